This is an optimization exercise on Yosys and OpenROAD, whose aim is small area, not a production implementation. RTL that was checked went through simulation tests only; none was proved equivalent to the original. Order is by start time. A run may have started before the one above it ended, and the first run may already hold edits. The series may have gaps, and a smaller design here may also do less where the tests do not look. No functional check of the RTL was part of runs 1 to 4. Power figures rest on the tool's default switching activity, not on a simulated workload.

[design/flow/run.sh]
#!/bin/bash
# synth_recipe.tcl (not shown) runs the flow's synth.tcl, then flattens the netlist and writes it again
# the make line also repeats each setting of config.mk as NAME=value (left out here)
make -C /OpenROAD-flow-scripts/flow DESIGN_CONFIG=/design/flow/config.mk WORK_HOME=/design/flow/orfs CLKGATE_MAP_FILE= SYNTH_SCRIPT=/design/flow/synth_recipe.tcl finish
[design/flow/constraint.sdc]
create_clock -name core_clock -period 12.0 [get_ports {i_clk}]
set_input_delay 2.4000 -clock core_clock [delete_from_list [all_inputs] [get_ports {i_clk}]]
set_output_delay 2.4000 -clock core_clock [all_outputs]
set_load 0.01 [all_outputs]
[design/flow/config.mk]
export PLATFORM = sky130hd
export DESIGN_NAME = ffe_lms_adapt
export DESIGN_NICKNAME = ffe_lms_adapt
export VERILOG_FILES = /design/flow/design.v
export SDC_FILE = /design/flow/constraint.sdc
export NUM_CORES = 4
export LEC_CHECK = 0
export CAP_MARGIN = 20
export CORE_MARGIN = 2
export CORE_UTILIZATION = 40
export SLEW_MARGIN = 20
[design/flow/design.v]
package ffe_pkg;
    localparam int FRAC_BITS    = 7;
    localparam int PAM2_POS     = 128;
    localparam int PAM2_NEG     = -128;
    localparam int MU_TRAIN_DEF = 6;
    localparam int MU_TRACK_DEF = 9;
    typedef enum logic [1:0] {
        ST_INIT  = 2'd0,
        ST_TRAIN = 2'd1,
        ST_TRACK = 2'd2,
        ST_HOLD  = 2'd3
    } lms_state_t;
endpackage
module lms_tap_update
#(
    parameter int IN_BW    = 11,
    parameter int OUT_BW   = 9,
    parameter int COEF_BW  = 9,
    parameter int ACC_EXT  = 8,
    parameter int MU_TRAIN = ffe_pkg::MU_TRAIN_DEF,
    parameter int MU_TRACK = ffe_pkg::MU_TRACK_DEF,
    parameter bit INIT_ONE = 1'b0
) (
    input  logic                      i_clk,
    input  logic                      i_rst,
    input  logic                      i_restart,
    input  logic                      i_upd,
    input  logic                      i_train,
    input  logic signed [OUT_BW:0]    i_err,
    input  logic signed [IN_BW-1:0]   i_x,
    output logic        [COEF_BW-1:0] o_coef
);
    localparam int ACC_BW  = COEF_BW + ACC_EXT;
    localparam int PROD_BW = OUT_BW + 1 + IN_BW;
    localparam int D_BW    = PROD_BW + 1;
    localparam int SUM_BW  = ((D_BW > ACC_BW) ? D_BW : ACC_BW) + 1;
    localparam logic signed [ACC_BW-1:0]  ACC_INIT = INIT_ONE ? ACC_BW'(ffe_pkg::PAM2_POS << ACC_EXT) : '0;
    localparam logic signed [ACC_BW-1:0]  ACC_MAX  = {1'b0, {(ACC_BW-1){1'b1}}};
    localparam logic signed [ACC_BW-1:0]  ACC_MIN  = {1'b1, {(ACC_BW-1){1'b0}}};
    localparam logic signed [SUM_BW-1:0]  SUM_MAX  = SUM_BW'(ACC_MAX);
    localparam logic signed [SUM_BW-1:0]  SUM_MIN  = SUM_BW'(ACC_MIN);
    localparam logic        [COEF_BW-1:0] COEF_INIT = ACC_INIT[ACC_BW-1:ACC_EXT];
    logic signed [ACC_BW-1:0]  acc_q, acc_nxt;
    logic        [COEF_BW-1:0] coef_q;
    logic signed [D_BW-1:0]    d;
    logic signed [SUM_BW-1:0]  acc_ext, d_ext, sum;
    logic signed [PROD_BW-1:0] prod;
    logic signed [D_BW-1:0]    prod2;
    assign prod  = PROD_BW'(i_err) * PROD_BW'(i_x);
    assign prod2 = {prod, 1'b0};
    assign d     = i_train ? (prod2 >>> MU_TRAIN) : (prod2 >>> MU_TRACK);
    assign acc_ext = SUM_BW'(acc_q);
    assign d_ext   = SUM_BW'(d);
    assign sum     = acc_ext + d_ext;
    always_comb begin
        acc_nxt = sum[ACC_BW-1:0];
        if (sum > SUM_MAX) begin
            acc_nxt = ACC_MAX;
        end else if (sum < SUM_MIN) begin
            acc_nxt = ACC_MIN;
        end
    end
    always_ff @(posedge i_clk or posedge i_rst) begin
        if (i_rst) begin
            acc_q  <= ACC_INIT;
            coef_q <= COEF_INIT;
        end else if (i_restart) begin
            acc_q  <= ACC_INIT;
            coef_q <= COEF_INIT;
        end else begin
            if (i_upd) begin
                acc_q <= acc_nxt;
            end
            coef_q <= acc_q[ACC_BW-1:ACC_EXT];
        end
    end
    assign o_coef = coef_q;
endmodule
module ffe_lms_adapt
#(
    parameter int IN_BW      = 11,
    parameter int OUT_BW     = 9,
    parameter int COEF_BW    = 9,
    parameter int N_COEF     = 7,
    parameter int ACC_EXT    = 8,
    parameter int MU_TRAIN   = ffe_pkg::MU_TRAIN_DEF,
    parameter int MU_TRACK   = ffe_pkg::MU_TRACK_DEF,
    parameter int TRAIN_LEN  = 1024,
    parameter int CENTER_TAP = 3
) (
    input  logic                       i_clk,
    input  logic                       i_rst,
    input  logic                       i_en,
    input  logic [IN_BW-1:0]           i_data,
    input  logic [OUT_BW-1:0]          i_ffe_out,
    input  logic                       i_adapt_en,
    input  logic                       i_restart,
    output logic [COEF_BW*N_COEF-1:0]  o_coefs,
    output logic [OUT_BW:0]            o_error,
    output logic [1:0]                 o_state,
    output logic                       o_trained
);
    localparam int CNT_BW = $clog2(TRAIN_LEN + 1);
    localparam logic signed [OUT_BW:0] SYM_POS = (OUT_BW+1)'(ffe_pkg::PAM2_POS);
    localparam logic signed [OUT_BW:0] SYM_NEG = (OUT_BW+1)'(ffe_pkg::PAM2_NEG);
    ffe_pkg::lms_state_t state_q, state_d;
    logic [CNT_BW-1:0]        train_cnt_q;
    logic                     trained_q;
    logic signed [IN_BW-1:0]  dly_q  [1:N_COEF-1];
    logic signed [IN_BW-1:0]  taps   [N_COEF];
    logic signed [IN_BW-1:0]  snap_q [N_COEF];
    logic                     v1_q;
    logic                     train_mode_q;
    logic signed [OUT_BW:0]   err_q, err_d, ffe_ext, sym;
    logic                     capture, cnt_done;
    always_comb begin
        taps[0] = $signed(i_data);
        for (int unsigned k = 1; k < N_COEF; k++) begin
            taps[k] = dly_q[k];
        end
    end
    always_ff @(posedge i_clk or posedge i_rst) begin
        if (i_rst) begin
            for (int unsigned k = 1; k < N_COEF; k++) begin
                dly_q[k] <= '0;
            end
        end else if (i_en) begin
            dly_q[1] <= $signed(i_data);
            for (int unsigned k = 2; k < N_COEF; k++) begin
                dly_q[k] <= dly_q[k-1];
            end
        end
    end
    assign ffe_ext = (OUT_BW+1)'($signed(i_ffe_out));
    assign sym     = i_ffe_out[OUT_BW-1] ? SYM_NEG : SYM_POS;
    assign err_d   = sym - ffe_ext;
    assign capture  = i_en && i_adapt_en && !i_restart && ((state_q == ffe_pkg::ST_TRAIN) || (state_q == ffe_pkg::ST_TRACK));
    assign cnt_done = v1_q && !trained_q && (train_cnt_q == CNT_BW'(TRAIN_LEN - 1));
    always_comb begin
        state_d = state_q;
        case (state_q)
            ffe_pkg::ST_INIT:  state_d = i_adapt_en ? ffe_pkg::ST_TRAIN : ffe_pkg::ST_HOLD;
            ffe_pkg::ST_TRAIN: begin
                if (!i_adapt_en) begin
                    state_d = ffe_pkg::ST_HOLD;
                end else if (cnt_done) begin
                    state_d = ffe_pkg::ST_TRACK;
                end
            end
            ffe_pkg::ST_TRACK: begin
                if (!i_adapt_en) begin
                    state_d = ffe_pkg::ST_HOLD;
                end
            end
            ffe_pkg::ST_HOLD: begin
                if (i_adapt_en) begin
                    state_d = (trained_q || cnt_done) ? ffe_pkg::ST_TRACK : ffe_pkg::ST_TRAIN;
                end
            end
            default:  state_d = ffe_pkg::ST_INIT;
        endcase
        if (i_restart) begin
            state_d = ffe_pkg::ST_INIT;
        end
    end
    always_ff @(posedge i_clk or posedge i_rst) begin
        if (i_rst) begin
            state_q <= ffe_pkg::ST_INIT;
        end else begin
            state_q <= state_d;
        end
    end
    always_ff @(posedge i_clk or posedge i_rst) begin
        if (i_rst) begin
            train_cnt_q <= '0;
            trained_q   <= 1'b0;
        end else if (i_restart) begin
            train_cnt_q <= '0;
            trained_q   <= 1'b0;
        end else if (v1_q && !trained_q) begin
            train_cnt_q <= train_cnt_q + 1'b1;
            if (cnt_done) begin
                trained_q <= 1'b1;
            end
        end
    end
    always_ff @(posedge i_clk or posedge i_rst) begin
        if (i_rst) begin
            v1_q         <= 1'b0;
            train_mode_q <= 1'b0;
            err_q        <= '0;
            for (int unsigned k = 0; k < N_COEF; k++) begin
                snap_q[k] <= '0;
            end
        end else begin
            v1_q <= capture;
            if (capture) begin
                err_q        <= err_d;
                train_mode_q <= (state_q == ffe_pkg::ST_TRAIN);
                for (int unsigned k = 0; k < N_COEF; k++) begin
                    snap_q[k] <= taps[k];
                end
            end
        end
    end
    for (genvar k = 0; k < N_COEF; k++) begin : g_tap
        lms_tap_update #(
            .IN_BW    (IN_BW),
            .OUT_BW   (OUT_BW),
            .COEF_BW  (COEF_BW),
            .ACC_EXT  (ACC_EXT),
            .MU_TRAIN (MU_TRAIN),
            .MU_TRACK (MU_TRACK),
            .INIT_ONE (k == CENTER_TAP)
        ) u_tap (
            .i_clk     (i_clk),
            .i_rst     (i_rst),
            .i_restart (i_restart),
            .i_upd     (v1_q),
            .i_train   (train_mode_q),
            .i_err     (err_q),
            .i_x       (snap_q[k]),
            .o_coef    (o_coefs[COEF_BW*k +: COEF_BW])
        );
    end
    assign o_error   = err_q;
    assign o_state   = state_q;
    assign o_trained = trained_q;
endmodule
==> qor.yml, run 1 <==
grt:
  grt_pass1_vias: 37700
  overflow: 0
  antenna_found_initial: 2
  grt_usage_pct: 19.7
  grt_max_degree: 172
  grt_first_pass_wirelength_mm: 201
cts:
  clkLatencyLatePin_ns: 0.64
  hold_buffers: 0
  clockBufferDepth: 3
  cts_resized: 0
  cts_tree: "done"
  clock_sinks: 351
  htree_levels: 2
  cts_setup_buffers: 0
  cts-root-buf: "clkbuf_16"
  cts_buffers: 47
  clkSlewWorstSetupHoldPaths_ns: 0.06
die:
  fp.coreArea_um2: 122000
  die_x_um: 356
  initial_utilization_pct: 40.4
  die_y_um: 356
  die_area_um2: 126000
  fp-row-count: 128
  io_pins: 101
synth:
  ys_ff_latch: 351
  syn_inst: 5512
  avgSynthCellArea_um2: 8.97
  async_flop_share_pct: 100
  synth_warnings: 9
  synth_area_um2: 49400
  synth_edf_count: 0
  syn_nets: 6705
  ys_seq_area_share_pct: 17.8
  ys.flop_type: "dfrtp_1"
  synth.distinct_cells: 91
layout:
  nNetsFinal: 6645
  final_cells: 7114
  diodes: 0
  fillers: 11900
  final_common_cell: "inv_1"
  drive_above_1_share_pct: 4.94
  syn2layout_area_growth_pct: 8.26
  most-common-layout-cells: "1005 x inv_1, 830 x nand2_1, 693 x fa_1"
routing:
  drtPass1Iterations: 5
  vias: 36100
  vias_per_cell: 5.07
  final_antenna_net_count: 0
  routed_wl_mm: 121
  wl_per_cell_um: 16.9
  drc: 0
  drt_iter0_markers: 1858
setup_path:
  crit_arrival_ns: 9.79
  r2r-end: "g_tap[3].u_tap.acc_q[0]"
  crit_path_end_kind: "flip-flop"
  r2r_setup_slack_ns: 2.78
  r2r-start: "err_q[6]"
  crit_top_cell: "fa_1"
  cp-start-kind: "flip-flop"
  cp_data_required_time_ns: 12.57
  cp_slowest_stage_delay_ns: 0.97
  rr_worst_depth: 26
  crit_type: "flip-flop to flip-flop"
  crit_path_top_delay_cell: "dfrtp_2"
  path_max_fanout: 42
sta:
  hold_viol: 0
  setup-violations-final: 0
  fin_crit_sh_pct: 76.8
  rsz0062_at_grt: "false"
  worstMarginPinSlew_ns: 1.01
  setup_tns_ns: 0
  fin_crit_ns: 9.22
  relSlewSlack_pct: 32.9
  slew_violations: 0
  skew_ns: 0.0308
  max_freq_mhz: 109
run_status:
  status: "timing/DRC/antenna clean"
worst_hold_path:
  hold_depth: 2
  min-delay-start: "dly_q[6][7]"
  hp-class: "flip-flop to flip-flop"
  min_to: "snap_q[6][7]"
placement:
  place_hpwl_mm: 92.0
  place_inst: 7028
  io_buffers: 99
  routabilityCongestion: 0.855
job:
  drv_cap: 0
## through the flow
step / hold slack (ns) / setup WS [ns] / util, % / cell area [µm²]
2_1_floorplan: 0.435 / 4.15 / - / 49400
3_3_place_gp: 0.457 / 2.98 / 42.4 / 51800
3_5_place_dp: 0.456 / 2.91 / 42.4 / 51800
4_1_cts: 0.463 / 2.90 / 43.8 / 53500
5_1_grt: 0.486 / 2.27 / 43.8 / 53500
6_report: 0.461 / 2.78 / 43.8 / 53500
## flip-flops by register name, summed over array words and instances, names as in the netlist
register	count
v1_q	1
g_tap.u_tap.coef_q	63
train_cnt_q	11
g_tap.u_tap.acc_q	119
trained_q	1
state_q	2
train_mode_q	1
dly_q	66
snap_q	77
err_q	10
## worst max-delay path by stage
| stage | start | end | slack (ns) | cells after the start |
|---|---|---|---|---|
| 2_1_floorplan | err_q[2] | g_tap[4].u_tap.acc_q[14] | 4.15 | 29 |
| 3_3_place_gp | err_q[6] | g_tap[3].u_tap.acc_q[9] | 2.98 | 26 |
| 3_5_place_dp | err_q[6] | g_tap[3].u_tap.acc_q[11] | 2.91 | 26 |
| 4_1_cts | err_q[6] | g_tap[3].u_tap.acc_q[11] | 2.90 | 26 |
| 5_1_grt | err_q[6] | g_tap[3].u_tap.acc_q[0] | 2.27 | 26 |
| 6_report | err_q[6] | g_tap[3].u_tap.acc_q[0] | 2.78 | 26 |
## area by class of cell
cell class              instances  area (µm²)  share of cell area, %
clock inverters                24         320                  0.599
flip-flops and latches        351        8800                   16.5
multi-input cells            3902       35900                   67.1
well taps                    1625        2030                   3.80
repair buffers                141        1330                   2.49
inverters                    1009        3790                   7.09
clock buffers                  62        1310                   2.45
## critical path: cells and delay by family, from the launching register on
family | cells | cell delay (ns)
buffers and inverters | 4 | 0.78
DFF | 1 | 0.97
and+or+nand+nor | 4 | 0.53
xor gates and xnor gates | 1 | 0.54
adders and majority gates | 7 | 3.20
AOI/OAI and AO/OA | 10 | 3.08
## layer usage
layer	part of all wire, %	GRT usage, %
met5	0.0058	0
met4	2.0	4.25
met3	3.7	2.19
met2	45	32.0
met1	49	28.3
## Yosys cell counts (all sizes together), types with 6 or more instances
master / count / area share (%)
a211o: 19 / 0.34
a211oi: 34 / 0.52
a21boi: 12 / 0.18
a21o: 63 / 0.96
a21oi: 149 / 1.5
a221o: 23 / 0.47
a22oi: 12 / 0.18
a311oi: 10 / 0.18
a31oi: 18 / 0.30
a41oi: 6 / 0.12
and2: 302 / 3.8
and3: 23 / 0.29
and4: 6 / 0.11
buf: 18 / 0.18
clkbuf: 232 / 1.8
dfrtp: 349 / 18
fa: 693 / 28
ha: 475 / 12
inv: 1009 / 7.7
mux2: 96 / 2.2
mux2i: 27 / 0.55
nand2: 830 / 6.3
nand2b: 52 / 0.66
nand3: 45 / 0.46
nand3b: 6 / 0.091
nand4: 23 / 0.29
nor2: 207 / 1.6
nor2b: 88 / 1.1
nor3: 37 / 0.39
o2111ai: 7 / 0.12
o211ai: 29 / 0.44
o21a: 34 / 0.52
o21ai: 169 / 1.7
o21bai: 19 / 0.29
o221ai: 8 / 0.14
o2bb2ai: 6 / 0.11
o31a: 6 / 0.11
o31ai: 16 / 0.24
or2: 9 / 0.12
or3: 22 / 0.29
xnor2: 182 / 3.2
xor2: 71 / 1.3
## cells by family after synthesis
logic type                 Yosys count  synth area share [%]
and+or+nand+nor                   1665                  15.7
xor gates and xnor gates           253                  4.48
AOI/OAI and AO/OA                  689                  9.47
DFF                                351                  17.8
muxes                              123                  2.73
buffers and inverters             1259                  9.61
adders and majority gates         1172                  40.2
Power of run 1 is left out: the tool's default activity adds up to more than one toggle a clock period on the data nets, which glitch-free logic cannot reach.
==> run 2, diff against run 1 <==
==> design/flow/design.v (replaced) <==
package ffe_pkg;
    localparam int FRAC_BITS    = 7;
    localparam int PAM2_POS     = 128;
    localparam int PAM2_NEG     = -128;
    localparam int MU_TRAIN_DEF = 6;
    localparam int MU_TRACK_DEF = 9;
    typedef enum logic [1:0] {
        ST_INIT  = 2'd0,
        ST_TRAIN = 2'd1,
        ST_TRACK = 2'd2,
        ST_HOLD  = 2'd3
    } lms_state_t;
endpackage
module lms_tap_update
#(
    parameter bit INIT_ONE = 1'b0
) (
    input  logic                     i_clk,
    input  logic                     i_rst,
    input  logic                     i_restart,
    input  logic [4:0]               i_one,
    input  logic [4:0]               i_two,
    input  logic [4:0]               i_neg,
    input  logic                     i_train,
    input  logic signed [10:0]       i_x,
    output logic        [8:0]        o_coef
);
    localparam logic [16:0] ACC_INIT  = INIT_ONE ? 17'(128 << 8) : 17'd0;
    localparam logic [8:0]  COEF_INIT = ACC_INIT[16:8];
    logic [16:0] acc_q, acc_nxt;
    logic [8:0]  coef_q;
    logic [17:0] sum;
    wire  [10:0] x = i_x;
    wire [4:0] one = i_one, two = i_two, neg = i_neg;
    wire p0 = (one[0] & x[0]) ^ neg[0];
    wire p1 = ((one[0] & x[1]) | (two[0] & x[0])) ^ neg[0];
    wire p2 = ((one[0] & x[2]) | (two[0] & x[1])) ^ neg[0];
    wire p3 = ((one[0] & x[3]) | (two[0] & x[2])) ^ neg[0];
    wire p4 = ((one[0] & x[4]) | (two[0] & x[3])) ^ neg[0];
    wire p5 = ((one[0] & x[5]) | (two[0] & x[4])) ^ neg[0];
    wire p6 = ((one[0] & x[6]) | (two[0] & x[5])) ^ neg[0];
    wire p7 = ((one[0] & x[7]) | (two[0] & x[6])) ^ neg[0];
    wire p8 = ((one[0] & x[8]) | (two[0] & x[7])) ^ neg[0];
    wire p9 = ((one[0] & x[9]) | (two[0] & x[8])) ^ neg[0];
    wire p10 = ((one[0] & x[10]) | (two[0] & x[9])) ^ neg[0];
    wire p11 = ~(((one[0] & x[10]) | (two[0] & x[10])) ^ neg[0]);
    wire p12 = (one[1] & x[0]) ^ neg[1];
    wire p13 = ((one[1] & x[1]) | (two[1] & x[0])) ^ neg[1];
    wire p14 = ((one[1] & x[2]) | (two[1] & x[1])) ^ neg[1];
    wire p15 = ((one[1] & x[3]) | (two[1] & x[2])) ^ neg[1];
    wire p16 = ((one[1] & x[4]) | (two[1] & x[3])) ^ neg[1];
    wire p17 = ((one[1] & x[5]) | (two[1] & x[4])) ^ neg[1];
    wire p18 = ((one[1] & x[6]) | (two[1] & x[5])) ^ neg[1];
    wire p19 = ((one[1] & x[7]) | (two[1] & x[6])) ^ neg[1];
    wire p20 = ((one[1] & x[8]) | (two[1] & x[7])) ^ neg[1];
    wire p21 = ((one[1] & x[9]) | (two[1] & x[8])) ^ neg[1];
    wire p22 = ((one[1] & x[10]) | (two[1] & x[9])) ^ neg[1];
    wire p23 = ~(((one[1] & x[10]) | (two[1] & x[10])) ^ neg[1]);
    wire p24 = (one[2] & x[0]) ^ neg[2];
    wire p25 = ((one[2] & x[1]) | (two[2] & x[0])) ^ neg[2];
    wire p26 = ((one[2] & x[2]) | (two[2] & x[1])) ^ neg[2];
    wire p27 = ((one[2] & x[3]) | (two[2] & x[2])) ^ neg[2];
    wire p28 = ((one[2] & x[4]) | (two[2] & x[3])) ^ neg[2];
    wire p29 = ((one[2] & x[5]) | (two[2] & x[4])) ^ neg[2];
    wire p30 = ((one[2] & x[6]) | (two[2] & x[5])) ^ neg[2];
    wire p31 = ((one[2] & x[7]) | (two[2] & x[6])) ^ neg[2];
    wire p32 = ((one[2] & x[8]) | (two[2] & x[7])) ^ neg[2];
    wire p33 = ((one[2] & x[9]) | (two[2] & x[8])) ^ neg[2];
    wire p34 = ((one[2] & x[10]) | (two[2] & x[9])) ^ neg[2];
    wire p35 = ~(((one[2] & x[10]) | (two[2] & x[10])) ^ neg[2]);
    wire p36 = (one[3] & x[0]) ^ neg[3];
    wire p37 = ((one[3] & x[1]) | (two[3] & x[0])) ^ neg[3];
    wire p38 = ((one[3] & x[2]) | (two[3] & x[1])) ^ neg[3];
    wire p39 = ((one[3] & x[3]) | (two[3] & x[2])) ^ neg[3];
    wire p40 = ((one[3] & x[4]) | (two[3] & x[3])) ^ neg[3];
    wire p41 = ((one[3] & x[5]) | (two[3] & x[4])) ^ neg[3];
    wire p42 = ((one[3] & x[6]) | (two[3] & x[5])) ^ neg[3];
    wire p43 = ((one[3] & x[7]) | (two[3] & x[6])) ^ neg[3];
    wire p44 = ((one[3] & x[8]) | (two[3] & x[7])) ^ neg[3];
    wire p45 = ((one[3] & x[9]) | (two[3] & x[8])) ^ neg[3];
    wire p46 = ((one[3] & x[10]) | (two[3] & x[9])) ^ neg[3];
    wire p47 = ~(((one[3] & x[10]) | (two[3] & x[10])) ^ neg[3]);
    wire p48 = (one[4] & x[0]) ^ neg[4];
    wire p49 = ((one[4] & x[1]) | (two[4] & x[0])) ^ neg[4];
    wire p50 = ((one[4] & x[2]) | (two[4] & x[1])) ^ neg[4];
    wire p51 = ((one[4] & x[3]) | (two[4] & x[2])) ^ neg[4];
    wire p52 = ((one[4] & x[4]) | (two[4] & x[3])) ^ neg[4];
    wire p53 = ((one[4] & x[5]) | (two[4] & x[4])) ^ neg[4];
    wire p54 = ((one[4] & x[6]) | (two[4] & x[5])) ^ neg[4];
    wire p55 = ((one[4] & x[7]) | (two[4] & x[6])) ^ neg[4];
    wire p56 = ((one[4] & x[8]) | (two[4] & x[7])) ^ neg[4];
    wire p57 = ((one[4] & x[9]) | (two[4] & x[8])) ^ neg[4];
    wire p58 = ((one[4] & x[10]) | (two[4] & x[9])) ^ neg[4];
    wire s59 = p6 ^ p16;
    wire c60 = p6 & p16;
    wire s61 = p7 ^ p17;
    wire c62 = p7 & p17;
    wire s63 = p8 ^ p18 ^ p28;
    wire c64 = (p8 & p18) | (p8 & p28) | (p18 & p28);
    wire s65 = p38 ^ p48;
    wire c66 = p38 & p48;
    wire s67 = p9 ^ p19 ^ p29;
    wire c68 = (p9 & p19) | (p9 & p29) | (p19 & p29);
    wire s69 = p39 ^ p49;
    wire c70 = p39 & p49;
    wire s71 = p10 ^ p20 ^ p30;
    wire c72 = (p10 & p20) | (p10 & p30) | (p20 & p30);
    wire s73 = p40 ^ p50;
    wire c74 = p40 & p50;
    wire s75 = p11 ^ p21 ^ p31;
    wire c76 = (p11 & p21) | (p11 & p31) | (p21 & p31);
    wire s77 = ~(p41 ^ p51);
    wire c78 = p41 | p51;
    wire s79 = p22 ^ p32 ^ p42;
    wire c80 = (p22 & p32) | (p22 & p42) | (p32 & p42);
    wire s81 = ~p52;
    wire s82 = p23 ^ p33 ^ p43;
    wire c83 = (p23 & p33) | (p23 & p43) | (p33 & p43);
    wire s84 = p34 ^ p44;
    wire c85 = p34 & p44;
    wire s86 = p4 ^ p14;
    wire c87 = p4 & p14;
    wire s88 = p5 ^ p15;
    wire c89 = p5 & p15;
    wire s90 = s59 ^ p26 ^ p36;
    wire c91 = (s59 & p26) | (s59 & p36) | (p26 & p36);
    wire s92 = c60 ^ s61 ^ p27;
    wire c93 = (c60 & s61) | (c60 & p27) | (s61 & p27);
    wire s94 = c62 ^ s63 ^ s65;
    wire c95 = (c62 & s63) | (c62 & s65) | (s63 & s65);
    wire s96 = c64 ^ c66 ^ s67;
    wire c97 = (c64 & c66) | (c64 & s67) | (c66 & s67);
    wire s98 = c68 ^ c70 ^ s71;
    wire c99 = (c68 & c70) | (c68 & s71) | (c70 & s71);
    wire s100 = c72 ^ c74 ^ s75;
    wire c101 = (c72 & c74) | (c72 & s75) | (c74 & s75);
    wire s102 = c76 ^ c78 ^ s79;
    wire c103 = (c76 & c78) | (c76 & s79) | (c78 & s79);
    wire s104 = c80 ^ p52 ^ s82;
    wire c105 = (c80 & p52) | (c80 & s82) | (p52 & s82);
    wire s106 = c83 ^ s84 ^ p54;
    wire c107 = (c83 & s84) | (c83 & p54) | (s84 & p54);
    wire s108 = c85 ^ p35 ^ p45;
    wire c109 = (c85 & p35) | (c85 & p45) | (p35 & p45);
    wire s110 = p46 ^ p56;
    wire c111 = p46 & p56;
    wire s112 = p2 ^ p12;
    wire c113 = p2 & p12;
    wire s114 = p3 ^ p13;
    wire c115 = p3 & p13;
    wire s116 = s86 ^ p24 ^ neg[2];
    wire c117 = (s86 & p24) | (s86 & neg[2]) | (p24 & neg[2]);
    wire s118 = c87 ^ s88 ^ p25;
    wire c119 = (c87 & s88) | (c87 & p25) | (s88 & p25);
    wire s120 = c89 ^ s90 ^ neg[3];
    wire c121 = (c89 & s90) | (c89 & neg[3]) | (s90 & neg[3]);
    wire s122 = c91 ^ s92 ^ p37;
    wire c123 = (c91 & s92) | (c91 & p37) | (s92 & p37);
    wire s124 = c93 ^ s94 ^ neg[4];
    wire c125 = (c93 & s94) | (c93 & neg[4]) | (s94 & neg[4]);
    wire s126 = c95 ^ s96 ^ s69;
    wire c127 = (c95 & s96) | (c95 & s69) | (s96 & s69);
    wire s128 = c97 ^ s98 ^ s73;
    wire c129 = (c97 & s98) | (c97 & s73) | (s98 & s73);
    wire s130 = c99 ^ s100 ^ s77;
    wire c131 = (c99 & s100) | (c99 & s77) | (s100 & s77);
    wire s132 = c101 ^ s102 ^ s81;
    wire c133 = (c101 & s102) | (c101 & s81) | (s102 & s81);
    wire s134 = c103 ^ s104 ^ p53;
    wire c135 = (c103 & s104) | (c103 & p53) | (s104 & p53);
    wire s136 = ~(c105 ^ s106);
    wire c137 = c105 | s106;
    wire s138 = c107 ^ s108 ^ p55;
    wire c139 = (c107 & s108) | (c107 & p55) | (s108 & p55);
    wire s140 = ~(c109 ^ s110);
    wire c141 = c109 | s110;
    wire s142 = c111 ^ p47 ^ p57;
    wire c143 = (c111 & p47) | (c111 & p57) | (p47 & p57);
    wire s144 = ~p58;
    wire c145 = p0 & neg[0];
    wire c146 = p1 & c145;
    wire c147 = (s112 & neg[1]) | (s112 & c146) | (neg[1] & c146);
    wire c148 = (c113 & s114) | (c113 & c147) | (s114 & c147);
    wire c149 = (c115 & s116) | (c115 & c148) | (s116 & c148);
    wire s150 = c117 ^ s118 ^ c149;
    wire c151 = (c117 & s118) | (c117 & c149) | (s118 & c149);
    wire s152 = c119 ^ s120 ^ c151;
    wire c153 = (c119 & s120) | (c119 & c151) | (s120 & c151);
    wire s154 = c121 ^ s122 ^ c153;
    wire c155 = (c121 & s122) | (c121 & c153) | (s122 & c153);
    wire s156 = c123 ^ s124 ^ c155;
    wire c157 = (c123 & s124) | (c123 & c155) | (s124 & c155);
    wire s158 = c125 ^ s126 ^ c157;
    wire c159 = (c125 & s126) | (c125 & c157) | (s126 & c157);
    wire s160 = c127 ^ s128 ^ c159;
    wire c161 = (c127 & s128) | (c127 & c159) | (s128 & c159);
    wire s162 = c129 ^ s130 ^ c161;
    wire c163 = (c129 & s130) | (c129 & c161) | (s130 & c161);
    wire s164 = c131 ^ s132 ^ c163;
    wire c165 = (c131 & s132) | (c131 & c163) | (s132 & c163);
    wire s166 = c133 ^ s134 ^ c165;
    wire c167 = (c133 & s134) | (c133 & c165) | (s134 & c165);
    wire s168 = c135 ^ s136 ^ c167;
    wire c169 = (c135 & s136) | (c135 & c167) | (s136 & c167);
    wire s170 = c137 ^ s138 ^ c169;
    wire c171 = (c137 & s138) | (c137 & c169) | (s138 & c169);
    wire s172 = c139 ^ s140 ^ c171;
    wire c173 = (c139 & s140) | (c139 & c171) | (s140 & c171);
    wire s174 = c141 ^ s142 ^ c173;
    wire c175 = (c141 & s142) | (c141 & c173) | (s142 & c173);
    wire s176 = c143 ^ s144 ^ c175;
    wire c177 = (c143 & s144) | (c143 & c175) | (s144 & c175);
    wire [13:0] q = {s176, s174, s172, s170, s168, s166, s164, s162, s160, s158, s156, s154, s152, s150};
    wire [13:0] d = i_train ? q : {{3{q[13]}}, q[13:3]};
    wire s178 = acc_q[0] ^ d[0];
    wire c179 = acc_q[0] & d[0];
    wire s180 = acc_q[1] ^ d[1] ^ c179;
    wire c181 = (acc_q[1] & d[1]) | (acc_q[1] & c179) | (d[1] & c179);
    wire s182 = acc_q[2] ^ d[2] ^ c181;
    wire c183 = (acc_q[2] & d[2]) | (acc_q[2] & c181) | (d[2] & c181);
    wire s184 = acc_q[3] ^ d[3] ^ c183;
    wire c185 = (acc_q[3] & d[3]) | (acc_q[3] & c183) | (d[3] & c183);
    wire s186 = acc_q[4] ^ d[4] ^ c185;
    wire c187 = (acc_q[4] & d[4]) | (acc_q[4] & c185) | (d[4] & c185);
    wire s188 = acc_q[5] ^ d[5] ^ c187;
    wire c189 = (acc_q[5] & d[5]) | (acc_q[5] & c187) | (d[5] & c187);
    wire s190 = acc_q[6] ^ d[6] ^ c189;
    wire c191 = (acc_q[6] & d[6]) | (acc_q[6] & c189) | (d[6] & c189);
    wire s192 = acc_q[7] ^ d[7] ^ c191;
    wire c193 = (acc_q[7] & d[7]) | (acc_q[7] & c191) | (d[7] & c191);
    wire s194 = acc_q[8] ^ d[8] ^ c193;
    wire c195 = (acc_q[8] & d[8]) | (acc_q[8] & c193) | (d[8] & c193);
    wire s196 = acc_q[9] ^ d[9] ^ c195;
    wire c197 = (acc_q[9] & d[9]) | (acc_q[9] & c195) | (d[9] & c195);
    wire s198 = acc_q[10] ^ d[10] ^ c197;
    wire c199 = (acc_q[10] & d[10]) | (acc_q[10] & c197) | (d[10] & c197);
    wire s200 = acc_q[11] ^ d[11] ^ c199;
    wire c201 = (acc_q[11] & d[11]) | (acc_q[11] & c199) | (d[11] & c199);
    wire s202 = acc_q[12] ^ d[12] ^ c201;
    wire c203 = (acc_q[12] & d[12]) | (acc_q[12] & c201) | (d[12] & c201);
    wire s204 = acc_q[13] ^ d[13] ^ c203;
    wire c205 = (acc_q[13] & d[13]) | (acc_q[13] & c203) | (d[13] & c203);
    wire s206 = acc_q[14] ^ d[13] ^ c205;
    wire c207 = (acc_q[14] & d[13]) | (acc_q[14] & c205) | (d[13] & c205);
    wire s208 = acc_q[15] ^ d[13] ^ c207;
    wire c209 = (acc_q[15] & d[13]) | (acc_q[15] & c207) | (d[13] & c207);
    wire s210 = acc_q[16] ^ d[13] ^ c209;
    wire c211 = (acc_q[16] & d[13]) | (acc_q[16] & c209) | (d[13] & c209);
    wire s212 = acc_q[16] ^ d[13] ^ c211;
    wire c213 = (acc_q[16] & d[13]) | (acc_q[16] & c211) | (d[13] & c211);
    assign sum = {s212, s210, s208, s206, s204, s202, s200, s198, s196, s194, s192, s190, s188, s186, s184, s182, s180, s178};
    always_comb begin
        acc_nxt = sum[16:0];
        if (sum[17] != sum[16]) begin
            acc_nxt = {sum[17], {16{~sum[17]}}};
        end
    end
    always_ff @(posedge i_clk or posedge i_rst) begin
        if (i_rst) begin
            acc_q  <= ACC_INIT;
            coef_q <= COEF_INIT;
        end else if (i_restart) begin
            acc_q  <= ACC_INIT;
            coef_q <= COEF_INIT;
        end else begin
            acc_q  <= acc_nxt;
            coef_q <= acc_q[16:8];
        end
    end
    assign o_coef = coef_q;
endmodule
module ffe_lms_adapt
#(
    parameter int IN_BW      = 11,
    parameter int OUT_BW     = 9,
    parameter int COEF_BW    = 9,
    parameter int N_COEF     = 7,
    parameter int ACC_EXT    = 8,
    parameter int MU_TRAIN   = ffe_pkg::MU_TRAIN_DEF,
    parameter int MU_TRACK   = ffe_pkg::MU_TRACK_DEF,
    parameter int TRAIN_LEN  = 1024,
    parameter int CENTER_TAP = 3
) (
    input  logic                       i_clk,
    input  logic                       i_rst,
    input  logic                       i_en,
    input  logic [IN_BW-1:0]           i_data,
    input  logic [OUT_BW-1:0]          i_ffe_out,
    input  logic                       i_adapt_en,
    input  logic                       i_restart,
    output logic [COEF_BW*N_COEF-1:0]  o_coefs,
    output logic [OUT_BW:0]            o_error,
    output logic [1:0]                 o_state,
    output logic                       o_trained
);
    ffe_pkg::lms_state_t state_q, state_d;
    logic [9:0]   train_cnt_q;
    logic         trained_q;
    logic [10:0]  dly_q [1:7];
    logic         v1_q;
    logic         train_mode_q;
    logic [8:0]   err_q, err_d;
    logic         capture, cnt_done;
    always_ff @(posedge i_clk or posedge i_rst) begin
        if (i_rst) begin
            for (int unsigned k = 1; k < 8; k++) begin
                dly_q[k] <= '0;
            end
        end else if (i_en) begin
            dly_q[1] <= i_data;
            for (int unsigned k = 2; k < 8; k++) begin
                dly_q[k] <= dly_q[k-1];
            end
        end
    end
    assign err_d = 9'd128 - {1'b0, i_ffe_out[7:0]};
    assign capture  = i_en && i_adapt_en && !i_restart && ((state_q == ffe_pkg::ST_TRAIN) || (state_q == ffe_pkg::ST_TRACK));
    assign cnt_done = v1_q && !trained_q && (train_cnt_q == 10'h3ff);
    always_comb begin
        state_d = state_q;
        case (state_q)
            ffe_pkg::ST_INIT:  state_d = i_adapt_en ? ffe_pkg::ST_TRAIN : ffe_pkg::ST_HOLD;
            ffe_pkg::ST_TRAIN: begin
                if (!i_adapt_en) begin
                    state_d = ffe_pkg::ST_HOLD;
                end else if (cnt_done) begin
                    state_d = ffe_pkg::ST_TRACK;
                end
            end
            ffe_pkg::ST_TRACK: begin
                if (!i_adapt_en) begin
                    state_d = ffe_pkg::ST_HOLD;
                end
            end
            default: begin  
                if (i_adapt_en) begin
                    state_d = (trained_q || cnt_done) ? ffe_pkg::ST_TRACK : ffe_pkg::ST_TRAIN;
                end
            end
        endcase
        if (i_restart) begin
            state_d = ffe_pkg::ST_INIT;
        end
    end
    always_ff @(posedge i_clk or posedge i_rst) begin
        if (i_rst) begin
            state_q <= ffe_pkg::ST_INIT;
        end else begin
            state_q <= state_d;
        end
    end
    always_ff @(posedge i_clk or posedge i_rst) begin
        if (i_rst) begin
            train_cnt_q <= '0;
            trained_q   <= 1'b0;
        end else if (i_restart) begin
            train_cnt_q <= '0;
            trained_q   <= 1'b0;
        end else if (v1_q && !trained_q) begin
            train_cnt_q <= train_cnt_q + 1'b1;
            if (cnt_done) begin
                trained_q <= 1'b1;
            end
        end
    end
    always_ff @(posedge i_clk or posedge i_rst) begin
        if (i_rst) begin
            v1_q         <= 1'b0;
            train_mode_q <= 1'b0;
            err_q        <= '0;
        end else begin
            v1_q <= capture;
            if (capture) begin
                err_q        <= err_d;
                train_mode_q <= (state_q == ffe_pkg::ST_TRAIN);
            end
        end
    end
    logic [10:0] mb;
    logic [4:0]  b_one, b_two, b_neg;
    assign mb = v1_q ? {{err_q[8], err_q, 1'b0}} : 11'd0;
    for (genvar j = 0; j < 5; j++) begin : g_booth
        assign b_neg[j] = mb[2*j+2];
        assign b_one[j] = mb[2*j+1] ^ mb[2*j];
        assign b_two[j] = (mb[2*j+2] & ~mb[2*j+1] & ~mb[2*j]) | (~mb[2*j+2] & mb[2*j+1] & mb[2*j]);
    end
    for (genvar k = 0; k < N_COEF; k++) begin : g_tap
        lms_tap_update #(
            .INIT_ONE (k == CENTER_TAP)
        ) u_tap (
            .i_clk     (i_clk),
            .i_rst     (i_rst),
            .i_restart (i_restart),
            .i_one     (b_one),
            .i_two     (b_two),
            .i_neg     (b_neg),
            .i_train   (train_mode_q),
            .i_x       (dly_q[k+1]),
            .o_coef    (o_coefs[COEF_BW*k +: COEF_BW])
        );
    end
    assign o_error   = {err_q[8], err_q};
    assign o_state   = state_q;
    assign o_trained = trained_q;
endmodule
==> run 2 against run 1 <==
  * Still clean
  * Non-clock buffer count rose by 248
  * Core utilization rose by 3.7 points
  * Worst hold slack improved by 0.037 ns
  * Final area fell by 34%
  * Fmax fell by 21%
  * Count of clock-buffer cells in the layout fell by 18
  * Routed wire length fell by 37%
==> qor.yml, run 2 <==
run_status:
  status: "timing/DRC/antenna clean"
synth:
  yosysMostFrequentCell: "inv_1"
  ys.flop_type: "dfrtp_1"
  synth_warnings: 5
  synth_area_um2: 29800
  synth.distinct_cells: 54
  ys_seq_area_share_pct: 23.8
  synth_area_leader_cell: "fa_1"
  synth_edf_count: 0
  async_flop_share_pct: 100
  avgSynthCellArea_um2: 9.96
  syn_inst: 2990
  synth_common_cells: "396 x inv_1, 393 x fa_1, 282 x xnor2_1, 281 x dfrtp_1, 208 x nand2_1"
  yosysTopAreaCellShare_pct: 26.4
  syn_nets: 3519
  ys_ff_latch: 283
  synthTopCellsByArea: "fa_1 26%, dfrtp_1 24%, xnor2_1 8.3%, a22oi_1 5.1%, inv_1 5.0%"
routing:
  drtPass1Iterations: 7
  vias: 21400
  final_antenna_net_count: 0
  wl_per_cell_um: 18.3
  routed_wl_mm: 76.0
  drt_iter0_markers: 1387
  drc: 0
  vias_per_cell: 5.15
layout:
  largest_register_ffs: 119
  regMostFlops: "g_tap.u_tap.acc_q"
  nNetsFinal: 3678
  reg_top3: "g_tap.u_tap.acc_q x119, dly_q x77, g_tap.u_tap.coef_q x63"
  syn2layout_area_growth_pct: 18.2
  diodes: 0
  most-common-layout-cells: "394 x inv_1, 281 x xnor2_1, 277 x dfrtp_1"
  drive_above_1_share_pct: 21.1
  design_area_um2: 35200
  final_common_cell: "inv_1"
  post-route-util_pct: 47.5
cts:
  cts_buffers: 36
  clkLatencyLatePin_ns: 0.56
  clkSlewWorstSetupHoldPaths_ns: 0.06
  cts-root-buf: "clkbuf_16"
  cts_tree: "done"
  clockBufferDepth: 3
  clock_sinks: 283
  htree_levels: 2
die:
  fp.coreArea_um2: 74100
  initial_utilization_pct: 40.2
  die_y_um: 277
  io_pins: 101
  die_area_um2: 76600
  die_x_um: 277
  fp-row-count: 100
sta:
  hold_viol: 0
  fin_crit_sh_pct: 97.2
  skew_ns: 0.0241
  setup-violations-final: 0
  max_freq_mhz: 85.7
  relSlewSlack_pct: 31.2
  whs_ns: 0.498
  fin_crit_ns: 11.67
  worstMarginPinSlew_ns: 1.03
  slew_violations: 0
grt:
  grt_max_degree: 100
  grt_usage_pct: 20.2
  overflow: 0
  grt_pass1_vias: 23000
  grt_first_pass_wirelength_mm: 126
  antenna_found_initial: 1
setup_path:
  crit_path_end_kind: "flip-flop"
  cp-start-kind: "flip-flop"
  crit_top_cell: "fa_2"
  crit_arrival_ns: 12.12
  cp_slowest_stage_delay_ns: 0.55
  crit_type: "flip-flop to flip-flop"
  path_max_fanout: 7
  cp_data_required_time_ns: 12.45
  crit_path_top_delay_cell: "fa_2"
job:
  drv_cap: 0
placement:
  routabilityCongestion: 0.897
  dpl-instance-area_um2: 33200
  io_buffers: 99
  place_hpwl_mm: 57.0
worst_hold_path:
  hp-class: "flip-flop to flip-flop"
[run 2: timing repair]
item                       in CTS  in global routing
resized for setup              82                100
hold buffers                    0                  0
setup endpoints to repair     116                113
pin swaps                      13                 27
cloned                          0                  3
setup buffers                   8                  7
[run 2: path summary, 6_finish.rpt]
path / slack (ns) / end / startpoint / cells past startpoint
setup / recovery: 0.33 / g_tap[3].u_tap.acc_q[6] / err_q[1] / 40
hold reg to reg: 0.50 / g_tap[2].u_tap.coef_q[8] / g_tap[2].u_tap.acc_q[16] / 2
max in group asynchronous: 8.10 / err_q[1] / i_rst / 3
min in group asynchronous: 2.38 / g_tap[2].u_tap.acc_q[14] / i_rst / 2
setup reg to reg: 0.33 / g_tap[3].u_tap.acc_q[6] / err_q[1] / 40
hold / removal: 0.50 / g_tap[2].u_tap.coef_q[8] / g_tap[2].u_tap.acc_q[16] / 2
[run 2: routing by layer]
metal	track usage (%)	wire, µm	up-vias
li1	-	-	9870
met3	2.39	3080	129
met5	0	0	-
met4	6.09	2250	0
met1	28.2	34600	10800
met2	33.0	36000	518
[run 2: cells by family (layout without fill, tap and decap cells)]
kind of cell | count (synthesis) | count (layout) | share of synthesized area (%)
buf+inv | 665 | 852 | 8.86
mux | 162 | 162 | 5.94
simple gates | 458 | 458 | 7.29
xor+xnor | 344 | 344 | 10.1
fa+ha+maj | 512 | 512 | 31.4
flops | 283 | 283 | 23.8
compound gates | 566 | 566 | 12.6
[run 2: cell type report]
cell class / count / area [µm²]
clock buffer: 44 / 1010
clock inverter: 22 / 280
fill: 6771 / 38900
multi-input combinational: 2042 / 20600
inverter: 397 / 1500
sequential: 283 / 7090
timing repair buffer: 389 / 3510
tap: 969 / 1210
[run 2: critical path: cells and delay by family (launching register included)]
family | cells | cell delay [ns]
compound gates | 4 | 0.51
xor+xnor | 1 | 0.19
buf+inv | 7 | 0.72
mux | 1 | 0.30
fa+ha+maj | 23 | 8.48
flops | 1 | 0.47
simple gates | 4 | 0.90
[run 2: metrics by stage]
stage,worst slack (ns),cells,TNS (ns)
floorplan,0.00937,2990,0
CTS,0.0106,4136,0
detailed placement,-0.785,4062,-72.57
global route,-0.0107,4146,-0.0302
finish,0.331,4146,0
global placement,-0.642,4062,-59.88
Power of run 2 is not shown: the default activity estimate is doubtful for this run.
==> run 3, diff against run 2 <==
==> design/flow/design.v (replaced) <==
package ffe_pkg;
    localparam int FRAC_BITS    = 7;
    localparam int PAM2_POS     = 128;
    localparam int PAM2_NEG     = -128;
    localparam int MU_TRAIN_DEF = 6;
    localparam int MU_TRACK_DEF = 9;
    typedef enum logic [1:0] {
        ST_INIT  = 2'd0,
        ST_TRAIN = 2'd1,
        ST_TRACK = 2'd2,
        ST_HOLD  = 2'd3
    } lms_state_t;
endpackage
module lms_tap_update
#(
    parameter bit INIT_ONE = 1'b0
) (
    input  logic                     i_clk,
    input  logic                     i_rst,
    input  logic                     i_restart,
    input  logic [3:0]               i_one,
    input  logic [3:0]               i_two,
    input  logic [3:0]               i_neg,
    input  logic                     i_train,
    input  logic signed [10:0]       i_x,
    output logic        [8:0]        o_coef
);
    localparam logic [16:0] ACC_INIT  = INIT_ONE ? 17'(128 << 8) : 17'd0;
    localparam logic [8:0]  COEF_INIT = ACC_INIT[16:8];
    logic [16:0] acc_q, acc_nxt;
    logic [8:0]  coef_q;
    logic [17:0] sum;
    wire  [10:0] x = i_x;
    wire [3:0] one = i_one, two = i_two, neg = i_neg;
    wire p0 = (one[0] & x[0]) ^ neg[0];
    wire p1 = ((one[0] & x[1]) | (two[0] & x[0])) ^ neg[0];
    wire p2 = ((one[0] & x[2]) | (two[0] & x[1])) ^ neg[0];
    wire p3 = ((one[0] & x[3]) | (two[0] & x[2])) ^ neg[0];
    wire p4 = ((one[0] & x[4]) | (two[0] & x[3])) ^ neg[0];
    wire p5 = ((one[0] & x[5]) | (two[0] & x[4])) ^ neg[0];
    wire p6 = ((one[0] & x[6]) | (two[0] & x[5])) ^ neg[0];
    wire p7 = ((one[0] & x[7]) | (two[0] & x[6])) ^ neg[0];
    wire p8 = ((one[0] & x[8]) | (two[0] & x[7])) ^ neg[0];
    wire p9 = ((one[0] & x[9]) | (two[0] & x[8])) ^ neg[0];
    wire p10 = ((one[0] & x[10]) | (two[0] & x[9])) ^ neg[0];
    wire p11 = ~(((one[0] & x[10]) | (two[0] & x[10])) ^ neg[0]);
    wire p12 = (one[1] & x[0]) ^ neg[1];
    wire p13 = ((one[1] & x[1]) | (two[1] & x[0])) ^ neg[1];
    wire p14 = ((one[1] & x[2]) | (two[1] & x[1])) ^ neg[1];
    wire p15 = ((one[1] & x[3]) | (two[1] & x[2])) ^ neg[1];
    wire p16 = ((one[1] & x[4]) | (two[1] & x[3])) ^ neg[1];
    wire p17 = ((one[1] & x[5]) | (two[1] & x[4])) ^ neg[1];
    wire p18 = ((one[1] & x[6]) | (two[1] & x[5])) ^ neg[1];
    wire p19 = ((one[1] & x[7]) | (two[1] & x[6])) ^ neg[1];
    wire p20 = ((one[1] & x[8]) | (two[1] & x[7])) ^ neg[1];
    wire p21 = ((one[1] & x[9]) | (two[1] & x[8])) ^ neg[1];
    wire p22 = ((one[1] & x[10]) | (two[1] & x[9])) ^ neg[1];
    wire p23 = ~(((one[1] & x[10]) | (two[1] & x[10])) ^ neg[1]);
    wire p24 = (one[2] & x[0]) ^ neg[2];
    wire p25 = ((one[2] & x[1]) | (two[2] & x[0])) ^ neg[2];
    wire p26 = ((one[2] & x[2]) | (two[2] & x[1])) ^ neg[2];
    wire p27 = ((one[2] & x[3]) | (two[2] & x[2])) ^ neg[2];
    wire p28 = ((one[2] & x[4]) | (two[2] & x[3])) ^ neg[2];
    wire p29 = ((one[2] & x[5]) | (two[2] & x[4])) ^ neg[2];
    wire p30 = ((one[2] & x[6]) | (two[2] & x[5])) ^ neg[2];
    wire p31 = ((one[2] & x[7]) | (two[2] & x[6])) ^ neg[2];
    wire p32 = ((one[2] & x[8]) | (two[2] & x[7])) ^ neg[2];
    wire p33 = ((one[2] & x[9]) | (two[2] & x[8])) ^ neg[2];
    wire p34 = ((one[2] & x[10]) | (two[2] & x[9])) ^ neg[2];
    wire p35 = ~(((one[2] & x[10]) | (two[2] & x[10])) ^ neg[2]);
    wire p36 = (one[3] & x[0]) ^ neg[3];
    wire p37 = ((one[3] & x[1]) | (two[3] & x[0])) ^ neg[3];
    wire p38 = ((one[3] & x[2]) | (two[3] & x[1])) ^ neg[3];
    wire p39 = ((one[3] & x[3]) | (two[3] & x[2])) ^ neg[3];
    wire p40 = ((one[3] & x[4]) | (two[3] & x[3])) ^ neg[3];
    wire p41 = ((one[3] & x[5]) | (two[3] & x[4])) ^ neg[3];
    wire p42 = ((one[3] & x[6]) | (two[3] & x[5])) ^ neg[3];
    wire p43 = ((one[3] & x[7]) | (two[3] & x[6])) ^ neg[3];
    wire p44 = ((one[3] & x[8]) | (two[3] & x[7])) ^ neg[3];
    wire p45 = ((one[3] & x[9]) | (two[3] & x[8])) ^ neg[3];
    wire p46 = ((one[3] & x[10]) | (two[3] & x[9])) ^ neg[3];
    wire p47 = ~(((one[3] & x[10]) | (two[3] & x[10])) ^ neg[3]);
    wire s48 = p6 ^ p16;
    wire c49 = p6 & p16;
    wire s50 = p7 ^ p17;
    wire c51 = p7 & p17;
    wire s52 = p8 ^ p18;
    wire c53 = p8 & p18;
    wire s54 = p9 ^ p19;
    wire c55 = p9 & p19;
    wire s56 = p10 ^ p20;
    wire c57 = p10 & p20;
    wire s58 = p11 ^ p21 ^ p31;
    wire c59 = (p11 & p21) | (p11 & p31) | (p21 & p31);
    wire s60 = p22 ^ p32;
    wire c61 = p22 & p32;
    wire s62 = p4 ^ p14;
    wire c63 = p4 & p14;
    wire s64 = p5 ^ p15;
    wire c65 = p5 & p15;
    wire s66 = s48 ^ p26 ^ p36;
    wire c67 = (s48 & p26) | (s48 & p36) | (p26 & p36);
    wire s68 = c49 ^ s50 ^ p27;
    wire c69 = (c49 & s50) | (c49 & p27) | (s50 & p27);
    wire s70 = c51 ^ s52 ^ p28;
    wire c71 = (c51 & s52) | (c51 & p28) | (s52 & p28);
    wire s72 = c53 ^ s54 ^ p29;
    wire c73 = (c53 & s54) | (c53 & p29) | (s54 & p29);
    wire s74 = c55 ^ s56 ^ p30;
    wire c75 = (c55 & s56) | (c55 & p30) | (s56 & p30);
    wire s76 = c57 ^ s58 ^ p41;
    wire c77 = (c57 & s58) | (c57 & p41) | (s58 & p41);
    wire s78 = c59 ^ s60 ^ p42;
    wire c79 = (c59 & s60) | (c59 & p42) | (s60 & p42);
    wire s80 = c61 ^ p23 ^ p33;
    wire c81 = (c61 & p23) | (c61 & p33) | (p23 & p33);
    wire s82 = p34 ^ p44;
    wire c83 = p34 & p44;
    wire s84 = p2 ^ p12;
    wire c85 = p2 & p12;
    wire s86 = p3 ^ p13;
    wire c87 = p3 & p13;
    wire s88 = s62 ^ p24 ^ neg[2];
    wire c89 = (s62 & p24) | (s62 & neg[2]) | (p24 & neg[2]);
    wire s90 = c63 ^ s64 ^ p25;
    wire c91 = (c63 & s64) | (c63 & p25) | (s64 & p25);
    wire s92 = c65 ^ s66 ^ neg[3];
    wire c93 = (c65 & s66) | (c65 & neg[3]) | (s66 & neg[3]);
    wire s94 = c67 ^ s68 ^ p37;
    wire c95 = (c67 & s68) | (c67 & p37) | (s68 & p37);
    wire s96 = c69 ^ s70 ^ p38;
    wire c97 = (c69 & s70) | (c69 & p38) | (s70 & p38);
    wire s98 = c71 ^ s72 ^ p39;
    wire c99 = (c71 & s72) | (c71 & p39) | (s72 & p39);
    wire s100 = c73 ^ s74 ^ p40;
    wire c101 = (c73 & s74) | (c73 & p40) | (s74 & p40);
    wire s102 = ~(c75 ^ s76);
    wire c103 = c75 | s76;
    wire s104 = ~(c77 ^ s78);
    wire c105 = c77 | s78;
    wire s106 = c79 ^ s80 ^ p43;
    wire c107 = (c79 & s80) | (c79 & p43) | (s80 & p43);
    wire s108 = ~(c81 ^ s82);
    wire c109 = c81 | s82;
    wire s110 = c83 ^ p35 ^ p45;
    wire c111 = (c83 & p35) | (c83 & p45) | (p35 & p45);
    wire s112 = ~p46;
    wire c113 = p0 & neg[0];
    wire c114 = p1 & c113;
    wire c115 = (s84 & neg[1]) | (s84 & c114) | (neg[1] & c114);
    wire c116 = (c85 & s86) | (c85 & c115) | (s86 & c115);
    wire c117 = (c87 & s88) | (c87 & c116) | (s88 & c116);
    wire s118 = c89 ^ s90 ^ c117;
    wire c119 = (c89 & s90) | (c89 & c117) | (s90 & c117);
    wire s120 = c91 ^ s92 ^ c119;
    wire c121 = (c91 & s92) | (c91 & c119) | (s92 & c119);
    wire s122 = c93 ^ s94 ^ c121;
    wire c123 = (c93 & s94) | (c93 & c121) | (s94 & c121);
    wire s124 = c95 ^ s96 ^ c123;
    wire c125 = (c95 & s96) | (c95 & c123) | (s96 & c123);
    wire s126 = c97 ^ s98 ^ c125;
    wire c127 = (c97 & s98) | (c97 & c125) | (s98 & c125);
    wire s128 = c99 ^ s100 ^ c127;
    wire c129 = (c99 & s100) | (c99 & c127) | (s100 & c127);
    wire s130 = c101 ^ s102 ^ c129;
    wire c131 = (c101 & s102) | (c101 & c129) | (s102 & c129);
    wire s132 = c103 ^ s104 ^ c131;
    wire c133 = (c103 & s104) | (c103 & c131) | (s104 & c131);
    wire s134 = c105 ^ s106 ^ c133;
    wire c135 = (c105 & s106) | (c105 & c133) | (s106 & c133);
    wire s136 = c107 ^ s108 ^ c135;
    wire c137 = (c107 & s108) | (c107 & c135) | (s108 & c135);
    wire s138 = c109 ^ s110 ^ c137;
    wire c139 = (c109 & s110) | (c109 & c137) | (s110 & c137);
    wire s140 = c111 ^ s112 ^ c139;
    wire c141 = (c111 & s112) | (c111 & c139) | (s112 & c139);
    wire s142 = p46 ^ p47 ^ c141;
    wire c143 = (p46 & p47) | (p46 & c141) | (p47 & c141);
    wire [12:0] q = {s142, s140, s138, s136, s134, s132, s130, s128, s126, s124, s122, s120, s118};
    wire [12:0] d = i_train ? q : {{3{q[12]}}, q[12:3]};
    wire s144 = acc_q[0] ^ d[0];
    wire c145 = acc_q[0] & d[0];
    wire s146 = acc_q[1] ^ d[1] ^ c145;
    wire c147 = (acc_q[1] & d[1]) | (acc_q[1] & c145) | (d[1] & c145);
    wire s148 = acc_q[2] ^ d[2] ^ c147;
    wire c149 = (acc_q[2] & d[2]) | (acc_q[2] & c147) | (d[2] & c147);
    wire s150 = acc_q[3] ^ d[3] ^ c149;
    wire c151 = (acc_q[3] & d[3]) | (acc_q[3] & c149) | (d[3] & c149);
    wire s152 = acc_q[4] ^ d[4] ^ c151;
    wire c153 = (acc_q[4] & d[4]) | (acc_q[4] & c151) | (d[4] & c151);
    wire s154 = acc_q[5] ^ d[5] ^ c153;
    wire c155 = (acc_q[5] & d[5]) | (acc_q[5] & c153) | (d[5] & c153);
    wire s156 = acc_q[6] ^ d[6] ^ c155;
    wire c157 = (acc_q[6] & d[6]) | (acc_q[6] & c155) | (d[6] & c155);
    wire s158 = acc_q[7] ^ d[7] ^ c157;
    wire c159 = (acc_q[7] & d[7]) | (acc_q[7] & c157) | (d[7] & c157);
    wire s160 = acc_q[8] ^ d[8] ^ c159;
    wire c161 = (acc_q[8] & d[8]) | (acc_q[8] & c159) | (d[8] & c159);
    wire s162 = acc_q[9] ^ d[9] ^ c161;
    wire c163 = (acc_q[9] & d[9]) | (acc_q[9] & c161) | (d[9] & c161);
    wire s164 = acc_q[10] ^ d[10] ^ c163;
    wire c165 = (acc_q[10] & d[10]) | (acc_q[10] & c163) | (d[10] & c163);
    wire s166 = acc_q[11] ^ d[11] ^ c165;
    wire c167 = (acc_q[11] & d[11]) | (acc_q[11] & c165) | (d[11] & c165);
    wire s168 = acc_q[12] ^ d[12] ^ c167;
    wire c169 = (acc_q[12] & d[12]) | (acc_q[12] & c167) | (d[12] & c167);
    wire s170 = acc_q[13] ^ d[12] ^ c169;
    wire c171 = (acc_q[13] & d[12]) | (acc_q[13] & c169) | (d[12] & c169);
    wire s172 = acc_q[14] ^ d[12] ^ c171;
    wire c173 = (acc_q[14] & d[12]) | (acc_q[14] & c171) | (d[12] & c171);
    wire s174 = acc_q[15] ^ d[12] ^ c173;
    wire c175 = (acc_q[15] & d[12]) | (acc_q[15] & c173) | (d[12] & c173);
    wire s176 = acc_q[16] ^ d[12] ^ c175;
    wire c177 = (acc_q[16] & d[12]) | (acc_q[16] & c175) | (d[12] & c175);
    wire s178 = acc_q[16] ^ d[12] ^ c177;
    wire c179 = (acc_q[16] & d[12]) | (acc_q[16] & c177) | (d[12] & c177);
    assign sum = {s178, s176, s174, s172, s170, s168, s166, s164, s162, s160, s158, s156, s154, s152, s150, s148, s146, s144};
    always_comb begin
        acc_nxt = sum[16:0];
        if (sum[17] != sum[16]) begin
            acc_nxt = {sum[17], {16{~sum[17]}}};
        end
    end
    always_ff @(posedge i_clk or posedge i_rst) begin
        if (i_rst) begin
            acc_q  <= ACC_INIT;
            coef_q <= COEF_INIT;
        end else if (i_restart) begin
            acc_q  <= ACC_INIT;
            coef_q <= COEF_INIT;
        end else begin
            acc_q  <= acc_nxt;
            coef_q <= acc_q[16:8];
        end
    end
    assign o_coef = coef_q;
endmodule
module ffe_lms_adapt
#(
    parameter int IN_BW      = 11,
    parameter int OUT_BW     = 9,
    parameter int COEF_BW    = 9,
    parameter int N_COEF     = 7,
    parameter int ACC_EXT    = 8,
    parameter int MU_TRAIN   = ffe_pkg::MU_TRAIN_DEF,
    parameter int MU_TRACK   = ffe_pkg::MU_TRACK_DEF,
    parameter int TRAIN_LEN  = 1024,
    parameter int CENTER_TAP = 3
) (
    input  logic                       i_clk,
    input  logic                       i_rst,
    input  logic                       i_en,
    input  logic [IN_BW-1:0]           i_data,
    input  logic [OUT_BW-1:0]          i_ffe_out,
    input  logic                       i_adapt_en,
    input  logic                       i_restart,
    output logic [COEF_BW*N_COEF-1:0]  o_coefs,
    output logic [OUT_BW:0]            o_error,
    output logic [1:0]                 o_state,
    output logic                       o_trained
);
    ffe_pkg::lms_state_t state_q, state_d;
    logic [9:0]   train_cnt_q;
    logic         trained_q;
    logic [10:0]  dly_q [1:7];
    logic         v1_q;
    logic         train_mode_q;
    logic [7:0]   err_q, err_d;
    logic [8:0]   err_neg;
    logic         capture, cnt_done;
    always_ff @(posedge i_clk or posedge i_rst) begin
        if (i_rst) begin
            for (int unsigned k = 1; k < 8; k++) begin
                dly_q[k] <= '0;
            end
        end else if (i_en) begin
            dly_q[1] <= i_data;
            for (int unsigned k = 2; k < 8; k++) begin
                dly_q[k] <= dly_q[k-1];
            end
        end
    end
    assign err_d = {~i_ffe_out[7], i_ffe_out[6:0]};
    assign err_neg = 9'd0 - {err_q[7], err_q};
    assign capture  = i_en && i_adapt_en && !i_restart && ((state_q == ffe_pkg::ST_TRAIN) || (state_q == ffe_pkg::ST_TRACK));
    assign cnt_done = v1_q && !trained_q && (train_cnt_q == 10'h3ff);
    always_comb begin
        state_d = state_q;
        case (state_q)
            ffe_pkg::ST_INIT:  state_d = i_adapt_en ? ffe_pkg::ST_TRAIN : ffe_pkg::ST_HOLD;
            ffe_pkg::ST_TRAIN: begin
                if (!i_adapt_en) begin
                    state_d = ffe_pkg::ST_HOLD;
                end else if (cnt_done) begin
                    state_d = ffe_pkg::ST_TRACK;
                end
            end
            ffe_pkg::ST_TRACK: begin
                if (!i_adapt_en) begin
                    state_d = ffe_pkg::ST_HOLD;
                end
            end
            default: begin  
                if (i_adapt_en) begin
                    state_d = (trained_q || cnt_done) ? ffe_pkg::ST_TRACK : ffe_pkg::ST_TRAIN;
                end
            end
        endcase
        if (i_restart) begin
            state_d = ffe_pkg::ST_INIT;
        end
    end
    always_ff @(posedge i_clk or posedge i_rst) begin
        if (i_rst) begin
            state_q <= ffe_pkg::ST_INIT;
        end else begin
            state_q <= state_d;
        end
    end
    always_ff @(posedge i_clk or posedge i_rst) begin
        if (i_rst) begin
            train_cnt_q <= '0;
            trained_q   <= 1'b0;
        end else if (i_restart) begin
            train_cnt_q <= '0;
            trained_q   <= 1'b0;
        end else if (v1_q && !trained_q) begin
            train_cnt_q <= train_cnt_q + 1'b1;
            if (cnt_done) begin
                trained_q <= 1'b1;
            end
        end
    end
    always_ff @(posedge i_clk or posedge i_rst) begin
        if (i_rst) begin
            v1_q         <= 1'b0;
            train_mode_q <= 1'b0;
            err_q        <= '0;
        end else begin
            v1_q <= capture;
            if (capture) begin
                err_q        <= err_d;
                train_mode_q <= (state_q == ffe_pkg::ST_TRAIN);
            end
        end
    end
    logic [8:0] mb;
    logic [3:0] b_one, b_two, b_neg;
    assign mb = v1_q ? {~err_q, 1'b1} : 9'd0;
    for (genvar j = 0; j < 4; j++) begin : g_booth
        assign b_neg[j] = mb[2*j+2];
        assign b_one[j] = mb[2*j+1] ^ mb[2*j];
        assign b_two[j] = (mb[2*j+2] & ~mb[2*j+1] & ~mb[2*j]) | (~mb[2*j+2] & mb[2*j+1] & mb[2*j]);
    end
    for (genvar k = 0; k < N_COEF; k++) begin : g_tap
        lms_tap_update #(
            .INIT_ONE (k == CENTER_TAP)
        ) u_tap (
            .i_clk     (i_clk),
            .i_rst     (i_rst),
            .i_restart (i_restart),
            .i_one     (b_one),
            .i_two     (b_two),
            .i_neg     (b_neg),
            .i_train   (train_mode_q),
            .i_x       (dly_q[k+1]),
            .o_coef    (o_coefs[COEF_BW*k +: COEF_BW])
        );
    end
    assign o_error   = {err_neg[8], err_neg};
    assign o_state   = state_q;
    assign o_trained = trained_q;
endmodule
--- a/design/flow/config.mk
+++ b/design/flow/config.mk
@@ -5,7 +5,10 @@
 export SDC_FILE = /design/flow/constraint.sdc
 export NUM_CORES = 4
 export LEC_CHECK = 0
-export CAP_MARGIN = 20
+export ABC_AREA = 1
+export CAP_MARGIN = 0
 export CORE_MARGIN = 2
 export CORE_UTILIZATION = 40
-export SLEW_MARGIN = 20
+export CTS_BUF_LIST = sky130_fd_sc_hd__clkbuf_4 sky130_fd_sc_hd__clkbuf_8
+export CTS_CLUSTER_SIZE = 30
+export SLEW_MARGIN = 0
==> run 3 against run 2 <==
  * Via count down 4.9%
  * Still clean on timing, DRC and antenna
  * Clock skew is 0.011 ns higher
  * Final area down 12%
  * Register-to-register slack improved by 0.15 ns
  * Area after synthesis is 11% lower
  * Die area is 11% lower
  * Count of clock-buffer cells in the layout increased by 33
  * Sequential cell count is 1 lower
  * First-iteration DRC count up 3.6%
  * Fmax increased by 1.3%
  * Routed wire length down 9.2%
==> qor.yml, run 3 <==
run_status:
  status: "timing/DRC/antenna clean"
layout:
  fillers: 6299
  most-common-layout-cells: "476 x inv_1, 345 x nand2_1, 308 x xor2_1"
  regMostFlops: "g_tap.u_tap.acc_q"
  drive_above_1_share_pct: 13.9
  reg_top3: "g_tap.u_tap.acc_q x119, dly_q x77, g_tap.u_tap.coef_q x63"
  largest_register_ffs: 119
  final_common_cell: "inv_1"
  syn2layout_area_growth_pct: 17.8
  nNetsFinal: 3593
grt:
  overflow: 0
  grt_usage_pct: 20.6
  grt_pass1_vias: 20300
  met3_usage_pct: 3.81
  grt_first_pass_wirelength_mm: 112
  globalRouteMet1Util_pct: 29.7
  grt_max_degree: 105
  gr-max-usage-layer: "met2"
  antenna_found_initial: 1
  grt_use_met2_pct: 31.3
setup_path:
  path_max_fanout: 13
  r2r-end: "g_tap[4].u_tap.acc_q[0]"
  rr_worst_depth: 44
  crit_path_top_delay_cell: "fa_1"
  crit_path_end_kind: "flip-flop"
  crit_top_cell: "fa_1"
  crit_arrival_ns: 12.06
  cp_slowest_stage_delay_ns: 0.52
  cp_data_required_time_ns: 12.54
  crit_type: "flip-flop to flip-flop"
  r2r-start: "err_q[1]"
  r2r_setup_slack_ns: 0.48
  cp-start-kind: "flip-flop"
synth:
  synth_area_um2: 26400
  syn_nets: 3417
  syn_inst: 2964
  ys_seq_area_share_pct: 26.7
  ys.flop_type: "dfrtp_1"
  synth_edf_count: 0
  synth_area_leader_cell: "dfrtp_1"
  synth_common_cells: "478 x inv_1, 351 x nand2_1, 317 x fa_1, 308 x xor2_1, 280 x dfrtp_1"
  synth_warnings: 5
  yosysTopAreaCellShare_pct: 26.5
  synth.distinct_cells: 39
  avgSynthCellArea_um2: 8.91
  ys_ff_latch: 282
  yosysMostFrequentCell: "inv_1"
  async_flop_share_pct: 100
  synthTopCellsByArea: "dfrtp_1 27%, fa_1 24%, xor2_1 10%, inv_1 6.8%, o22ai_1 6.1%"
routing:
  drt_iter0_markers: 1437
  vias: 20300
  vias_per_cell: 5.01
  wl_per_cell_um: 17.0
  drtPass1Iterations: 8
  final_antenna_net_count: 0
  drc: 0
  routed_wl_mm: 69.0
sta:
  worst_slack_ns: 0.479
  whs_ns: 0.484
  slew_violations: 0
  skew_ns: 0.0356
  hold_viol: 0
  fin_crit_ns: 11.52
  worstMarginPinSlew_ns: 1.07
  fin_crit_sh_pct: 96.0
  max_freq_mhz: 86.8
  relSlewSlack_pct: 28.1
  setup-violations-final: 0
worst_hold_path:
  min-delay-start: "g_tap[4].u_tap.acc_q[16]"
  hold_depth: 2
  hp-class: "flip-flop to flip-flop"
  min_to: "g_tap[4].u_tap.coef_q[8]"
die:
  fp-row-count: 94
  die_x_um: 261
  initial_utilization_pct: 40.3
  io_pins: 101
  die_area_um2: 68100
  fp.coreArea_um2: 65500
  die_y_um: 261
cts:
  hold_buffers: 0
  htree_levels: 2
  cts_tree: "done"
  clkSlewWorstSetupHoldPaths_ns: 0.06
  clockBufferDepth: 3
  clkLatencyLatePin_ns: 0.67
  cts-root-buf: "clkbuf_8"
  cts_buffers: 55
  cts_setup_buffers: 0
  clock_sinks: 282
placement:
  io_buffers: 99
  place_hpwl_mm: 50.6
  dp_slack_ns: -0.169
  routabilityCongestion: 0.862
job:
  drv_cap: 0
==> run 3: worst max-delay path by stage <==
| stage | cells after the start | slack, ns | end | start |
|---|---|---|---|---|
| after floorplan | 44 | 0.0005 | g_tap[3].u_tap.acc_q[10] | v1_q |
| after detailed placement | 42 | -0.17 | g_tap[2].u_tap.acc_q[4] | v1_q |
| after global routing | 48 | -0.02 | g_tap[0].u_tap.acc_q[14] | err_q[1] |
| after global placement | 41 | -0.14 | g_tap[6].u_tap.acc_q[12] | v1_q |
| final | 44 | 0.48 | g_tap[4].u_tap.acc_q[0] | err_q[1] |
| after CTS | 43 | -0.006 | g_tap[0].u_tap.acc_q[14] | err_q[1] |
==> run 3: what timing repair did <==
action,4_1_cts,5_1_grt
pin swaps,8,21
gates cloned,3,4
endpoints found under the setup margin,111,119
resized for setup,52,92
==> run 3: area by class of cell <==
class / count / area, µm² / area share (%)
diodes: 1 / 2.50 / 0.00805
clock buffers: 77 / 991 / 3.19
clock inverters: 26 / 320 / 1.03
inverters: 539 / 2030 / 6.55
multi-input cells: 1969 / 16800 / 54.0
flip-flops and latches: 282 / 7060 / 22.7
well taps: 864 / 1080 / 3.48
repair buffers: 293 / 2810 / 9.05
==> run 3: metal layers <==
metal  wire, µm  vias up  share of wire, %
met3       4230      113               6.1
met4       2050        0               3.0
met1      32100     9917                47
li1           -     9733                 -
met5          0        -                 0
met2      30600      548                44
==> run 3: cells by family (layout without fill, tap and decap cells) <==
kind of cell | count (synthesis) | after routing | synth area share (%)
other | 0 | 1 | 0
AND/OR/NAND/NOR | 634 | 634 | 9.64
buffers and inverters | 713 | 935 | 10.8
flip-flops | 282 | 282 | 26.7
adder cells (fa/ha/maj) | 428 | 428 | 29.3
XOR/XNOR | 311 | 311 | 10.3
AO/OA/AOI/OAI | 596 | 596 | 13.2
==> run 3: metrics by stage <==
step	instance area, µm²	utilization [%]	std cells	setup TNS, ns
6_report	31100	47.4	4051	0
5_1_grt	31100	47.4	4051	-0.0568
4_1_cts	30800	47.0	4046	-0.00637
3_5_place_dp	29300	44.7	3940	-12.55
3_3_place_gp	29300	44.7	3940	-7.57
2_1_floorplan	26400	-	2964	0
==> run 3: worst max-delay path, delay by kind of cell (launching register included) <==
| kind | cells | cell delay [ns] |
|---|---|---|
| AOI/OAI and AO/OA | 3 | 0.46 |
| xor gates and xnor gates | 1 | 0.16 |
| adders and majority gates | 23 | 8.95 |
| buffers and inverters | 11 | 0.98 |
| DFF | 1 | 0.41 |
| and+or+nand+nor | 6 | 0.44 |
Power of run 3 is not shown: the default activity estimate is doubtful for this run.
==> run 4, diff against run 3 <==
==> design/flow/config.mk (replaced) <==
export PLATFORM = sky130hd
export DESIGN_NAME = ffe_lms_adapt
export DESIGN_NICKNAME = ffe_lms_adapt
export VERILOG_FILES = /design/flow/design.v
export SDC_FILE = /design/flow/constraint.sdc
export NUM_CORES = 4
export LEC_CHECK = 0
export ABC_AREA = 1
export CAP_MARGIN = 20
export CORE_MARGIN = 2
export CORE_UTILIZATION = 40
export SLEW_MARGIN = 20
==> run 4 against run 3 <==
  * Clock skew down 0.025 ns
  * Via count shrank 0.43%
  * Sequential cell count unchanged
  * Critical endpoint is now g_tap[2].u_tap.acc_q[1]
  * Synthesized cell count did not move
  * Highest routed layer unchanged
  * Core utilization about the same
  * Register-to-register slack got worse by 0.02 ns
  * Die area unchanged
  * Non-clock buffer count stayed put
  * Fmax is 0.20% lower
  * Critical path type unchanged
==> qor.yml, run 4 <==
synth:
  synth_common_cells: "478 x inv_1, 351 x nand2_1, 317 x fa_1, 308 x xor2_1, 280 x dfrtp_1"
  ys_ff_latch: 282
  synth.distinct_cells: 39
  synth_edf_count: 0
  async_flop_share_pct: 100
  ys.flop_type: "dfrtp_1"
  synth_warnings: 5
  yosysTopAreaCellShare_pct: 26.5
  ys_seq_area_share_pct: 26.7
  syn_inst: 2964
  synthTopCellsByArea: "dfrtp_1 27%, fa_1 24%, xor2_1 10%, inv_1 6.8%, o22ai_1 6.1%"
  synth_area_leader_cell: "dfrtp_1"
  avgSynthCellArea_um2: 8.91
  syn_nets: 3417
  synth_area_um2: 26400
  yosysMostFrequentCell: "inv_1"
sta:
  skew_ns: 0.0103
  worstMarginPinSlew_ns: 1.04
  whs_ns: 0.490
  hold_viol: 0
  fin_crit_ns: 11.54
  slew_violations: 0
  setup-violations-final: 0
  fin_crit_sh_pct: 96.2
  relSlewSlack_pct: 30.0
  max_freq_mhz: 86.6
setup_path:
  crit_type: "flip-flop to flip-flop"
  crit_top_cell: "fa_1"
  cp_data_required_time_ns: 12.48
  r2r_setup_slack_ns: 0.46
  r2r-start: "err_q[1]"
  crit_arrival_ns: 12.02
  cp-start-kind: "flip-flop"
  crit_path_end_kind: "flip-flop"
  rr_worst_depth: 40
  cp_slowest_stage_delay_ns: 0.63
  path_max_fanout: 17
  cp-startpoint: "err_q[1]"
  crit_path_top_delay_cell: "fa_2"
layout:
  regMostFlops: "g_tap.u_tap.acc_q"
  most-common-layout-cells: "476 x inv_1, 345 x nand2_1, 308 x xor2_1"
  final_common_cell: "inv_1"
  reg_top3: "g_tap.u_tap.acc_q x119, dly_q x77, g_tap.u_tap.coef_q x63"
  nNetsFinal: 3575
  largest_register_ffs: 119
  diodes: 0
  syn2layout_area_growth_pct: 17.7
  drive_above_1_share_pct: 12.7
  design_area_um2: 31100
run_status:
  status: "timing/DRC/antenna clean"
worst_hold_path:
  min-delay-start: "dly_q[2][3]"
  hp-class: "flip-flop to flip-flop"
  hold_depth: 2
placement:
  dpl-instance-area_um2: 29300
  io_buffers: 99
  place_hpwl_mm: 50.6
  routabilityCongestion: 0.862
die:
  die_x_um: 261
  fp.coreArea_um2: 65500
  io_pins: 101
  fp-row-count: 94
  initial_utilization_pct: 40.3
  die_area_um2: 68100
  die_y_um: 261
grt:
  grt_pass1_vias: 20200
  grt_first_pass_wirelength_mm: 112
  grt_max_degree: 105
  overflow: 0
  grt_usage_pct: 20.7
  antenna_found_initial: 0
cts:
  cts_tree: "done"
  clockBufferDepth: 3
  htree_levels: 2
  clock_sinks: 282
  clkSlewWorstSetupHoldPaths_ns: 0.06
  cts-root-buf: "clkbuf_16"
  cts_buffers: 37
  clkLatencyLatePin_ns: 0.56
  hold_buffers: 0
routing:
  routed_wl_mm: 69.2
  final_antenna_net_count: 0
  drc: 0
  wl_per_cell_um: 17.2
  drtPass1Iterations: 6
  vias_per_cell: 5.04
  vias: 20200
  drt_iter0_markers: 1406
job:
  drv_cap: 0
[run 4: path summary, 6_finish.rpt]
path / end
worst min-delay path: dly_q[3][3]
min in group asynchronous: g_tap[1].u_tap.coef_q[6]
max in group asynchronous: g_tap[6].u_tap.acc_q[12]
worst max register to register: g_tap[2].u_tap.acc_q[1]
worst min register to register: dly_q[3][3]
worst max-delay path: g_tap[2].u_tap.acc_q[1]
[run 4: cell families (layout without fill, tap and decap cells)]
group	count (synthesis)	after routing	share of synthesized area, %
adder cells (fa/ha/maj)	428	428	29.3
AND/OR/NAND/NOR	634	634	9.64
buffers and inverters	713	898	10.8
flip-flops	282	282	26.7
AO/OA/AOI/OAI	596	596	13.2
XOR/XNOR	311	311	10.3
[run 4: critical path: cells and delay by family, from the launching register on]
| family | cells | cell delay [ns] |
|---|---|---|
| buf+inv | 11 | 1.32 |
| xor+xnor | 1 | 0.11 |
| simple gates | 2 | 0.14 |
| flops | 1 | 0.42 |
| compound gates | 3 | 0.32 |
| fa+ha+maj | 23 | 9.15 |
[run 4: area by class of cell]
| cell class | count | area, µm² |
|---|---|---|
| well taps | 864 | 1080 |
| flip-flops and latches | 282 | 7060 |
| clock buffers | 50 | 1040 |
| repair buffers | 293 | 2810 |
| clock inverters | 16 | 256 |
| fillers | 6252 | 34400 |
| multi-input cells | 1969 | 16800 |
| inverters | 539 | 2030 |
[run 4: timing repair]
action,4_1_cts,5_1_grt
cloned,4,3
setup buffers,0,0
resized for setup,52,88
setup endpoints to repair,112,119
pin swaps,7,21
[run 4: per-layer routing]
metal,part of all wire [%],GRT usage (%)
met2,45,31.7
met3,5.5,3.59
met4,3.0,6.38
met1,47,29.9
met5,0,0
[run 4: stage by stage]
stage	utilization (%)	worst slack [ns]	std cells	TNS, ns
floorplan	-	0.000547	2964	0
global placement	44.7	-0.135	3940	-7.57
detailed placement	44.7	-0.169	3940	-12.55
CTS	47.0	0.00248	4010	0
global route	47.4	-0.0249	4013	-0.176
finish	47.4	0.456	4013	0
Power of run 4 is not shown: the default activity estimate is doubtful for this run.
==> run 5, diff against run 4 <==
--- a/design/flow/design.v
+++ b/design/flow/design.v
@@ -90,131 +90,179 @@
     wire c55 = p9 & p19;
     wire s56 = p10 ^ p20;
     wire c57 = p10 & p20;
-    wire s58 = p11 ^ p21 ^ p31;
-    wire c59 = (p11 & p21) | (p11 & p31) | (p21 & p31);
-    wire s60 = p22 ^ p32;
-    wire c61 = p22 & p32;
-    wire s62 = p4 ^ p14;
-    wire c63 = p4 & p14;
-    wire s64 = p5 ^ p15;
-    wire c65 = p5 & p15;
-    wire s66 = s48 ^ p26 ^ p36;
-    wire c67 = (s48 & p26) | (s48 & p36) | (p26 & p36);
-    wire s68 = c49 ^ s50 ^ p27;
-    wire c69 = (c49 & s50) | (c49 & p27) | (s50 & p27);
-    wire s70 = c51 ^ s52 ^ p28;
-    wire c71 = (c51 & s52) | (c51 & p28) | (s52 & p28);
-    wire s72 = c53 ^ s54 ^ p29;
-    wire c73 = (c53 & s54) | (c53 & p29) | (s54 & p29);
-    wire s74 = c55 ^ s56 ^ p30;
-    wire c75 = (c55 & s56) | (c55 & p30) | (s56 & p30);
-    wire s76 = c57 ^ s58 ^ p41;
-    wire c77 = (c57 & s58) | (c57 & p41) | (s58 & p41);
-    wire s78 = c59 ^ s60 ^ p42;
-    wire c79 = (c59 & s60) | (c59 & p42) | (s60 & p42);
-    wire s80 = c61 ^ p23 ^ p33;
-    wire c81 = (c61 & p23) | (c61 & p33) | (p23 & p33);
-    wire s82 = p34 ^ p44;
-    wire c83 = p34 & p44;
-    wire s84 = p2 ^ p12;
-    wire c85 = p2 & p12;
-    wire s86 = p3 ^ p13;
-    wire c87 = p3 & p13;
-    wire s88 = s62 ^ p24 ^ neg[2];
-    wire c89 = (s62 & p24) | (s62 & neg[2]) | (p24 & neg[2]);
-    wire s90 = c63 ^ s64 ^ p25;
-    wire c91 = (c63 & s64) | (c63 & p25) | (s64 & p25);
-    wire s92 = c65 ^ s66 ^ neg[3];
-    wire c93 = (c65 & s66) | (c65 & neg[3]) | (s66 & neg[3]);
-    wire s94 = c67 ^ s68 ^ p37;
-    wire c95 = (c67 & s68) | (c67 & p37) | (s68 & p37);
-    wire s96 = c69 ^ s70 ^ p38;
-    wire c97 = (c69 & s70) | (c69 & p38) | (s70 & p38);
-    wire s98 = c71 ^ s72 ^ p39;
-    wire c99 = (c71 & s72) | (c71 & p39) | (s72 & p39);
-    wire s100 = c73 ^ s74 ^ p40;
-    wire c101 = (c73 & s74) | (c73 & p40) | (s74 & p40);
-    wire s102 = ~(c75 ^ s76);
-    wire c103 = c75 | s76;
-    wire s104 = ~(c77 ^ s78);
-    wire c105 = c77 | s78;
-    wire s106 = c79 ^ s80 ^ p43;
-    wire c107 = (c79 & s80) | (c79 & p43) | (s80 & p43);
-    wire s108 = ~(c81 ^ s82);
-    wire c109 = c81 | s82;
-    wire s110 = c83 ^ p35 ^ p45;
-    wire c111 = (c83 & p35) | (c83 & p45) | (p35 & p45);
-    wire s112 = ~p46;
-    wire c113 = p0 & neg[0];
-    wire c114 = p1 & c113;
-    wire c115 = (s84 & neg[1]) | (s84 & c114) | (neg[1] & c114);
-    wire c116 = (c85 & s86) | (c85 & c115) | (s86 & c115);
-    wire c117 = (c87 & s88) | (c87 & c116) | (s88 & c116);
-    wire s118 = c89 ^ s90 ^ c117;
-    wire c119 = (c89 & s90) | (c89 & c117) | (s90 & c117);
-    wire s120 = c91 ^ s92 ^ c119;
-    wire c121 = (c91 & s92) | (c91 & c119) | (s92 & c119);
-    wire s122 = c93 ^ s94 ^ c121;
-    wire c123 = (c93 & s94) | (c93 & c121) | (s94 & c121);
-    wire s124 = c95 ^ s96 ^ c123;
-    wire c125 = (c95 & s96) | (c95 & c123) | (s96 & c123);
-    wire s126 = c97 ^ s98 ^ c125;
-    wire c127 = (c97 & s98) | (c97 & c125) | (s98 & c125);
-    wire s128 = c99 ^ s100 ^ c127;
-    wire c129 = (c99 & s100) | (c99 & c127) | (s100 & c127);
-    wire s130 = c101 ^ s102 ^ c129;
-    wire c131 = (c101 & s102) | (c101 & c129) | (s102 & c129);
-    wire s132 = c103 ^ s104 ^ c131;
-    wire c133 = (c103 & s104) | (c103 & c131) | (s104 & c131);
-    wire s134 = c105 ^ s106 ^ c133;
-    wire c135 = (c105 & s106) | (c105 & c133) | (s106 & c133);
-    wire s136 = c107 ^ s108 ^ c135;
-    wire c137 = (c107 & s108) | (c107 & c135) | (s108 & c135);
-    wire s138 = c109 ^ s110 ^ c137;
-    wire c139 = (c109 & s110) | (c109 & c137) | (s110 & c137);
-    wire s140 = c111 ^ s112 ^ c139;
-    wire c141 = (c111 & s112) | (c111 & c139) | (s112 & c139);
-    wire s142 = p46 ^ p47 ^ c141;
-    wire c143 = (p46 & p47) | (p46 & c141) | (p47 & c141);
-    wire [12:0] q = {s142, s140, s138, s136, s134, s132, s130, s128, s126, s124, s122, s120, s118};
+    wire t58 = p11 ^ p21;
+    wire s59 = t58 ^ p31;
+    wire c60 = (p11 & p21) | (t58 & p31);
+    wire s61 = p22 ^ p32;
+    wire c62 = p22 & p32;
+    wire s63 = p4 ^ p14;
+    wire c64 = p4 & p14;
+    wire s65 = p5 ^ p15;
+    wire c66 = p5 & p15;
+    wire t67 = s48 ^ p26;
+    wire s68 = t67 ^ p36;
+    wire c69 = (s48 & p26) | (t67 & p36);
+    wire t70 = c49 ^ s50;
+    wire s71 = t70 ^ p27;
+    wire c72 = (c49 & s50) | (t70 & p27);
+    wire t73 = c51 ^ s52;
+    wire s74 = t73 ^ p28;
+    wire c75 = (c51 & s52) | (t73 & p28);
+    wire t76 = c53 ^ s54;
+    wire s77 = t76 ^ p29;
+    wire c78 = (c53 & s54) | (t76 & p29);
+    wire t79 = c55 ^ s56;
+    wire s80 = t79 ^ p30;
+    wire c81 = (c55 & s56) | (t79 & p30);
+    wire t82 = c57 ^ s59;
+    wire s83 = t82 ^ p41;
+    wire c84 = (c57 & s59) | (t82 & p41);
+    wire t85 = c60 ^ s61;
+    wire s86 = t85 ^ p42;
+    wire c87 = (c60 & s61) | (t85 & p42);
+    wire t88 = c62 ^ p23;
+    wire s89 = t88 ^ p33;
+    wire c90 = (c62 & p23) | (t88 & p33);
+    wire s91 = p34 ^ p44;
+    wire c92 = p34 & p44;
+    wire s93 = p2 ^ p12;
+    wire c94 = p2 & p12;
+    wire s95 = p3 ^ p13;
+    wire c96 = p3 & p13;
+    wire t97 = s63 ^ p24;
+    wire s98 = t97 ^ neg[2];
+    wire c99 = (s63 & p24) | (t97 & neg[2]);
+    wire t100 = c64 ^ s65;
+    wire s101 = t100 ^ p25;
+    wire c102 = (c64 & s65) | (t100 & p25);
+    wire t103 = c66 ^ s68;
+    wire s104 = t103 ^ neg[3];
+    wire c105 = (c66 & s68) | (t103 & neg[3]);
+    wire t106 = c69 ^ s71;
+    wire s107 = t106 ^ p37;
+    wire c108 = (c69 & s71) | (t106 & p37);
+    wire t109 = c72 ^ s74;
+    wire s110 = t109 ^ p38;
+    wire c111 = (c72 & s74) | (t109 & p38);
+    wire t112 = c75 ^ s77;
+    wire s113 = t112 ^ p39;
+    wire c114 = (c75 & s77) | (t112 & p39);
+    wire t115 = c78 ^ s80;
+    wire s116 = t115 ^ p40;
+    wire c117 = (c78 & s80) | (t115 & p40);
+    wire s118 = ~(c81 ^ s83);
+    wire c119 = c81 | s83;
+    wire s120 = ~(c84 ^ s86);
+    wire c121 = c84 | s86;
+    wire t122 = c87 ^ s89;
+    wire s123 = t122 ^ p43;
+    wire c124 = (c87 & s89) | (t122 & p43);
+    wire s125 = ~(c90 ^ s91);
+    wire c126 = c90 | s91;
+    wire t127 = c92 ^ p35;
+    wire s128 = t127 ^ p45;
+    wire c129 = (c92 & p35) | (t127 & p45);
+    wire s130 = ~p46;
+    wire c131 = p0 & neg[0];
+    wire c132 = p1 & c131;
+    wire c133 = (s93 & neg[1]) | (s93 & c132) | (neg[1] & c132);
+    wire c134 = (c94 & s95) | (c94 & c133) | (s95 & c133);
+    wire c135 = (c96 & s98) | (c96 & c134) | (s98 & c134);
+    wire t136 = c99 ^ s101;
+    wire s137 = t136 ^ c135;
+    wire c138 = (c99 & s101) | (t136 & c135);
+    wire t139 = c102 ^ s104;
+    wire s140 = t139 ^ c138;
+    wire c141 = (c102 & s104) | (t139 & c138);
+    wire t142 = c105 ^ s107;
+    wire s143 = t142 ^ c141;
+    wire c144 = (c105 & s107) | (t142 & c141);
+    wire t145 = c108 ^ s110;
+    wire s146 = t145 ^ c144;
+    wire c147 = (c108 & s110) | (t145 & c144);
+    wire t148 = c111 ^ s113;
+    wire s149 = t148 ^ c147;
+    wire c150 = (c111 & s113) | (t148 & c147);
+    wire t151 = c114 ^ s116;
+    wire s152 = t151 ^ c150;
+    wire c153 = (c114 & s116) | (t151 & c150);
+    wire t154 = c117 ^ s118;
+    wire s155 = t154 ^ c153;
+    wire c156 = (c117 & s118) | (t154 & c153);
+    wire t157 = c119 ^ s120;
+    wire s158 = t157 ^ c156;
+    wire c159 = (c119 & s120) | (t157 & c156);
+    wire t160 = c121 ^ s123;
+    wire s161 = t160 ^ c159;
+    wire c162 = (c121 & s123) | (t160 & c159);
+    wire t163 = c124 ^ s125;
+    wire s164 = t163 ^ c162;
+    wire c165 = (c124 & s125) | (t163 & c162);
+    wire t166 = c126 ^ s128;
+    wire s167 = t166 ^ c165;
+    wire c168 = (c126 & s128) | (t166 & c165);
+    wire t169 = c129 ^ s130;
+    wire s170 = t169 ^ c168;
+    wire c171 = (c129 & s130) | (t169 & c168);
+    wire t172 = p46 ^ p47;
+    wire s173 = t172 ^ c171;
+    wire c174 = (p46 & p47) | (t172 & c171);
+    wire [12:0] q = {s173, s170, s167, s164, s161, s158, s155, s152, s149, s146, s143, s140, s137};
     wire [12:0] d = i_train ? q : {{3{q[12]}}, q[12:3]};
-    wire s144 = acc_q[0] ^ d[0];
-    wire c145 = acc_q[0] & d[0];
-    wire s146 = acc_q[1] ^ d[1] ^ c145;
-    wire c147 = (acc_q[1] & d[1]) | (acc_q[1] & c145) | (d[1] & c145);
-    wire s148 = acc_q[2] ^ d[2] ^ c147;
-    wire c149 = (acc_q[2] & d[2]) | (acc_q[2] & c147) | (d[2] & c147);
-    wire s150 = acc_q[3] ^ d[3] ^ c149;
-    wire c151 = (acc_q[3] & d[3]) | (acc_q[3] & c149) | (d[3] & c149);
-    wire s152 = acc_q[4] ^ d[4] ^ c151;
-    wire c153 = (acc_q[4] & d[4]) | (acc_q[4] & c151) | (d[4] & c151);
-    wire s154 = acc_q[5] ^ d[5] ^ c153;
-    wire c155 = (acc_q[5] & d[5]) | (acc_q[5] & c153) | (d[5] & c153);
-    wire s156 = acc_q[6] ^ d[6] ^ c155;
-    wire c157 = (acc_q[6] & d[6]) | (acc_q[6] & c155) | (d[6] & c155);
-    wire s158 = acc_q[7] ^ d[7] ^ c157;
-    wire c159 = (acc_q[7] & d[7]) | (acc_q[7] & c157) | (d[7] & c157);
-    wire s160 = acc_q[8] ^ d[8] ^ c159;
-    wire c161 = (acc_q[8] & d[8]) | (acc_q[8] & c159) | (d[8] & c159);
-    wire s162 = acc_q[9] ^ d[9] ^ c161;
-    wire c163 = (acc_q[9] & d[9]) | (acc_q[9] & c161) | (d[9] & c161);
-    wire s164 = acc_q[10] ^ d[10] ^ c163;
-    wire c165 = (acc_q[10] & d[10]) | (acc_q[10] & c163) | (d[10] & c163);
-    wire s166 = acc_q[11] ^ d[11] ^ c165;
-    wire c167 = (acc_q[11] & d[11]) | (acc_q[11] & c165) | (d[11] & c165);
-    wire s168 = acc_q[12] ^ d[12] ^ c167;
-    wire c169 = (acc_q[12] & d[12]) | (acc_q[12] & c167) | (d[12] & c167);
-    wire s170 = acc_q[13] ^ d[12] ^ c169;
-    wire c171 = (acc_q[13] & d[12]) | (acc_q[13] & c169) | (d[12] & c169);
-    wire s172 = acc_q[14] ^ d[12] ^ c171;
-    wire c173 = (acc_q[14] & d[12]) | (acc_q[14] & c171) | (d[12] & c171);
-    wire s174 = acc_q[15] ^ d[12] ^ c173;
-    wire c175 = (acc_q[15] & d[12]) | (acc_q[15] & c173) | (d[12] & c173);
-    wire s176 = acc_q[16] ^ d[12] ^ c175;
-    wire c177 = (acc_q[16] & d[12]) | (acc_q[16] & c175) | (d[12] & c175);
-    wire s178 = acc_q[16] ^ d[12] ^ c177;
-    wire c179 = (acc_q[16] & d[12]) | (acc_q[16] & c177) | (d[12] & c177);
-    assign sum = {s178, s176, s174, s172, s170, s168, s166, s164, s162, s160, s158, s156, s154, s152, s150, s148, s146, s144};
+    wire s175 = acc_q[0] ^ d[0];
+    wire c176 = acc_q[0] & d[0];
+    wire t177 = acc_q[1] ^ d[1];
+    wire s178 = t177 ^ c176;
+    wire c179 = (acc_q[1] & d[1]) | (t177 & c176);
+    wire t180 = acc_q[2] ^ d[2];
+    wire s181 = t180 ^ c179;
+    wire c182 = (acc_q[2] & d[2]) | (t180 & c179);
+    wire t183 = acc_q[3] ^ d[3];
+    wire s184 = t183 ^ c182;
+    wire c185 = (acc_q[3] & d[3]) | (t183 & c182);
+    wire t186 = acc_q[4] ^ d[4];
+    wire s187 = t186 ^ c185;
+    wire c188 = (acc_q[4] & d[4]) | (t186 & c185);
+    wire t189 = acc_q[5] ^ d[5];
+    wire s190 = t189 ^ c188;
+    wire c191 = (acc_q[5] & d[5]) | (t189 & c188);
+    wire t192 = acc_q[6] ^ d[6];
+    wire s193 = t192 ^ c191;
+    wire c194 = (acc_q[6] & d[6]) | (t192 & c191);
+    wire t195 = acc_q[7] ^ d[7];
+    wire s196 = t195 ^ c194;
+    wire c197 = (acc_q[7] & d[7]) | (t195 & c194);
+    wire t198 = acc_q[8] ^ d[8];
+    wire s199 = t198 ^ c197;
+    wire c200 = (acc_q[8] & d[8]) | (t198 & c197);
+    wire t201 = acc_q[9] ^ d[9];
+    wire s202 = t201 ^ c200;
+    wire c203 = (acc_q[9] & d[9]) | (t201 & c200);
+    wire t204 = acc_q[10] ^ d[10];
+    wire s205 = t204 ^ c203;
+    wire c206 = (acc_q[10] & d[10]) | (t204 & c203);
+    wire t207 = acc_q[11] ^ d[11];
+    wire s208 = t207 ^ c206;
+    wire c209 = (acc_q[11] & d[11]) | (t207 & c206);
+    wire t210 = acc_q[12] ^ d[12];
+    wire s211 = t210 ^ c209;
+    wire c212 = (acc_q[12] & d[12]) | (t210 & c209);
+    wire t213 = acc_q[13] ^ d[12];
+    wire s214 = t213 ^ c212;
+    wire c215 = (acc_q[13] & d[12]) | (t213 & c212);
+    wire t216 = acc_q[14] ^ d[12];
+    wire s217 = t216 ^ c215;
+    wire c218 = (acc_q[14] & d[12]) | (t216 & c215);
+    wire t219 = acc_q[15] ^ d[12];
+    wire s220 = t219 ^ c218;
+    wire c221 = (acc_q[15] & d[12]) | (t219 & c218);
+    wire t222 = acc_q[16] ^ d[12];
+    wire s223 = t222 ^ c221;
+    wire c224 = (acc_q[16] & d[12]) | (t222 & c221);
+    wire t225 = acc_q[16] ^ d[12];
+    wire s226 = t225 ^ c224;
+    wire c227 = (acc_q[16] & d[12]) | (t225 & c224);
+    assign sum = {s226, s223, s220, s217, s214, s211, s208, s205, s202, s199, s196, s193, s190, s187, s184, s181, s178, s175};
     always_comb begin
         acc_nxt = sum[16:0];
         if (sum[17] != sum[16]) begin
==> run 5 against run 4 <==
  * Global-route usage is essentially flat
  * Sequential share of layout area grew 0.24 points
  * Count of clock-buffer cells in the layout shrank 3
  * Worst setup slack lost 0.099 ns
  * Area after synthesis shrank 2.2%
  * Register-to-register slack lost 0.099 ns
  * Clock skew grew 0.011 ns
  * First-iteration DRC count shrank 9.9%
  * Critical endpoint is now g_tap[1].u_tap.acc_q[1]
==> qor.yml, run 5 <==
run_status:
  status: "timing/DRC/antenna clean"
grt:
  overflow: 0
  gr-max-usage-layer: "met2"
  grt_usage_pct: 20.7
  grt_use_met2_pct: 33.2
  grt_first_pass_wirelength_mm: 112
  met3_usage_pct: 2.32
  antenna_found_initial: 0
  grt_max_degree: 161
  grt_pass1_vias: 20700
  globalRouteMet1Util_pct: 29.9
sta:
  fin_crit_ns: 11.64
  whs_ns: 0.472
  relSlewSlack_pct: 37.8
  skew_ns: 0.0208
  slew_violations: 0
  hold_viol: 0
  setup-violations-final: 0
  fin_crit_sh_pct: 97.0
  max_freq_mhz: 85.9
  worstMarginPinSlew_ns: 0.933
synth:
  syn_inst: 2803
  synthTopCellsByArea: "dfrtp_1 27%, fa_1 24%, xor2_1 11%, o22ai_1 5.8%, ha_1 5.4%"
  yosysMostFrequentCell: "inv_1"
  ys.flop_type: "dfrtp_1"
  synth_compound_area_share_pct: 13.7
  async_flop_share_pct: 100
  synth_warnings: 5
  synth-adder-area-share_pct: 29.8
  yosysTopAreaCellShare_pct: 27.2
  avgSynthCellArea_um2: 9.21
  syn_nets: 3254
  muxShareOfSynthArea_pct: 0.931
  synth_common_cells: "355 x inv_1, 315 x fa_1, 310 x xor2_1, 280 x dfrtp_1, 272 x nand2_1"
  synth-simple-area-share_pct: 8.46
  ys_ff_latch: 282
  synth_area_um2: 25800
  synth_edf_count: 0
  synth_comb_area_leader: "adder cells"
  ys_seq_area_share_pct: 27.4
  synth_area_leader_cell: "dfrtp_1"
  synth-xor-area-share_pct: 10.6
  synth.distinct_cells: 33
die:
  die_y_um: 258
  fp.coreArea_um2: 64100
  initial_utilization_pct: 40.3
  fp-row-count: 93
  die_x_um: 258
  io_pins: 101
  die_area_um2: 66600
cts:
  cts-root-buf: "clkbuf_16"
  clockBufferDepth: 3
  clock_sinks: 282
  clkSlewWorstSetupHoldPaths_ns: 0.06
  clkLatencyLatePin_ns: 0.56
  htree_levels: 2
  hold_buffers: 0
  cts_tree: "done"
  cts_buffers: 35
placement:
  io_buffers: 99
  place_hpwl_mm: 50.6
  routabilityCongestion: 0.906
routing:
  wl_per_cell_um: 17.6
  drc: 0
  vias_per_cell: 5.19
  drtPass1Iterations: 5
  vias: 20100
  final_antenna_net_count: 0
  routed_wl_mm: 68.2
  drt_iter0_markers: 1267
setup_path:
  cp_slowest_stage_delay_ns: 0.60
  crit_path_end_kind: "flip-flop"
  crit_type: "flip-flop to flip-flop"
  crit_path_top_delay_cell: "fa_2"
  path_max_fanout: 16
  cp-start-kind: "flip-flop"
  cp_data_required_time_ns: 12.47
  crit_top_cell: "fa_2"
  rr_worst_depth: 41
  crit_arrival_ns: 12.12
job:
  drv_cap: 0
layout:
  final_common_cell: "inv_1"
  reg_top3: "g_tap.u_tap.acc_q x119, dly_q x77, g_tap.u_tap.coef_q x63"
  fillers: 5914
  drive_above_1_share_pct: 15.5
  largest_register_ffs: 119
  most-common-layout-cells: "352 x inv_1, 310 x xor2_1, 278 x dfrtp_1"
  syn2layout_area_growth_pct: 19.1
  nNetsFinal: 3450
  diodes: 0
  regMostFlops: "g_tap.u_tap.acc_q"
worst_hold_path:
  hp-class: "flip-flop to flip-flop"
  hold_depth: 2
==> run 5: cell types whose count changed in the layout (fill, tap and decap cells not counted), moves of 8 or more <==
cell      change
a21oi_1      +27
buf_4        +51
clkinv_1      +8
fa_1         -35
fa_2         +33
inv_1       -124
mux2i_1      +22
nand2_1      -82
nand3_1      -16
nor2_1       +24
o22ai_1      -16
==> run 5: what timing repair did <==
action	in CTS	in global routing
setup endpoints to repair	118	118
resized for setup	106	56
cloned	6	1
hold endpoints to repair	0	0
setup buffers	8	0
pin swaps	12	16
==> run 5: worst paths after layout <==
check / endpoint / slack (ns) / start
worst max-delay path: g_tap[1].u_tap.acc_q[1] / 0.36 / err_q[1]
worst min-delay path: dly_q[6][8] / 0.47 / dly_q[5][8]
worst max register to register: g_tap[1].u_tap.acc_q[1] / 0.36 / err_q[1]
worst min register to register: dly_q[6][8] / 0.47 / dly_q[5][8]
max in group asynchronous: v1_q / 8.06 / i_rst
min in group asynchronous: g_tap[0].u_tap.coef_q[1] / 2.44 / i_rst
==> run 5: worst max-delay path: cells and delay by family (launching register included) <==
| family | cells | cell delay, ns |
|---|---|---|
| DFF | 1 | 0.42 |
| adders and majority gates | 23 | 9.25 |
| and+or+nand+nor | 5 | 0.40 |
| AOI/OAI and AO/OA | 2 | 0.24 |
| muxes | 1 | 0.12 |
| buffers and inverters | 9 | 1.05 |
| xor gates and xnor gates | 1 | 0.10 |
==> run 5: logic make-up (layout without fill, tap and decap cells) <==
logic type | after synthesis | after routing
simple gates | 554 | 554
mux | 24 | 24
buf+inv | 601 | 819
xor+xnor | 311 | 311
compound gates | 605 | 605
fa+ha+maj | 426 | 426
flops | 282 | 282
==> run 5: cell type report <==
type	count	area, µm²	area share (%)
clock buffers	47	971	3.16
clock inverters	12	116	0.378
inverters	424	1600	5.22
multi-input cells	1920	16800	54.7
flip-flops and latches	282	7060	23.0
well taps	855	1070	3.48
repair buffers	336	3120	10.1
==> run 5: per-stage QoR <==
| step | worst slack, ns | cell area (µm²) | instances | setup TNS, ns | util [%] |
|---|---|---|---|---|---|
| CTS | 0.00432 | 30600 | 3875 | 0 | 47.7 |
| global route | -0.00574 | 30700 | 3876 | -0.00735 | 48.0 |
| finish | 0.356 | 30700 | 3876 | 0 | 48.0 |
| global placement | -0.414 | 29000 | 3802 | -32.92 | 45.2 |
| floorplan | 0.00631 | 25900 | 2803 | 0 | - |
| detailed placement | -0.582 | 29000 | 3802 | -51.23 | 45.2 |
==> run 5: per-layer routing <==
metal  part of all wire [%]  up-vias
met4                    2.3        0
met5                      0        -
met2                     47      535
met3                    4.8       91
met1                     46    10100
li1                       -     9399
Power of run 5 is not shown: the default activity estimate is doubtful for this run.
==> run 6, diff against run 5 <==
--- a/design/flow/design.v
+++ b/design/flow/design.v
@@ -26,9 +26,7 @@
     output logic        [8:0]        o_coef
 );
     localparam logic [16:0] ACC_INIT  = INIT_ONE ? 17'(128 << 8) : 17'd0;
-    localparam logic [8:0]  COEF_INIT = ACC_INIT[16:8];
     logic [16:0] acc_q, acc_nxt;
-    logic [8:0]  coef_q;
     logic [17:0] sum;
     wire  [10:0] x = i_x;
     wire [3:0] one = i_one, two = i_two, neg = i_neg;
@@ -271,17 +269,14 @@
     end
     always_ff @(posedge i_clk or posedge i_rst) begin
         if (i_rst) begin
-            acc_q  <= ACC_INIT;
-            coef_q <= COEF_INIT;
+            acc_q <= ACC_INIT;
         end else if (i_restart) begin
-            acc_q  <= ACC_INIT;
-            coef_q <= COEF_INIT;
+            acc_q <= ACC_INIT;
         end else begin
-            acc_q  <= acc_nxt;
-            coef_q <= acc_q[16:8];
+            acc_q <= acc_nxt;
         end
     end
-    assign o_coef = coef_q;
+    assign o_coef = acc_q[16:8];
 endmodule
 module ffe_lms_adapt
 #(
@@ -310,25 +305,33 @@
     ffe_pkg::lms_state_t state_q, state_d;
     logic [9:0]   train_cnt_q;
     logic         trained_q;
+    logic [10:0]  x0_q;
+    logic         en_q;
     logic [10:0]  dly_q [1:7];
-    logic         v1_q;
-    logic         train_mode_q;
-    logic [7:0]   err_q, err_d;
+    logic         v1_q, g_q;
+    logic         train_mode_q, mode2_q;
+    logic [7:0]   err_q, err_d, err2_q;
     logic [8:0]   err_neg;
     logic         capture, cnt_done;
     always_ff @(posedge i_clk or posedge i_rst) begin
         if (i_rst) begin
+            x0_q <= '0;
+            en_q <= 1'b0;
             for (int unsigned k = 1; k < 8; k++) begin
                 dly_q[k] <= '0;
             end
-        end else if (i_en) begin
-            dly_q[1] <= i_data;
-            for (int unsigned k = 2; k < 8; k++) begin
-                dly_q[k] <= dly_q[k-1];
+        end else begin
+            x0_q <= i_data;
+            en_q <= i_en;
+            if (en_q) begin
+                dly_q[1] <= x0_q;
+                for (int unsigned k = 2; k < 8; k++) begin
+                    dly_q[k] <= dly_q[k-1];
+                end
             end
         end
     end
-    assign err_d = {~i_ffe_out[7], i_ffe_out[6:0]};
+    assign err_d   = {~i_ffe_out[7], i_ffe_out[6:0]};
     assign err_neg = 9'd0 - {err_q[7], err_q};
     assign capture  = i_en && i_adapt_en && !i_restart && ((state_q == ffe_pkg::ST_TRAIN) || (state_q == ffe_pkg::ST_TRACK));
     assign cnt_done = v1_q && !trained_q && (train_cnt_q == 10'h3ff);
@@ -382,10 +385,16 @@
     always_ff @(posedge i_clk or posedge i_rst) begin
         if (i_rst) begin
             v1_q         <= 1'b0;
+            g_q          <= 1'b0;
             train_mode_q <= 1'b0;
+            mode2_q      <= 1'b0;
             err_q        <= '0;
+            err2_q       <= '0;
         end else begin
-            v1_q <= capture;
+            v1_q    <= capture;
+            g_q     <= v1_q && !i_restart;
+            mode2_q <= train_mode_q;
+            err2_q  <= err_q;
             if (capture) begin
                 err_q        <= err_d;
                 train_mode_q <= (state_q == ffe_pkg::ST_TRAIN);
@@ -394,7 +403,7 @@
     end
     logic [8:0] mb;
     logic [3:0] b_one, b_two, b_neg;
-    assign mb = v1_q ? {~err_q, 1'b1} : 9'd0;
+    assign mb = g_q ? {~err2_q, 1'b1} : 9'd0;
     for (genvar j = 0; j < 4; j++) begin : g_booth
         assign b_neg[j] = mb[2*j+2];
         assign b_one[j] = mb[2*j+1] ^ mb[2*j];
@@ -410,7 +419,7 @@
             .i_one     (b_one),
             .i_two     (b_two),
             .i_neg     (b_neg),
-            .i_train   (train_mode_q),
+            .i_train   (mode2_q),
             .i_x       (dly_q[k+1]),
             .o_coef    (o_coefs[COEF_BW*k +: COEF_BW])
         );
==> run 6 against run 5 <==
  * Sequential cell count is 41 lower
  * Fmax about the same
  * Routed wire length fell by 5.5%
  * Cell count decreased by 5.6%
  * Non-clock buffer count shrank 54
  * Synthesized cell count decreased by 3.0%
  * Via count shrank 4.9%
  * Register-to-register slack hardly changed
  * Clock skew is 0.0041 ns lower
  * First-iteration DRC count is 1.2% higher
  * Sequential share of layout area down 2.0 points
  * Highest routed layer unchanged
==> qor.yml, run 6 <==
setup_path:
  crit_type: "flip-flop to flip-flop"
  crit_path_top_delay_cell: "fa_2"
  crit_arrival_ns: 12.16
  cp_slowest_stage_delay_ns: 0.59
  r2r-start: "err2_q[1]"
  crit_top_cell: "fa_2"
  path_max_fanout: 8
  cp-startpoint: "err2_q[1]"
  cp-start-kind: "flip-flop"
  crit_path_end_kind: "flip-flop"
  r2r_setup_slack_ns: 0.35
  cp_data_required_time_ns: 12.50
layout:
  most-common-layout-cells: "305 x xor2_1, 304 x inv_1, 270 x nand2_1"
  syn2layout_area_growth_pct: 15.1
  final_cells: 3659
  final_common_cell: "xor2_1"
  nNetsFinal: 3257
  post-route-util_pct: 46.6
  design_area_um2: 28700
  drive_above_1_share_pct: 13.0
  regMostFlops: "g_tap.u_tap.acc_q"
  largest_register_ffs: 119
  reg_top3: "g_tap.u_tap.acc_q x119, dly_q x77, x0_q x11"
  diodes: 0
sta:
  setup_tns_ns: 0
  max_freq_mhz: 85.8
  fin_crit_ns: 11.65
  relSlewSlack_pct: 22.0
  fin_crit_sh_pct: 97.1
  slew_violations: 0
  whs_ns: 0.388
  skew_ns: 0.0166
  worstMarginPinSlew_ns: 1.17
  worst_slack_ns: 0.347
  setup-violations-final: 0
  hold_viol: 0
placement:
  dpl-instance-area_um2: 27200
  place_inst: 3596
  dp_slack_ns: -0.365
  place_hpwl_mm: 48.3
  io_buffers: 99
  routabilityCongestion: 0.886
die:
  fp-row-count: 91
  die_x_um: 254
  initial_utilization_pct: 40.5
  io_pins: 101
  die_area_um2: 64400
  die_y_um: 254
  fp.coreArea_um2: 61700
cts:
  htree_levels: 1
  cts_buffers: 29
  clockBufferDepth: 3
  clkSlewWorstSetupHoldPaths_ns: 0.06
  clock_sinks: 241
  cts-root-buf: "clkbuf_16"
  cts_tree: "done"
  clkLatencyLatePin_ns: 0.58
pwr:
  p_total_mw: 7.15
  powerDensity_nw_per_um2: 249
  power.leakage_nw: 12.9
  combPwrFrac_pct: 69.4
  power_switching_mw: 3.37
  p_seq_share_pct: 17.5
  intPower_mw: 3.77
  max-vdd-ir-drop_mv: 0.176
  switching_share_pct: 47.2
  clkPwrFrac_pct: 13.1
synth:
  synth_area_leader_cell: "fa_1"
  ys_ff_latch: 241
  synth.distinct_cells: 37
  synth_warnings: 5
  syn_nets: 3175
  async_flop_share_pct: 100
  synthTopCellsByArea: "fa_1 26%, dfrtp_1 24%, xor2_1 11%, o22ai_1 6.5%, ha_1 5.6%"
  ys_seq_area_share_pct: 24.2
  syn_inst: 2719
  avgSynthCellArea_um2: 9.18
  synth_area_um2: 25000
  synth_common_cells: "320 x fa_1, 305 x inv_1, 305 x xor2_1, 279 x nand2_1, 258 x o22ai_1"
  yosysTopAreaCellShare_pct: 25.7
  synth_edf_count: 0
  yosysMostFrequentCell: "fa_1"
  ys.flop_type: "dfrtp_1"
routing:
  vias_per_cell: 5.23
  drt_iter0_markers: 1282
  final_antenna_net_count: 0
  drtPass1Iterations: 5
  routed_wl_mm: 64.4
  wl_per_cell_um: 17.6
  vias: 19100
  drc: 0
run_status:
  status: "timing/DRC/antenna clean"
worst_hold_path:
  hp-class: "flip-flop to flip-flop"
  min-delay-start: "train_mode_q"
grt:
  overflow: 0
  grt_max_degree: 126
  grt_usage_pct: 20.5
  antenna_found_initial: 0
  grt_first_pass_wirelength_mm: 106
  grt_pass1_vias: 19800
job:
  drv_cap: 0
[run 6: cell types whose count changed in the layout (fill, tap and decap cells not counted), moves of 8 or more]
| cell | before | now |
|---|---|---|
| o22ai_2 | 25 | 12 |
| fa_2 | 106 | 82 |
| inv_1 | 352 | 304 |
| nor2_1 | 223 | 168 |
| o21ai_1 | 7 | 15 |
| o22ai_1 | 240 | 252 |
| buf_4 | 199 | 145 |
| dfrtp_1 | 278 | 237 |
| o21ai_0 | 160 | 146 |
| fa_1 | 209 | 238 |
[run 6: power by group through the flow]
stage               registers, mW  clock network, mW  logic (mW)
floorplan                    1.21                  0        3.43
global placement             1.26                  0        4.52
detailed placement           1.27                  0        4.72
CTS                          1.25              0.961        4.81
global route                 1.28              0.998        5.69
finish                       1.25              0.937        4.96
[run 6: what timing repair did]
item / in CTS / in global routing
setup buffers: 1 / 7
hold buffers: 0 / 0
pin swaps: 7 / 21
cloned: 0 / 3
setup endpoints to repair: 114 / 116
hold endpoints to repair: 0 / 0
resized for setup: 58 / 93
[run 6: per-layer routing]
metal | global-route usage (%) | routed length (µm) | vias up | share of wire, %
met1 | 28.1 | 28800 | 9617 | 45
met4 | 5.61 | 1610 | 0 | 2.5
met2 | 34.1 | 30600 | 504 | 47
met5 | 0 | 0 | - | 0
li1 | - | - | 8920 | -
met3 | 2.44 | 3380 | 93 | 5.2
[run 6: kinds of logic (layout without fill, tap and decap cells)]
family,Yosys count,count (layout),synth area share [%]
buffers and inverters,603,706,10.9
adder cells (fa/ha/maj),431,431,31.2
XOR/XNOR,308,308,10.8
flip-flops,241,241,24.2
multiplexers,25,25,1.00
AO/OA/AOI/OAI,601,601,13.7
AND/OR/NAND/NOR,510,510,8.19
[run 6: worst max-delay path: cells and delay by family, from the launching register on]
kind,cells,cell delay (ns)
adders and majority gates,22,9.01
and+or+nand+nor,9,1.18
DFF,1,0.40
AOI/OAI and AO/OA,3,0.34
buffers and inverters,2,0.31
muxes,1,0.17
xor gates and xnor gates,1,0.16
[run 6: final cells by class]
type / instances / area, µm²
clock buffers: 35 / 768
clock inverters: 17 / 230
fillers: 5877 / 33000
inverters: 372 / 1410
multi-input cells: 1875 / 16600
flip-flops and latches: 241 / 6040
well taps: 837 / 1050
repair buffers: 282 / 2680
[run 6: path summary, 6_finish.rpt]
path                                             to  cells past startpoint
setup / recovery            g_tap[0].u_tap.acc_q[0]                     38
hold / removal                              mode2_q                      0
setup reg to reg            g_tap[0].u_tap.acc_q[0]                     38
hold reg to reg                             mode2_q                      0
max in group asynchronous                       g_q                      3
min in group asynchronous  g_tap[0].u_tap.acc_q[14]                      2
==> run 7, diff against run 6 <==
==> design/flow/flow/run.sh (new file) <==
#!/bin/bash
# The standard layout, with the port buffers made from the smallest plain buffer.
set -euo pipefail
bash standard.sh "BUFFER_PORTS_ARGS=-buffer_cell sky130_fd_sc_hd__buf_1" finish > orfs_make.log 2>&1
==> design/flow/standard.sh (new file) <==
#!/bin/bash
# synth_recipe.tcl (not shown) runs the flow's synth.tcl, then flattens the netlist and writes it again
# the make line also repeats each setting of config.mk as NAME=value (left out here)
make -C /OpenROAD-flow-scripts/flow DESIGN_CONFIG=/design/flow/config.mk WORK_HOME=/design/flow/orfs CLKGATE_MAP_FILE= SYNTH_SCRIPT=/design/flow/synth_recipe.tcl "${@:-finish}"
removed: design/flow/run.sh
==> run 7 against run 6 <==
  * Critical path depth down 1
  * Fmax about the same
  * Sequential share of layout area up 0.33 points
  * Area after synthesis unchanged
  * Cell count up 0.74%
  * Via count up 0.49%
==> qor.yml, run 7 <==
cts:
  clkSlewWorstSetupHoldPaths_ns: 0.06
  cts_tree: "done"
  clock_sinks: 241
  clkLatencyLatePin_ns: 0.60
  htree_levels: 1
  hold_buffers: 0
  cts_buffers: 30
  cts-root-buf: "clkbuf_16"
  clockBufferDepth: 3
setup_path:
  crit_family: "adder cells"
  r2r_setup_slack_ns: 0.36
  crit_arrival_ns: 12.12
  cp_slowest_stage_delay_ns: 0.56
  path_buf_inv: 5
  path_max_fanout: 16
  cp-start-kind: "flip-flop"
  crit_type: "flip-flop to flip-flop"
  crit_path_end_kind: "flip-flop"
  rr_worst_depth: 37
  cp_data_required_time_ns: 12.47
  crit_path_top_delay_cell: "fa_1"
  crit_cells: 37
synth:
  syn_inst: 2719
  synth_warnings: 5
  yosysTopAreaCellShare_pct: 25.7
  avgSynthCellArea_um2: 9.18
  yosysMostFrequentCell: "fa_1"
  synth_edf_count: 0
  syn_nets: 3175
  synth-simple-area-share_pct: 8.19
  synth.distinct_cells: 37
  ys_seq_area_share_pct: 24.2
  async_flop_share_pct: 100
  synth-adder-area-share_pct: 31.2
  synth_area_um2: 25000
  synth_area_leader_cell: "fa_1"
  muxShareOfSynthArea_pct: 1.00
  synth-xor-area-share_pct: 10.8
  synthTopCellsByArea: "fa_1 26%, dfrtp_1 24%, xor2_1 11%, o22ai_1 6.5%, ha_1 5.6%"
  synth_compound_area_share_pct: 13.7
  ys_ff_latch: 241
  synth_comb_area_leader: "adder cells"
  ys.flop_type: "dfrtp_1"
  synth_common_cells: "320 x fa_1, 305 x inv_1, 305 x xor2_1, 279 x nand2_1, 258 x o22ai_1"
die:
  io_pins: 101
  die_y_um: 254
  die_area_um2: 64400
  die_x_um: 254
  fp-row-count: 91
  initial_utilization_pct: 40.5
  fp.coreArea_um2: 61700
pwr:
  clkPwrFrac_pct: 12.9
  power_switching_mw: 3.40
  p_seq_share_pct: 17.7
  p_total_mw: 7.05
  max-vdd-ir-drop_mv: 0.199
  switching_share_pct: 48.2
  combPwrFrac_pct: 69.3
  intPower_mw: 3.65
  power.leakage_nw: 12.8
  powerDensity_nw_per_um2: 249
sta:
  setup-violations-final: 0
  relSlewSlack_pct: 26.1
  fin_crit_ns: 11.64
  slew_violations: 0
  fin_crit_sh_pct: 97.0
  hold_viol: 0
  max_freq_mhz: 85.9
  worstMarginPinSlew_ns: 1.11
  skew_ns: 0.0138
worst_hold_path:
  hp-class: "flip-flop to flip-flop"
  hold_depth: 0
layout:
  design_area_um2: 28300
  final_cells: 3686
  regMostFlops: "g_tap.u_tap.acc_q"
  largest_register_ffs: 119
  reg_top3: "g_tap.u_tap.acc_q x119, dly_q x77, x0_q x11"
  nNetsFinal: 3282
  final_common_cell: "xor2_1"
  drive_above_1_share_pct: 14.3
  most-common-layout-cells: "305 x xor2_1, 304 x inv_1, 269 x nand2_1"
  syn2layout_area_growth_pct: 13.3
  diodes: 0
routing:
  wl_per_cell_um: 18.2
  routed_wl_mm: 67.1
  vias_per_cell: 5.22
  drtPass1Iterations: 5
  drt_iter0_markers: 1351
  vias: 19200
  final_antenna_net_count: 0
  drc: 0
grt:
  grt_first_pass_wirelength_mm: 109
  antenna_found_initial: 0
  grt_pass1_vias: 20300
  grt_usage_pct: 21.1
  overflow: 0
  grt_max_degree: 113
job:
  drv_cap: 0
run_status:
  status: "timing/DRC/antenna clean"
placement:
  io_buffers: 99
  place_inst: 3620
  routabilityCongestion: 0.897
  dpl-instance-area_um2: 26700
  place_hpwl_mm: 49.8
==> run 7: cell counts after synthesis <==
Identical to the previous run, type by type.
==> run 7: per-stage QoR <==
stage          setup WS (ns)  util [%]  TNS (ns)  hold slack (ns)
2_1_floorplan        0.00327         -         0            0.354
6_report               0.358      45.8         0            0.395
3_5_place_dp          -0.392      43.3    -35.58            0.381
4_1_cts              0.00136      45.3         0            0.403
3_3_place_gp          -0.280      43.3    -20.18            0.372
5_1_grt              -0.0189      45.8   -0.0351            0.417
==> run 7: routing by layer <==
layer	vias up	wire, µm	track usage (%)
met2	550	31500	34.6
met4	0	2110	6.42
met5	-	0	0
met3	118	3800	2.94
li1	8959	-	-
met1	9601	29800	29.1
==> run 7: cells by family after synthesis <==
kind of cell    Yosys count
compound gates          601
mux                      25
xor+xnor                308
simple gates            510
fa+ha+maj               431
flops                   241
buf+inv                 603
==> run 7: final timing paths <==
kind,start,end
worst max-delay path,err2_q[1],g_tap[1].u_tap.acc_q[1]
worst min-delay path,train_mode_q,mode2_q
worst max register to register,err2_q[1],g_tap[1].u_tap.acc_q[1]
worst min register to register,train_mode_q,mode2_q
max in group asynchronous,i_rst,en_q
min in group asynchronous,i_rst,g_tap[0].u_tap.acc_q[12]
==> run 7: area by class of cell <==
class,count,area (µm²)
Clock buffer,43,881
Clock inverter,12,103
Fill cell,5959,33400
Inverter,372,1410
Multi-Input combinational cell,1875,16600
Sequential cell,241,6040
Tap cell,837,1050
Timing Repair Buffer,306,2240
==> run 7: power by group through the flow <==
stage | logic [mW] | registers (mW) | clock network, mW
finish | 4.89 | 1.25 | 0.912
floorplan | 3.43 | 1.21 | 0
CTS | 4.78 | 1.25 | 0.938
detailed placement | 4.62 | 1.26 | 0
global route | 5.63 | 1.28 | 0.967
global placement | 4.41 | 1.26 | 0
==> run 7: repair_timing <==
item | CTS | global route
gates resized for setup | 66 | 82
gates cloned | 4 | 3
pin swaps | 6 | 28
setup buffers | 2 | 3
setup endpoints to repair | 117 | 118
==> run 8, diff against run 7 <==
--- a/design/flow/design.v
+++ b/design/flow/design.v
@@ -308,9 +308,9 @@
     logic [10:0]  x0_q;
     logic         en_q;
     logic [10:0]  dly_q [1:7];
-    logic         v1_q, g_q;
+    logic         v1_q;
     logic         train_mode_q, mode2_q;
-    logic [7:0]   err_q, err_d, err2_q;
+    logic [7:0]   err_q, err_d;
     logic [8:0]   err_neg;
     logic         capture, cnt_done;
     always_ff @(posedge i_clk or posedge i_rst) begin
@@ -332,9 +332,17 @@
         end
     end
     assign err_d   = {~i_ffe_out[7], i_ffe_out[6:0]};
-    assign err_neg = 9'd0 - {err_q[7], err_q};
+    assign err_neg[0] = err_q[0];
+    for (genvar i = 1; i < 9; i++) begin : g_neg
+        assign err_neg[i] = (i < 8 ? err_q[i] : err_q[7]) ^ (|err_q[i-1:0]);
+    end
     assign capture  = i_en && i_adapt_en && !i_restart && ((state_q == ffe_pkg::ST_TRAIN) || (state_q == ffe_pkg::ST_TRACK));
     assign cnt_done = v1_q && !trained_q && (train_cnt_q == 10'h3ff);
+    logic [9:0] cnt_inc;
+    assign cnt_inc[0] = ~train_cnt_q[0];
+    for (genvar i = 1; i < 10; i++) begin : g_inc
+        assign cnt_inc[i] = train_cnt_q[i] ^ (&train_cnt_q[i-1:0]);
+    end
     always_comb begin
         state_d = state_q;
         case (state_q)
@@ -376,7 +384,7 @@
             train_cnt_q <= '0;
             trained_q   <= 1'b0;
         end else if (v1_q && !trained_q) begin
-            train_cnt_q <= train_cnt_q + 1'b1;
+            train_cnt_q <= cnt_inc;
             if (cnt_done) begin
                 trained_q <= 1'b1;
             end
@@ -385,16 +393,12 @@
     always_ff @(posedge i_clk or posedge i_rst) begin
         if (i_rst) begin
             v1_q         <= 1'b0;
-            g_q          <= 1'b0;
             train_mode_q <= 1'b0;
             mode2_q      <= 1'b0;
             err_q        <= '0;
-            err2_q       <= '0;
         end else begin
             v1_q    <= capture;
-            g_q     <= v1_q && !i_restart;
             mode2_q <= train_mode_q;
-            err2_q  <= err_q;
             if (capture) begin
                 err_q        <= err_d;
                 train_mode_q <= (state_q == ffe_pkg::ST_TRAIN);
@@ -402,12 +406,24 @@
         end
     end
     logic [8:0] mb;
+    logic [3:0] bd_one, bd_two, bd_neg;
     logic [3:0] b_one, b_two, b_neg;
-    assign mb = g_q ? {~err2_q, 1'b1} : 9'd0;
+    assign mb = (v1_q && !i_restart) ? {~err_q, 1'b1} : 9'd0;
     for (genvar j = 0; j < 4; j++) begin : g_booth
-        assign b_neg[j] = mb[2*j+2];
-        assign b_one[j] = mb[2*j+1] ^ mb[2*j];
-        assign b_two[j] = (mb[2*j+2] & ~mb[2*j+1] & ~mb[2*j]) | (~mb[2*j+2] & mb[2*j+1] & mb[2*j]);
+        assign bd_neg[j] = mb[2*j+2];
+        assign bd_one[j] = mb[2*j+1] ^ mb[2*j];
+        assign bd_two[j] = (mb[2*j+2] & ~mb[2*j+1] & ~mb[2*j]) | (~mb[2*j+2] & mb[2*j+1] & mb[2*j]);
+    end
+    always_ff @(posedge i_clk or posedge i_rst) begin
+        if (i_rst) begin
+            b_one <= '0;
+            b_two <= '0;
+            b_neg <= '0;
+        end else begin
+            b_one <= bd_one;
+            b_two <= bd_two;
+            b_neg <= bd_neg;
+        end
     end
     for (genvar k = 0; k < N_COEF; k++) begin : g_tap
         lms_tap_update #(
==> design/flow/flow/run.sh (replaced) <==
#!/bin/bash
# The standard layout, with two changes:
#  - after the standard synthesis, flow/netopt.py removes inverters around the adder cells
#    (logic and registers unchanged; see the script);
#  - the port buffers are the smallest plain buffer.
set -euo pipefail
R=orfs/results/sky130hd/ffe_lms_adapt/base
bash standard.sh synth > orfs_synth.log 2>&1
python3 flow/netopt.py $R/1_2_yosys.v $R/1_2_yosys_opt.v > netopt.log 2>&1
cp $R/1_2_yosys.v $R/1_2_yosys_std.v
mv $R/1_2_yosys_opt.v $R/1_2_yosys.v
rm -f $R/1_synth.odb
bash standard.sh "BUFFER_PORTS_ARGS=-buffer_cell sky130_fd_sc_hd__buf_1" finish > orfs_make.log 2>&1
==> design/flow/flow/netopt.py (new file) <==
#!/usr/bin/env python3
"""Local clean-up of the synthesized netlist around the adder cells.

Yosys extracts half and full adders in whichever polarity it finds them, and then needs
inverters around them. This script, on the flat gate-level netlist (1_2_yosys.v):
 1. replaces a half adder whose outputs only feed inverters by the inverted gates
    (xnor2 for the inverted sum, nand2 for the inverted carry; xor2/and2 for an output used
    directly), removing those inverters;
 2. picks a polarity for every full adder (a full adder is self-dual:
    FA(~a, ~b, ~c) = (~sum, ~cout)) that needs the fewest inverters, and rebuilds all
    inverters with at most one per source net.
Every used net keeps its logic function; registers are not touched.

usage: netopt.py IN.v OUT.v
"""
import re, sys, random, math

OUT_PINS = {'X', 'Y', 'Q', 'Q_N', 'COUT', 'SUM', 'HI', 'LO', 'GCLK'}
txt = open(sys.argv[1]).read()
cell_re = re.compile(r'^(\s*)(sky130_fd_sc_hd__\w+)\s+(\S+)\s*\((.*?)\);\n', re.S | re.M)
pin_re = re.compile(r'\.(\w+)\(([^()]*)\)')
ms = list(cell_re.finditer(txt))
head = txt[:ms[0].start()]
tail = txt[ms[-1].end():]
for a, b in zip(ms, ms[1:]):
    assert txt[a.end():b.start()].strip() == '', 'unexpected text between cells'
assert tail.strip() == 'endmodule', tail[:200]
cells = []
for m in ms:
    pins = [(p, n.strip()) for p, n in pin_re.findall(m.group(4))]
    cells.append({'type': m.group(2), 'name': m.group(3), 'pins': dict(pins)})

port_names = set(m.group(3) for m in re.finditer(r'^\s*(input|output|inout)\s+(\[[^\]]*\]\s*)?(\S+);', head, re.M))
def is_port(net):
    net = net.strip()
    b = net.split(' ')[0] if net.startswith('\\') else net.split('[')[0]
    return b in port_names
def kind(c):
    m = re.match(r'sky130_fd_sc_hd__(\w+?)_\d+$', c['type'])
    return m.group(1) if m else c['type']
def is_inv(c):
    return kind(c) in ('inv', 'clkinv')

new_wires = []
def fresh(prefix):
    n = f'_{prefix}{len(new_wires)}_'
    new_wires.append(n)
    return n

def index():
    drv, lds = {}, {}
    for i, c in enumerate(cells):
        if c is None:
            continue
        for p, n in c['pins'].items():
            if p in OUT_PINS:
                drv[n] = (i, p)
            else:
                lds.setdefault(n, []).append((i, p))
    return drv, lds

# ---- step 1: half adders
drv, lds = index()
n_ha = {'inv_inv': 0, 'dir_inv': 0, 'inv_dir': 0}
cnt = 0
def inv_only(net):
    """If every load of net is an inverter (and net is no port), return those inverter indices."""
    if is_port(net):
        return None
    L = lds.get(net, [])
    if not L or any(not is_inv(cells[i]) for i, p in L):
        return None
    for i, p in L:
        if is_port(cells[i]['pins']['Y']):
            return None
    return [i for i, p in L]
def merge_inverters(invs):
    """Keep the first inverter's output net; move the other inverters' loads onto it."""
    keep = cells[invs[0]]['pins']['Y']
    for i in invs[1:]:
        y = cells[i]['pins']['Y']
        for j, p in lds.get(y, []):
            cells[j]['pins'][p] = keep
        cells[i] = None
    cells[invs[0]] = None
    return keep
for i, c in enumerate(list(cells)):
    if c is None or kind(c) != 'ha':
        continue
    s, co = c['pins']['SUM'], c['pins']['COUT']
    a, b = c['pins']['A'], c['pins']['B']
    si, ci = inv_only(s), inv_only(co)
    s_used = bool(lds.get(s)) or is_port(s)
    c_used = bool(lds.get(co)) or is_port(co)
    if si is not None and ci is not None:
        ys = merge_inverters(si); yc = merge_inverters(ci)
        cells[i] = {'type': 'sky130_fd_sc_hd__xnor2_1', 'name': c['name'] + '_xn', 'pins': {'A': a, 'B': b, 'Y': ys}}
        cells.append({'type': 'sky130_fd_sc_hd__nand2_1', 'name': c['name'] + '_nd', 'pins': {'A': a, 'B': b, 'Y': yc}})
        n_ha['inv_inv'] += 1
    elif ci is not None and s_used:
        yc = merge_inverters(ci)
        cells[i] = {'type': 'sky130_fd_sc_hd__xor2_1', 'name': c['name'] + '_xo', 'pins': {'A': a, 'B': b, 'X': s}}
        cells.append({'type': 'sky130_fd_sc_hd__nand2_1', 'name': c['name'] + '_nd', 'pins': {'A': a, 'B': b, 'Y': yc}})
        n_ha['dir_inv'] += 1
    elif si is not None and c_used:
        ys = merge_inverters(si)
        cells[i] = {'type': 'sky130_fd_sc_hd__xnor2_1', 'name': c['name'] + '_xn', 'pins': {'A': a, 'B': b, 'Y': ys}}
        cells.append({'type': 'sky130_fd_sc_hd__and2_1', 'name': c['name'] + '_an', 'pins': {'A': a, 'B': b, 'X': co}})
        n_ha['inv_dir'] += 1
    # keep lds consistent enough: recompute after every change
    drv, lds = index()
cells = [c for c in cells if c is not None]
sys.stderr.write(f'netopt: half adders replaced {n_ha}\n')

# ---- step 2: full adder polarity
drv, lds = index()
removable = set(i for i, c in enumerate(cells) if is_inv(c) and not is_port(c['pins']['Y']))
def resolve(net):
    par = 0
    k = 0
    while net in drv and drv[net][0] in removable:
        net = cells[drv[net][0]]['pins']['A']
        par ^= 1
        k += 1
        assert k < 1000
    return net, par
fa_idx = [i for i, c in enumerate(cells) if kind(c) == 'fa']
flippable = [i for i in fa_idx if not any(is_port(cells[i]['pins'][p]) for p in ('SUM', 'COUT'))]
pol = {i: 0 for i in fa_idx}
loads = []
for i, c in enumerate(cells):
    if i in removable:
        continue
    for p, n in c['pins'].items():
        if p in OUT_PINS:
            continue
        s, par = resolve(n)
        loads.append((i, p, s, par))
# nets that feed output ports through removable inverters: the port net itself is a load
by_src = {}
for k, (i, p, s, par) in enumerate(loads):
    by_src.setdefault(s, []).append(k)
def src_pol(s):
    d = drv.get(s)
    return pol.get(d[0], 0) if d else 0
def load_pol(k):
    return pol.get(loads[k][0], 0)
def src_cost(s):
    ps = src_pol(s)
    for k in by_src[s]:
        if ps ^ loads[k][3] ^ load_pol(k):
            return 1
    return 0
touch = {i: set() for i in fa_idx}
for i in fa_idx:
    for p in ('SUM', 'COUT'):
        if cells[i]['pins'][p] in by_src:
            touch[i].add(cells[i]['pins'][p])
for k, (i, p, s, par) in enumerate(loads):
    if i in touch:
        touch[i].add(s)
cur = sum(src_cost(s) for s in by_src)
n_before = sum(1 for c in cells if is_inv(c))
random.seed(1)
best, best_pol = cur, dict(pol)
T = 2.0
if flippable:
    for step in range(300000):
        i = random.choice(flippable)
        old = sum(src_cost(s) for s in touch[i])
        pol[i] ^= 1
        d = sum(src_cost(s) for s in touch[i]) - old
        if d <= 0 or random.random() < math.exp(-d / T):
            cur += d
            if cur < best:
                best, best_pol = cur, dict(pol)
        else:
            pol[i] ^= 1
        T = max(0.02, T * 0.99997)
pol = best_pol
sys.stderr.write(f'netopt: inverters {n_before} -> {best} ({sum(pol.values())} full adders flipped)\n')

inv_of = {}
conn = {}
for k, (i, p, s, par) in enumerate(loads):
    if src_pol(s) ^ par ^ load_pol(k):
        if s not in inv_of:
            inv_of[s] = fresh('np')
        conn[(i, p)] = inv_of[s]
    else:
        conn[(i, p)] = s
def vnet(n):
    return n + ' ' if n.startswith('\\') else n
out = [head]
for w in new_wires:
    out.append(f'  wire {w};\n')
for i, c in enumerate(cells):
    if i in removable:
        continue
    pins = ',\n'.join(f'    .{p}({vnet(conn.get((i, p), n))})' for p, n in c['pins'].items())
    out.append(f"  {c['type']} {vnet(c['name'])} (\n{pins}\n  );\n")
for s, nn in inv_of.items():
    out.append(f'  sky130_fd_sc_hd__inv_1 {nn}inv (\n    .A({vnet(s)}),\n    .Y({nn})\n  );\n')
out.append(tail)
open(sys.argv[2], 'w').write(''.join(out))
==> run 8 against run 7 <==
  * Clock skew up 0.016 ns
  * Global-route usage fell by 0.54 points
  * Cell count decreased by 6.1%
  * Worst hold slack worse by 0.013 ns
  * Combinational power fell by 8.6%
  * Fmax increased by 0.42%
  * Non-clock buffer count decreased by 82
==> qor.yml, run 8 <==
run_status:
  status: "timing/DRC/antenna clean"
layout:
  post-route-util_pct: 44.5
  drive_above_1_share_pct: 9.44
  most-common-layout-cells: "359 x nand2_1, 324 x xor2_1, 294 x fa_1"
  fillers: 5670
  final_common_cell: "nand2_1"
  nNetsFinal: 3037
  final_cells: 3462
  reg_top3: "g_tap.u_tap.acc_q x119, dly_q x77, x0_q x11"
  diodes: 0
  regMostFlops: "g_tap.u_tap.acc_q"
  syn2layout_area_growth_pct: 9.96
  largest_register_ffs: 119
routing:
  drc: 0
  wl_per_cell_um: 18.8
  routed_wl_mm: 65.2
  vias_per_cell: 5.40
  drtPass1Iterations: 7
  drt_iter0_markers: 1282
  vias: 18700
  final_antenna_net_count: 0
setup_path:
  crit_top_cell: "fa_1"
  rr_worst_depth: 35
  r2r_setup_slack_ns: 0.41
  cp_slowest_stage_delay_ns: 0.56
  crit_arrival_ns: 12.07
  cp-start-kind: "flip-flop"
  crit_type: "flip-flop to flip-flop"
  crit_path_end_kind: "flip-flop"
  crit_path_top_delay_cell: "fa_1"
  r2r-start: "b_two[0]"
  cp_data_required_time_ns: 12.48
  r2r-end: "g_tap[3].u_tap.acc_q[6]"
  path_max_fanout: 18
placement:
  place_inst: 3383
  place_hpwl_mm: 47.6
  routabilityCongestion: 0.905
  io_buffers: 99
job:
  drv_cap: 0
die:
  fp.coreArea_um2: 60500
  die_area_um2: 63200
  die_x_um: 251
  fp-row-count: 90
  io_pins: 101
  die_y_um: 251
  initial_utilization_pct: 40.5
synth:
  syn_inst: 2630
  synth_warnings: 5
  synth_area_um2: 24500
  avgSynthCellArea_um2: 9.31
  syn_nets: 3011
cts:
  clkSlewWorstSetupHoldPaths_ns: 0.06
  clockBufferDepth: 3
  cts_buffers: 30
  htree_levels: 1
  cts-root-buf: "clkbuf_16"
  cts_tree: "done"
  clock_sinks: 244
  hold_buffers: 0
  clkLatencyLatePin_ns: 0.60
sta:
  max_freq_mhz: 86.3
  rsz0062_at_grt: "false"
  setup-violations-final: 0
  setup_tns_ns: 0
  relSlewSlack_pct: 32.2
  worstMarginPinSlew_ns: 1.02
  fin_crit_ns: 11.59
  skew_ns: 0.0300
  slew_violations: 0
  hold_viol: 0
  fin_crit_sh_pct: 96.6
pwr:
  power.leakage_nw: 12.0
  max-vdd-ir-drop_mv: 0.225
  powerDensity_nw_per_um2: 248
  p_total_mw: 6.67
worst_hold_path:
  hold_depth: 0
  min_to: "mode2_q"
  hp-class: "flip-flop to flip-flop"
  min-delay-start: "train_mode_q"
grt:
  overflow: 0
  grt_pass1_vias: 19500
  antenna_found_initial: 1
  grt_first_pass_wirelength_mm: 104
  grt_usage_pct: 20.6
  grt_max_degree: 123
run 8: layout make-up:
cell class                      instances  area, µm²  area share, %
Sequential cell                       244       6120           22.8
Timing Repair Buffer                  224       1600           5.93
Clock inverter                         21        234          0.869
Inverter                              212        817           3.04
Multi-Input combinational cell       1944      16400           60.8
Clock buffer                           35        810           3.01
Tap cell                              782        978           3.64
run 8: how the worst max path moves through the flow:
| stage | startpoint | to | depth (start not counted) |
|---|---|---|---|
| floorplan | b_two[0] | g_tap[4].u_tap.acc_q[10] | 34 |
| global placement | b_two[0] | g_tap[4].u_tap.acc_q[4] | 33 |
| detailed placement | b_one[0] | g_tap[4].u_tap.acc_q[4] | 33 |
| CTS | b_one[0] | g_tap[4].u_tap.acc_q[4] | 33 |
| global route | b_one[0] | g_tap[2].u_tap.acc_q[12] | 39 |
| finish | b_two[0] | g_tap[3].u_tap.acc_q[6] | 35 |
run 8: metrics by stage:
step | area, µm² | hold slack (ns) | setup slack, ns
after floorplan | 24500 | 0.354 | 0.317
final | 26900 | 0.382 | 0.407
after global routing | 26900 | 0.395 | 0.00201
after global placement | 25500 | 0.372 | 0.215
after detailed placement | 25500 | 0.372 | 0.0894
after CTS | 26500 | 0.387 | 0.000319
run 8: report_power, final:
part | internal (mW) | switching [mW] | leakage [nW]
sequential | 1.07 | 0.172 | 3.16
combinational | 1.80 | 2.67 | 8.37
clock | 0.552 | 0.402 | 0.500
total | 3.43 | 3.24 | 12.0
run 8: repair_timing:
| item | 4_1_cts | 5_1_grt |
|---|---|---|
| setup buffers | 0 | 18 |
| gates resized for setup | 0 | 55 |
| endpoints found under the setup margin | 0 | 115 |
| hold endpoints to repair | 0 | 0 |
run 8: metal layers:
metal  up-vias  routed length (µm)  global-route usage [%]
met2       592               31700                    34.4
li1       8520                   -                       -
met4         0                2320                    7.41
met5         -                   0                       0
met3       108                3640                    2.21
met1      9467               27500                    27.8
run 8: worst max-delay path: cells and delay by family, from the launching register on:
kind | cells | cell delay [ns]
AOI/OAI and AO/OA | 2 | 0.29
buffers and inverters | 5 | 0.69
and+or+nand+nor | 4 | 0.56
DFF | 1 | 0.39
xor gates and xnor gates | 2 | 0.39
adders and majority gates | 22 | 9.11
==> run 9, diff against run 8 <==
==> design/flow/run.sh (new file) <==
#!/bin/bash
# synth_recipe.tcl (not shown) runs the flow's synth.tcl, then flattens the netlist and writes it again
# the make line also repeats each setting of config.mk as NAME=value (left out here)
make -C /OpenROAD-flow-scripts/flow DESIGN_CONFIG=/design/flow/config.mk WORK_HOME=/design/flow/orfs CLKGATE_MAP_FILE= SYNTH_SCRIPT=/design/flow/synth_recipe.tcl finish
removed: design/flow/flow/run.sh
removed: design/flow/flow/netopt.py
removed: design/flow/standard.sh
==> run 9 against run 8 <==
  * Still clean
  * Global-route usage shrank 0.15 points
  * Critical endpoint is now g_tap[2].u_tap.acc_q[10]
  * Critical path type unchanged
  * Worst hold slack lost 0.0049 ns
  * First-iteration DRC count grew 9.6%
==> qor.yml, run 9 <==
run_status:
  status: "timing/DRC/antenna clean"
placement:
  io_buffers: 99
  place_hpwl_mm: 48.1
  dp_slack_ns: 0.0212
  place_inst: 3518
  routabilityCongestion: 0.883
sta:
  slew_violations: 0
  worst_slack_ns: 0.378
  setup-violations-final: 0
  fin_crit_sh_pct: 96.9
  max_freq_mhz: 86.0
  whs_ns: 0.377
  relSlewSlack_pct: 39.0
  worstMarginPinSlew_ns: 0.916
  hold_viol: 0
  fin_crit_ns: 11.62
  skew_ns: 0.0281
synth:
  synth_area_leader_cell: "fa_1"
  yosysMostFrequentCell: "fa_1"
  synth_common_cells: "320 x fa_1, 314 x xor2_1, 300 x nand2_1, 281 x inv_1, 269 x o22ai_1"
  async_flop_share_pct: 100
  yosysTopAreaCellShare_pct: 25.7
  syn_inst: 2686
  ys_ff_latch: 244
  ys_seq_area_share_pct: 24.5
  ys.flop_type: "dfrtp_1"
  avgSynthCellArea_um2: 9.28
  synth_edf_count: 0
  syn_nets: 3147
  synthTopCellsByArea: "fa_1 26%, dfrtp_1 24%, xor2_1 11%, o22ai_1 6.7%, ha_1 5.8%"
  synth_area_um2: 24900
  synth.distinct_cells: 34
  synth_warnings: 5
grt:
  grt_usage_pct: 20.5
  grt_pass1_vias: 19800
  grt_max_degree: 109
  antenna_found_initial: 0
  grt_first_pass_wirelength_mm: 106
  overflow: 0
setup_path:
  cp_data_required_time_ns: 12.51
  crit_type: "flip-flop to flip-flop"
  path_max_fanout: 13
  crit_top_cell: "fa_1"
  crit_path_end_kind: "flip-flop"
  path_buf_inv: 6
  crit_family: "adder cells"
  rr_worst_depth: 35
  crit_path_top_delay_cell: "fa_2"
  r2r-end: "g_tap[2].u_tap.acc_q[10]"
  cp-start-kind: "flip-flop"
  cp_slowest_stage_delay_ns: 0.58
  r2r-start: "b_one[0]"
  crit_arrival_ns: 12.13
  crit_cells: 35
  r2r_setup_slack_ns: 0.38
pwr:
  max-vdd-ir-drop_mv: 0.189
  powerDensity_nw_per_um2: 244
  p_total_mw: 6.90
  power.leakage_nw: 13.0
die:
  io_pins: 101
  die_area_um2: 64300
  initial_utilization_pct: 40.4
  fp-row-count: 91
  die_y_um: 254
  die_x_um: 254
  fp.coreArea_um2: 61700
layout:
  nNetsFinal: 3201
  drive_above_1_share_pct: 10.7
  final_cells: 3601
  post-route-util_pct: 45.8
  diodes: 0
  multi_input_area_um2: 16300
  regMostFlops: "g_tap.u_tap.acc_q"
  fillers: 5947
  seqCellArea_um2: 6130
  reg_top3: "g_tap.u_tap.acc_q x119, dly_q x77, x0_q x11"
  most-common-layout-cells: "314 x xor2_1, 300 x nand2_1, 289 x fa_1"
  syn2layout_area_growth_pct: 13.5
  largest_register_ffs: 119
  final_common_cell: "xor2_1"
routing:
  final_antenna_net_count: 0
  drt_iter0_markers: 1405
  vias: 18900
  routed_wl_mm: 65.5
  drc: 0
  drtPass1Iterations: 8
  wl_per_cell_um: 18.2
  vias_per_cell: 5.25
cts:
  clkLatencyLatePin_ns: 0.61
  cts-root-buf: "clkbuf_16"
  clockBufferDepth: 3
  clkSlewWorstSetupHoldPaths_ns: 0.06
  htree_levels: 1
  hold_buffers: 0
  cts_buffers: 31
  clock_sinks: 244
  cts_tree: "done"
worst_hold_path:
  hold_depth: 0
  hp-class: "flip-flop to flip-flop"
  min-delay-start: "train_mode_q"
  min_to: "mode2_q"
job:
  drv_cap: 0
run 9: metal layers:
layer	global-route usage (%)	vias up	wire, µm
met5	0	-	0
met2	34.6	560	31600
met1	27.1	9548	27900
li1	-	8698	-
met4	6.57	0	2170
met3	2.93	105	3860
run 9: final cells by class:
type / count / area share [%]
multi-input cells: 1864 / 57.7
flip-flops and latches: 244 / 21.7
repair buffers: 250 / 8.48
inverters: 348 / 4.71
well taps: 837 / 3.70
clock buffers: 37 / 2.93
clock inverters: 20 / 0.814
repair inverters: 1 / 0.0177
run 9: power by group:
part	internal [mW]	switching (mW)	leakage [nW]
registers	1.07	0.166	3.15
logic	1.99	2.69	9.34
clock network	0.579	0.401	0.529
total	3.64	3.26	13.0
run 9: what timing repair did:
action	CTS	global route
setup buffers	0	20
endpoints found under the setup margin	20	101
cloned	0	6
pin swaps	0	3
endpoints found under the hold margin	0	0
resized for setup	3	70
run 9: worst max-delay path by stage:
stage | from | end
finish | b_one[0] | g_tap[2].u_tap.acc_q[10]
CTS | b_two[0] | g_tap[5].u_tap.acc_q[15]
global placement | b_one[0] | g_tap[6].u_tap.acc_q[0]
detailed placement | b_one[0] | g_tap[6].u_tap.acc_q[13]
floorplan | b_two[0] | g_tap[4].u_tap.acc_q[10]
global route | b_neg[1] | g_tap[5].u_tap.acc_q[15]
run 9: cells by family after synthesis:
family,synth area share (%)
xor+xnor,11.4
flops,24.5
compound gates,12.6
buf+inv,10.4
fa+ha+maj,31.5
mux,1.32
simple gates,8.19
run 9: stage by stage:
step                instance area (µm²)  setup TNS (ns)
CTS                               27800               0
detailed placement                26800               0
global placement                  26800               0
floorplan                         24900               0
finish                            28300               0
global route                      28300         -0.0580
==> run 10, diff against run 9 <==
==> design/flow/flow/run.sh (new file) <==
#!/bin/bash
# The standard layout, with two changes:
#  - after the standard synthesis, flow/netopt.py removes inverters around the adder cells
#    (logic and registers unchanged; see the script);
#  - the port buffers are the smallest plain buffer.
set -euo pipefail
R=orfs/results/sky130hd/ffe_lms_adapt/base
bash standard.sh synth > orfs_synth.log 2>&1
python3 flow/netopt.py $R/1_2_yosys.v $R/1_2_yosys_opt.v > netopt.log 2>&1
cp $R/1_2_yosys.v $R/1_2_yosys_std.v
mv $R/1_2_yosys_opt.v $R/1_2_yosys.v
rm -f $R/1_synth.odb
bash standard.sh "BUFFER_PORTS_ARGS=-buffer_cell sky130_fd_sc_hd__buf_1" finish > orfs_make.log 2>&1
==> design/flow/flow/netopt.py (new file) <==
#!/usr/bin/env python3
"""Local clean-up of the synthesized netlist around the adder cells.

Yosys extracts half and full adders in whichever polarity it finds them, and then needs
inverters around them. This script, on the flat gate-level netlist (1_2_yosys.v):
 1. replaces a half adder whose outputs only feed inverters by the inverted gates
    (xnor2 for the inverted sum, nand2 for the inverted carry; xor2/and2 for an output used
    directly), removing those inverters;
 2. picks a polarity for every full adder (a full adder is self-dual:
    FA(~a, ~b, ~c) = (~sum, ~cout)) that needs the fewest inverters, and rebuilds all
    inverters with at most one per source net.
Every used net keeps its logic function; registers are not touched.

usage: netopt.py IN.v OUT.v
"""
import re, sys, random, math

OUT_PINS = {'X', 'Y', 'Q', 'Q_N', 'COUT', 'SUM', 'HI', 'LO', 'GCLK'}
txt = open(sys.argv[1]).read()
cell_re = re.compile(r'^(\s*)(sky130_fd_sc_hd__\w+)\s+(\S+)\s*\((.*?)\);\n', re.S | re.M)
pin_re = re.compile(r'\.(\w+)\(([^()]*)\)')
ms = list(cell_re.finditer(txt))
head = txt[:ms[0].start()]
tail = txt[ms[-1].end():]
for a, b in zip(ms, ms[1:]):
    assert txt[a.end():b.start()].strip() == '', 'unexpected text between cells'
assert tail.strip() == 'endmodule', tail[:200]
cells = []
for m in ms:
    pins = [(p, n.strip()) for p, n in pin_re.findall(m.group(4))]
    cells.append({'type': m.group(2), 'name': m.group(3), 'pins': dict(pins)})

port_names = set(m.group(3) for m in re.finditer(r'^\s*(input|output|inout)\s+(\[[^\]]*\]\s*)?(\S+);', head, re.M))
def is_port(net):
    net = net.strip()
    b = net.split(' ')[0] if net.startswith('\\') else net.split('[')[0]
    return b in port_names
def kind(c):
    m = re.match(r'sky130_fd_sc_hd__(\w+?)_\d+$', c['type'])
    return m.group(1) if m else c['type']
def is_inv(c):
    return kind(c) in ('inv', 'clkinv')

new_wires = []
def fresh(prefix):
    n = f'_{prefix}{len(new_wires)}_'
    new_wires.append(n)
    return n

def index():
    drv, lds = {}, {}
    for i, c in enumerate(cells):
        if c is None:
            continue
        for p, n in c['pins'].items():
            if p in OUT_PINS:
                drv[n] = (i, p)
            else:
                lds.setdefault(n, []).append((i, p))
    return drv, lds

# ---- step 1: half adders
drv, lds = index()
n_ha = {'inv_inv': 0, 'dir_inv': 0, 'inv_dir': 0}
cnt = 0
def inv_only(net):
    """If every load of net is an inverter (and net is no port), return those inverter indices."""
    if is_port(net):
        return None
    L = lds.get(net, [])
    if not L or any(not is_inv(cells[i]) for i, p in L):
        return None
    for i, p in L:
        if is_port(cells[i]['pins']['Y']):
            return None
    return [i for i, p in L]
def merge_inverters(invs):
    """Keep the first inverter's output net; move the other inverters' loads onto it."""
    keep = cells[invs[0]]['pins']['Y']
    for i in invs[1:]:
        y = cells[i]['pins']['Y']
        for j, p in lds.get(y, []):
            cells[j]['pins'][p] = keep
        cells[i] = None
    cells[invs[0]] = None
    return keep
for i, c in enumerate(list(cells)):
    if c is None or kind(c) != 'ha':
        continue
    s, co = c['pins']['SUM'], c['pins']['COUT']
    a, b = c['pins']['A'], c['pins']['B']
    si, ci = inv_only(s), inv_only(co)
    s_used = bool(lds.get(s)) or is_port(s)
    c_used = bool(lds.get(co)) or is_port(co)
    if si is not None and ci is not None:
        ys = merge_inverters(si); yc = merge_inverters(ci)
        cells[i] = {'type': 'sky130_fd_sc_hd__xnor2_1', 'name': c['name'] + '_xn', 'pins': {'A': a, 'B': b, 'Y': ys}}
        cells.append({'type': 'sky130_fd_sc_hd__nand2_1', 'name': c['name'] + '_nd', 'pins': {'A': a, 'B': b, 'Y': yc}})
        n_ha['inv_inv'] += 1
    elif ci is not None and s_used:
        yc = merge_inverters(ci)
        cells[i] = {'type': 'sky130_fd_sc_hd__xor2_1', 'name': c['name'] + '_xo', 'pins': {'A': a, 'B': b, 'X': s}}
        cells.append({'type': 'sky130_fd_sc_hd__nand2_1', 'name': c['name'] + '_nd', 'pins': {'A': a, 'B': b, 'Y': yc}})
        n_ha['dir_inv'] += 1
    elif si is not None and c_used:
        ys = merge_inverters(si)
        cells[i] = {'type': 'sky130_fd_sc_hd__xnor2_1', 'name': c['name'] + '_xn', 'pins': {'A': a, 'B': b, 'Y': ys}}
        cells.append({'type': 'sky130_fd_sc_hd__and2_1', 'name': c['name'] + '_an', 'pins': {'A': a, 'B': b, 'X': co}})
        n_ha['inv_dir'] += 1
    # keep lds consistent enough: recompute after every change
    drv, lds = index()
cells = [c for c in cells if c is not None]
sys.stderr.write(f'netopt: half adders replaced {n_ha}\n')

# ---- step 2: polarity of full adders and of gates that come in both polarities
# A full adder is self-dual; xor2/xnor2, nand2/and2, nor2/or2 swap for their complement.
COMPL = {
    'xor2_1': ('xnor2_1', 'X', 'Y', 0.0), 'xnor2_1': ('xor2_1', 'Y', 'X', 0.0),
    'nand2_1': ('and2_1', 'Y', 'X', 2.5), 'and2_1': ('nand2_1', 'X', 'Y', -2.5),
    'nor2_1': ('or2_1', 'Y', 'X', 2.5), 'or2_1': ('nor2_1', 'X', 'Y', -2.5),
}
INV_AREA = 3.75
drv, lds = index()
removable = set(i for i, c in enumerate(cells) if is_inv(c) and not is_port(c['pins']['Y']))
def resolve(net):
    par = 0
    k = 0
    while net in drv and drv[net][0] in removable:
        net = cells[drv[net][0]]['pins']['A']
        par ^= 1
        k += 1
        assert k < 1000
    return net, par
def short(c):
    return c['type'].replace('sky130_fd_sc_hd__', '')
fa_idx = [i for i, c in enumerate(cells) if kind(c) == 'fa']
flipcost = {}
for i in fa_idx:
    if not any(is_port(cells[i]['pins'][p]) for p in ('SUM', 'COUT')):
        flipcost[i] = 0.0
for i, c in enumerate(cells):
    t = short(c)
    if t in COMPL:
        o = COMPL[t][1]
        if not is_port(c['pins'][o]):
            flipcost[i] = COMPL[t][3]
flippable = sorted(flipcost)
pol = {i: 0 for i in flipcost}
loads = []
for i, c in enumerate(cells):
    if i in removable:
        continue
    for p, n in c['pins'].items():
        if p in OUT_PINS:
            continue
        s, par = resolve(n)
        loads.append((i, p, s, par))
by_src = {}
for k, (i, p, s, par) in enumerate(loads):
    by_src.setdefault(s, []).append(k)
def src_pol(s):
    d = drv.get(s)
    return pol.get(d[0], 0) if d else 0
def load_pol(k):
    i = loads[k][0]
    return pol.get(i, 0) if kind(cells[i]) == 'fa' else 0
def src_cost(s):
    ps = src_pol(s)
    for k in by_src[s]:
        if ps ^ loads[k][3] ^ load_pol(k):
            return INV_AREA
    return 0.0
touch = {i: set() for i in flippable}
for i in flippable:
    for p, n in cells[i]['pins'].items():
        if p in OUT_PINS and n in by_src:
            touch[i].add(n)
for k, (i, p, s, par) in enumerate(loads):
    if i in touch and kind(cells[i]) == 'fa':
        touch[i].add(s)
def flip_area(i):
    return flipcost[i] if pol[i] else 0.0
cur = sum(src_cost(s) for s in by_src)
n_before = sum(1 for c in cells if is_inv(c))
random.seed(1)
best, best_pol = cur, dict(pol)
T = 4.0
if flippable:
    for step in range(400000):
        i = random.choice(flippable)
        old = sum(src_cost(s) for s in touch[i]) + flip_area(i)
        pol[i] ^= 1
        d = sum(src_cost(s) for s in touch[i]) + flip_area(i) - old
        if d <= 0 or random.random() < math.exp(-d / T):
            cur += d
            if cur < best - 1e-9:
                best, best_pol = cur, dict(pol)
        else:
            pol[i] ^= 1
        T = max(0.05, T * 0.99997)
pol = best_pol
n_flip_fa = sum(1 for i in fa_idx if pol.get(i))
n_flip_g = sum(1 for i in flippable if pol[i] and kind(cells[i]) != 'fa')
n_inv_after = sum(1 for s in by_src if src_cost(s) > 0)
sys.stderr.write(f'netopt: inverters {n_before} -> {n_inv_after}; {n_flip_fa} full adders and {n_flip_g} gates flipped\n')
for i in flippable:
    if pol[i] and kind(cells[i]) != 'fa':
        c = cells[i]
        nt, op, np_, _ = COMPL[short(c)]
        c['type'] = 'sky130_fd_sc_hd__' + nt
        c['pins'][np_] = c['pins'].pop(op)

inv_of = {}
conn = {}
for k, (i, p, s, par) in enumerate(loads):
    if src_pol(s) ^ par ^ load_pol(k):
        if s not in inv_of:
            inv_of[s] = fresh('np')
        conn[(i, p)] = inv_of[s]
    else:
        conn[(i, p)] = s
def vnet(n):
    return n + ' ' if n.startswith('\\') else n
out = [head]
for w in new_wires:
    out.append(f'  wire {w};\n')
for i, c in enumerate(cells):
    if i in removable:
        continue
    pins = ',\n'.join(f'    .{p}({vnet(conn.get((i, p), n))})' for p, n in c['pins'].items())
    out.append(f"  {c['type']} {vnet(c['name'])} (\n{pins}\n  );\n")
for s, nn in inv_of.items():
    out.append(f'  sky130_fd_sc_hd__inv_1 {nn}inv (\n    .A({vnet(s)}),\n    .Y({nn})\n  );\n')
out.append(tail)
open(sys.argv[2], 'w').write(''.join(out))
==> design/flow/standard.sh (new file) <==
#!/bin/bash
# synth_recipe.tcl (not shown) runs the flow's synth.tcl, then flattens the netlist and writes it again
# the make line also repeats each setting of config.mk as NAME=value (left out here)
make -C /OpenROAD-flow-scripts/flow DESIGN_CONFIG=/design/flow/config.mk WORK_HOME=/design/flow/orfs CLKGATE_MAP_FILE= SYNTH_SCRIPT=/design/flow/synth_recipe.tcl "${@:-finish}"
removed: design/flow/run.sh
==> run 10 against run 9 <==
  * Largest power group unchanged
  * Critical path type unchanged
  * Combinational power fell by 4%
  * Fmax about the same
  * Synthesized cell count shrank 3.6%
  * Worst hold slack gained 0.0076 ns
  * Critical path depth is 1 lower
  * Count of clock-buffer cells in the layout rose by 3
  * Still clean
  * Via count is 2.6% lower
  * Sequential share of layout area up 1.3 points
  * Largest cell class unchanged
==> qor.yml, run 10 <==
cts:
  clkLatencyLatePin_ns: 0.61
  clock_sinks: 244
  htree_levels: 1
  clockBufferDepth: 3
  cts-root-buf: "clkbuf_16"
  cts_tree: "done"
  clkSlewWorstSetupHoldPaths_ns: 0.06
  cts_buffers: 29
pwr:
  switching_share_pct: 48.4
  power_switching_mw: 3.20
  max-vdd-ir-drop_mv: 0.160
  p_seq_share_pct: 18.8
  power.leakage_nw: 11.4
  clkPwrFrac_pct: 13.4
  intPower_mw: 3.42
  combPwrFrac_pct: 67.8
  powerDensity_nw_per_um2: 248
grt:
  globalRouteMet1Util_pct: 26.8
  grt_max_degree: 119
  grt_pass1_vias: 19100
  overflow: 0
  antenna_found_initial: 0
  grt_usage_pct: 20.3
  met3_usage_pct: 3.56
  gr-max-usage-layer: "met2"
  grt_first_pass_wirelength_mm: 103
  grt_use_met2_pct: 33.9
setup_path:
  cp_slowest_stage_delay_ns: 0.57
  cp-start-kind: "flip-flop"
  cp_data_required_time_ns: 12.50
  crit_type: "flip-flop to flip-flop"
  crit_top_cell: "fa_1"
  crit_path_end_kind: "flip-flop"
  crit_arrival_ns: 12.12
  crit_path_top_delay_cell: "fa_1"
  path_max_fanout: 23
sta:
  setup_tns_ns: 0
  rsz0062_at_grt: "false"
  fin_crit_sh_pct: 96.9
  max_freq_mhz: 86.0
  setup-violations-final: 0
  hold_viol: 0
  skew_ns: 0.0276
  relSlewSlack_pct: 33.9
  fin_crit_ns: 11.62
  slew_violations: 0
  worstMarginPinSlew_ns: 0.984
  worst_slack_ns: 0.375
  whs_ns: 0.385
layout:
  syn2layout_area_growth_pct: 9.61
  diodes: 0
  design_area_um2: 26700
  fillers: 5706
  drive_above_1_share_pct: 9.72
  largest_register_ffs: 119
  multi_input_area_um2: 16400
  seqCellArea_um2: 6120
  most-common-layout-cells: "355 x nand2_1, 294 x fa_1, 292 x xor2_1"
  reg_top3: "g_tap.u_tap.acc_q x119, dly_q x77, x0_q x11"
  nNetsFinal: 3001
  final_cells: 3425
  final_common_cell: "nand2_1"
  regMostFlops: "g_tap.u_tap.acc_q"
worst_hold_path:
  hp-class: "flip-flop to flip-flop"
routing:
  routed_wl_mm: 64.2
  wl_per_cell_um: 18.7
  drt_iter0_markers: 1257
  drtPass1Iterations: 5
  final_antenna_net_count: 0
  vias: 18400
  drc: 0
  vias_per_cell: 5.38
synth:
  avgSynthCellArea_um2: 9.40
  synth_area_um2: 24300
  synth_warnings: 5
  syn_nets: 2969
  syn_inst: 2588
die:
  initial_utilization_pct: 40.4
  io_pins: 101
  die_x_um: 251
  fp.coreArea_um2: 60200
  fp-row-count: 90
  die_area_um2: 62800
  die_y_um: 251
placement:
  dp_slack_ns: 0.0975
  routabilityCongestion: 0.875
  dpl-instance-area_um2: 25300
  place_inst: 3348
  place_hpwl_mm: 47.3
  io_buffers: 99
run_status:
  status: "timing/DRC/antenna clean"
job:
  drv_cap: 0
==> run 10: power by group through the flow <==
stage | Combinational [mW] | Clock, mW | Sequential [mW]
after floorplan | 3.36 | 0 | 1.20
after global placement | 4.24 | 0 | 1.26
after detailed placement | 4.42 | 0 | 1.26
after CTS | 4.44 | 0.905 | 1.25
after global routing | 5.16 | 0.941 | 1.27
final | 4.49 | 0.885 | 1.24
==> run 10: what timing repair did <==
action,4_1_cts,5_1_grt
setup buffers,0,19
gates resized for setup,0,53
endpoints found under the setup margin,0,114
hold buffers,0,0
==> run 10: routing by layer <==
layer	routed length, µm	share of wire, %
met1	26700	42
met2	31100	48
met3	4210	6.5
met4	2210	3.4
met5	0	0
==> run 10: cell type report <==
class                      count  share of cell area, %
clock inverter                14                  0.469
timing repair buffer         231                   5.97
tap                          782                   3.67
multi-input combinational   1944                   61.4
inverter                     170                   2.45
sequential                   244                   23.0
clock buffer                  40                   3.03
==> run 10: path summary, 6_finish.rpt <==
kind                         startpoint                 endpoint  slack, ns  cells after the start
setup / recovery               b_one[0]  g_tap[3].u_tap.acc_q[4]       0.38                     34
hold / removal             train_mode_q                  mode2_q       0.38                      0
setup reg to reg               b_one[0]  g_tap[3].u_tap.acc_q[4]       0.38                     34
hold reg to reg            train_mode_q                  mode2_q       0.38                      0
max in group asynchronous         i_rst  g_tap[2].u_tap.acc_q[5]       8.56                      3
min in group asynchronous         i_rst                  x0_q[0]       1.93                      2
==> run 10: stage by stage <==
| step | power, mW | utilization [%] |
|---|---|---|
| floorplan | 4.56 | - |
| global placement | 5.49 | 42.0 |
| detailed placement | 5.69 | 42.0 |
| CTS | 6.59 | 43.6 |
| global route | 7.37 | 44.3 |
| finish | 6.62 | 44.3 |
==> run 10: worst max-delay path, delay by kind of cell (launching register included) <==
family	cells	cell delay, ns
AO/OA/AOI/OAI	2	0.31
XOR/XNOR	2	0.39
adder cells (fa/ha/maj)	22	9.21
buffers and inverters	4	0.59
flip-flops	1	0.40
AND/OR/NAND/NOR	4	0.61
==> run 11, diff against run 10 <==
--- a/design/flow/config.mk
+++ b/design/flow/config.mk
@@ -8,5 +8,6 @@
 export ABC_AREA = 1
 export CAP_MARGIN = 20
 export CORE_MARGIN = 2
-export CORE_UTILIZATION = 40
+export CORE_UTILIZATION = 60
+export PLACE_DENSITY = 0.72
 export SLEW_MARGIN = 20
==> run 11 against run 10 <==
  * Via count rose by 2.0%
  * Final area fell by 0.90%
  * Critical path type unchanged
  * Area after synthesis did not move
  * Non-clock buffer count fell by 1
  * Global-route usage rose by 9.2 points
==> qor.yml, run 11 <==
setup_path:
  r2r-end: "g_tap[2].u_tap.acc_q[7]"
  cp_data_required_time_ns: 12.52
  crit_type: "flip-flop to flip-flop"
  crit_arrival_ns: 12.13
  crit_cells: 34
  cp-start-kind: "flip-flop"
  crit_top_cell: "fa_1"
  crit_path_end_kind: "flip-flop"
  r2r-start: "b_one[0]"
  crit_family: "adder cells"
  r2r_setup_slack_ns: 0.40
  path_buf_inv: 5
  crit_path_top_delay_cell: "fa_1"
  cp_slowest_stage_delay_ns: 0.56
  path_max_fanout: 10
  rr_worst_depth: 34
layout:
  drive_above_1_share_pct: 9.42
  nNetsFinal: 3000
  syn2layout_area_growth_pct: 8.62
  final_cells: 3167
  multi_input_area_um2: 16300
  design_area_um2: 26400
  seqCellArea_um2: 6130
  largest_register_ffs: 119
  fillers: 3132
  diodes: 0
  most-common-layout-cells: "355 x nand2_1, 310 x fa_1, 290 x xor2_1"
  final_common_cell: "nand2_1"
  regMostFlops: "g_tap.u_tap.acc_q"
  reg_top3: "g_tap.u_tap.acc_q x119, dly_q x77, x0_q x11"
die:
  io_pins: 101
  initial_utilization_pct: 61.0
  fp.coreArea_um2: 39900
  die_y_um: 205
  fp-row-count: 73
  die_area_um2: 42200
  die_x_um: 205
sta:
  skew_ns: 0.0154
  relSlewSlack_pct: 38.6
  slew_violations: 0
  setup-violations-final: 0
  fin_crit_sh_pct: 96.7
  max_freq_mhz: 86.2
  worst_slack_ns: 0.396
  worstMarginPinSlew_ns: 0.921
  hold_viol: 0
  fin_crit_ns: 11.60
routing:
  routed_wl_mm: 61.5
  vias: 18800
  final_antenna_net_count: 0
  drt_iter0_markers: 1507
  wl_per_cell_um: 19.4
  drtPass1Iterations: 6
  vias_per_cell: 5.94
  drc: 0
placement:
  place_inst: 3085
  io_buffers: 99
  dp_slack_ns: 0.00541
  dpl-instance-area_um2: 24900
  routabilityCongestion: 0.918
  place_hpwl_mm: 44.7
worst_hold_path:
  hp-class: "flip-flop to flip-flop"
  hold_depth: 0
  min-delay-start: "train_mode_q"
  min_to: "mode2_q"
synth:
  syn_nets: 2969
  avgSynthCellArea_um2: 9.40
  syn_inst: 2588
  synth_warnings: 5
  synth_area_um2: 24300
cts:
  clkSlewWorstSetupHoldPaths_ns: 0.07
  cts_tree: "done"
  clock_sinks: 244
  cts_buffers: 29
  htree_levels: 1
  clockBufferDepth: 3
  clkLatencyLatePin_ns: 0.60
  cts-root-buf: "clkbuf_16"
pwr:
  combPwrFrac_pct: 66.1
  switching_share_pct: 47.8
  clkPwrFrac_pct: 15.0
  power_switching_mw: 3.21
  power.leakage_nw: 11.5
  powerDensity_nw_per_um2: 254
  intPower_mw: 3.50
  p_seq_share_pct: 18.8
  max-vdd-ir-drop_mv: 0.253
job:
  drv_cap: 0
grt:
  antenna_found_initial: 0
  grt_usage_pct: 29.5
  grt_max_degree: 101
  overflow: 0
  grt_first_pass_wirelength_mm: 98.5
  grt_pass1_vias: 19300
run_status:
  status: "timing/DRC/antenna clean"
## run 11: how the worst max path moves through the flow
stage	slack, ns	to	startpoint
after floorplan	0.32	g_tap[4].u_tap.acc_q[10]	b_two[0]
after detailed placement	0.005	g_tap[5].u_tap.acc_q[9]	b_two[0]
final	0.40	g_tap[2].u_tap.acc_q[7]	b_one[0]
after CTS	0.07	g_tap[5].u_tap.acc_q[9]	b_two[0]
after global placement	0.23	g_tap[5].u_tap.acc_q[7]	b_two[0]
after global routing	-0.02	g_tap[6].u_tap.acc_q[5]	b_two[0]
## run 11: per-stage QoR
step	hold WS (ns)	setup TNS, ns	total power, mW	util, %
final	0.381	0	6.70	66.2
after CTS	0.385	0	6.70	65.2
after detailed placement	0.371	0	5.66	62.5
after floorplan	0.354	0	4.56	-
after global placement	0.362	0	5.40	62.5
after global routing	0.401	-0.0386	7.41	66.2
## run 11: power by group through the flow
stage          sequential, mW  clock [mW]  combinational (mW)
2_1_floorplan            1.20           0                3.36
3_3_place_gp             1.27           0                4.14
3_5_place_dp             1.28           0                4.38
4_1_cts                  1.27        1.02                4.41
5_1_grt                  1.29        1.06                5.06
6_report                 1.26        1.01                4.43
## run 11: layout make-up
class                   instances  area share (%)
repair buffers                230            5.87
flip-flops and latches        244            23.2
multi-input cells            1944            61.8
well taps                     525            2.49
inverters                     170            2.54
clock buffers                  34            2.93
clock inverters                20            1.15
## run 11: layer usage
layer | GRT usage [%] | vias up | routed length (µm)
li1 | - | 8460 | -
met1 | 39.7 | 9444 | 25000
met3 | 5.10 | 141 | 4920
met5 | 0 | - | 0
met2 | 48.8 | 753 | 29700
met4 | 10.1 | 0 | 1960
## run 11: repair_timing
item                       in CTS  in global routing
gates cloned                    0                  2
resized for setup               1                 45
setup buffers                   0                 25
setup endpoints to repair      10                114
hold buffers                    0                  0
pin swaps                       0                  6
==> run 12, diff against run 11 <==
--- a/design/flow/flow/run.sh
+++ b/design/flow/flow/run.sh
@@ -10,4 +10,4 @@
 cp $R/1_2_yosys.v $R/1_2_yosys_std.v
 mv $R/1_2_yosys_opt.v $R/1_2_yosys.v
 rm -f $R/1_synth.odb
-bash standard.sh "BUFFER_PORTS_ARGS=-buffer_cell sky130_fd_sc_hd__buf_1" finish > orfs_make.log 2>&1
+bash standard.sh "BUFFER_PORTS_ARGS=-buffer_cell sky130_fd_sc_hd__buf_1" "CTS_ARGS=-sink_clustering_enable -repair_clock_nets -dont_use_dummy_load" finish > orfs_make.log 2>&1
--- a/design/flow/config.mk
+++ b/design/flow/config.mk
@@ -8,6 +8,5 @@
 export ABC_AREA = 1
 export CAP_MARGIN = 20
 export CORE_MARGIN = 2
-export CORE_UTILIZATION = 60
-export PLACE_DENSITY = 0.72
+export CORE_UTILIZATION = 40
 export SLEW_MARGIN = 20
==> run 12 against run 11 <==
  * Sequential cell count unchanged
  * Critical path type unchanged
  * Die area up 49%
  * Final area up 0.25%
  * Highest routed layer unchanged
  * Sequential share of layout area down 0.063 points
  * Non-clock buffer count up 2
  * Worst hold slack better by 0.00093 ns
  * Routed wire length up 4.2%
  * Still clean
  * Largest power group unchanged
  * Via count down 2.5%
  * Count of clock-buffer cells in the layout down 5
  * Cell count up 7.4%
  * Critical path depth unchanged
==> qor.yml, run 12 <==
die:
  die_y_um: 251
  initial_utilization_pct: 40.4
  fp.coreArea_um2: 60200
  die_area_um2: 62800
  io_pins: 101
  fp-row-count: 90
  die_x_um: 251
routing:
  drc: 0
  drt_iter0_markers: 1214
  final_antenna_net_count: 0
  vias: 18300
  drtPass1Iterations: 5
  routed_wl_mm: 64.1
  vias_per_cell: 5.39
  wl_per_cell_um: 18.9
sta:
  setup-violations-final: 0
  rsz0062_at_grt: "false"
  relSlewSlack_pct: 32.6
  max_freq_mhz: 86.0
  fin_crit_ns: 11.63
  fin_crit_sh_pct: 96.9
  setup_tns_ns: 0
  hold_viol: 0
  worstMarginPinSlew_ns: 1.00
  slew_violations: 0
  skew_ns: 0.0816
grt:
  antenna_found_initial: 0
  grt_first_pass_wirelength_mm: 102
  grt_pass1_vias: 19000
  grt_max_degree: 119
  grt_usage_pct: 20.3
  overflow: 0
pwr:
  clkPwrFrac_pct: 11.7
  power_switching_mw: 3.16
  max-vdd-ir-drop_mv: 0.179
  switching_share_pct: 48.6
  intPower_mw: 3.34
  p_seq_share_pct: 19.1
  combPwrFrac_pct: 69.2
  powerDensity_nw_per_um2: 245
  p_total_mw: 6.50
  power.leakage_nw: 11.4
setup_path:
  path_max_fanout: 23
  rr_worst_depth: 34
  crit_top_cell: "fa_1"
  crit_arrival_ns: 12.13
  crit_type: "flip-flop to flip-flop"
  crit_path_top_delay_cell: "fa_1"
  cp_data_required_time_ns: 12.50
  cp_slowest_stage_delay_ns: 0.57
  crit_path_end_kind: "flip-flop"
  cp-start-kind: "flip-flop"
cts:
  cts_buffers: 29
  htree_levels: 1
  hold_buffers: 0
  clockBufferDepth: 3
  clock_sinks: 244
  clkLatencyLatePin_ns: 0.61
  clkSlewWorstSetupHoldPaths_ns: 0.06
  cts_tree: "done"
  cts-root-buf: "clkbuf_16"
synth:
  avgSynthCellArea_um2: 9.40
  synth_area_um2: 24300
  syn_nets: 2969
  synth_warnings: 5
  syn_inst: 2588
layout:
  final_cells: 3402
  drive_above_1_share_pct: 9.28
  syn2layout_area_growth_pct: 8.89
  reg_top3: "g_tap.u_tap.acc_q x119, dly_q x77, x0_q x11"
  seqCellArea_um2: 6120
  largest_register_ffs: 119
  most-common-layout-cells: "355 x nand2_1, 292 x xor2_1, 291 x fa_1"
  final_common_cell: "nand2_1"
  fillers: 5725
  multi_input_area_um2: 16400
  regMostFlops: "g_tap.u_tap.acc_q"
  nNetsFinal: 3002
run_status:
  status: "timing/DRC/antenna clean"
placement:
  place_inst: 3348
  place_hpwl_mm: 47.3
  routabilityCongestion: 0.875
  io_buffers: 99
worst_hold_path:
  hold_depth: 0
  hp-class: "flip-flop to flip-flop"
job:
  drv_cap: 0
run 12: cell types whose count changed in the layout (fill, tap and decap cells not counted), moves of 3 or more:
cell	before	now
clkinv_2	8	0
fa_2	10	29
clkbuf_8	3	0
bufinv_16	7	0
fa_1	310	291
clkinvlp_4	5	1
clkinv_4	3	0
run 12: final timing paths:
check | startpoint | endpoint | slack, ns
worst max-delay path | b_one[0] | g_tap[3].u_tap.acc_q[7] | 0.37
worst min-delay path | train_mode_q | mode2_q | 0.38
worst max register to register | b_one[0] | g_tap[3].u_tap.acc_q[7] | 0.37
worst min register to register | train_mode_q | mode2_q | 0.38
max in group asynchronous | i_rst | g_tap[2].u_tap.acc_q[1] | 8.49
min in group asynchronous | i_rst | x0_q[0] | 1.93
run 12: final cells by class:
type | count | share of cell area (%)
Antenna cell | 1 | 0.00945
Clock buffer | 29 | 2.74
Inverter | 170 | 2.47
Multi-Input combinational cell | 1944 | 61.9
Sequential cell | 244 | 23.1
Tap cell | 782 | 3.69
Timing Repair Buffer | 232 | 6.10
run 12: power by group through the flow:
stage / Clock, mW / Combinational (mW) / Sequential [mW]
2_1_floorplan: 0 / 3.36 / 1.20
3_3_place_gp: 0 / 4.24 / 1.26
3_5_place_dp: 0 / 4.42 / 1.26
4_1_cts: 0.781 / 4.44 / 1.25
5_1_grt: 0.812 / 5.17 / 1.27
6_report: 0.761 / 4.49 / 1.24
run 12: what timing repair did:
item,CTS,global route
setup buffers,0,20
setup endpoints to repair,0,114
resized for setup,0,59
run 12: critical path: cells and delay by family (launching register included):
family,cells,cell delay (ns)
adders and majority gates,22,9.21
AOI/OAI and AO/OA,2,0.31
buffers and inverters,4,0.59
xor gates and xnor gates,2,0.39
and+or+nand+nor,4,0.61
DFF,1,0.40
run 12: through the flow:
step | util [%] | setup slack (ns) | cell area (µm²) | hold WS, ns
after floorplan | - | 0.317 | 24300 | 0.354
after global placement | 42.0 | 0.274 | 25300 | 0.366
after detailed placement | 42.0 | 0.0975 | 25300 | 0.378
after CTS | 43.2 | 0.0568 | 26100 | 0.386
after global routing | 44.0 | 0.00643 | 26500 | 0.394
final | 44.0 | 0.369 | 26500 | 0.382
run 12: metal layers:
metal	share of wire (%)	global-route usage, %	wire (µm)
met2	48	33.8	30900
met1	42	26.8	26900
met3	6.2	3.31	3970
met5	0	0	0
met4	3.6	7.22	2290
==> run 13, diff against run 12 <==
--- a/design/flow/flow/run.sh
+++ b/design/flow/flow/run.sh
@@ -10,4 +10,4 @@
 cp $R/1_2_yosys.v $R/1_2_yosys_std.v
 mv $R/1_2_yosys_opt.v $R/1_2_yosys.v
 rm -f $R/1_synth.odb
-bash standard.sh "BUFFER_PORTS_ARGS=-buffer_cell sky130_fd_sc_hd__buf_1" "CTS_ARGS=-sink_clustering_enable -repair_clock_nets -dont_use_dummy_load" finish > orfs_make.log 2>&1
+bash standard.sh "BUFFER_PORTS_ARGS=-buffer_cell sky130_fd_sc_hd__buf_1" "CTS_ARGS=-sink_clustering_enable -repair_clock_nets -dont_use_dummy_load -buf_list {sky130_fd_sc_hd__clkbuf_4 sky130_fd_sc_hd__clkbuf_8}" finish > orfs_make.log 2>&1
==> run 13 against run 12 <==
  * Critical path depth unchanged
  * Die area did not move
  * First-iteration DRC count is 4.6% higher
  * Worst setup slack worse by 0.021 ns
  * Final area fell by 0.37%
  * Count of clock-buffer cells in the layout rose by 18
  * Combinational power hardly changed
  * Fmax is 0.18% lower
  * Largest cell class unchanged
==> qor.yml, run 13 <==
worst_hold_path:
  hp-class: "flip-flop to flip-flop"
synth:
  syn_inst: 2588
  avgSynthCellArea_um2: 9.40
  synth_warnings: 5
  syn_nets: 2969
  synth_area_um2: 24300
sta:
  hold_viol: 0
  worst_slack_ns: 0.348
  relSlewSlack_pct: 34.0
  skew_ns: 0.0780
  max_freq_mhz: 85.8
  worstMarginPinSlew_ns: 0.983
  setup-violations-final: 0
  slew_violations: 0
  fin_crit_ns: 11.65
  setup_tns_ns: 0
  fin_crit_sh_pct: 97.1
routing:
  wl_per_cell_um: 18.9
  vias_per_cell: 5.42
  drc: 0
  final_antenna_net_count: 0
  drtPass1Iterations: 5
  drt_iter0_markers: 1270
  vias: 18600
  routed_wl_mm: 64.6
setup_path:
  crit_path_top_delay_cell: "fa_1"
  cp_slowest_stage_delay_ns: 0.57
  cp_data_required_time_ns: 12.50
  cp-start-kind: "flip-flop"
  crit_path_end_kind: "flip-flop"
  crit_family: "adder cells"
  crit_type: "flip-flop to flip-flop"
  crit_top_cell: "fa_1"
  path_max_fanout: 15
  crit_arrival_ns: 12.15
  path_buf_inv: 4
job:
  drv_cap: 0
die:
  fp-row-count: 90
  io_pins: 101
  die_y_um: 251
  initial_utilization_pct: 40.4
  die_area_um2: 62800
  fp.coreArea_um2: 60200
  die_x_um: 251
pwr:
  power.leakage_nw: 11.3
  intPower_mw: 3.26
  combPwrFrac_pct: 69.9
  max-vdd-ir-drop_mv: 0.155
  clkPwrFrac_pct: 10.7
  p_seq_share_pct: 19.4
  switching_share_pct: 49.2
  p_total_mw: 6.43
  powerDensity_nw_per_um2: 243
  power_switching_mw: 3.16
layout:
  final_cells: 3421
  multi_input_area_um2: 16400
  largest_register_ffs: 119
  fillers: 5748
  seqCellArea_um2: 6120
  drive_above_1_share_pct: 9.82
  reg_top3: "g_tap.u_tap.acc_q x119, dly_q x77, x0_q x11"
  final_common_cell: "nand2_1"
  nNetsFinal: 3021
  syn2layout_area_growth_pct: 8.49
  regMostFlops: "g_tap.u_tap.acc_q"
  most-common-layout-cells: "355 x nand2_1, 292 x xor2_1, 291 x fa_1"
grt:
  grt_pass1_vias: 19200
  grt_first_pass_wirelength_mm: 103
  overflow: 0
  antenna_found_initial: 1
  grt_max_degree: 119
  grt_usage_pct: 20.5
placement:
  place_hpwl_mm: 47.3
  io_buffers: 99
  dp_slack_ns: 0.0975
  routabilityCongestion: 0.875
  place_inst: 3348
cts:
  clockBufferDepth: 3
  htree_levels: 2
  cts_buffers: 47
  cts_tree: "done"
  hold_buffers: 0
  clkSlewWorstSetupHoldPaths_ns: 0.06
  cts-root-buf: "clkbuf_8"
  clock_sinks: 244
  clkLatencyLatePin_ns: 0.64
run_status:
  status: "timing/DRC/antenna clean"
## run 13: layout make-up
type	count	area share, %
sequential	244	23.2
multi-input combinational	1944	62.1
inverter	170	2.48
clock buffer	47	2.45
timing repair buffer	233	6.06
tap	782	3.71
antenna	1	0.00948
## run 13: final timing paths
path                         startpoint                        to  slack (ns)  depth (start not counted)
max reg2reg                    b_two[1]   g_tap[3].u_tap.acc_q[7]        0.35                         34
max in group asynchronous         i_rst  g_tap[2].u_tap.acc_q[12]        8.53                          3
min                        train_mode_q                   mode2_q        0.38                          0
min in group asynchronous         i_rst                   x0_q[0]        1.89                          2
min reg2reg                train_mode_q                   mode2_q        0.38                          0
max                            b_two[1]   g_tap[3].u_tap.acc_q[7]        0.35                         34
## run 13: through the flow
stage / hold WS (ns) / instance area, µm² / utilization, %
2_1_floorplan: 0.354 / 24300 / -
3_3_place_gp: 0.366 / 25300 / 42.0
3_5_place_dp: 0.378 / 25300 / 42.0
4_1_cts: 0.387 / 26000 / 43.1
5_1_grt: 0.393 / 26400 / 43.8
6_report: 0.382 / 26400 / 43.8
## run 13: timing repair
item / 4_1_cts / 5_1_grt
gates resized for setup: 0 / 51
endpoints found under the setup margin: 0 / 115
setup buffers: 0 / 21
hold endpoints to repair: 0 / 0
## run 13: layer usage
layer,vias to the layer above,wire (µm),GRT usage (%)
li1,8466,-,-
met1,9379,26800,26.6
met2,581,31100,34.0
met3,130,4270,3.90
met4,0,2370,7.85
met5,-,0,0
## run 13: power by group through the flow
| stage | registers [mW] | logic, mW | clock network (mW) |
|---|---|---|---|
| floorplan | 1.20 | 3.36 | 0 |
| global placement | 1.26 | 4.24 | 0 |
| detailed placement | 1.26 | 4.42 | 0 |
| CTS | 1.25 | 4.44 | 0.716 |
| global route | 1.27 | 5.15 | 0.746 |
| finish | 1.24 | 4.49 | 0.689 |
==> run 14, diff against run 13 <==
==> design/flow/flow/run.sh (replaced) <==
#!/bin/bash
# The standard layout (standard.sh), with three changes:
#  - after the standard synthesis, flow/netopt.py removes inverters around the adder cells
#    (every used net keeps its function and the registers are untouched; see the script);
#  - the port buffers are the smallest plain buffer (buf_1);
#  - clock tree synthesis uses clkbuf_4/clkbuf_8 and inserts no dummy loads.
# Each tool's output goes to its own log file here.
set -euo pipefail
R=orfs/results/sky130hd/ffe_lms_adapt/base
bash standard.sh synth > orfs_synth.log 2>&1
python3 flow/netopt.py $R/1_2_yosys.v $R/1_2_yosys_opt.v > netopt.log 2>&1
cp $R/1_2_yosys.v $R/1_2_yosys_std.v
mv $R/1_2_yosys_opt.v $R/1_2_yosys.v
rm -f $R/1_synth.odb
bash standard.sh "BUFFER_PORTS_ARGS=-buffer_cell sky130_fd_sc_hd__buf_1" \
    "CTS_ARGS=-sink_clustering_enable -repair_clock_nets -dont_use_dummy_load -buf_list {sky130_fd_sc_hd__clkbuf_4 sky130_fd_sc_hd__clkbuf_8}" \
    finish > orfs_make.log 2>&1
--- a/design/flow/flow/netopt.py
+++ b/design/flow/flow/netopt.py
@@ -114,11 +114,38 @@
 
 # ---- step 2: polarity of full adders and of gates that come in both polarities
 # A full adder is self-dual; xor2/xnor2, nand2/and2, nor2/or2 swap for their complement.
-COMPL = {
-    'xor2_1': ('xnor2_1', 'X', 'Y', 0.0), 'xnor2_1': ('xor2_1', 'Y', 'X', 0.0),
-    'nand2_1': ('and2_1', 'Y', 'X', 2.5), 'and2_1': ('nand2_1', 'X', 'Y', -2.5),
-    'nor2_1': ('or2_1', 'Y', 'X', 2.5), 'or2_1': ('nor2_1', 'X', 'Y', -2.5),
-}
+LIB = '/OpenROAD-flow-scripts/flow/platforms/sky130hd/lib/sky130_fd_sc_hd__tt_025C_1v80.lib'
+import os
+LIB = os.environ.get('NETOPT_LIB', LIB)
+AREA, OUTPIN = {}, {}
+_cur = _pin = None
+for _line in open(LIB):
+    _m = re.match(r'\s*cell \("sky130_fd_sc_hd__(\S+)"\)', _line)
+    if _m:
+        _cur = _m.group(1)
+        continue
+    _m = re.match(r'\s*area\s*:\s*([\d.]+)', _line)
+    if _m and _cur and _cur not in AREA:
+        AREA[_cur] = float(_m.group(1))
+    _m = re.match(r'\s*pin \("(\w+)"\)', _line)
+    if _m:
+        _pin = _m.group(1)
+    if re.match(r'\s*direction\s*:\s*"?output"?', _line) and _cur:
+        OUTPIN.setdefault(_cur, _pin)
+PAIRS = [('xor2_1', 'xnor2_1'), ('xor3_1', 'xnor3_1'), ('nand2_1', 'and2_1'), ('nor2_1', 'or2_1'),
+         ('nand3_1', 'and3_1'), ('nor3_1', 'or3_1'), ('nand4_1', 'and4_1'), ('nor4_1', 'or4_1'),
+         ('a21oi_1', 'a21o_1'), ('o21ai_0', 'o21a_1'), ('o21ai_1', 'o21a_1'), ('a22oi_1', 'a22o_1'),
+         ('o22ai_1', 'o22a_1'), ('a211oi_1', 'a211o_1'), ('o211ai_1', 'o211a_1'), ('a31oi_1', 'a31o_1'),
+         ('o31ai_1', 'o31a_1'), ('a221oi_1', 'a221o_1'), ('o221ai_1', 'o221a_1'), ('a32oi_1', 'a32o_1'),
+         ('o32ai_1', 'o32a_1'), ('a2bb2oi_1', 'a2bb2o_1'), ('o2bb2ai_1', 'o2bb2a_1'), ('nand2b_1', 'and2b_1'),
+         ('nor2b_1', 'or2b_1'), ('a21boi_0', 'a21bo_1'), ('o21bai_1', 'o21ba_1'), ('a2111oi_0', 'a2111o_1'),
+         ('o2111ai_1', 'o2111a_1'), ('a311oi_1', 'a311o_1'), ('o311ai_0', 'o311a_1'), ('a41oi_1', 'a41o_1'),
+         ('o41ai_1', 'o41a_1'), ('nand3b_1', 'and3b_1'), ('nor3b_1', 'or3b_1'), ('mux2i_1', 'mux2_1')]
+COMPL = {}
+for _a, _b in PAIRS:
+    if _a in AREA and _b in AREA:
+        COMPL[_a] = (_b, OUTPIN[_a], OUTPIN[_b], AREA[_b] - AREA[_a])
+        COMPL.setdefault(_b, (_a, OUTPIN[_b], OUTPIN[_a], AREA[_a] - AREA[_b]))
 INV_AREA = 3.75
 drv, lds = index()
 removable = set(i for i, c in enumerate(cells) if is_inv(c) and not is_port(c['pins']['Y']))
==> run 14 against run 13 <==
  * Worst hold slack lost 0.0026 ns
  * Die area barely moved
  * Critical path depth is 2 lower
  * Largest cell class unchanged
  * Clock power up 1%
  * Global-route usage rose by 0.48 points
  * Area after synthesis about the same
  * Highest routed layer unchanged
  * Synthesized cell count fell by 0.15%
  * Via count grew 0.66%
  * Routed wire length up 0.74%
  * Core utilization is 0.41 points higher
  * Total power is 0.78% higher
==> qor.yml, run 14 <==
routing:
  drc: 0
  vias_per_cell: 5.42
  drt_iter0_markers: 1349
  vias: 18700
  drtPass1Iterations: 6
  wl_per_cell_um: 18.9
  final_antenna_net_count: 0
  routed_wl_mm: 65.1
pwr:
  max-vdd-ir-drop_mv: 0.144
  combPwrFrac_pct: 69.9
  powerDensity_nw_per_um2: 243
  power_switching_mw: 3.18
  power.leakage_nw: 11.4
  p_total_mw: 6.48
  intPower_mw: 3.30
  switching_share_pct: 49.1
  p_seq_share_pct: 19.4
  clkPwrFrac_pct: 10.7
cts:
  cts_tree: "done"
  htree_levels: 2
  clockBufferDepth: 3
  clock_sinks: 244
  clkSlewWorstSetupHoldPaths_ns: 0.05
  cts_buffers: 47
  clkLatencyLatePin_ns: 0.68
  cts-root-buf: "clkbuf_8"
  hold_buffers: 0
layout:
  largest_register_ffs: 119
  nNetsFinal: 3043
  post-route-util_pct: 44.2
  most-common-layout-cells: "357 x nand2_1, 291 x xor2_1, 288 x fa_1"
  final_cells: 3443
  final_common_cell: "nand2_1"
  reg_top3: "g_tap.u_tap.acc_q x119, dly_q x77, x0_q x11"
  multi_input_area_um2: 16500
  fillers: 5832
  syn2layout_area_growth_pct: 9.57
  regMostFlops: "g_tap.u_tap.acc_q"
  drive_above_1_share_pct: 11.2
  seqCellArea_um2: 6120
job:
  drv_cap: 0
grt:
  grt_usage_pct: 21.0
  grt_max_degree: 120
  overflow: 0
  grt_first_pass_wirelength_mm: 105
  antenna_found_initial: 1
  grt_pass1_vias: 19500
sta:
  max_freq_mhz: 86.0
  fin_crit_ns: 11.63
  setup-violations-final: 0
  hold_viol: 0
  slew_violations: 0
  skew_ns: 0.0927
  fin_crit_sh_pct: 96.9
  worstMarginPinSlew_ns: 0.904
  relSlewSlack_pct: 39.7
setup_path:
  r2r_setup_slack_ns: 0.37
  path_max_fanout: 29
  crit_path_top_delay_cell: "fa_1"
  crit_family: "adder cells"
  cp_data_required_time_ns: 12.54
  cp-start-kind: "flip-flop"
  crit_path_end_kind: "flip-flop"
  rr_worst_depth: 32
  r2r-start: "b_one[1]"
  crit_type: "flip-flop to flip-flop"
  crit_arrival_ns: 12.17
  crit_top_cell: "fa_1"
  r2r-end: "g_tap[6].u_tap.acc_q[5]"
  path_buf_inv: 4
  cp_slowest_stage_delay_ns: 0.59
worst_hold_path:
  min-delay-start: "train_mode_q"
  hold_depth: 0
  hp-class: "flip-flop to flip-flop"
  min_to: "mode2_q"
placement:
  place_inst: 3357
  io_buffers: 99
  place_hpwl_mm: 47.1
  routabilityCongestion: 0.883
die:
  io_pins: 101
  die_area_um2: 62800
  fp.coreArea_um2: 60200
  die_y_um: 251
  fp-row-count: 90
  die_x_um: 251
  initial_utilization_pct: 40.4
synth:
  synth_warnings: 5
  syn_nets: 2965
  avgSynthCellArea_um2: 9.41
  syn_inst: 2584
  synth_area_um2: 24300
run_status:
  status: "timing/DRC/antenna clean"
==> run 14: changes by cell type in the layout (fill, tap and decap cells not counted), sizes merged, moves of 2 or more <==
cell | before | now
and2 | 25 | 23
clkinv | 1 | 4
o21ai | 152 | 149
nand2 | 356 | 358
inv | 168 | 160
buf | 229 | 257
clkbuf | 51 | 49
o21a | 1 | 4
==> run 14: worst reg2reg max path, delay by kind of cell, from the launching register on <==
kind / cells / cell delay (ns)
flip-flops: 1 / 0.40
AO/OA/AOI/OAI: 2 / 0.26
buffers and inverters: 4 / 0.68
multiplexers: 1 / 0.10
adder cells (fa/ha/maj): 22 / 9.58
XOR/XNOR: 2 / 0.37
AND/OR/NAND/NOR: 1 / 0.10
==> run 14: area by class of cell <==
cell class              count  area share, %
multi-input cells        1944           61.7
flip-flops and latches    244           23.0
repair buffers            259           6.71
well taps                 782           3.67
inverters                 166           2.45
clock buffers              47           2.43
diodes                      1        0.00939
==> run 14: repair_timing <==
action                     in CTS  in global routing
setup buffers                   0                 35
gates cloned                    0                  3
pin swaps                       2                 14
gates resized for setup         3                 73
setup endpoints to repair      97                118
==> run 14: worst max path at each step <==
stage	from	end	slack, ns	cells past startpoint
2_1_floorplan	b_two[0]	g_tap[4].u_tap.acc_q[10]	0.32	34
3_3_place_gp	b_two[0]	g_tap[5].u_tap.acc_q[1]	-0.08	33
3_5_place_dp	b_two[0]	g_tap[5].u_tap.acc_q[0]	-0.27	33
4_1_cts	b_one[0]	g_tap[5].u_tap.acc_q[5]	0.006	33
5_1_grt	b_two[0]	g_tap[4].u_tap.acc_q[12]	-0.03	37
6_report	b_one[1]	g_tap[6].u_tap.acc_q[5]	0.37	32
==> run 14: power groups by stage <==
stage | logic, mW | clock network [mW] | registers (mW)
global placement | 4.24 | 0 | 1.26
floorplan | 3.37 | 0 | 1.20
CTS | 4.43 | 0.722 | 1.26
global route | 5.20 | 0.754 | 1.29
finish | 4.52 | 0.696 | 1.26
detailed placement | 4.41 | 0 | 1.27
==> run 14: per-layer routing <==
layer	routed length, µm	GRT usage [%]	part of all wire (%)
met5	0	0	0
met4	2430	7.70	3.7
met3	3650	3.26	5.6
met2	30300	33.7	47
met1	28700	28.8	44
==> run 14: through the flow <==
step | TNS (ns) | hold WS (ns) | worst slack [ns] | area (µm²)
2_1_floorplan | 0 | 0.354 | 0.317 | 24300
3_3_place_gp | -1.09 | 0.362 | -0.0840 | 25400
3_5_place_dp | -5.87 | 0.369 | -0.267 | 25400
4_1_cts | 0 | 0.382 | 0.00629 | 26100
5_1_grt | -0.188 | 0.391 | -0.0348 | 26600
6_report | 0 | 0.380 | 0.371 | 26600
==> run 15, diff against run 14 <==
--- a/design/flow/flow/run.sh
+++ b/design/flow/flow/run.sh
@@ -13,5 +13,5 @@
 mv $R/1_2_yosys_opt.v $R/1_2_yosys.v
 rm -f $R/1_synth.odb
 bash standard.sh "BUFFER_PORTS_ARGS=-buffer_cell sky130_fd_sc_hd__buf_1" \
-    "CTS_ARGS=-sink_clustering_enable -repair_clock_nets -dont_use_dummy_load -buf_list {sky130_fd_sc_hd__clkbuf_4 sky130_fd_sc_hd__clkbuf_8}" \
+    "CTS_ARGS=-sink_clustering_enable -repair_clock_nets -dont_use_dummy_load -buf_list {sky130_fd_sc_hd__clkbuf_2 sky130_fd_sc_hd__clkbuf_4}" \
     finish > orfs_make.log 2>&1
==> run 15 against run 14 <==
  * Still clean on timing, DRC and antenna
  * Combinational power about the same
  * Register-to-register slack barely moved
  * Worst setup slack improved by 0.014 ns
  * Clock power shrank about 10%
  * Critical path type unchanged
  * Fmax rose by 0.12%
==> qor.yml, run 15 <==
run_status:
  status: "timing/DRC/antenna clean"
synth:
  synth_warnings: 5
  syn_inst: 2584
  synth_area_um2: 24300
  syn_nets: 2965
  avgSynthCellArea_um2: 9.41
placement:
  routabilityCongestion: 0.883
  place_inst: 3357
  dp_slack_ns: -0.267
  place_hpwl_mm: 47.1
  io_buffers: 99
pwr:
  p_total_mw: 6.41
  power.leakage_nw: 11.3
  combPwrFrac_pct: 70.6
  intPower_mw: 3.22
  powerDensity_nw_per_um2: 242
  max-vdd-ir-drop_mv: 0.138
  switching_share_pct: 49.7
  p_seq_share_pct: 19.6
  clkPwrFrac_pct: 9.8
  power_switching_mw: 3.18
routing:
  vias: 18800
  wl_per_cell_um: 18.8
  final_antenna_net_count: 0
  vias_per_cell: 5.45
  routed_wl_mm: 65.0
  drtPass1Iterations: 5
  drc: 0
  drt_iter0_markers: 1337
layout:
  largest_register_ffs: 119
  regMostFlops: "g_tap.u_tap.acc_q"
  nNetsFinal: 3055
  reg_top3: "g_tap.u_tap.acc_q x119, dly_q x77, x0_q x11"
  final_common_cell: "nand2_1"
  syn2layout_area_growth_pct: 8.70
  drive_above_1_share_pct: 11.6
  most-common-layout-cells: "357 x nand2_1, 290 x xor2_1, 290 x fa_1"
  final_cells: 3455
setup_path:
  crit_family: "adder cells"
  crit_arrival_ns: 12.30
  path_max_fanout: 29
  cp-start-kind: "flip-flop"
  crit_top_cell: "fa_1"
  crit_type: "flip-flop to flip-flop"
  crit_path_top_delay_cell: "fa_1"
  crit_path_end_kind: "flip-flop"
  cp_data_required_time_ns: 12.69
  path_buf_inv: 4
  cp_slowest_stage_delay_ns: 0.59
sta:
  max_freq_mhz: 86.1
  worst_slack_ns: 0.385
  fin_crit_sh_pct: 96.8
  worstMarginPinSlew_ns: 0.902
  setup_tns_ns: 0
  fin_crit_ns: 11.62
  setup-violations-final: 0
  hold_viol: 0
  relSlewSlack_pct: 39.9
  slew_violations: 0
  skew_ns: 0.135
die:
  fp-row-count: 90
  fp.coreArea_um2: 60200
  io_pins: 101
  die_y_um: 251
  die_x_um: 251
  initial_utilization_pct: 40.4
  die_area_um2: 62800
cts:
  clkSlewWorstSetupHoldPaths_ns: 0.06
  clkLatencyLatePin_ns: 0.84
  htree_levels: 3
  cts-root-buf: "clkbuf_4"
  cts_tree: "done"
  clock_sinks: 244
  clockBufferDepth: 3
  cts_buffers: 74
worst_hold_path:
  hp-class: "flip-flop to flip-flop"
grt:
  grt_max_degree: 120
  overflow: 0
  grt_pass1_vias: 19800
  grt_first_pass_wirelength_mm: 106
  antenna_found_initial: 1
  grt_usage_pct: 21.1
job:
  drv_cap: 0
[run 15: path summary, 6_finish.rpt]
kind	from	endpoint	slack, ns	cells after the start
min in group asynchronous	i_rst	x0_q[1]	1.72	2
worst min-delay path	train_mode_q	mode2_q	0.38	0
worst max register to register	b_one[1]	g_tap[6].u_tap.acc_q[1]	0.38	32
worst min register to register	train_mode_q	mode2_q	0.38	0
worst max-delay path	b_one[1]	g_tap[6].u_tap.acc_q[1]	0.38	32
max in group asynchronous	i_rst	g_tap[2].u_tap.acc_q[12]	8.65	3
[run 15: worst reg2reg max path, delay by kind of cell, from the launching register on]
kind                       cells  cell delay (ns)
adders and majority gates     22             9.58
buffers and inverters          4             0.67
DFF                            1             0.41
xor gates and xnor gates       2             0.36
AOI/OAI and AO/OA              2             0.26
and+or+nand+nor                1             0.11
muxes                          1             0.10
[run 15: per-stage QoR]
stage          util (%)  hold WS [ns]  instance area, µm²
4_1_cts            43.2         0.383               26000
3_3_place_gp       42.2         0.362               25400
3_5_place_dp       42.2         0.369               25400
2_1_floorplan         -         0.354               24300
5_1_grt            43.9         0.393               26400
6_report           43.9         0.381               26400
[run 15: routing by layer]
layer / share of wire (%) / vias to the layer above / track usage [%]
li1: - / 8539 / -
met1: 43 / 9518 / 28.6
met2: 47 / 621 / 34.0
met3: 6.3 / 146 / 3.31
met4: 3.6 / 0 / 8.50
met5: 0 / - / 0
[run 15: power by group through the flow]
stage               clock, mW  combinational, mW  sequential [mW]
global placement            0               4.24             1.26
floorplan                   0               3.37             1.20
finish                  0.626               4.53             1.26
global route            0.689               5.19             1.29
detailed placement          0               4.41             1.27
CTS                     0.654               4.43             1.26
[run 15: cell type report]
class,instances,area [µm²]
fillers,5883,33800
well taps,782,978
repair buffers,244,1660
flip-flops and latches,244,6120
clock buffers,74,556
inverters,166,653
diodes,1,2.50
multi-input cells,1944,16500
[run 15: what timing repair did]
item / in CTS / in global routing
setup buffers: 0 / 21
resized for setup: 3 / 75
pin swaps: 2 / 14
hold buffers: 0 / 0
setup endpoints to repair: 97 / 117
gates cloned: 0 / 2
==> run 16, diff against run 15 <==
--- a/design/flow/flow/run.sh
+++ b/design/flow/flow/run.sh
@@ -13,5 +13,5 @@
 mv $R/1_2_yosys_opt.v $R/1_2_yosys.v
 rm -f $R/1_synth.odb
 bash standard.sh "BUFFER_PORTS_ARGS=-buffer_cell sky130_fd_sc_hd__buf_1" \
-    "CTS_ARGS=-sink_clustering_enable -repair_clock_nets -dont_use_dummy_load -buf_list {sky130_fd_sc_hd__clkbuf_2 sky130_fd_sc_hd__clkbuf_4}" \
+    "CTS_ARGS=-sink_clustering_enable -repair_clock_nets -dont_use_dummy_load -buf_list {sky130_fd_sc_hd__clkbuf_4 sky130_fd_sc_hd__clkbuf_8}" \
     finish > orfs_make.log 2>&1
--- a/design/flow/config.mk
+++ b/design/flow/config.mk
@@ -5,7 +5,6 @@
 export SDC_FILE = /design/flow/constraint.sdc
 export NUM_CORES = 4
 export LEC_CHECK = 0
-export ABC_AREA = 1
 export CAP_MARGIN = 20
 export CORE_MARGIN = 2
 export CORE_UTILIZATION = 40
==> run 16 against run 15 <==
  * Still clean on timing, DRC and antenna
  * Global-route usage shrank 1.9 points
  * Clock power grew 13%
  * Clock skew shrank 0.043 ns
  * Sequential power grew 13%
  * Sequential cell count is the same
  * Worst hold slack gained 0.0033 ns
  * Core utilization grew 1.0 points
  * Via count shrank 10%
  * Worst setup slack gained 0.011 ns
==> qor.yml, run 16 <==
job:
  drv_cap: 0
run_status:
  status: "timing/DRC/antenna clean"
cts:
  htree_levels: 2
  cts-root-buf: "clkbuf_8"
  clockBufferDepth: 3
  cts_buffers: 49
  clock_sinks: 244
  clkSlewWorstSetupHoldPaths_ns: 0.05
  clkLatencyLatePin_ns: 0.65
  cts_tree: "done"
grt:
  grt_pass1_vias: 18500
  overflow: 0
  grt_first_pass_wirelength_mm: 98.5
  grt_usage_pct: 19.2
  grt_max_degree: 121
  antenna_found_initial: 1
pwr:
  p_total_mw: 6.30
  power.leakage_nw: 9.70
  max-vdd-ir-drop_mv: 0.162
  powerDensity_nw_per_um2: 232
setup_path:
  crit_type: "flip-flop to flip-flop"
  path_max_fanout: 16
  crit_family: "adder cells"
  r2r_setup_slack_ns: 0.40
  crit_path_end_kind: "flip-flop"
  r2r-start: "b_one[0]"
  crit_path_top_delay_cell: "fa_1"
  rr_worst_depth: 30
  cp_data_required_time_ns: 12.52
  crit_cells: 30
  cp_slowest_stage_delay_ns: 0.59
  crit_top_cell: "fa_1"
  r2r-end: "g_tap[0].u_tap.acc_q[8]"
  cp-start-kind: "flip-flop"
  crit_arrival_ns: 12.12
  cp-startpoint: "b_one[0]"
  path_buf_inv: 2
  cp-endpoint: "g_tap[0].u_tap.acc_q[8]"
layout:
  fillers: 5682
  syn2layout_area_growth_pct: 10.4
  largest_register_ffs: 119
  most-common-layout-cells: "293 x xnor2_1, 288 x fa_1, 261 x a22oi_1"
  reg_top3: "g_tap.u_tap.acc_q x119, dly_q x77, x0_q x11"
  final_common_cell: "xnor2_1"
  regMostFlops: "g_tap.u_tap.acc_q"
  design_area_um2: 27200
  nNetsFinal: 2710
  drive_above_1_share_pct: 18.5
routing:
  routed_wl_mm: 59.3
  wl_per_cell_um: 19.1
  final_antenna_net_count: 0
  drtPass1Iterations: 6
  drt_iter0_markers: 923
  drc: 0
  vias_per_cell: 5.44
  vias: 16900
synth:
  synth_warnings: 5
  syn_inst: 2272
  synth_area_um2: 24600
  syn_nets: 2656
  avgSynthCellArea_um2: 10.8
sta:
  relSlewSlack_pct: 28.4
  hold_viol: 0
  fin_crit_sh_pct: 96.7
  fin_crit_ns: 11.60
  worstMarginPinSlew_ns: 1.07
  skew_ns: 0.0920
  setup-violations-final: 0
  slew_violations: 0
  max_freq_mhz: 86.2
worst_hold_path:
  hp-class: "flip-flop to flip-flop"
  min-delay-start: "train_mode_q"
die:
  die_y_um: 252
  fp.coreArea_um2: 60600
  die_area_um2: 63600
  die_x_um: 252
  io_pins: 101
  fp-row-count: 90
  initial_utilization_pct: 40.7
placement:
  io_buffers: 99
  routabilityCongestion: 0.835
  dpl-instance-area_um2: 25900
  place_hpwl_mm: 42.5
-- run 16: changes by cell type in the layout (fill, tap and decap cells not counted), moves of 94 or more --
| cell | change |
|---|---|
| o21ai_0 | -116 |
| nor2_1 | -114 |
| o22ai_1 | -260 |
| nand2_1 | -203 |
| o21a_1 | +94 |
| xnor2_1 | +191 |
| a21oi_1 | -101 |
| a22oi_1 | +261 |
| xor2_1 | -178 |
-- run 16: power breakdown --
part	switching [mW]	internal, mW
combinational	2.20	1.97
sequential	0.320	1.10
clock	0.350	0.356
-- run 16: worst min path at each step --
stage          endpoint  slack (ns)  cells after the start
2_1_floorplan   mode2_q        0.35                      0
3_3_place_gp    mode2_q        0.37                      0
3_5_place_dp    mode2_q        0.37                      0
4_1_cts         mode2_q        0.38                      0
5_1_grt         mode2_q        0.39                      0
6_report        mode2_q        0.38                      0
-- run 16: routing by layer --
layer  up-vias  routed length (µm)  track usage, %
li1       7650                   -               -
met1      8722               25500            25.7
met2       418               29100            32.7
met3        99                3270            2.67
met4         0                1420            5.33
met5         -                   0               0
-- run 16: timing repair --
action / in CTS / in global routing
resized for setup: 19 / 75
setup endpoints to repair: 95 / 115
setup buffers: 11 / 14
hold endpoints to repair: 0 / 0
gates cloned: 0 / 1
hold buffers: 0 / 0
pin swaps: 0 / 32
-- run 16: through the flow --
| stage | instances | utilization [%] | TNS (ns) | hold slack, ns | setup WS, ns |
|---|---|---|---|---|---|
| 2_1_floorplan | 2272 | - | 0 | 0.349 | 0.262 |
| 3_3_place_gp | 3031 | 42.8 | -14.11 | 0.368 | -0.252 |
| 3_5_place_dp | 3031 | 42.8 | -28.56 | 0.372 | -0.437 |
| 4_1_cts | 3091 | 44.2 | 0 | 0.381 | 0.00679 |
| 5_1_grt | 3107 | 44.9 | -0.000320 | 0.393 | -0.000320 |
| 6_report | 3107 | 44.9 | 0 | 0.384 | 0.395 |
-- run 16: layout make-up --
cell class,instances,area (µm²),area share [%]
Antenna cell,1,2.50,0.00920
Clock buffer,49,674,2.48
Inverter,62,241,0.888
Multi-Input combinational cell,1669,17100,62.7
Sequential cell,244,6140,22.6
Tap cell,782,978,3.60
Timing Repair Buffer,300,2110,7.75
==> run 17, diff against run 16 <==
--- a/design/flow/flow/run.sh
+++ b/design/flow/flow/run.sh
@@ -14,4 +14,4 @@
 rm -f $R/1_synth.odb
 bash standard.sh "BUFFER_PORTS_ARGS=-buffer_cell sky130_fd_sc_hd__buf_1" \
     "CTS_ARGS=-sink_clustering_enable -repair_clock_nets -dont_use_dummy_load -buf_list {sky130_fd_sc_hd__clkbuf_4 sky130_fd_sc_hd__clkbuf_8}" \
-    finish > orfs_make.log 2>&1
+    SKIP_CTS_REPAIR_TIMING=1 finish > orfs_make.log 2>&1
--- a/design/flow/config.mk
+++ b/design/flow/config.mk
@@ -5,6 +5,7 @@
 export SDC_FILE = /design/flow/constraint.sdc
 export NUM_CORES = 4
 export LEC_CHECK = 0
+export ABC_AREA = 1
 export CAP_MARGIN = 20
 export CORE_MARGIN = 2
 export CORE_UTILIZATION = 40
==> run 17 against run 16 <==
  * Total power rose by 2.8%
  * Worst setup slack got worse by 0.020 ns
  * Area after synthesis fell by 1.3%
  * Global-route usage rose by 1.7 points
  * Count of clock-buffer cells in the layout fell by 2
  * Critical path depth rose by 2
  * Sequential cell count did not move
  * Clock power fell by 1%
  * Non-clock buffer count fell by 46
  * Worst hold slack got worse by 0.0040 ns
  * Final area fell by 2.0%
  * Largest power group unchanged
==> qor.yml, run 17 <==
run_status:
  status: "timing/DRC/antenna clean"
pwr:
  max-vdd-ir-drop_mv: 0.144
  power.leakage_nw: 11.4
  p_total_mw: 6.48
  powerDensity_nw_per_um2: 243
sta:
  worstMarginPinSlew_ns: 0.904
  max_freq_mhz: 86.0
  worst_slack_ns: 0.375
  whs_ns: 0.380
  slew_violations: 0
  hold_viol: 0
  fin_crit_ns: 11.62
  skew_ns: 0.0913
  relSlewSlack_pct: 39.7
  fin_crit_sh_pct: 96.9
  setup-violations-final: 0
  setup_tns_ns: 0
layout:
  final_cells: 3439
  final_common_cell: "nand2_1"
  most-common-layout-cells: "357 x nand2_1, 291 x xor2_1, 286 x fa_1"
  largest_register_ffs: 119
  post-route-util_pct: 44.2
  syn2layout_area_growth_pct: 9.60
  drive_above_1_share_pct: 11.1
  regMostFlops: "g_tap.u_tap.acc_q"
  reg_top3: "g_tap.u_tap.acc_q x119, dly_q x77, x0_q x11"
  nNetsFinal: 3039
  design_area_um2: 26700
cts:
  clkSlewWorstSetupHoldPaths_ns: 0.05
  clock_sinks: 244
  htree_levels: 2
  cts_tree: "done"
  cts-root-buf: "clkbuf_8"
  clkLatencyLatePin_ns: 0.68
  cts_buffers: 47
  clockBufferDepth: 3
placement:
  io_buffers: 99
  place_hpwl_mm: 47.1
  place_inst: 3357
  dpl-instance-area_um2: 25400
  routabilityCongestion: 0.883
  dp_slack_ns: -0.267
routing:
  drc: 0
  final_antenna_net_count: 0
  vias_per_cell: 5.46
  routed_wl_mm: 65.3
  wl_per_cell_um: 19.0
  wl_met1_mm: 28.4
  wl_met3_mm: 4.05
  drtPass1Iterations: 5
  routed.top_layer: "met4"
  drt_iter0_markers: 1341
  met2_length_mm: 30.4
  vias: 18800
setup_path:
  crit_type: "flip-flop to flip-flop"
  cp_slowest_stage_delay_ns: 0.59
  crit_top_cell: "fa_1"
  crit_family: "adder cells"
  crit_arrival_ns: 12.17
  path_buf_inv: 4
  crit_path_top_delay_cell: "fa_1"
  cp-start-kind: "flip-flop"
  cp_data_required_time_ns: 12.54
  crit_cells: 32
  rr_worst_depth: 32
  path_max_fanout: 29
  crit_path_end_kind: "flip-flop"
die:
  fp-row-count: 90
  die_area_um2: 62800
  initial_utilization_pct: 40.4
  io_pins: 101
  die_x_um: 251
  die_y_um: 251
  fp.coreArea_um2: 60200
job:
  drv_cap: 0
grt:
  grt_pass1_vias: 19500
  overflow: 0
  grt_first_pass_wirelength_mm: 105
  grt_max_degree: 120
  grt_usage_pct: 21.0
  antenna_found_initial: 1
synth:
  syn_nets: 2965
  synth_warnings: 5
  synth_area_um2: 24300
  syn_inst: 2584
  avgSynthCellArea_um2: 9.41
worst_hold_path:
  hold_depth: 0
  hp-class: "flip-flop to flip-flop"
run 17: per-layer routing:
layer | track usage, % | vias to the layer above
met5 | 0 | -
met3 | 3.26 | 120
met2 | 33.6 | 630
li1 | - | 8493
met1 | 28.8 | 9517
met4 | 7.70 | 0
run 17: power breakdown:
group | leakage, nW | internal (mW) | switching, mW | total (mW)
combinational | 7.88 | 1.88 | 2.65 | 4.52
clock | 0.338 | 0.342 | 0.354 | 0.696
sequential | 3.16 | 1.08 | 0.180 | 1.26
run 17: path summary, 6_finish.rpt:
check / from / endpoint / slack (ns)
setup reg to reg: b_one[1] / g_tap[6].u_tap.acc_q[5] / 0.38
hold reg to reg: train_mode_q / mode2_q / 0.38
min in group asynchronous: i_rst / err_q[0] / 1.86
max in group asynchronous: i_rst / g_tap[2].u_tap.acc_q[2] / 8.56
hold / removal: train_mode_q / mode2_q / 0.38
setup / recovery: b_one[1] / g_tap[6].u_tap.acc_q[5] / 0.38
run 17: area by class of cell:
type,instances,area [µm²]
antenna,1,2.50
tap,782,978
fill,5828,33600
timing repair buffer,254,1800
clock buffer,47,647
sequential,244,6130
multi-input combinational,1944,16400
inverter,166,648
timing repair inverter,1,7.51
run 17: worst register-to-register path: cells and delay by family (launching register included):
family                     cells  cell delay, ns
adders and majority gates     22            9.58
buffers and inverters          4            0.69
DFF                            1            0.41
xor gates and xnor gates       2            0.37
AOI/OAI and AO/OA              2            0.26
muxes                          1            0.10
and+or+nand+nor                1            0.10
==> run 18, diff against run 17 <==
--- a/design/flow/flow/run.sh
+++ b/design/flow/flow/run.sh
@@ -14,4 +14,4 @@
 rm -f $R/1_synth.odb
 bash standard.sh "BUFFER_PORTS_ARGS=-buffer_cell sky130_fd_sc_hd__buf_1" \
     "CTS_ARGS=-sink_clustering_enable -repair_clock_nets -dont_use_dummy_load -buf_list {sky130_fd_sc_hd__clkbuf_4 sky130_fd_sc_hd__clkbuf_8}" \
-    SKIP_CTS_REPAIR_TIMING=1 finish > orfs_make.log 2>&1
+    finish > orfs_make.log 2>&1
--- a/design/flow/config.mk
+++ b/design/flow/config.mk
@@ -9,4 +9,5 @@
 export CAP_MARGIN = 20
 export CORE_MARGIN = 2
 export CORE_UTILIZATION = 40
+export GPL_TIMING_DRIVEN = 0
 export SLEW_MARGIN = 20
==> run 18 against run 17 <==
  * Via count up 7.2%
  * Die area unchanged
  * Combinational power up 8.8%
  * Critical endpoint is now g_tap[6].u_tap.acc_q[6]
==> qor.yml, run 18 <==
cts:
  cts-root-buf: "clkbuf_8"
  hold_buffers: 0
  clockBufferDepth: 3
  htree_levels: 2
  clkLatencyLatePin_ns: 0.68
  clock_sinks: 244
  cts_tree: "done"
  clkSlewWorstSetupHoldPaths_ns: 0.06
  cts_buffers: 46
die:
  die_area_um2: 62800
  fp-row-count: 90
  io_pins: 101
  initial_utilization_pct: 40.4
  die_y_um: 251
  die_x_um: 251
  fp.coreArea_um2: 60200
synth:
  syn_nets: 2965
  synth_warnings: 5
  syn_inst: 2584
  synth_area_um2: 24300
  avgSynthCellArea_um2: 9.41
pwr:
  power.leakage_nw: 11.7
  powerDensity_nw_per_um2: 250
  max-vdd-ir-drop_mv: 0.166
  p_total_mw: 6.84
grt:
  antenna_found_initial: 1
  grt_usage_pct: 27.9
  grt_pass1_vias: 20300
  grt_max_degree: 95
  overflow: 0
  grt_first_pass_wirelength_mm: 130
routing:
  wl_per_cell_um: 24.7
  vias: 20100
  drt_iter0_markers: 1962
  vias_per_cell: 5.66
  drc: 0
  routed_wl_mm: 87.7
  final_antenna_net_count: 0
  drtPass1Iterations: 6
layout:
  final_common_cell: "nand2_1"
  drive_above_1_share_pct: 15.3
  fillers: 5782
  syn2layout_area_growth_pct: 12.3
  most-common-layout-cells: "353 x nand2_1, 292 x xor2_1, 260 x o22ai_1"
  multi_input_area_um2: 16700
  reg_top3: "g_tap.u_tap.acc_q x119, dly_q x77, x0_q x11"
  seqCellArea_um2: 6110
  regMostFlops: "g_tap.u_tap.acc_q"
  largest_register_ffs: 119
  nNetsFinal: 3151
setup_path:
  crit_path_end_kind: "flip-flop"
  path_max_fanout: 10
  crit_arrival_ns: 12.34
  cp_slowest_stage_delay_ns: 0.62
  crit_top_cell: "fa_1"
  crit_type: "flip-flop to flip-flop"
  crit_path_top_delay_cell: "fa_2"
  cp-start-kind: "flip-flop"
  cp_data_required_time_ns: 12.57
placement:
  io_buffers: 99
  routabilityCongestion: 1.00
  dp_slack_ns: -1.47
  place_hpwl_mm: 64.5
sta:
  worstMarginPinSlew_ns: 1.14
  relSlewSlack_pct: 24.2
  worst_slack_ns: 0.230
  fin_crit_ns: 11.77
  hold_viol: 0
  slew_violations: 0
  setup-violations-final: 0
  max_freq_mhz: 85.0
  fin_crit_sh_pct: 98.1
  skew_ns: 0.0882
run_status:
  status: "timing/DRC/antenna clean"
worst_hold_path:
  hp-class: "flip-flop to flip-flop"
job:
  drv_cap: 0
[run 18: final timing paths]
check                             start                  endpoint  slack [ns]  cells after the start
min reg2reg                train_mode_q                   mode2_q        0.38                      0
min                        train_mode_q                   mode2_q        0.38                      0
max reg2reg                    b_one[0]   g_tap[6].u_tap.acc_q[6]        0.23                     36
min in group asynchronous         i_rst                   x0_q[2]        1.88                      2
max                            b_one[0]   g_tap[6].u_tap.acc_q[6]        0.23                     36
max in group asynchronous         i_rst  g_tap[3].u_tap.acc_q[15]        9.08                      3
[run 18: final cells by class]
type | count | share of cell area [%]
well taps | 782 | 3.58
multi-input cells | 1944 | 61.0
inverters | 166 | 2.35
diodes | 1 | 0.00916
plain buffers | 219 | 5.46
flip-flops and latches | 244 | 22.4
repair buffers | 149 | 2.95
clock buffers | 46 | 2.32
[run 18: through the flow]
| stage | hold slack [ns] | util (%) | std cells | TNS [ns] | area [µm²] |
|---|---|---|---|---|---|
| after floorplan | 0.354 | - | 2584 | 0 | 24300 |
| final | 0.375 | 45.3 | 3551 | 0 | 27300 |
| after global routing | 0.400 | 45.3 | 3551 | -0.0132 | 27300 |
| after global placement | 0.369 | 42.6 | 3465 | -106.27 | 25700 |
| after CTS | 0.377 | 44.6 | 3535 | 0 | 26900 |
| after detailed placement | 0.376 | 42.7 | 3467 | -104.96 | 25700 |
[run 18: worst max-delay path, delay by kind of cell, from the launching register on]
kind            cells  cell delay, ns
compound gates      3            0.39
xor+xnor            2            0.44
fa+ha+maj          22            9.18
buf+inv             7            1.11
flops               1            0.33
simple gates        2            0.21
[run 18: routing by layer]
metal	global-route usage, %	vias up	wire, µm
li1	-	8718	-
met1	38.5	10100	36300
met2	41.9	1050	38100
met3	7.11	223	9050
met4	11.3	0	4150
met5	0	-	0
[run 18: repair_timing]
item	CTS	global route
gates resized for setup	129	101
pin swaps	23	26
setup endpoints to repair	119	119
setup buffers	30	16
cloned	0	2
[run 18: power by group]
part | leakage [nW] | switching [mW] | internal (mW)
Clock | 0.331 | 0.351 | 0.335
Sequential | 3.17 | 0.161 | 1.07
Combinational | 8.19 | 2.91 | 2.01

-- port drivers added, routing unchanged --
How much do the figures lean on ideal ports? The routed layouts below were timed once more, with nothing changed but the port constraints.
Step 1 (the two cells are an assumption about what drives the block):
set clk [get_ports {i_clk}]
set_driving_cell -lib_cell sky130_fd_sc_hd__clkbuf_16 $clk
set_driving_cell -lib_cell sky130_fd_sc_hd__buf_2 [delete_from_list [all_inputs] $clk]
Step 2 moves the port delays by t, midway between the first and last clock arrival at a register: inputs arrive t later, outputs are due t later. That takes back most of the time a late clock gives input paths.
Three values: ideal ports, drivers, drivers and shift; two values: the first two.
| run | shift t [ns] | setup WS [ns] | worst hold slack (ns) | worst slew at a driven data input, ns |
|---|---|---|---|---|
| run 1 | 0.691 | 2.785 / 2.785 / 2.785 | 0.461 / 0.461 / 0.461 | 0.07 |
| run 2 | 0.614 | 0.331 / 0.331 / 0.331 | 0.498 / 0.498 / 0.498 | 0.06 |
| run 3 | 0.712 | 0.479 / 0.479 / 0.479 | 0.484 / 0.484 / 0.484 | 0.06 |
| run 4 | 0.612 | 0.456 / 0.456 / 0.456 | 0.490 / 0.490 / 0.490 | 0.05 |
| run 5 | 0.605 | 0.356 / 0.356 / 0.356 | 0.472 / 0.472 / 0.472 | 0.04 |
| run 6 | 0.633 | 0.347 / 0.347 / 0.347 | 0.388 / 0.388 / 0.388 | 0.06 |
| run 7 | 0.650 | 0.358 / 0.358 / 0.358 | 0.395 / 0.395 / 0.395 | 0.04 |
| run 8 | 0.651 | 0.407 / 0.407 / 0.407 | 0.382 / 0.382 / 0.382 | 0.04 |
| run 9 | 0.651 | 0.378 / 0.378 / 0.378 | 0.377 / 0.377 / 0.377 | 0.04 |
| run 10 | 0.655 | 0.375 / 0.375 / 0.375 | 0.385 / 0.385 / 0.385 | 0.03 |
| run 11 | 0.650 | 0.396 / 0.396 / 0.396 | 0.381 / 0.381 / 0.381 | 0.03 |
| run 12 | 0.627 | 0.369 / 0.369 / 0.369 | 0.382 / 0.382 / 0.382 | 0.03 |
| run 13 | 0.659 | 0.348 / 0.348 / 0.348 | 0.382 / 0.382 / 0.382 | 0.03 |
| run 14 | 0.695 | 0.371 / 0.371 / 0.371 | 0.380 / 0.380 / 0.380 | 0.03 |
| run 15 | 0.827 | 0.385 / 0.385 / 0.385 | 0.381 / 0.381 / 0.381 | 0.03 |
| run 16 | 0.659 | 0.395 / 0.395 / 0.395 | 0.384 / 0.384 / 0.384 | 0.03 |
| run 17 | 0.692 | 0.375 / 0.375 / 0.375 | 0.380 / 0.380 / 0.380 | 0.03 |
| run 18 | 0.690 | 0.230 / 0.230 / 0.230 | 0.375 / 0.375 / 0.375 | 0.04 |
After both steps every run listed still meets setup and hold.
